Background: an optimization exercise with open tools, aiming at small area, a short achievable clock period and few clock cycles per item. Do not read the settings as production practice.
RTL that was checked went through simulation tests only; none was proved equivalent to the original.
Order is by start time. A run may have started before the one above it ended, and the first run may already hold edits.
Not every run is shown, and edits may drop behaviour that the tests do not exercise.
Function not checked in runs 1, 4, 8, 10, 11, 13 to 15 and 19 to 21: the RTL went through the layout flow alone.

--- flow/design.v ---
package hedc_pkg;
	localparam int CFG_IDX_W = 3;
	localparam logic [CFG_IDX_W-1:0] CFG_START_BYTE   = 3'd0;
	localparam logic [CFG_IDX_W-1:0] CFG_ENV_VERSION  = 3'd1;
	localparam logic [CFG_IDX_W-1:0] CFG_FRAME_MARKER = 3'd2;
	localparam logic [CFG_IDX_W-1:0] CFG_FRAME_VER    = 3'd3;
	localparam logic [CFG_IDX_W-1:0] CFG_FRAME_KIND   = 3'd4;
	localparam logic [7:0] START_BYTE_RST   = 8'hA5;
	localparam logic [7:0] ENV_VERSION_RST  = 8'h01;
	localparam logic [7:0] FRAME_MARKER_RST = 8'hD7;
	localparam logic [7:0] FRAME_VER_RST    = 8'h02;
	localparam logic [7:0] FRAME_KIND_RST   = 8'h01;
	localparam int ENV_VER_POS  = 1;
	localparam int EMIT_FIRST   = 2;
	localparam int INNER_OFFSET = 4;
	localparam logic [15:0] CRC_INIT = 16'hFFFF;
	localparam logic [15:0] CRC_POLY = 16'h1021;
	localparam logic [15:0] CRC_MSB  = 16'h8000;
	typedef enum logic [7:0] {
		ST_IDLE    = 8'b0000_0001,
		ST_CHECK   = 8'b0000_0010,
		ST_FLUSH   = 8'b0000_0100,
		ST_DECIDE  = 8'b0000_1000,
		ST_SCAN    = 8'b0001_0000,
		ST_COPY    = 8'b0010_0000,
		ST_EMIT_RD = 8'b0100_0000,
		ST_EMIT_WR = 8'b1000_0000
	} hedc_state_t;
	typedef struct packed {
		logic       clr;
		logic       vld;
		logic [7:0] data;
		logic       env_ver;
		logic       marker;
		logic       fver;
		logic       kind;
		logic       crc_en;
		logic       got_hi;
		logic       got_lo;
	} hedc_chk_t;
	function automatic logic [15:0] crc16_byte(input logic [15:0] crc, input logic [7:0] data);
		logic [15:0] c;
		c = crc ^ {data, 8'h00};
		for (int b = 0; b < 8; b++) begin
			if ((c & CRC_MSB) != 16'h0000) begin
				c = (c << 1) ^ CRC_POLY;
			end else begin
				c = c << 1;
			end
		end
		crc16_byte = c;
	endfunction
endpackage
module hedc_ram #(
	parameter int WIDTH = 8,
	parameter int DEPTH = 40
) (
	input  logic                     clk,
	input  logic                     we,
	input  logic [$clog2(DEPTH)-1:0] waddr,
	input  logic [WIDTH-1:0]         wdata,
	input  logic                     re,
	input  logic [$clog2(DEPTH)-1:0] raddr,
	output logic [WIDTH-1:0]         rdata
);
	logic [WIDTH-1:0] mem_q [DEPTH];
	logic [WIDTH-1:0] rdata_q;
	always_ff @(posedge clk) begin
		if (we) begin
			mem_q[waddr] <= wdata;
		end
		if (re) begin
			rdata_q <= mem_q[raddr];
		end
	end
	assign rdata = rdata_q;
endmodule
module hedc_check (
	input  logic                clk,
	input  logic                arst_n,
	input  logic [7:0]          env_version,
	input  logic [7:0]          frame_marker,
	input  logic [7:0]          frame_version,
	input  logic [7:0]          frame_kind,
	input  hedc_pkg::hedc_chk_t beat,
	output logic                pass
);
	logic        ok_q;
	logic [15:0] crc_q;
	logic [15:0] got_q;
	logic        bad;
	assign bad = (beat.env_ver && (beat.data != env_version)) ||
		(beat.marker && (beat.data != frame_marker)) ||
		(beat.fver && (beat.data != frame_version)) ||
		(beat.kind && (beat.data != frame_kind));
	always_ff @(posedge clk or negedge arst_n) begin
		if (!arst_n) begin
			ok_q <= 1'b0;
		end else if (beat.clr) begin
			ok_q <= 1'b1;
		end else if (beat.vld && bad) begin
			ok_q <= 1'b0;
		end
	end
	always_ff @(posedge clk) begin
		if (beat.clr) begin
			crc_q <= hedc_pkg::CRC_INIT;
		end else if (beat.vld) begin
			if (beat.crc_en) begin
				crc_q <= hedc_pkg::crc16_byte(crc_q, beat.data);
			end
			if (beat.got_hi) begin
				got_q[15:8] <= beat.data;
			end
			if (beat.got_lo) begin
				got_q[7:0] <= beat.data;
			end
		end
	end
	assign pass = ok_q && (got_q == crc_q);
endmodule
module host_envelope_deframer_crc16_core #(
	parameter int ENVELOPE_BYTES    = 40,
	parameter int INNER_FRAME_BYTES = 36
) (
	input  logic                           clk,
	input  logic                           arst_n,
	input  logic                           cfg_we,
	input  logic [hedc_pkg::CFG_IDX_W-1:0] cfg_idx,
	input  logic [7:0]                     cfg_data,
	input  logic                           rx_valid,
	output logic                           rx_stall,
	input  logic [7:0]                     rx_byte,
	output logic                           out_valid,
	input  logic                           out_stall,
	output logic [7:0]                     out_byte,
	output logic                           out_last
);
	localparam int AW  = $clog2(ENVELOPE_BYTES);
	localparam int FCW = $clog2(ENVELOPE_BYTES + 1);
	localparam int XW  = $clog2(ENVELOPE_BYTES + INNER_FRAME_BYTES + hedc_pkg::INNER_OFFSET);
	localparam logic [FCW-1:0] FILL_LAST   = FCW'(ENVELOPE_BYTES - 1);
	localparam logic [XW-1:0]  ENV_X       = XW'(ENVELOPE_BYTES);
	localparam logic [XW-1:0]  ENV_LAST_X  = XW'(ENVELOPE_BYTES - 1);
	localparam logic [XW-1:0]  INN_X       = XW'(INNER_FRAME_BYTES);
	localparam logic [XW-1:0]  INN_M1_X    = XW'(INNER_FRAME_BYTES - 1);
	localparam logic [XW-1:0]  EMIT_LAST_X = XW'(INNER_FRAME_BYTES + 1);
	localparam logic [XW-1:0]  ONE_X       = XW'(1);
	logic [7:0] start_q;
	logic [7:0] env_ver_q;
	logic [7:0] marker_q;
	logic [7:0] fver_q;
	logic [7:0] kind_q;
	hedc_pkg::hedc_state_t    state_q;
	logic [FCW-1:0] fill_q;
	logic [XW-1:0]  cnt_q;
	logic [XW-1:0]  hit_q;
	logic [XW-1:0]  idx_s1;
	logic           chk_vld_s1;
	logic           scan_vld_s1;
	logic           copy_vld_s1;
	logic           zero_s1;
	logic           out_valid_q;
	logic [7:0]     out_byte_q;
	logic           out_last_q;
	logic           ram_we;
	logic [AW-1:0]  ram_waddr;
	logic [7:0]     ram_wdata;
	logic           ram_re;
	logic [XW-1:0]  rd_x;
	logic [7:0]     ram_rdata;
	logic           in_acc;
	logic           keep;
	logic           out_free;
	logic           out_load;
	logic [XW-1:0]  rest_x;
	logic           pass;
	hedc_pkg::hedc_chk_t      chk;
	assign in_acc   = rx_valid && (state_q == hedc_pkg::ST_IDLE);
	assign keep     = (fill_q != '0) || (rx_byte == start_q);
	assign rx_stall = (state_q != hedc_pkg::ST_IDLE);
	assign out_free = !out_valid_q || !out_stall;
	assign out_load = (state_q == hedc_pkg::ST_EMIT_WR) && out_free;
	assign rest_x   = ENV_X - hit_q;
	always_comb begin
		ram_we    = 1'b0;
		ram_waddr = '0;
		ram_wdata = '0;
		ram_re    = 1'b0;
		rd_x      = '0;
		case (state_q)
			hedc_pkg::ST_IDLE: begin
				if (in_acc && keep) begin
					ram_we    = 1'b1;
					ram_waddr = fill_q[AW-1:0];
					ram_wdata = rx_byte;
				end
			end
			hedc_pkg::ST_CHECK: begin
				if (cnt_q == '0) begin
					rd_x = XW'(hedc_pkg::ENV_VER_POS);
				end else begin
					rd_x = cnt_q + XW'(hedc_pkg::INNER_OFFSET - 1);
				end
				ram_re = (rd_x < ENV_X);
			end
			hedc_pkg::ST_SCAN: begin
				rd_x   = cnt_q;
				ram_re = (cnt_q < ENV_X);
			end
			hedc_pkg::ST_COPY: begin
				rd_x      = hit_q + cnt_q;
				ram_re    = (cnt_q < rest_x);
				ram_we    = copy_vld_s1;
				ram_waddr = idx_s1[AW-1:0];
				ram_wdata = ram_rdata;
			end
			hedc_pkg::ST_EMIT_RD: begin
				rd_x   = cnt_q + XW'(hedc_pkg::EMIT_FIRST);
				ram_re = (rd_x < ENV_X);
			end
			default: begin
			end
		endcase
	end
	hedc_ram #(
		.WIDTH(8),
		.DEPTH(ENVELOPE_BYTES)
	) u_store (
		.clk  (clk),
		.we   (ram_we),
		.waddr(ram_waddr),
		.wdata(ram_wdata),
		.re   (ram_re),
		.raddr(rd_x[AW-1:0]),
		.rdata(ram_rdata)
	);
	always_comb begin
		chk.clr     = in_acc && keep && (fill_q == FILL_LAST);
		chk.vld     = chk_vld_s1;
		chk.data    = zero_s1 ? 8'h00 : ram_rdata;
		chk.env_ver = (idx_s1 == '0);
		chk.marker  = (idx_s1 == XW'(1));
		chk.fver    = (idx_s1 == XW'(2));
		chk.kind    = (idx_s1 == XW'(3));
		chk.crc_en  = (idx_s1 != '0) && (idx_s1 < INN_M1_X);
		chk.got_hi  = (idx_s1 == INN_M1_X);
		chk.got_lo  = (idx_s1 == INN_X);
	end
	hedc_check u_check (
		.clk          (clk),
		.arst_n       (arst_n),
		.env_version  (env_ver_q),
		.frame_marker (marker_q),
		.frame_version(fver_q),
		.frame_kind   (kind_q),
		.beat         (chk),
		.pass         (pass)
	);
	always_ff @(posedge clk or negedge arst_n) begin
		if (!arst_n) begin
			start_q     <= hedc_pkg::START_BYTE_RST;
			env_ver_q   <= hedc_pkg::ENV_VERSION_RST;
			marker_q    <= hedc_pkg::FRAME_MARKER_RST;
			fver_q      <= hedc_pkg::FRAME_VER_RST;
			kind_q      <= hedc_pkg::FRAME_KIND_RST;
			state_q     <= hedc_pkg::ST_IDLE;
			fill_q      <= '0;
			cnt_q       <= '0;
			hit_q       <= '0;
			idx_s1      <= '0;
			chk_vld_s1  <= 1'b0;
			scan_vld_s1 <= 1'b0;
			copy_vld_s1 <= 1'b0;
			zero_s1     <= 1'b0;
			out_valid_q <= 1'b0;
		end else begin
			if (cfg_we) begin
				case (cfg_idx)
					hedc_pkg::CFG_START_BYTE:   start_q   <= cfg_data;
					hedc_pkg::CFG_ENV_VERSION:  env_ver_q <= cfg_data;
					hedc_pkg::CFG_FRAME_MARKER: marker_q  <= cfg_data;
					hedc_pkg::CFG_FRAME_VER:    fver_q    <= cfg_data;
					hedc_pkg::CFG_FRAME_KIND:   kind_q    <= cfg_data;
					default: begin
					end
				endcase
			end
			chk_vld_s1  <= 1'b0;
			scan_vld_s1 <= 1'b0;
			copy_vld_s1 <= 1'b0;
			if (out_load) begin
				out_valid_q <= 1'b1;
			end else if (!out_stall) begin
				out_valid_q <= 1'b0;
			end
			case (state_q)
				hedc_pkg::ST_IDLE: begin
					if (in_acc && keep) begin
						fill_q <= fill_q + FCW'(1);
						if (fill_q == FILL_LAST) begin
							cnt_q   <= '0;
							state_q <= hedc_pkg::ST_CHECK;
						end
					end
				end
				hedc_pkg::ST_CHECK: begin
					chk_vld_s1 <= 1'b1;
					idx_s1     <= cnt_q;
					zero_s1    <= !ram_re;
					cnt_q      <= cnt_q + ONE_X;
					if (cnt_q == INN_X) begin
						state_q <= hedc_pkg::ST_FLUSH;
					end
				end
				hedc_pkg::ST_FLUSH: begin
					state_q <= hedc_pkg::ST_DECIDE;
				end
				hedc_pkg::ST_DECIDE: begin
					if (pass) begin
						cnt_q   <= '0;
						state_q <= hedc_pkg::ST_EMIT_RD;
					end else begin
						cnt_q   <= ONE_X;
						state_q <= hedc_pkg::ST_SCAN;
					end
				end
				hedc_pkg::ST_SCAN: begin
					if (scan_vld_s1 && (ram_rdata == start_q)) begin
						hit_q   <= idx_s1;
						cnt_q   <= '0;
						state_q <= hedc_pkg::ST_COPY;
					end else if (scan_vld_s1 && (idx_s1 == ENV_LAST_X)) begin
						fill_q  <= '0;
						state_q <= hedc_pkg::ST_IDLE;
					end else if (ram_re) begin
						scan_vld_s1 <= 1'b1;
						idx_s1      <= cnt_q;
						cnt_q       <= cnt_q + ONE_X;
					end
				end
				hedc_pkg::ST_COPY: begin
					if (ram_re) begin
						copy_vld_s1 <= 1'b1;
						idx_s1      <= cnt_q;
						cnt_q       <= cnt_q + ONE_X;
					end
					if (copy_vld_s1 && (idx_s1 == (rest_x - ONE_X))) begin
						fill_q  <= rest_x[FCW-1:0];
						state_q <= hedc_pkg::ST_IDLE;
					end
				end
				hedc_pkg::ST_EMIT_RD: begin
					zero_s1 <= !ram_re;
					state_q <= hedc_pkg::ST_EMIT_WR;
				end
				hedc_pkg::ST_EMIT_WR: begin
					if (out_free) begin
						if (cnt_q == EMIT_LAST_X) begin
							fill_q  <= '0;
							state_q <= hedc_pkg::ST_IDLE;
						end else begin
							cnt_q   <= cnt_q + ONE_X;
							state_q <= hedc_pkg::ST_EMIT_RD;
						end
					end
				end
				default: begin
					state_q <= hedc_pkg::ST_IDLE;
				end
			endcase
		end
	end
	always_ff @(posedge clk) begin
		if (out_load) begin
			out_byte_q <= zero_s1 ? 8'h00 : ram_rdata;
			out_last_q <= (cnt_q == EMIT_LAST_X);
		end
	end
	assign out_valid = out_valid_q;
	assign out_byte  = out_byte_q;
	assign out_last  = out_last_q;
endmodule
--- flow/run.sh ---
#!/bin/bash
# synth_recipe.tcl (not shown) runs the flow's synth.tcl, then flattens the netlist and writes it again
# the make line also repeats each setting of config.mk as NAME=value (left out here)
make -C /OpenROAD-flow-scripts/flow DESIGN_CONFIG=/design/flow/config.mk WORK_HOME=/design/flow/orfs CLKGATE_MAP_FILE= SYNTH_SCRIPT=/design/flow/synth_recipe.tcl finish
--- flow/config.mk ---
export PLATFORM = sky130hd
export DESIGN_NAME = host_envelope_deframer_crc16_core
export DESIGN_NICKNAME = host_envelope_deframer_crc16_core
export VERILOG_FILES = /design/flow/design.v
export SDC_FILE = /design/flow/constraint.sdc
export NUM_CORES = 4
export LEC_CHECK = 0
export CAP_MARGIN = 20
export CORE_MARGIN = 2
export CORE_UTILIZATION = 40
export PLACE_DENSITY = 0.6
export SLEW_MARGIN = 20
--- flow/constraint.sdc ---
create_clock -name core_clock -period 5.0 [get_ports {clk}]
set_input_delay 1.0000 -clock core_clock [delete_from_list [all_inputs] [get_ports {clk}]]
set_output_delay 1.0000 -clock core_clock [all_outputs]
set_load 0.01 [all_outputs]
==> results of run 1 <==
## cells in the mapped netlist (21+ instances only)
cell type  count  area, sq um
and3_1        21          131
xnor2_1       65          569
dfrtp_1       67         1680
a311oi_1      26          228
nand3_1       23          115
nor2_1        79          297
a21oi_1       26          130
o21ai_0       29          145
clkbuf_1      51          191
xor2_1        39          342
edfxtp_1     353        10600
mux2i_1       73          731
a211oi_1      28          210
nand2_1      172          646
mux2_2        61          687
o211ai_1      31          233
buf_2         22          110
## kinds of logic after synthesis
kind of cell	Yosys count	share of synthesized area [%]
AOI/OAI and AO/OA	284	10.4
xor gates and xnor gates	105	4.53
adders and majority gates	20	1.25
buffers and inverters	103	2.23
DFF	450	62.9
muxes	148	8.40
and+or+nand+nor	435	10.4
## through the flow
| stage | setup slack (ns) | util, % |
|---|---|---|
| floorplan | 1.65 | - |
| CTS | 0.789 | 45.9 |
| finish | 0.749 | 46.0 |
| global route | 0.490 | 46.0 |
| global placement | 0.839 | 42.9 |
| detailed placement | 0.728 | 43.0 |
## sequential cells by signal (all words and copies together), names as in the netlist
register,count
start_q,8
state_q,8
env_ver_q,8
zero_s1,1
idx_s1,7
u_check.crc_q,16
u_store.mem_q,320
copy_vld_s1,1
out_byte_q,8
u_check.ok_q,1
kind_q,8
hit_q,7
out_valid_q,1
fill_q,6
cnt_q,7
u_store.rdata_q,8
scan_vld_s1,1
chk_vld_s1,1
fver_q,8
marker_q,8
out_last_q,1
u_check.got_q,16
## cells in the final DEF, fill, tap and decap left out, drive strengths merged, types with 15 or more instances in the layout
master,Yosys,routed
dfrtp,67,67
xnor2,65,65
mux2i,73,73
inv,18,21
and2,17,17
a21oi,28,28
clkdlybuf4s50,0,33
clkinv,1,18
o21ai,39,39
nand2,172,172
mux2,61,61
nand3,23,23
and3,21,21
xor2,39,39
buf,33,68
o211ai,31,31
nor3,17,17
dfxtp,16,16
a31oi,15,15
a22oi,17,17
nor2,80,80
edfxtp,353,353
a311oi,27,27
nor2b,16,16
clkbuf,51,62
a211oi,28,28
ha,19,19
## worst max path at each step
stage               startpoint              endpoint  slack, ns
CTS                   cnt_q[0]    u_store.rdata_q[7]       0.79
global route        state_q[6]  u_store.mem_q[39][7]       0.49
global placement    rx_byte[3]  u_store.mem_q[39][4]       0.84
floorplan             cnt_q[0]    u_store.rdata_q[7]       1.65
finish                cnt_q[0]    u_store.rdata_q[7]       0.75
detailed placement  rx_byte[2]  u_store.mem_q[39][3]       0.73
## layer usage
metal	share of wire, %	vias to the layer above	routed length [um]	track usage (%)
met5	0	-	0	0
met1	45	6590	23100	27.0
met3	5.1	93	2620	2.84
li1	-	6037	-	-
met2	46	391	23800	30.4
met4	3.4	0	1720	7.42
## critical path: stages, from the launching register on
cell	delay, ns
dfrtp_1	0.55
inv_1	0.14
ha_1	0.31
or4b_2	0.67
a311oi_2	0.38
a21o_2	0.34
nor3_2	0.18
buf_4	0.25
a221oi_1	0.28
o21ai_1	0.18
a2111oi_1	0.67
## area by class of cell
cell class,instances,area (sq um)
Fill cell,4544,27700
Sequential cell,450,13000
Multi-Input combinational cell,992,7230
Clock buffer,62,1240
Timing Repair Buffer,101,886
Tap cell,680,851
Clock inverter,26,289
Inverter,19,71.3
==> impl_metrics.ini, run 1 <==
[status]
status = finished clean

[clocking]
clk_latency_ns = 0.61
htreeDepth = 2
hold_buffers = 0
clock-sinks = 450
cts_buffers = 47
tritoncts = built
clk_path_buf_depth = 3
cts_resized = 0
cts.reportedPaths.clkPinSlew_ns = 0.06
clockRootBuffer = clkbuf_16
postCtsSetupBuffers = 0

[synth]
synth_flop_cell = edfxtp_1
netlist_instances = 1545
yosys_register_bits = 450
yosysSeqAreaShare_pct = 62.9
syn_nets = 1589
yosys_warnings = 3
synth_area_sq_um = 20600
async_flop_share_pct = 18.0
avgSynthCellArea_sq_um = 13.4
yosys.cell_types.count = 85
synth_edf_count = 353

[layout]
drive_gt1_share_pct = 15.8
final_area_sq_um = 23500
antenna_cells = 0
num-nets-final = 1655
area_growth_syn_to_layout_pct = 14.1
stdcell_count = 2330

[floorplanning]
start_util_pct = 40.3
row_count = 83
core_area_sq_um = 51200
die_area_sq_um = 53400
io_pins = 35
die_y_um = 231
die_w_um = 231

[flow_run]
drv_cap = 0

[global_routing]
grt_pass1_vias = 12833
grt_max_degree = 80
antenna_found_initial = 1
grt.overflow.total = 0
grt_use_total_pct = 19.3
grt_pass1_wl_um = 78600

[route]
drt_first_pass_iters = 6
vias = 13111
drtAntennaViolNets = 0
wirelength_um = 51300
vias_per_cell = 5.63
route.detailed.drc = 0
drtIter0Drc = 1302
routedWlPerCell_um = 22.0

[critical_path]
crit_path_end_kind = flip-flop
rrSetupSlack_ns = 0.75
required_ns = 5.32
crit_type = reg -> reg
crit_fanout = 12
crit_path_start_kind = flip-flop
reg2regPathDepth = 10
reg2reg_to = u_store.rdata_q[7]
worstPathArrival_ns = 4.57
r2r-start = cnt_q[0]

[timing]
rsz0062_at_grt = false
finalSetupTns_ns = 0
max_freq_ghz = 0.235
slew_headroom_pct = 29.3
final.period_utilization_pct = 85.0
slew_violations = 0
period_needed_ns = 4.25
finalHoldViolCount = 0
setup_viol = 0
finClkSkew_ns = 0.0183
hold_ws_ns = 0.374
tightestPinTransition_ns = 1.05

[placement]
portBuffers = 34
dp_hpwl_um = 34100
placedCellCount = 2241
gp_congestion = 0.886
post_dp_cell_area_sq_um = 22000

[min_path]
hold_class = in -> async
Power of run 1 is not shown: the default activity estimate is doubtful for this run.
==> run 2: changes to the inputs <==
==> flow/design.v (replaced) <==
package hedc_pkg;
	localparam int CFG_IDX_W = 3;
	localparam logic [CFG_IDX_W-1:0] CFG_START_BYTE   = 3'd0;
	localparam logic [CFG_IDX_W-1:0] CFG_ENV_VERSION  = 3'd1;
	localparam logic [CFG_IDX_W-1:0] CFG_FRAME_MARKER = 3'd2;
	localparam logic [CFG_IDX_W-1:0] CFG_FRAME_VER    = 3'd3;
	localparam logic [CFG_IDX_W-1:0] CFG_FRAME_KIND   = 3'd4;
	localparam logic [7:0] START_BYTE_RST   = 8'hA5;
	localparam logic [7:0] ENV_VERSION_RST  = 8'h01;
	localparam logic [7:0] FRAME_MARKER_RST = 8'hD7;
	localparam logic [7:0] FRAME_VER_RST    = 8'h02;
	localparam logic [7:0] FRAME_KIND_RST   = 8'h01;
	localparam int ENV_VER_POS  = 1;
	localparam int EMIT_FIRST   = 2;
	localparam int INNER_OFFSET = 4;
	localparam logic [15:0] CRC_INIT = 16'hFFFF;
	localparam logic [15:0] CRC_POLY = 16'h1021;
	localparam logic [15:0] CRC_MSB  = 16'h8000;
	typedef enum logic [7:0] {
		ST_IDLE    = 8'b0000_0001,
		ST_CHECK   = 8'b0000_0010,
		ST_FLUSH   = 8'b0000_0100,
		ST_DECIDE  = 8'b0000_1000,
		ST_SCAN    = 8'b0001_0000,
		ST_COPY    = 8'b0010_0000,
		ST_EMIT_RD = 8'b0100_0000,
		ST_EMIT_WR = 8'b1000_0000
	} hedc_state_t;
	typedef struct packed {
		logic       clr;
		logic       vld;
		logic [7:0] data;
		logic       env_ver;
		logic       marker;
		logic       fver;
		logic       kind;
		logic       crc_en;
		logic       got_hi;
		logic       got_lo;
	} hedc_chk_t;
	function automatic logic [15:0] crc16_byte(input logic [15:0] crc, input logic [7:0] data);
		logic [15:0] c;
		c = crc ^ {data, 8'h00};
		for (int b = 0; b < 8; b++) begin
			if ((c & CRC_MSB) != 16'h0000) begin
				c = (c << 1) ^ CRC_POLY;
			end else begin
				c = c << 1;
			end
		end
		crc16_byte = c;
	endfunction
endpackage
module hedc_ram #(
	parameter int WIDTH = 8,
	parameter int DEPTH = 40
) (
	input  logic                     clk,
	input  logic                     we,
	input  logic [$clog2(DEPTH)-1:0] waddr,
	input  logic [WIDTH-1:0]         wdata,
	input  logic                     re,
	input  logic [$clog2(DEPTH)-1:0] raddr,
	output logic [WIDTH-1:0]         rdata
);
	logic [WIDTH-1:0] mem_q [DEPTH];
	logic [WIDTH-1:0] rdata_q;
	always_ff @(posedge clk) begin
		if (we) begin
			mem_q[waddr] <= wdata;
		end
		if (re) begin
			rdata_q <= mem_q[raddr];
		end
	end
	assign rdata = rdata_q;
endmodule
module hedc_check (
	input  logic                clk,
	input  logic                arst_n,
	input  logic [7:0]          env_version,
	input  logic [7:0]          frame_marker,
	input  logic [7:0]          frame_version,
	input  logic [7:0]          frame_kind,
	input  hedc_pkg::hedc_chk_t beat,
	output logic                pass
);
	logic        ok_q;
	logic [15:0] crc_q;
	logic [15:0] got_q;
	logic        bad;
	assign bad = (beat.env_ver && (beat.data != env_version)) ||
		(beat.marker && (beat.data != frame_marker)) ||
		(beat.fver && (beat.data != frame_version)) ||
		(beat.kind && (beat.data != frame_kind));
	always_ff @(posedge clk or negedge arst_n) begin
		if (!arst_n) begin
			ok_q <= 1'b0;
		end else if (beat.clr) begin
			ok_q <= 1'b1;
		end else if (beat.vld && bad) begin
			ok_q <= 1'b0;
		end
	end
	always_ff @(posedge clk) begin
		if (beat.clr) begin
			crc_q <= hedc_pkg::CRC_INIT;
		end else if (beat.vld) begin
			if (beat.crc_en) begin
				crc_q <= hedc_pkg::crc16_byte(crc_q, beat.data);
			end
			if (beat.got_hi) begin
				got_q[15:8] <= beat.data;
			end
			if (beat.got_lo) begin
				got_q[7:0] <= beat.data;
			end
		end
	end
	assign pass = ok_q && (got_q == crc_q);
endmodule
module host_envelope_deframer_crc16_core #(
	parameter int ENVELOPE_BYTES    = 40,
	parameter int INNER_FRAME_BYTES = 36
) (
	input  logic                           clk,
	input  logic                           arst_n,
	input  logic                           cfg_we,
	input  logic [hedc_pkg::CFG_IDX_W-1:0] cfg_idx,
	input  logic [7:0]                     cfg_data,
	input  logic                           rx_valid,
	output logic                           rx_stall,
	input  logic [7:0]                     rx_byte,
	output logic                           out_valid,
	input  logic                           out_stall,
	output logic [7:0]                     out_byte,
	output logic                           out_last
);
	localparam int          NS      = 38;    
	localparam logic [5:0]  LASTPOS = 6'd39;
	function automatic logic [5:0] inc(input logic [5:0] p);
		inc = (p == 6'(NS - 1)) ? 6'd0 : p + 6'd1;
	endfunction
	logic [7:0] start_q, env_ver_q, marker_q, fver_q, kind_q;
	logic       in_v;
	logic [7:0] in_b;
	logic [7:0] mem [NS];
	logic [5:0] wp;       
	logic [5:0] ra;       
	logic [5:0] nf;       
	logic [5:0]  pos;     
	logic        ok;
	logic [15:0] crc;
	logic        fs_found;
	logic        fs_is1;
	logic [5:0]  fs_next;  
	logic        repro;   
	logic        rfull;   
	logic        rv;      
	logic        out_valid_q;
	logic [7:0]  out_byte_q;
	logic        out_last_q;
	logic        full, pos_ge2, consume, cv, is_start, empty, take, eq, last;
	logic        good, wr, ld, rd_out, rd_rep, rd;
	logic [7:0]  cb, cmp;
	logic [5:0]  wp_next, ra_inc;
	assign full     = (nf != 6'd0) && (wp == ra);
	assign pos_ge2  = (pos[5:1] != 5'd0);
	assign consume  = in_v && !repro && !rv && !(full && pos_ge2);
	assign rx_stall = in_v && !consume;
	assign cv       = rv || consume;
	assign cb       = rv ? out_byte_q : in_b;
	assign is_start = (cb == start_q);
	assign empty    = (pos == 6'd0);
	assign last     = (pos == LASTPOS);
	assign take     = cv && (!empty || is_start);
	assign wr       = consume && pos_ge2;
	assign wp_next  = wr ? inc(wp) : wp;
	always_comb begin
		case (pos)
			6'd1:    cmp = env_ver_q;
			6'd4:    cmp = marker_q;
			6'd5:    cmp = fver_q;
			6'd6:    cmp = kind_q;
			6'd38:   cmp = crc[15:8];
			default: cmp = crc[7:0];
		endcase
	end
	assign eq   = (cb == cmp);
	assign good = ok && eq;
	assign ld     = !out_valid_q || !out_stall;
	assign rd_out = ld && (nf != 6'd0);
	assign rd_rep = ld && repro && ((ra != wp) || rfull);
	assign rd     = rd_out || rd_rep;
	assign ra_inc = inc(ra);
	always_ff @(posedge clk) begin
		if (wr) begin
			mem[wp] <= in_b;
		end
	end
	always_ff @(posedge clk) begin
		if (!rx_stall) begin
			in_b <= rx_byte;
		end
		if (rd) begin
			out_byte_q <= mem[ra];
			out_last_q <= (nf == 6'd1);
		end
		if (cv) begin
			if (pos[5:2] == 4'd0) begin
				crc <= hedc_pkg::CRC_INIT;
			end else if (pos < 6'd38) begin
				crc <= hedc_pkg::crc16_byte(crc, cb);
			end
			if (pos == 6'd1) begin
				ok <= eq;
			end else if ((pos == 6'd4) || (pos == 6'd5) || (pos == 6'd6) || (pos == 6'd38)) begin
				ok <= ok && eq;
			end
			if (!empty && !last && is_start && !fs_found) begin
				fs_next <= rv ? ra : wp_next;
				fs_is1  <= (pos == 6'd1);
			end
		end
	end
	always_ff @(posedge clk or negedge arst_n) begin
		if (!arst_n) begin
			start_q     <= hedc_pkg::START_BYTE_RST;
			env_ver_q   <= hedc_pkg::ENV_VERSION_RST;
			marker_q    <= hedc_pkg::FRAME_MARKER_RST;
			fver_q      <= hedc_pkg::FRAME_VER_RST;
			kind_q      <= hedc_pkg::FRAME_KIND_RST;
			in_v        <= 1'b0;
			wp          <= '0;
			ra          <= '0;
			nf          <= '0;
			pos         <= '0;
			fs_found    <= 1'b0;
			repro       <= 1'b0;
			rfull       <= 1'b0;
			rv          <= 1'b0;
			out_valid_q <= 1'b0;
		end else begin
			if (cfg_we) begin
				case (cfg_idx)
					hedc_pkg::CFG_START_BYTE:   start_q   <= cfg_data;
					hedc_pkg::CFG_ENV_VERSION:  env_ver_q <= cfg_data;
					hedc_pkg::CFG_FRAME_MARKER: marker_q  <= cfg_data;
					hedc_pkg::CFG_FRAME_VER:    fver_q    <= cfg_data;
					hedc_pkg::CFG_FRAME_KIND:   kind_q    <= cfg_data;
					default: begin
					end
				endcase
			end
			if (!rx_stall) begin
				in_v <= rx_valid;
			end
			wp <= wp_next;
			if (ld) begin
				out_valid_q <= rd_out;
			end
			if (rd) begin
				ra <= ra_inc;
			end
			if (rd_out) begin
				nf <= nf - 6'd1;
			end
			rv <= rd_rep;
			if (rd_rep) begin
				rfull <= 1'b0;
				if (ra_inc == wp) begin
					repro <= 1'b0;
				end
			end else if (repro && ld) begin
				repro <= 1'b0;
			end
			if (take) begin
				if (empty) begin
					pos      <= 6'd1;
					fs_found <= 1'b0;
				end else if (last) begin
					fs_found <= 1'b0;
					if (good) begin
						pos <= 6'd0;
						nf  <= 6'(NS);
						ra  <= wp_next;
					end else if (fs_found) begin
						pos   <= 6'd1;
						ra    <= fs_next;
						repro <= 1'b1;
						rfull <= fs_is1;
					end else if (is_start) begin
						pos <= 6'd1;
					end else begin
						pos <= 6'd0;
					end
				end else begin
					pos <= pos + 6'd1;
					if (is_start) begin
						fs_found <= 1'b1;
					end
				end
			end
		end
	end
	assign out_valid = out_valid_q;
	assign out_byte  = out_byte_q;
	assign out_last  = out_last_q;
endmodule
==> run 2 against run 1 <==
Against the previous run: still clean; sequential share of layout area rose by 5.8 points; first-iteration DRC count is 41% lower; die area shrank 14%; worst setup slack gained 0.029 ns; via count is 30% lower; synthesized cell count shrank 33%; highest routed layer unchanged.
==> impl_metrics.ini, run 2 <==
[global_routing]
grt_pass1_wl_um = 59000
busiest_layer = met2
grt_use_met3_pct = 2.64
grt_max_degree = 91
grt.overflow.total = 0
met1_usage_pct = 23.9
use_met2_pct = 26.9
antenna_found_initial = 0
grt_pass1_vias = 9402
grt_use_total_pct = 16.9

[route]
vias = 9199
drtAntennaViolNets = 0
vias_per_cell = 5.42
wirelength_um = 38000
drt_first_pass_iters = 7
route.detailed.drc = 0
drtIter0Drc = 770
routedWlPerCell_um = 22.4

[floorplanning]
die_w_um = 214
die_area_sq_um = 45800
core_area_sq_um = 43300
die_y_um = 214
io_pins = 35
start_util_pct = 40.7
row_count = 76

[clocking]
tritoncts = built
clock-sinks = 415
cts_resized = 0
postCtsSetupBuffers = 0
htreeDepth = 2
cts.reportedPaths.clkPinSlew_ns = 0.06
clk_path_buf_depth = 3
hold_buffers = 0
clockRootBuffer = clkbuf_16
cts_buffers = 43
clk_latency_ns = 0.57

[layout]
mostFrequentLayoutCell = edfxtp_1
largestRegisters = mem: 304 flops, crc: 16 flops
top_register = mem
drive_gt1_share_pct = 21.9
num-nets-final = 1114
area_growth_syn_to_layout_pct = 13.1
antenna_cells = 0
layout_common_cells = edfxtp_1, mux4_2, nor2_1
largest_reg_flops = 304

[critical_path]
crit_path_start_kind = flip-flop
worstPathArrival_ns = 3.22
crit_type = reg -> out
cpPeakStageDelay_ns = 0.93
path_cells = or4_1, nor2_1, o21ai_0, nand2_1, buf_4, inv_1, clkdlybuf4s50_1
crit_path_end_kind = output port
required_ns = 4.00
crit_fanout = 19
slowest_stage = or4_1

[synth]
synth_flop_cell = edfxtp_1
yosys_warnings = 1
avgSynthCellArea_sq_um = 17.0
syn_nets = 1071
synth_most_common_cell = edfxtp_1
synth_edf_count = 345
yosysSeqAreaShare_pct = 68.8
synth.top_cell.area_share_pct = 58.8
synth_top_cell_by_area = edfxtp_1
yosys_register_bits = 415
synth_common_cells = edfxtp_1, mux4_2, nor2_1
yosys.cell_types.count = 71
synth_area_sq_um = 17600
ys_top_cells_by_area = edfxtp_1, mux4_2, dfrtp_1, mux2_2, xnor2_1
netlist_instances = 1037
async_flop_share_pct = 16.9

[timing]
finalHoldViolCount = 0
setup_viol = 0
max_freq_ghz = 0.237
tightestPinTransition_ns = 0.945
slew_violations = 0
slew_headroom_pct = 36.8
period_needed_ns = 4.22
final.period_utilization_pct = 84.5
rsz0062_at_grt = false
finClkSkew_ns = 0.0234
finalSetupTns_ns = 0

[flow_run]
drv_cap = 0

[placement]
dp_hpwl_um = 23900
gp_congestion = 0.804
portBuffers = 34

[status]
status = finished clean

[min_path]
hold_class = reg -> reg
run 2: changes by cell type in the layout (fill, tap and decap cells not counted), sizes merged, moves of 16 or more:
cell    previous run  this run
a311oi            27         0
nand2            172        62
a211oi            28         1
dfxtp             16         0
mux4              14        88
mux2i             73        32
buf               68        23
o211ai            31        10
xnor2             65        43
mux2              61        44
xor2              39        15
run 2: path summary, 6_finish.rpt:
check | from | end | slack (ns) | cells after the start
max | pos[5] | rx_stall | 0.78 | 7
max in group asynchronous | arst_n | ra[1] | 3.73 | 1
min reg2reg | marker_q[5] | marker_q[5] | 0.51 | 1
max reg2reg | pos[1] | ra[0] | 1.16 | 10
min | marker_q[5] | marker_q[5] | 0.51 | 1
min in group asynchronous | arst_n | rfull | 0.59 | 1
run 2: metal layers:
| layer | vias to the layer above | wire length (um) |
|---|---|---|
| met5 | - | 0 |
| met1 | 4760 | 17100 |
| met2 | 222 | 18300 |
| met3 | 56 | 1760 |
| met4 | 0 | 894 |
| li1 | 4161 | - |
run 2: through the flow:
step	std cells	utilization [%]	hold WS, ns	setup slack, ns	area [sq um]
after CTS	1696	46.1	0.512	0.733	19900
after floorplan	1037	-	0.473	1.94	17600
after global placement	1620	43.1	0.488	1.21	18600
after global routing	1696	46.1	0.527	0.565	19900
final	1696	46.1	0.512	0.777	19900
after detailed placement	1620	43.1	0.498	1.18	18600
run 2: worst max-delay path: cells and delay by family (launching register included):
| kind | cells | cell delay, ns |
|---|---|---|
| simple gates | 3 | 1.17 |
| buf+inv | 3 | 0.79 |
| compound gates | 1 | 0.09 |
| flops | 1 | 0.60 |
run 2: logic make-up after synthesis:
family,after synthesis,synth area share [%]
DFF,415,68.8
and+or+nand+nor,217,6.17
muxes,164,15.9
AOI/OAI and AO/OA,100,3.83
buffers and inverters,73,1.73
xor gates and xnor gates,58,2.88
adders and majority gates,10,0.710
run 2: layout make-up:
class | count | area [sq um]
sequential | 415 | 12100
tap | 585 | 732
multi-input combinational | 549 | 5200
fill | 3705 | 23300
clock inverter | 26 | 199
clock buffer | 50 | 1100
inverter | 15 | 56.3
timing repair buffer | 56 | 515
Testbench counts for the RTL of run 2, summed over its fixed seeds: cycles 18,481, beats 12,008.
Power of run 2 is not shown: the default activity estimate is doubtful for this run.
==> run 3: changes to the inputs <==
--- a/flow/design.v
+++ b/flow/design.v
@@ -137,44 +137,50 @@
 	output logic                           out_last
 );
-	localparam int          NS      = 38;    
-	localparam logic [5:0]  LASTPOS = 6'd39;
-	function automatic logic [5:0] inc(input logic [5:0] p);
-		inc = (p == 6'(NS - 1)) ? 6'd0 : p + 6'd1;
+	localparam int         NS      = 38;         
+	localparam logic [5:0] DMAX    = 6'(NS - 1);
+	localparam logic [5:0] LASTPOS = 6'd39;
+	function automatic logic [5:0] dstep(input logic [5:0] d);
+		dstep = (d == 6'd0) ? DMAX : d - 6'd1;
 	endfunction
 	logic [7:0] start_q, env_ver_q, marker_q, fver_q, kind_q;
-	logic       in_v;
-	logic [7:0] in_b;
-	logic [7:0] mem [NS];
-	logic [5:0] wp;       
-	logic [5:0] ra;       
-	logic [5:0] nf;       
-	logic [5:0]  pos;     
+	logic       in_v, sk_v;
+	logic [7:0] in_b, sk_b;
+	logic [7:0] drum [NS];
+	logic [7:0] tap;        
+	logic [5:0] dr;         
+	logic [5:0] dw;         
+	logic [5:0] df;         
+	logic [5:0] nf;         
+	logic       anchored;   
+	logic [5:0]  pos;       
 	logic        ok;
 	logic [15:0] crc;
-	logic        fs_found;
-	logic        fs_is1;
-	logic [5:0]  fs_next;  
-	logic        repro;   
-	logic        rfull;   
-	logic        rv;      
+	logic        ff;        
+	logic        fp1;       
+	logic        repro;     
+	logic        rphase;    
 	logic        out_valid_q;
 	logic [7:0]  out_byte_q;
 	logic        out_last_q;
-	logic        full, pos_ge2, consume, cv, is_start, empty, take, eq, last;
-	logic        good, wr, ld, rd_out, rd_rep, rd;
-	logic [7:0]  cb, cmp;
-	logic [5:0]  wp_next, ra_inc;
-	assign full     = (nf != 6'd0) && (wp == ra);
-	assign pos_ge2  = (pos[5:1] != 5'd0);
-	assign consume  = in_v && !repro && !rv && !(full && pos_ge2);
-	assign rx_stall = in_v && !consume;
-	assign cv       = rv || consume;
-	assign cb       = rv ? out_byte_q : in_b;
+	logic ld, rd_out, rep_end, rd_re, rep_active, pos_ge2, store_ok, consume, wr;
+	logic cv, is_start, empty, last, take, eq, good, in_free, incoming;
+	logic [7:0] cb, cmp;
+	assign tap        = drum[NS-1];
+	assign ld         = !out_valid_q || !out_stall;
+	assign rd_out     = (nf != 6'd0) && (dr == 6'd0) && ld;
+	assign rep_end    = repro && rphase && (dw == 6'd0);
+	assign rep_active = repro && !rep_end;
+	assign rd_re      = rep_active && (rphase || (df == 6'd0));
+	assign pos_ge2    = (pos[5:1] != 5'd0);
+	assign store_ok   = anchored ? ((dw == 6'd0) && !((nf != 6'd0) && (dr == 6'd0) && !rd_out))
+	                             : ((nf == 6'd0) || rd_out);
+	assign consume    = in_v && !rep_active && (!pos_ge2 || store_ok);
+	assign wr         = consume && pos_ge2;
+	assign cv       = rd_re || consume;
+	assign cb       = rd_re ? tap : in_b;
 	assign is_start = (cb == start_q);
 	assign empty    = (pos == 6'd0);
 	assign last     = (pos == LASTPOS);
 	assign take     = cv && (!empty || is_start);
-	assign wr       = consume && pos_ge2;
-	assign wp_next  = wr ? inc(wp) : wp;
 	always_comb begin
 		case (pos)
@@ -189,22 +195,27 @@
 	assign eq   = (cb == cmp);
 	assign good = ok && eq;
-	assign ld     = !out_valid_q || !out_stall;
-	assign rd_out = ld && (nf != 6'd0);
-	assign rd_rep = ld && repro && ((ra != wp) || rfull);
-	assign rd     = rd_out || rd_rep;
-	assign ra_inc = inc(ra);
+	assign in_free  = !in_v || consume;
+	assign incoming = rx_valid && !sk_v;
+	assign rx_stall = sk_v;
 	always_ff @(posedge clk) begin
-		if (wr) begin
-			mem[wp] <= in_b;
+		drum[0] <= wr ? in_b : tap;
+		for (int k = 1; k < NS; k++) begin
+			drum[k] <= drum[k-1];
 		end
 	end
 	always_ff @(posedge clk) begin
-		if (!rx_stall) begin
-			in_b <= rx_byte;
+		if (!sk_v) begin
+			sk_b <= rx_byte;
 		end
-		if (rd) begin
-			out_byte_q <= mem[ra];
+		if (in_free) begin
+			in_b <= sk_v ? sk_b : rx_byte;
+		end
+		if (rd_out) begin
+			out_byte_q <= tap;
 			out_last_q <= (nf == 6'd1);
 		end
+		dr <= rd_out ? 6'd0 : dstep(dr);
+		dw <= wr ? 6'd0 : dstep(dw);
+		df <= dstep(df);
 		if (cv) begin
 			if (pos[5:2] == 4'd0) begin
@@ -218,7 +229,23 @@
 				ok <= ok && eq;
 			end
-			if (!empty && !last && is_start && !fs_found) begin
-				fs_next <= rv ? ra : wp_next;
-				fs_is1  <= (pos == 6'd1);
+		end
+		if (wr && fp1) begin
+			df  <= DMAX;
+			fp1 <= 1'b0;
+		end
+		if (take) begin
+			if (empty || last) begin
+				ff  <= 1'b0;
+				fp1 <= 1'b0;
+			end else if (is_start && !ff) begin
+				ff <= 1'b1;
+				if (rd_re || wr) begin
+					df <= 6'd0;
+				end else begin
+					fp1 <= 1'b1;
+				end
+			end
+			if (last && good) begin
+				dr <= 6'd0;
 			end
 		end
@@ -232,12 +259,10 @@
 			kind_q      <= hedc_pkg::FRAME_KIND_RST;
 			in_v        <= 1'b0;
-			wp          <= '0;
-			ra          <= '0;
+			sk_v        <= 1'b0;
 			nf          <= '0;
+			anchored    <= 1'b0;
 			pos         <= '0;
-			fs_found    <= 1'b0;
 			repro       <= 1'b0;
-			rfull       <= 1'b0;
-			rv          <= 1'b0;
+			rphase      <= 1'b0;
 			out_valid_q <= 1'b0;
 		end else begin
@@ -253,51 +278,47 @@
 				endcase
 			end
-			if (!rx_stall) begin
-				in_v <= rx_valid;
+			if (in_free) begin
+				in_v <= sk_v || incoming;
+				sk_v <= 1'b0;
+			end else if (incoming) begin
+				sk_v <= 1'b1;
 			end
-			wp <= wp_next;
 			if (ld) begin
 				out_valid_q <= rd_out;
 			end
-			if (rd) begin
-				ra <= ra_inc;
-			end
 			if (rd_out) begin
 				nf <= nf - 6'd1;
 			end
-			rv <= rd_rep;
-			if (rd_rep) begin
-				rfull <= 1'b0;
-				if (ra_inc == wp) begin
-					repro <= 1'b0;
-				end
-			end else if (repro && ld) begin
+			if (rd_re) begin
+				rphase <= 1'b1;
+			end
+			if (rep_end) begin
 				repro <= 1'b0;
 			end
+			if (wr) begin
+				anchored <= 1'b1;
+			end
 			if (take) begin
 				if (empty) begin
 					pos      <= 6'd1;
-					fs_found <= 1'b0;
 				end else if (last) begin
-					fs_found <= 1'b0;
 					if (good) begin
-						pos <= 6'd0;
-						nf  <= 6'(NS);
-						ra  <= wp_next;
-					end else if (fs_found) begin
-						pos   <= 6'd1;
-						ra    <= fs_next;
-						repro <= 1'b1;
-						rfull <= fs_is1;
+						pos      <= 6'd0;
+						nf       <= 6'(NS);
+						anchored <= 1'b0;
+					end else if (ff) begin
+						pos      <= 6'd1;
+						repro    <= 1'b1;
+						rphase   <= 1'b0;
+						anchored <= 1'b1;
 					end else if (is_start) begin
-						pos <= 6'd1;
+						pos      <= 6'd1;
+						anchored <= 1'b0;
 					end else begin
-						pos <= 6'd0;
+						pos      <= 6'd0;
+						anchored <= 1'b0;
 					end
 				end else begin
 					pos <= pos + 6'd1;
-					if (is_start) begin
-						fs_found <= 1'b1;
-					end
 				end
 			end
==> run 3 against run 2 <==
Against the previous run: clock skew down 0.011 ns; synthesized cell count down 18%; utilization up 2.0 points; wire length down 46%; cell area down 28%; sequential share of layout area up 3.0 points; first-iteration DRC count down 59%; flip-flop and latch count up 9; via count down 34%; critical path depth up 1; highest routed layer unchanged.
==> impl_metrics.ini, run 3 <==
[global_routing]
grt_pass1_wl_um = 33500
grt_max_degree = 59
antenna_found_initial = 0
grt_use_total_pct = 13.4
grt.overflow.total = 0
grt_pass1_vias = 6172

[critical_path]
required_ns = 5.46
reg2regPathDepth = 8
rrSetupSlack_ns = 1.60
r2r-start = dw[2]
crit_fanout = 13
worst_path_most_repeated_cell = o21ai_1
slowest_stage = o21ai_1
worstPathArrival_ns = 3.86
reg2reg_to = nf[5]
cpPeakStageDelay_ns = 0.70
crit_type = reg -> reg
crit_path_end_kind = flip-flop
crit_path_start_kind = flip-flop
path_cells = or3_4, o21ai_1, o21ai_1, and4_4, nor4_4, nand4_2, nor3_4, nand2b_1

[route]
drtIter0Drc = 314
vias_per_cell = 4.58
route.detailed.drc = 0
wirelength_um = 20400
drtAntennaViolNets = 0
wl_met3_um = 872
drt_first_pass_iters = 4
routedWlPerCell_um = 15.3
met2_length_um = 9000
vias = 6110
drt-met1-wl_um = 9890
routed.top_layer = met4

[synth]
netlist_instances = 849
ys_top_cells_by_area = dfxtp_1, dfrtp_1, edfxtp_1, mux2_2, dfstp_2
synth_common_cells = dfxtp_1, nand2_1, mux2_2
syn_nets = 884
synth_edf_count = 35
synth.top_cell.area_share_pct = 54.4
synth_area_sq_um = 12200
avgSynthCellArea_sq_um = 14.3
yosys_register_bits = 424
yosys.cell_types.count = 72
yosysSeqAreaShare_pct = 75.1
async_flop_share_pct = 13.7
synth_flop_cell = dfxtp_1
synth_most_common_cell = dfxtp_1
yosys_warnings = 2
synth_top_cell_by_area = dfxtp_1

[clocking]
clk_latency_ns = 0.53
htreeDepth = 2
postCtsSetupBuffers = 0
cts.reportedPaths.clkPinSlew_ns = 0.06
clockRootBuffer = clkbuf_16
tritoncts = built
clk_path_buf_depth = 3
cts_resized = 0
clock-sinks = 424
cts_buffers = 41
hold_buffers = 0

[floorplanning]
io_pins = 35
start_util_pct = 40.9
die_area_sq_um = 31900
row_count = 63
core_area_sq_um = 29800
die_w_um = 179
die_y_um = 179

[timing]
max_freq_ghz = 0.294
finalSetupTns_ns = 0
finClkSkew_ns = 0.0120
timing.final.ws_setup_ns = 1.60
period_needed_ns = 3.40
rsz0062_at_grt = false
setup_viol = 0
slew_violations = 0
final.period_utilization_pct = 68.0
tightestPinTransition_ns = 0.860
finalHoldViolCount = 0
slew_headroom_pct = 42.3

[min_path]
holdPathEnd = drum[14][2]
hp-start = drum[13][2]
hold_class = reg -> reg
holdPathStages = 0

[placement]
gp_congestion = 0.853
dp_hpwl_um = 13300
placedCellCount = 1261
portBuffers = 34
pre_cts_slack_ns = 1.60

[layout]
mostFrequentLayoutCell = dfxtp_1
largest_reg_flops = 304
num-nets-final = 949
antenna_cells = 0
top_register = drum
largestRegisters = drum: 304 flops, crc: 16 flops
area_growth_syn_to_layout_pct = 17.6
stdcell_count = 1334
drive_gt1_share_pct = 17.8
layout_common_cells = dfxtp_1, nand2_1, mux2_2

[status]
status = finished clean

[flow_run]
drv_cap = 0
[run 3: metrics by stage]
step | hold slack [ns] | cell area (sq um) | util [%]
final | 0.322 | 14300 | 48.1
after global routing | 0.328 | 14300 | 48.1
after CTS | 0.324 | 14300 | 48.1
after detailed placement | 0.312 | 12900 | 43.4
after global placement | 0.310 | 12900 | 43.4
after floorplan | 0.310 | 12200 | -
[run 3: final cells by class]
type	instances	area [sq um]
fill	2602	15500
sequential	424	9150
multi-input combinational	395	2890
clock buffer	56	1230
tap	390	488
timing repair buffer	39	373
clock inverter	17	160
inverter	13	48.8
[run 3: kinds of logic after synthesis]
family,share of synthesized area [%]
compound gates,4.67
xor+xnor,3.43
fa+ha+maj,1.13
buf+inv,1.26
flops,75.1
mux,5.42
simple gates,9.00
[run 3: how the worst max path moves through the flow]
stage,from,end,slack (ns),depth (start not counted)
floorplan,dw[2],crc[0],2.06,5
global placement,cfg_we,start_q[3],1.59,4
detailed placement,out_stall,pos[3],1.60,8
CTS,dw[2],nf[5],1.59,8
global route,dw[2],nf[5],1.42,8
finish,dw[2],nf[5],1.60,8
[run 3: critical path: cells and delay by family, from the launching register on]
family | cells | cell delay [ns]
flip-flops | 1 | 0.34
AO/OA/AOI/OAI | 2 | 1.00
AND/OR/NAND/NOR | 6 | 1.99
[run 3: routing by layer]
layer,global-route usage [%],vias up
met2,20.5,111
met1,18.5,2911
met5,0,-
li1,-,3040
met4,5.01,0
met3,3.11,48
Testbench counts for the RTL of run 3, summed over its fixed seeds: cycles 19,430, beats 12,008.
Power of run 3 is not shown: the default activity estimate is doubtful for this run.
==> run 4: changes to the inputs <==
--- a/flow/design.v
+++ b/flow/design.v
@@ -137,7 +137,6 @@
 	output logic                           out_last
 );
-	localparam int         NS      = 38;         
-	localparam logic [5:0] DMAX    = 6'(NS - 1);
-	localparam logic [5:0] LASTPOS = 6'd39;
+	localparam int         NS   = 38;         
+	localparam logic [5:0] DMAX = 6'(NS - 1);
 	function automatic logic [5:0] dstep(input logic [5:0] d);
 		dstep = (d == 6'd0) ? DMAX : d - 6'd1;
@@ -146,56 +145,59 @@
 	logic       in_v, sk_v;
 	logic [7:0] in_b, sk_b;
+	logic       in_st, sk_st;
 	logic [7:0] drum [NS];
-	logic [7:0] tap;        
-	logic [5:0] dr;         
-	logic [5:0] dw;         
-	logic [5:0] df;         
-	logic [5:0] nf;         
-	logic       anchored;   
-	logic [5:0]  pos;       
+	logic [7:0] tap;         
+	logic       tap_st;      
+	logic [5:0] dr, dw, df;  
+	logic       dr0, dw0, df0;
+	logic [5:0] nf;          
+	logic       nz;          
+	logic       anchored;    
+	logic [5:0]  pos;        
 	logic        ok;
 	logic [15:0] crc;
-	logic        ff;        
-	logic        fp1;       
-	logic        repro;     
-	logic        rphase;    
+	logic [7:0]  cmp_q;      
+	logic        ff;         
+	logic        fp1;        
+	logic        repro;      
+	logic        rphase;     
+	logic        rdre;       
 	logic        out_valid_q;
 	logic [7:0]  out_byte_q;
 	logic        out_last_q;
-	logic ld, rd_out, rep_end, rd_re, rep_active, pos_ge2, store_ok, consume, wr;
-	logic cv, is_start, empty, last, take, eq, good, in_free, incoming;
-	logic [7:0] cb, cmp;
+	logic ld, rd_out, rep_end, rep_active, ge2, store_ok, consume, wr;
+	logic cv, cst, e0, last, take, eqv, good, in_free, incoming, cmp_rx;
+	logic to1, to0, inc, enter_rep, set_df0, set_dfm, vgood;
+	logic [7:0]  cb;
+	logic [15:0] crc_step;
 	assign tap        = drum[NS-1];
 	assign ld         = !out_valid_q || !out_stall;
-	assign rd_out     = (nf != 6'd0) && (dr == 6'd0) && ld;
-	assign rep_end    = repro && rphase && (dw == 6'd0);
+	assign rd_out     = nz && dr0 && ld;
+	assign rep_end    = repro && rphase && dw0;
 	assign rep_active = repro && !rep_end;
-	assign rd_re      = rep_active && (rphase || (df == 6'd0));
-	assign pos_ge2    = (pos[5:1] != 5'd0);
-	assign store_ok   = anchored ? ((dw == 6'd0) && !((nf != 6'd0) && (dr == 6'd0) && !rd_out))
-	                             : ((nf == 6'd0) || rd_out);
-	assign consume    = in_v && !rep_active && (!pos_ge2 || store_ok);
-	assign wr         = consume && pos_ge2;
-	assign cv       = rd_re || consume;
-	assign cb       = rd_re ? tap : in_b;
-	assign is_start = (cb == start_q);
-	assign empty    = (pos == 6'd0);
-	assign last     = (pos == LASTPOS);
-	assign take     = cv && (!empty || is_start);
-	always_comb begin
-		case (pos)
-			6'd1:    cmp = env_ver_q;
-			6'd4:    cmp = marker_q;
-			6'd5:    cmp = fver_q;
-			6'd6:    cmp = kind_q;
-			6'd38:   cmp = crc[15:8];
-			default: cmp = crc[7:0];
-		endcase
-	end
-	assign eq   = (cb == cmp);
-	assign good = ok && eq;
+	assign ge2        = (pos[5:1] != 5'd0);
+	assign store_ok   = anchored ? (dw0 && !(nz && dr0 && !rd_out)) : (!nz || rd_out);
+	assign consume    = in_v && !rep_active && (!ge2 || store_ok);
+	assign wr         = consume && ge2;
+	assign cv   = rdre || consume;
+	assign cb   = rdre ? tap : in_b;
+	assign cst  = rdre ? tap_st : in_st;
+	assign e0   = (pos == 6'd0);
+	assign last = (pos == 6'd39);
+	assign take = cv && (!e0 || cst);
+	assign eqv  = (cb == cmp_q);
+	assign good = ok && eqv;
+	assign to1   = take && (e0 || (last && !good && (ff || cst)));
+	assign to0   = take && last && (good || !(ff || cst));
+	assign inc   = take && !e0 && !last;
+	assign vgood = take && last && good;
+	assign enter_rep = take && last && !good && ff;
+	assign set_df0 = take && !e0 && !last && cst && !ff && (rdre || wr);
+	assign set_dfm = wr && fp1;
+	assign crc_step = hedc_pkg::crc16_byte(crc, cb);
 	assign in_free  = !in_v || consume;
 	assign incoming = rx_valid && !sk_v;
 	assign rx_stall = sk_v;
+	assign cmp_rx   = (rx_byte == start_q);
 	always_ff @(posedge clk) begin
 		drum[0] <= wr ? in_b : tap;
@@ -203,11 +205,14 @@
 			drum[k] <= drum[k-1];
 		end
+		tap_st <= (drum[NS-2] == start_q);
 	end
 	always_ff @(posedge clk) begin
 		if (!sk_v) begin
-			sk_b <= rx_byte;
+			sk_b  <= rx_byte;
+			sk_st <= cmp_rx;
 		end
 		if (in_free) begin
-			in_b <= sk_v ? sk_b : rx_byte;
+			in_b  <= sk_v ? sk_b : rx_byte;
+			in_st <= sk_v ? sk_st : cmp_rx;
 		end
 		if (rd_out) begin
@@ -215,40 +220,52 @@
 			out_last_q <= (nf == 6'd1);
 		end
-		dr <= rd_out ? 6'd0 : dstep(dr);
+		dr <= (rd_out || vgood) ? 6'd0 : dstep(dr);
 		dw <= wr ? 6'd0 : dstep(dw);
-		df <= dstep(df);
+		df <= set_df0 ? 6'd0 : set_dfm ? DMAX : dstep(df);
 		if (cv) begin
 			if (pos[5:2] == 4'd0) begin
 				crc <= hedc_pkg::CRC_INIT;
 			end else if (pos < 6'd38) begin
-				crc <= hedc_pkg::crc16_byte(crc, cb);
+				crc <= crc_step;
 			end
 			if (pos == 6'd1) begin
-				ok <= eq;
+				ok <= eqv;
 			end else if ((pos == 6'd4) || (pos == 6'd5) || (pos == 6'd6) || (pos == 6'd38)) begin
-				ok <= ok && eq;
+				ok <= ok && eqv;
 			end
 		end
-		if (wr && fp1) begin
-			df  <= DMAX;
+		if (to1) begin
+			cmp_q <= env_ver_q;
+		end else if (inc) begin
+			case (pos)
+				6'd3:    cmp_q <= marker_q;
+				6'd4:    cmp_q <= fver_q;
+				6'd5:    cmp_q <= kind_q;
+				6'd37:   cmp_q <= crc_step[15:8];
+				6'd38:   cmp_q <= crc[7:0];
+				default: begin
+				end
+			endcase
+		end
+		if (set_dfm) begin
 			fp1 <= 1'b0;
 		end
 		if (take) begin
-			if (empty || last) begin
+			if (e0 || last) begin
 				ff  <= 1'b0;
 				fp1 <= 1'b0;
-			end else if (is_start && !ff) begin
+			end else if (cst && !ff) begin
 				ff <= 1'b1;
-				if (rd_re || wr) begin
-					df <= 6'd0;
-				end else begin
+				if (!(rdre || wr)) begin
 					fp1 <= 1'b1;
 				end
 			end
-			if (last && good) begin
-				dr <= 6'd0;
-			end
 		end
 	end
+	logic repro_n, rphase_n, dw0_n, df0_n;
+	assign repro_n  = enter_rep || (repro && !rep_end);
+	assign rphase_n = !enter_rep && (rphase || rdre);
+	assign dw0_n    = wr || (dw == 6'd1);
+	assign df0_n    = set_df0 || (!set_dfm && (df == 6'd1));
 	always_ff @(posedge clk or negedge arst_n) begin
 		if (!arst_n) begin
@@ -261,8 +278,13 @@
 			sk_v        <= 1'b0;
 			nf          <= '0;
+			nz          <= 1'b0;
 			anchored    <= 1'b0;
 			pos         <= '0;
 			repro       <= 1'b0;
 			rphase      <= 1'b0;
+			rdre        <= 1'b0;
+			dr0         <= 1'b0;
+			dw0         <= 1'b0;
+			df0         <= 1'b0;
 			out_valid_q <= 1'b0;
 		end else begin
@@ -287,39 +309,29 @@
 				out_valid_q <= rd_out;
 			end
-			if (rd_out) begin
+			if (vgood) begin
+				nf <= 6'(NS);
+				nz <= 1'b1;
+			end else if (rd_out) begin
 				nf <= nf - 6'd1;
+				nz <= (nf != 6'd1);
 			end
-			if (rd_re) begin
-				rphase <= 1'b1;
-			end
-			if (rep_end) begin
-				repro <= 1'b0;
+			dr0 <= rd_out || vgood || (dr == 6'd1);
+			dw0 <= dw0_n;
+			df0 <= df0_n;
+			repro  <= repro_n;
+			rphase <= rphase_n;
+			rdre   <= repro_n && !(rphase_n && dw0_n) && (rphase_n || df0_n);
+			if (to1) begin
+				pos <= 6'd1;
+			end else if (to0) begin
+				pos <= 6'd0;
+			end else if (inc) begin
+				pos <= pos + 6'd1;
 			end
 			if (wr) begin
 				anchored <= 1'b1;
 			end
-			if (take) begin
-				if (empty) begin
-					pos      <= 6'd1;
-				end else if (last) begin
-					if (good) begin
-						pos      <= 6'd0;
-						nf       <= 6'(NS);
-						anchored <= 1'b0;
-					end else if (ff) begin
-						pos      <= 6'd1;
-						repro    <= 1'b1;
-						rphase   <= 1'b0;
-						anchored <= 1'b1;
-					end else if (is_start) begin
-						pos      <= 6'd1;
-						anchored <= 1'b0;
-					end else begin
-						pos      <= 6'd0;
-						anchored <= 1'b0;
-					end
-				end else begin
-					pos <= pos + 6'd1;
-				end
+			if (take && last) begin
+				anchored <= enter_rep;
 			end
 		end
--- a/flow/config.mk
+++ b/flow/config.mk
@@ -6,7 +6,9 @@
 export NUM_CORES = 4
 export LEC_CHECK = 0
+export ABC_CLOCK_PERIOD_IN_PS = 2000
 export CAP_MARGIN = 20
 export CORE_MARGIN = 2
 export CORE_UTILIZATION = 40
 export PLACE_DENSITY = 0.6
+export SETUP_SLACK_MARGIN = 2.8
 export SLEW_MARGIN = 20
==> run 4 against run 3 <==
Against the previous run: wire length grew 4.6%; global-route usage shrank 0.18 points; first-iteration DRC count grew 39%; critical endpoint is now cmp_q[3]; utilization grew 0.67 points.
==> impl_metrics.ini, run 4 <==
[status]
status = finished clean

[layout]
layout_common_cells = dfxtp_1, mux2_2, nand2_1
mostFrequentLayoutCell = dfxtp_1
largest_reg_flops = 304
area_growth_syn_to_layout_pct = 20.9
largestRegisters = drum: 304 flops, crc: 16 flops
antenna_cells = 0
top_register = drum
drive_gt1_share_pct = 25.2
num-nets-final = 984

[min_path]
holdPathStages = 0
hold_class = reg -> reg

[critical_path]
worstPathArrival_ns = 2.69
required_ns = 5.27
reg2regPathDepth = 8
crit_path_start_kind = flip-flop
crit_type = reg -> reg
crit_fanout = 9
crit_path_end_kind = flip-flop

[route]
drt_first_pass_iters = 5
vias = 6256
drtIter0Drc = 436
routedWlPerCell_um = 15.5
vias_per_cell = 4.54
route.detailed.drc = 0
drtAntennaViolNets = 0
wirelength_um = 21300

[synth]
synth_xor_area_share_pct = 4.79
synthSimpleGateAreaFrac_pct = 6.88
netlist_instances = 854
synth_compound_area_share_pct = 3.49
synth.top_cell.area_share_pct = 52.8
synthMuxAreaShare_pct = 6.63
synth_comb_area_leader = simple AND/OR/NAND/NOR gates
synth_most_common_cell = dfxtp_1
yosys.cell_types.count = 54
syn_nets = 893
synth_flop_cell = dfxtp_1
synthAdderAreaFrac_pct = 1.49
synth_common_cells = dfxtp_1, mux2_2, xnor2_1
synth_area_sq_um = 12600
yosysSeqAreaShare_pct = 75.7
ys_top_cells_by_area = dfxtp_1, edfxtp_1, dfrtp_1, mux2_2, xnor2_1
avgSynthCellArea_sq_um = 14.8
synth_edf_count = 44
yosys_register_bits = 439
synth_top_cell_by_area = dfxtp_1
yosys_warnings = 2
async_flop_share_pct = 14.1

[timing]
tightestPinTransition_ns = 0.777
slew_headroom_pct = 48.2
slew_violations = 0
final.period_utilization_pct = 48.5
max_freq_ghz = 0.413
setup_viol = 0
rsz0062_at_grt = true
finClkSkew_ns = 0.0204
period_needed_ns = 2.42
finalSetupTns_ns = 0
finalHoldViolCount = 0

[global_routing]
grt_pass1_wl_um = 34600
antenna_found_initial = 0
grt.overflow.total = 0
grt_pass1_vias = 6382
grt_max_degree = 34
grt_use_total_pct = 13.2

[placement]
portBuffers = 34
dp_hpwl_um = 13500
gp_congestion = 0.793

[clocking]
hold_buffers = 0
tritoncts = built
clk_path_buf_depth = 3
clockRootBuffer = clkbuf_16
htreeDepth = 2
clock-sinks = 439
clk_latency_ns = 0.53
cts.reportedPaths.clkPinSlew_ns = 0.06
cts_buffers = 41

[floorplanning]
die_area_sq_um = 33000
die_y_um = 182
core_area_sq_um = 31300
row_count = 65
start_util_pct = 40.3
die_w_um = 182
io_pins = 35

[flow_run]
drv_cap = 0
run 4: changes by cell type after synthesis, sizes merged, moves of 7 or more:
cell and delta:
a221oi -7, a222oi +7, edfxtp +9, mux2 +15
nand2 -16, nor2 +7, nor3 -7, o21ai -9
xnor2 +23
run 4: path summary, 6_finish.rpt:
| kind | endpoint | slack (ns) | from |
|---|---|---|---|
| setup / recovery | cmp_q[3] | 2.58 | rdre |
| hold / removal | drum[26][0] | 0.32 | drum[25][0] |
| setup reg to reg | cmp_q[3] | 2.58 | rdre |
| hold reg to reg | drum[26][0] | 0.32 | drum[25][0] |
| max in group asynchronous | rdre | 3.50 | arst_n |
| min in group asynchronous | marker_q[3] | 0.54 | arst_n |
run 4: area by class of cell:
type / instances / area (sq um)
clock buffer: 59 / 1190
sequential: 439 / 9570
timing repair buffer: 63 / 577
inverter: 13 / 52.6
multi-input combinational: 387 / 3250
tap: 402 / 503
fill: 2641 / 16000
clock inverter: 14 / 123
run 4: repair_timing:
item / in CTS / in global routing
resized for setup: 71 / 33
pin swaps: 11 / 7
setup buffers: 16 / 10
endpoints found under the setup margin: 139 / 66
hold endpoints to repair: 0 / 0
run 4: layer usage:
metal  part of all wire [%]  vias up  GRT usage (%)
met4                    2.3        0           4.62
met2                     45      101           20.1
met3                    3.8       36           2.71
li1                       -     3071              -
met1                     49     3048           18.8
met5                      0        -              0
run 4: kinds of logic (layout without fill, tap and decap cells):
family | Yosys count | after routing
mux | 72 | 72
fa+ha+maj | 15 | 15
xor+xnor | 69 | 69
compound gates | 61 | 61
buf+inv | 28 | 149
flops | 439 | 439
simple gates | 170 | 170
run 4: critical path, cell delays in order (launching register included):
cell and delay (ns):
dfrtp_4 0.55, buf_4 0.17, mux2i_4 0.19, xnor2_2 0.16, nor4_4 0.35, nand3_4 0.12, o21ai_4 0.18, buf_12 0.15
mux2_4 0.30
run 4: stage by stage:
step / hold WS (ns) / worst slack (ns) / instances / util (%) / instance area, sq um
after floorplan: 0.310 / 2.56 / 854 / - / 12700
after global placement: 0.311 / 1.90 / 1278 / 43.0 / 13500
after detailed placement: 0.312 / 1.88 / 1278 / 43.0 / 13500
after CTS: 0.317 / 2.56 / 1367 / 48.0 / 15000
after global routing: 0.329 / 2.53 / 1377 / 48.8 / 15300
final: 0.321 / 2.58 / 1377 / 48.8 / 15300
Power of run 4 is not shown: the default activity estimate is doubtful for this run.
==> run 5: changes to the inputs <==
--- a/flow/design.v
+++ b/flow/design.v
@@ -166,6 +166,9 @@
 	logic [7:0]  out_byte_q;
 	logic        out_last_q;
+	logic        o1_v;
+	logic [7:0]  o1_b;
+	logic        o1_l;
 	logic ld, rd_out, rep_end, rep_active, ge2, store_ok, consume, wr;
-	logic cv, cst, e0, last, take, eqv, good, in_free, incoming, cmp_rx;
+	logic cv, cst, e0, last, take, eqv, eq_in, eq_tap, good, in_free, incoming, cmp_rx;
 	logic to1, to0, inc, enter_rep, set_df0, set_dfm, vgood;
 	logic [7:0]  cb;
@@ -173,9 +176,9 @@
 	assign tap        = drum[NS-1];
 	assign ld         = !out_valid_q || !out_stall;
-	assign rd_out     = nz && dr0 && ld;
+	assign rd_out     = nz && dr0 && !o1_v;
 	assign rep_end    = repro && rphase && dw0;
 	assign rep_active = repro && !rep_end;
 	assign ge2        = (pos[5:1] != 5'd0);
-	assign store_ok   = anchored ? (dw0 && !(nz && dr0 && !rd_out)) : (!nz || rd_out);
+	assign store_ok   = anchored ? (dw0 && !(nz && dr0 && o1_v)) : (!nz || rd_out);
 	assign consume    = in_v && !rep_active && (!ge2 || store_ok);
 	assign wr         = consume && ge2;
@@ -186,5 +189,7 @@
 	assign last = (pos == 6'd39);
 	assign take = cv && (!e0 || cst);
-	assign eqv  = (cb == cmp_q);
+	assign eq_in  = (in_b == cmp_q);
+	assign eq_tap = (tap == cmp_q);
+	assign eqv    = rdre ? eq_tap : eq_in;
 	assign good = ok && eqv;
 	assign to1   = take && (e0 || (last && !good && (ff || cst)));
@@ -216,9 +221,13 @@
 			in_st <= sk_v ? sk_st : cmp_rx;
 		end
-		if (rd_out) begin
-			out_byte_q <= tap;
-			out_last_q <= (nf == 6'd1);
+		if (ld) begin
+			out_byte_q <= o1_v ? o1_b : tap;
+			out_last_q <= o1_v ? o1_l : (nf == 6'd1);
+		end
+		if (!o1_v) begin
+			o1_b <= tap;
+			o1_l <= (nf == 6'd1);
 		end
-		dr <= (rd_out || vgood) ? 6'd0 : dstep(dr);
+		dr <= (rd_out || (wr && !nz)) ? 6'd0 : dstep(dr);
 		dw <= wr ? 6'd0 : dstep(dw);
 		df <= set_df0 ? 6'd0 : set_dfm ? DMAX : dstep(df);
@@ -235,5 +244,5 @@
 			end
 		end
-		if (to1) begin
+		if (take && (e0 || last)) begin
 			cmp_q <= env_ver_q;
 		end else if (inc) begin
@@ -268,4 +277,10 @@
 	assign dw0_n    = wr || (dw == 6'd1);
 	assign df0_n    = set_df0 || (!set_dfm && (df == 6'd1));
+	always_ff @(posedge clk) begin
+		dr0    <= rd_out || (wr && !nz) || (dr == 6'd1);
+		dw0    <= dw0_n;
+		df0    <= df0_n;
+		rphase <= rphase_n;
+	end
 	always_ff @(posedge clk or negedge arst_n) begin
 		if (!arst_n) begin
@@ -282,10 +297,7 @@
 			pos         <= '0;
 			repro       <= 1'b0;
-			rphase      <= 1'b0;
 			rdre        <= 1'b0;
-			dr0         <= 1'b0;
-			dw0         <= 1'b0;
-			df0         <= 1'b0;
 			out_valid_q <= 1'b0;
+			o1_v        <= 1'b0;
 		end else begin
 			if (cfg_we) begin
@@ -307,5 +319,8 @@
 			end
 			if (ld) begin
-				out_valid_q <= rd_out;
+				out_valid_q <= o1_v || rd_out;
+				o1_v        <= 1'b0;
+			end else if (rd_out) begin
+				o1_v        <= 1'b1;
 			end
 			if (vgood) begin
@@ -316,9 +331,5 @@
 				nz <= (nf != 6'd1);
 			end
-			dr0 <= rd_out || vgood || (dr == 6'd1);
-			dw0 <= dw0_n;
-			df0 <= df0_n;
 			repro  <= repro_n;
-			rphase <= rphase_n;
 			rdre   <= repro_n && !(rphase_n && dw0_n) && (rphase_n || df0_n);
 			if (to1) begin
--- a/flow/config.mk
+++ b/flow/config.mk
@@ -10,5 +10,6 @@
 export CORE_MARGIN = 2
 export CORE_UTILIZATION = 40
+export CTS_BUF_LIST = sky130_fd_sc_hd__clkbuf_4 sky130_fd_sc_hd__clkbuf_8
 export PLACE_DENSITY = 0.6
-export SETUP_SLACK_MARGIN = 2.8
+export SETUP_SLACK_MARGIN = 3.0
 export SLEW_MARGIN = 20
==> run 5 against run 4 <==
Against the previous run: clock skew decreased by 0.0023 ns; cell area is 8.3% higher; synthesized cell count is 2.0% higher; first-iteration DRC count is 14% higher; hold slack got worse by 0.0063 ns; die area up 2.0%; wire length rose by 10%.
==> impl_metrics.ini, run 5 <==
[layout]
fillers = 2599
num-nets-final = 1070
mostFrequentLayoutCell = dfxtp_1
antenna_cells = 0
area_growth_syn_to_layout_pct = 28.4
layout_common_cells = dfxtp_1, clkbuf_8, mux2_2
largest_reg_flops = 304
drive_gt1_share_pct = 36.2
largestRegisters = drum: 304 flops, crc: 16 flops
top_register = drum

[synth]
netlist_instances = 871
synth_edf_count = 44
yosysSeqAreaShare_pct = 75.6
synth_common_cells = dfxtp_1, mux2_2, xnor2_1
synth_flop_cell = dfxtp_1
synth_most_common_cell = dfxtp_1
synth_area_sq_um = 12900
yosys.cell_types.count = 63
syn_nets = 910
yosys_warnings = 2
avgSynthCellArea_sq_um = 14.8
yosys_register_bits = 449
async_flop_share_pct = 13.4
synth.top_cell.area_share_pct = 53.6
ys_top_cells_by_area = dfxtp_1, edfxtp_1, dfrtp_1, mux2_2, xnor2_1
synth_top_cell_by_area = dfxtp_1

[global_routing]
grt_pass1_wl_um = 36600
antenna_found_initial = 0
grt_pass1_vias = 6869
grt_max_degree = 61
grt.overflow.total = 0
grt_use_total_pct = 13.9

[critical_path]
required_ns = 5.43
cpPeakStageDelay_ns = 0.50
crit_path_end_kind = flip-flop
crit_type = reg -> reg
path_cells = buf_12, mux2i_4, xnor2_2, nor4_4, nand2_2, buf_4, a311oi_2, a21oi_1
crit_fanout = 6
slowest_stage = dfrtp_4
crit_path_start_kind = flip-flop
worstPathArrival_ns = 2.63

[route]
wirelength_um = 23500
drt-met1-wl_um = 11900
wl_met3_um = 961
routedWlPerCell_um = 15.8
routed.top_layer = met4
vias_per_cell = 4.61
drtAntennaViolNets = 0
drtIter0Drc = 497
route.detailed.drc = 0
vias = 6869
met2_length_um = 10100
drt_first_pass_iters = 5

[timing]
setup_viol = 0
period_needed_ns = 2.20
slew_headroom_pct = 48.4
tightestPinTransition_ns = 0.767
final.period_utilization_pct = 44.1
finClkSkew_ns = 0.0181
finalHoldViolCount = 0
timing.final.ws_setup_ns = 2.80
slew_violations = 0
rsz0062_at_grt = true
max_freq_ghz = 0.454
finalSetupTns_ns = 0

[placement]
portBuffers = 34
dp_hpwl_um = 14100
pre_cts_slack_ns = 1.99
gp_congestion = 0.805

[clocking]
clock-sinks = 449
cts.reportedPaths.clkPinSlew_ns = 0.06
clk_path_buf_depth = 3
hold_buffers = 0
tritoncts = built
clockRootBuffer = clkbuf_8
cts_buffers = 70
htreeDepth = 3
clk_latency_ns = 0.57

[floorplanning]
row_count = 65
die_area_sq_um = 33700
die_w_um = 183
die_y_um = 183
core_area_sq_um = 31600
io_pins = 35
start_util_pct = 40.7

[status]
status = finished clean

[flow_run]
drv_cap = 0

[min_path]
hold_class = reg -> reg
[run 5: critical path, delay by kind of cell (launching register included)]
family | cells | cell delay (ns)
buffers and inverters | 2 | 0.35
flip-flops | 1 | 0.50
multiplexers | 1 | 0.20
AO/OA/AOI/OAI | 2 | 0.31
AND/OR/NAND/NOR | 2 | 0.54
XOR/XNOR | 1 | 0.17
[run 5: cells by family after synthesis]
| group | synth area share (%) |
|---|---|
| AO/OA/AOI/OAI | 4.57 |
| XOR/XNOR | 4.49 |
| flip-flops | 75.6 |
| AND/OR/NAND/NOR | 6.31 |
| multiplexers | 6.29 |
| buffers and inverters | 1.25 |
| adder cells (fa/ha/maj) | 1.46 |
[run 5: area by class of cell]
class / instances / area [sq um] / share of cell area [%]
Clock inverter: 21 / 221 / 1.34
Sequential cell: 449 / 9760 / 59.0
Clock buffer: 107 / 1320 / 8.00
Multi-Input combinational cell: 391 / 3720 / 22.5
Tap cell: 402 / 503 / 3.04
Timing Repair Buffer: 107 / 956 / 5.78
Inverter: 12 / 52.6 / 0.318
[run 5: stage by stage]
step	instances	hold WS (ns)	area (sq um)	util [%]
floorplan	871	0.310	13000	-
global placement	1288	0.310	13700	43.3
detailed placement	1288	0.312	13700	43.3
CTS	1449	0.311	15800	50.0
global route	1489	0.313	16500	52.3
finish	1489	0.315	16500	52.3
[run 5: what timing repair did]
item                                    4_1_cts  5_1_grt
setup buffers                                33       38
gates resized for setup                     112       77
endpoints found under the hold margin         0        0
pin swaps                                    12       32
gates cloned                                  0        2
endpoints found under the setup margin      135      113
[run 5: worst paths after layout]
| check | start | end | slack (ns) | depth (start not counted) |
|---|---|---|---|---|
| worst max-delay path | rdre | pos[0] | 2.80 | 8 |
| worst min-delay path | drum[31][2] | drum[32][2] | 0.31 | 0 |
| worst max register to register | rdre | pos[0] | 2.80 | 8 |
| worst min register to register | drum[31][2] | drum[32][2] | 0.31 | 0 |
| max in group asynchronous | arst_n | o1_v | 3.82 | 2 |
| min in group asynchronous | arst_n | fver_q[0] | 0.60 | 2 |
[run 5: layer usage]
metal  up-vias  track usage (%)
li1       3351                -
met1      3325             20.4
met4         0             5.25
met3        45             3.33
met2       148             20.0
met5         -                0
Testbench counts for the RTL of run 5, summed over its fixed seeds: cycles 19,434, beats 12,008.
Power of run 5 is not shown: the default activity estimate is doubtful for this run.
==> run 6: changes to the inputs <==
--- a/flow/config.mk
+++ b/flow/config.mk
@@ -10,5 +10,4 @@
 export CORE_MARGIN = 2
 export CORE_UTILIZATION = 40
-export CTS_BUF_LIST = sky130_fd_sc_hd__clkbuf_4 sky130_fd_sc_hd__clkbuf_8
 export PLACE_DENSITY = 0.6
 export SETUP_SLACK_MARGIN = 3.0
==> run 6 against run 5 <==
Against the previous run: largest cell class unchanged; global-route usage about the same; die area unchanged; still clean on timing, DRC and antenna; hold slack better by 0.0034 ns; critical path type unchanged.
==> impl_metrics.ini, run 6 <==
[timing]
slew_violations = 0
slew_headroom_pct = 48.2
final.period_utilization_pct = 43.6
finalSetupTns_ns = 0
tightestPinTransition_ns = 0.777
setup_viol = 0
finalHoldViolCount = 0
rsz0062_at_grt = true
period_needed_ns = 2.18
finClkSkew_ns = 0.0144
max_freq_ghz = 0.458

[route]
vias_per_cell = 4.69
drt_first_pass_iters = 5
drtAntennaViolNets = 0
wirelength_um = 23400
vias = 6683
drtIter0Drc = 407
routedWlPerCell_um = 16.4
route.detailed.drc = 0

[layout]
drive_gt1_share_pct = 30.8
final_area_sq_um = 16200
largest_reg_flops = 304
num-nets-final = 1031
area_growth_syn_to_layout_pct = 25.8
mostFrequentLayoutCell = dfxtp_1
stdcell_count = 1426
layout_common_cells = dfxtp_1, mux2_2, buf_4
largestRegisters = drum: 304 flops, crc: 16 flops
antenna_cells = 0
top_register = drum

[floorplanning]
core_area_sq_um = 31600
row_count = 65
start_util_pct = 40.7
die_w_um = 183
die_area_sq_um = 33700
io_pins = 35
die_y_um = 183

[placement]
gp_congestion = 0.805
post_dp_cell_area_sq_um = 13700
portBuffers = 34
placedCellCount = 1288
dp_hpwl_um = 14100

[synth]
synth_edf_count = 44
synth.top_cell.area_share_pct = 53.6
yosys_register_bits = 449
synth_top_cell_by_area = dfxtp_1
syn_nets = 910
netlist_instances = 871
async_flop_share_pct = 13.4
synth_most_common_cell = dfxtp_1
yosys_warnings = 2
ys_top_cells_by_area = dfxtp_1, edfxtp_1, dfrtp_1, mux2_2, xnor2_1
synth_flop_cell = dfxtp_1
synth_area_sq_um = 12900
synth_common_cells = dfxtp_1, mux2_2, xnor2_1
avgSynthCellArea_sq_um = 14.8
yosys.cell_types.count = 63
yosysSeqAreaShare_pct = 75.6

[global_routing]
grt_pass1_vias = 6692
grt_use_total_pct = 14.0
grt_use_met3_pct = 2.63
antenna_found_initial = 0
grt.overflow.total = 0
grt_pass1_wl_um = 36800
use_met2_pct = 20.8
grt_max_degree = 61
met1_usage_pct = 20.5
busiest_layer = met2

[clocking]
hold_buffers = 0
tritoncts = built
cts.reportedPaths.clkPinSlew_ns = 0.07
clockRootBuffer = clkbuf_16
clock-sinks = 449
htreeDepth = 2
clk_path_buf_depth = 3
clk_latency_ns = 0.54
cts_buffers = 42

[critical_path]
crit_fanout = 6
required_ns = 5.27
crit_path_end_kind = flip-flop
worstPathArrival_ns = 2.45
crit_path_start_kind = flip-flop
crit_type = reg -> reg
rrSetupSlack_ns = 2.82

[min_path]
hold_class = reg -> reg

[status]
status = finished clean

[flow_run]
drv_cap = 0
run 6: cell counts after synthesis:
Identical to the previous run, type by type.
run 6: stage by stage:
stage          hold WS (ns)  worst slack, ns  util (%)
2_1_floorplan         0.310             2.78         -
3_3_place_gp          0.310             2.10      43.3
3_5_place_dp          0.312             1.99      43.3
4_1_cts               0.313             2.79      49.9
5_1_grt               0.323             2.74      51.3
6_report              0.318             2.82      51.3
run 6: metal layers:
layer	up-vias	part of all wire, %
met5	-	0
met1	3255	50
met4	0	2.3
met2	127	43
met3	41	4.5
li1	3260	-
run 6: worst max-delay path, stage by stage (launching register included):
cell,delay (ns)
dfrtp_2,0.43
inv_4,0.07
ha_4,0.19
and2_4,0.16
or4_4,0.57
a311o_1,0.35
o21ai_1,0.08
a41oi_1,0.05
run 6: final timing paths:
path	startpoint	to	cells past startpoint
max	pos[1]	cmp_q[4]	7
min in group asynchronous	arst_n	anchored	2
max in group asynchronous	arst_n	rdre	2
max reg2reg	pos[1]	cmp_q[4]	7
min	drum[27][4]	drum[28][4]	0
min reg2reg	drum[27][4]	drum[28][4]	0
run 6: repair_timing:
item                       4_1_cts  5_1_grt
setup endpoints to repair      156      106
pin swaps                       17       34
gates cloned                     1        1
setup buffers                   39       21
resized for setup              126       52
run 6: cell type report:
cell class,instances,area [sq um]
multi-input combinational,391,3720
fill,2641,15400
clock inverter,14,151
sequential,449,9760
clock buffer,62,1200
timing repair buffer,96,836
tap,402,503
inverter,12,50.0
run 6: logic make-up after synthesis:
logic type,after synthesis,synth area share (%)
flops,449,75.6
simple gates,155,6.31
compound gates,80,4.57
mux,73,6.29
xor+xnor,66,4.49
buf+inv,33,1.25
fa+ha+maj,15,1.46
Power of run 6 is not shown: the default activity estimate is doubtful for this run.
==> run 7: changes to the inputs <==
--- a/flow/design.v
+++ b/flow/design.v
@@ -154,5 +154,6 @@
 	logic       nz;          
 	logic       anchored;    
-	logic [5:0]  pos;        
+	logic [5:0]  pos;
+	logic        e0, f1, g2, lt4, en, chk, d3, d4, d5, d37, d38, l39;
 	logic        ok;
 	logic [15:0] crc;
@@ -169,7 +170,7 @@
 	logic [7:0]  o1_b;
 	logic        o1_l;
-	logic ld, rd_out, rep_end, rep_active, ge2, store_ok, consume, wr;
-	logic cv, cst, e0, last, take, eqv, eq_in, eq_tap, good, in_free, incoming, cmp_rx;
-	logic to1, to0, inc, enter_rep, set_df0, set_dfm, vgood;
+	logic ld, rd_out, rep_end, rep_active, store_ok, consume, wr;
+	logic cstm, eqv, eq_in, eq_tap, gd, in_free, incoming, cmp_rx;
+	logic ev_s, ev_v, ev_v1, ev_v0, ev_m, ev_sv, ev_er, vgood, set_df0, set_dfm;
 	logic [7:0]  cb;
 	logic [15:0] crc_step;
@@ -179,24 +180,22 @@
 	assign rep_end    = repro && rphase && dw0;
 	assign rep_active = repro && !rep_end;
-	assign ge2        = (pos[5:1] != 5'd0);
 	assign store_ok   = anchored ? (dw0 && !(nz && dr0 && o1_v)) : (!nz || rd_out);
-	assign consume    = in_v && !rep_active && (!ge2 || store_ok);
-	assign wr         = consume && ge2;
-	assign cv   = rdre || consume;
-	assign cb   = rdre ? tap : in_b;
-	assign cst  = rdre ? tap_st : in_st;
-	assign e0   = (pos == 6'd0);
-	assign last = (pos == 6'd39);
-	assign take = cv && (!e0 || cst);
+	assign consume    = in_v && !rep_active && (!g2 || store_ok);
+	assign wr         = consume && g2;
+	assign cb     = rdre ? tap : in_b;
+	assign cstm   = rdre ? tap_st : in_st;
 	assign eq_in  = (in_b == cmp_q);
 	assign eq_tap = (tap == cmp_q);
 	assign eqv    = rdre ? eq_tap : eq_in;
-	assign good = ok && eqv;
-	assign to1   = take && (e0 || (last && !good && (ff || cst)));
-	assign to0   = take && last && (good || !(ff || cst));
-	assign inc   = take && !e0 && !last;
-	assign vgood = take && last && good;
-	assign enter_rep = take && last && !good && ff;
-	assign set_df0 = take && !e0 && !last && cst && !ff && (rdre || wr);
+	assign gd     = ok && eq_in;
+	assign ev_s  = e0 && consume && in_st;
+	assign ev_v  = l39 && consume;
+	assign ev_v1 = ev_v && !gd && (ff || in_st);
+	assign ev_v0 = ev_v && !ev_v1;
+	assign ev_m  = !e0 && !l39 && (rdre || consume);
+	assign ev_sv = ev_s || ev_v;
+	assign ev_er = ev_v && !gd && ff;
+	assign vgood = ev_v && gd;
+	assign set_df0 = ev_m && cstm && !ff && (rdre || wr);
 	assign set_dfm = wr && fp1;
 	assign crc_step = hedc_pkg::crc16_byte(crc, cb);
@@ -212,4 +211,9 @@
 		tap_st <= (drum[NS-2] == start_q);
 	end
+	logic repro_n, rphase_n, dw0_n, df0_n;
+	assign repro_n  = ev_er || (repro && !rep_end);
+	assign rphase_n = !ev_er && (rphase || rdre);
+	assign dw0_n    = wr || (dw == 6'd1);
+	assign df0_n    = set_df0 || (!set_dfm && (df == 6'd1));
 	always_ff @(posedge clk) begin
 		if (!sk_v) begin
@@ -229,58 +233,79 @@
 			o1_l <= (nf == 6'd1);
 		end
-		dr <= (rd_out || (wr && !nz)) ? 6'd0 : dstep(dr);
-		dw <= wr ? 6'd0 : dstep(dw);
-		df <= set_df0 ? 6'd0 : set_dfm ? DMAX : dstep(df);
-		if (cv) begin
-			if (pos[5:2] == 4'd0) begin
+		dr     <= (rd_out || (wr && !nz)) ? 6'd0 : dstep(dr);
+		dr0    <= rd_out || (wr && !nz) || (dr == 6'd1);
+		dw     <= wr ? 6'd0 : dstep(dw);
+		dw0    <= dw0_n;
+		df     <= set_df0 ? 6'd0 : set_dfm ? DMAX : dstep(df);
+		df0    <= df0_n;
+		rphase <= rphase_n;
+		if (ev_s || ev_v1) begin
+			pos <= 6'd1;
+		end else if (ev_v0) begin
+			pos <= 6'd0;
+		end else if (ev_m) begin
+			pos <= pos + 6'd1;
+		end
+		if (ev_sv) begin
+			f1  <= ev_s || ev_v1;
+			lt4 <= 1'b1;
+			en  <= 1'b0;
+			chk <= 1'b0;
+			d3  <= 1'b0;
+			d4  <= 1'b0;
+			d5  <= 1'b0;
+			d37 <= 1'b0;
+			d38 <= 1'b0;
+		end else if (ev_m) begin
+			f1  <= 1'b0;
+			lt4 <= (pos <= 6'd2);
+			en  <= (pos >= 6'd3) && (pos <= 6'd36);
+			chk <= (pos == 6'd3) || (pos == 6'd4) || (pos == 6'd5) || (pos == 6'd37);
+			d3  <= (pos == 6'd2);
+			d4  <= d3;
+			d5  <= d4;
+			d37 <= (pos == 6'd36);
+			d38 <= d37;
+		end
+		if (ev_m) begin
+			if (lt4) begin
 				crc <= hedc_pkg::CRC_INIT;
-			end else if (pos < 6'd38) begin
+			end else if (en) begin
 				crc <= crc_step;
 			end
-			if (pos == 6'd1) begin
+			if (f1) begin
 				ok <= eqv;
-			end else if ((pos == 6'd4) || (pos == 6'd5) || (pos == 6'd6) || (pos == 6'd38)) begin
+			end else if (chk) begin
 				ok <= ok && eqv;
 			end
 		end
-		if (take && (e0 || last)) begin
+		if (ev_sv) begin
 			cmp_q <= env_ver_q;
-		end else if (inc) begin
-			case (pos)
-				6'd3:    cmp_q <= marker_q;
-				6'd4:    cmp_q <= fver_q;
-				6'd5:    cmp_q <= kind_q;
-				6'd37:   cmp_q <= crc_step[15:8];
-				6'd38:   cmp_q <= crc[7:0];
-				default: begin
-				end
-			endcase
+		end else if (ev_m) begin
+			if (d3) begin
+				cmp_q <= marker_q;
+			end else if (d4) begin
+				cmp_q <= fver_q;
+			end else if (d5) begin
+				cmp_q <= kind_q;
+			end else if (d37) begin
+				cmp_q <= crc_step[15:8];
+			end else if (d38) begin
+				cmp_q <= crc[7:0];
+			end
 		end
 		if (set_dfm) begin
 			fp1 <= 1'b0;
 		end
-		if (take) begin
-			if (e0 || last) begin
-				ff  <= 1'b0;
-				fp1 <= 1'b0;
-			end else if (cst && !ff) begin
-				ff <= 1'b1;
-				if (!(rdre || wr)) begin
-					fp1 <= 1'b1;
-				end
+		if (ev_sv) begin
+			ff  <= 1'b0;
+			fp1 <= 1'b0;
+		end else if (ev_m && cstm && !ff) begin
+			ff <= 1'b1;
+			if (!(rdre || wr)) begin
+				fp1 <= 1'b1;
 			end
 		end
 	end
-	logic repro_n, rphase_n, dw0_n, df0_n;
-	assign repro_n  = enter_rep || (repro && !rep_end);
-	assign rphase_n = !enter_rep && (rphase || rdre);
-	assign dw0_n    = wr || (dw == 6'd1);
-	assign df0_n    = set_df0 || (!set_dfm && (df == 6'd1));
-	always_ff @(posedge clk) begin
-		dr0    <= rd_out || (wr && !nz) || (dr == 6'd1);
-		dw0    <= dw0_n;
-		df0    <= df0_n;
-		rphase <= rphase_n;
-	end
 	always_ff @(posedge clk or negedge arst_n) begin
 		if (!arst_n) begin
@@ -295,5 +320,7 @@
 			nz          <= 1'b0;
 			anchored    <= 1'b0;
-			pos         <= '0;
+			e0          <= 1'b1;
+			g2          <= 1'b0;
+			l39         <= 1'b0;
 			repro       <= 1'b0;
 			rdre        <= 1'b0;
@@ -331,18 +358,23 @@
 				nz <= (nf != 6'd1);
 			end
-			repro  <= repro_n;
-			rdre   <= repro_n && !(rphase_n && dw0_n) && (rphase_n || df0_n);
-			if (to1) begin
-				pos <= 6'd1;
-			end else if (to0) begin
-				pos <= 6'd0;
-			end else if (inc) begin
-				pos <= pos + 6'd1;
+			repro <= repro_n;
+			rdre  <= repro_n && !(rphase_n && dw0_n) && (rphase_n || df0_n);
+			if (ev_s) begin
+				e0 <= 1'b0;
+			end else if (ev_v0) begin
+				e0 <= 1'b1;
+			end
+			if (ev_v) begin
+				g2  <= 1'b0;
+				l39 <= 1'b0;
+			end else if (ev_m) begin
+				g2  <= 1'b1;
+				l39 <= d38;
 			end
 			if (wr) begin
 				anchored <= 1'b1;
 			end
-			if (take && last) begin
-				anchored <= enter_rep;
+			if (ev_v) begin
+				anchored <= ev_er;
 			end
 		end
==> run 7 against run 6 <==
Against the previous run: sequential share of layout area down 1.2 points; clock-buffer cell count up 1; wire length up 9.1%; clock skew down 0.0017 ns; cell area up 4.5%; highest routed layer unchanged; flip-flop and latch count up 12; still clean; largest cell class unchanged; synthesized cell count up 14%.
==> impl_metrics.ini, run 7 <==
[clocking]
cts.reportedPaths.clkPinSlew_ns = 0.07
htreeDepth = 2
tritoncts = built
clockRootBuffer = clkbuf_16
clk_latency_ns = 0.54
clk_path_buf_depth = 3
cts_buffers = 44
clock-sinks = 461

[synth]
synth_xor_area_share_pct = 4.97
async_flop_share_pct = 12.4
ys_top_cells_by_area = dfxtp_1, edfxtp_1, dfrtp_1, mux2_2, dfstp_2
synthAdderAreaFrac_pct = 1.18
synth_common_cells = dfxtp_1, nand2_1, mux2_2
yosys.cell_types.count = 69
synth_edf_count = 44
yosys_register_bits = 461
synth_comb_area_leader = simple AND/OR/NAND/NOR gates
synth_top_cell_by_area = dfxtp_1
synthSimpleGateAreaFrac_pct = 8.67
synth_area_sq_um = 13700
synth_compound_area_share_pct = 4.93
netlist_instances = 993
syn_nets = 1030
synth_most_common_cell = dfxtp_1
yosys_warnings = 2
synthMuxAreaShare_pct = 6.41
yosysSeqAreaShare_pct = 72.6
synth.top_cell.area_share_pct = 52.4
synth_flop_cell = dfxtp_1
avgSynthCellArea_sq_um = 13.8

[critical_path]
rrSetupSlack_ns = 2.86
crit_path_end_kind = flip-flop
required_ns = 5.29
crit_path_start_kind = flip-flop
reg2regPathDepth = 6
crit_type = reg -> reg
worstPathArrival_ns = 2.43
r2r-start = rdre
reg2reg_to = cmp_q[4]
crit_fanout = 7

[floorplanning]
io_pins = 35
row_count = 67
core_area_sq_um = 33700
die_w_um = 189
start_util_pct = 40.8
die_y_um = 189
die_area_sq_um = 35900

[layout]
largestRegisters = drum: 304 flops, crc: 16 flops
drive_gt1_share_pct = 25.7
mostFrequentLayoutCell = dfxtp_1
top_register = drum
area_growth_syn_to_layout_pct = 23.2
num-nets-final = 1139
layout_common_cells = dfxtp_1, nand2_1, mux2_2
largest_reg_flops = 304
antenna_cells = 0

[global_routing]
grt_use_met3_pct = 2.71
met1_usage_pct = 21.2
grt_pass1_vias = 7440
grt_use_total_pct = 14.3
grt.overflow.total = 0
antenna_found_initial = 0
grt_pass1_wl_um = 40600
busiest_layer = met1
use_met2_pct = 21.2
grt_max_degree = 58

[route]
vias_per_cell = 4.72
drtIter0Drc = 470
drtAntennaViolNets = 0
drt_first_pass_iters = 5
wirelength_um = 25500
routedWlPerCell_um = 16.1
vias = 7482
route.detailed.drc = 0

[min_path]
holdPathStages = 0
hold_class = reg -> reg
holdPathEnd = drum[31][4]
hp-start = drum[30][4]

[timing]
setup_viol = 0
slew_headroom_pct = 44.7
max_freq_ghz = 0.468
finClkSkew_ns = 0.0127
tightestPinTransition_ns = 0.828
period_needed_ns = 2.14
finalHoldViolCount = 0
rsz0062_at_grt = true
finalSetupTns_ns = 0
slew_violations = 0
final.period_utilization_pct = 42.7

[flow_run]
drv_cap = 0

[placement]
dp_hpwl_um = 15400
gp_congestion = 0.791
portBuffers = 34

[status]
status = finished clean
[run 7: cell types whose count changed after synthesis, sizes merged, moves of 12 or more]
| cell | previous run | this run |
|---|---|---|
| xor2 | 9 | 27 |
| nand2b | 6 | 20 |
| nand2 | 51 | 65 |
| xnor2 | 57 | 45 |
| clkbuf | 6 | 21 |
| nor2 | 33 | 46 |
| dfxtp | 345 | 360 |
[run 7: worst max path at each step]
stage	startpoint	endpoint	slack, ns	cells past startpoint
6_report	rdre	cmp_q[4]	2.86	6
5_1_grt	rdre	cmp_q[4]	2.78	7
4_1_cts	out_byte_q[5]	out_byte[5]	2.88	1
3_5_place_dp	rdre	crc[15]	1.96	4
3_3_place_gp	rdre	crc[14]	2.07	4
2_1_floorplan	l39	crc[0]	3.02	5
[run 7: logic make-up after synthesis]
| family | Yosys count |
|---|---|
| AO/OA/AOI/OAI | 97 |
| XOR/XNOR | 73 |
| AND/OR/NAND/NOR | 230 |
| flip-flops | 461 |
| buffers and inverters | 41 |
| multiplexers | 78 |
| adder cells (fa/ha/maj) | 13 |
[run 7: worst max-delay path, stage by stage, from the launching register on]
cell      delay [ns]
dfrtp_4         0.55
buf_6           0.15
mux2i_4         0.22
xnor3_1         0.29
or3_1           0.35
mux2i_2         0.21
o211ai_1        0.10
[run 7: timing repair]
item / in CTS / in global routing
resized for setup: 114 / 48
setup buffers: 34 / 12
pin swaps: 19 / 25
hold buffers: 0 / 0
setup endpoints to repair: 135 / 96
cloned: 2 / 2
[run 7: final cells by class]
type | instances | area (sq um)
clock buffer | 63 | 1290
fill | 2918 | 16800
sequential | 461 | 9980
multi-input combinational | 493 | 4100
inverter | 16 | 60.1
timing repair buffer | 86 | 797
tap | 448 | 561
clock inverter | 19 | 141
[run 7: metal layers]
layer  routed length, um  share of wire [%]  up-vias
li1                    -                  -     3644
met1               12600                 49     3605
met2               11000                 43      180
met3                1360                5.3       53
met4                 567                2.2        0
met5                   0                  0        -
[run 7: through the flow]
step / util, % / hold WS [ns] / std cells / cell area (sq um) / setup WS (ns)
after global routing: 50.3 / 0.327 / 1586 / 16900 / 2.78
after detailed placement: 43.2 / 0.312 / 1454 / 14600 / 1.96
after CTS: 49.2 / 0.322 / 1572 / 16600 / 2.88
final: 50.3 / 0.320 / 1586 / 16900 / 2.86
after floorplan: - / 0.310 / 993 / 13800 / 3.02
after global placement: 43.2 / 0.310 / 1454 / 14600 / 2.07
Testbench counts for the RTL of run 7, summed over its fixed seeds: cycles 19,434, beats 12,008.
Power of run 7 is not shown: the default activity estimate is doubtful for this run.
==> run 8: changes to the inputs <==
--- a/flow/design.v
+++ b/flow/design.v
@@ -164,4 +164,5 @@
 	logic        rphase;     
 	logic        rdre;       
+	logic        rdre_d;     
 	logic        out_valid_q;
 	logic [7:0]  out_byte_q;
@@ -183,9 +184,9 @@
 	assign consume    = in_v && !rep_active && (!g2 || store_ok);
 	assign wr         = consume && g2;
-	assign cb     = rdre ? tap : in_b;
-	assign cstm   = rdre ? tap_st : in_st;
+	assign cb     = rdre_d ? tap : in_b;
+	assign cstm   = rdre_d ? tap_st : in_st;
 	assign eq_in  = (in_b == cmp_q);
 	assign eq_tap = (tap == cmp_q);
-	assign eqv    = rdre ? eq_tap : eq_in;
+	assign eqv    = rdre_d ? eq_tap : eq_in;
 	assign gd     = ok && eq_in;
 	assign ev_s  = e0 && consume && in_st;
@@ -240,4 +241,5 @@
 		df0    <= df0_n;
 		rphase <= rphase_n;
+		rdre_d <= repro_n && !(rphase_n && dw0_n) && (rphase_n || df0_n);
 		if (ev_s || ev_v1) begin
 			pos <= 6'd1;
--- a/flow/config.mk
+++ b/flow/config.mk
@@ -10,4 +10,6 @@
 export CORE_MARGIN = 2
 export CORE_UTILIZATION = 40
+export CTS_CLUSTER_DIAMETER = 80
+export CTS_CLUSTER_SIZE = 28
 export PLACE_DENSITY = 0.6
 export SETUP_SLACK_MARGIN = 3.0
==> run 8 against run 7 <==
Against the previous run: non-clock buffer count down 13; utilization down 3.6 points; via count down 6.9%; sequential share of layout area up 5.0 points; clock-buffer cell count down 32; worst setup slack worse by 0.0015 ns; final cell count down 4.4%; clock skew up 0.0089 ns; maximum frequency about the same.
==> impl_metrics.ini, run 8 <==
[status]
status = finished clean

[critical_path]
required_ns = 4.00
cpPeakStageDelay_ns = 0.44
rrSetupSlack_ns = 2.97
crit_path_start_kind = flip-flop
cp.depth = 1
worstPathArrival_ns = 1.14
critPathLaunch = out_byte_q[2]
reg2reg_to = cmp_q[2]
crit_type = reg -> out
endpoint = out_byte[2]
path_cells = buf_2
crit_fanout = 1
critPathTopFamily = flip-flops
slowest_stage = edfxtp_1
crit_path_end_kind = output port
crit_buf_inv = 1
reg2regPathDepth = 7
r2r-start = rdre_d

[layout]
largest_reg_flops = 304
layout_common_cells = dfxtp_1, mux2_2, nand2_1
drive_gt1_share_pct = 20.4
largestRegisters = drum: 304 flops, crc: 16 flops
final_util_pct = 46.7
area_growth_syn_to_layout_pct = 15.1
antenna_cells = 0
top_register = drum
num-nets-final = 1092
mostFrequentLayoutCell = dfxtp_1
final_area_sq_um = 15600

[synth]
ys_top_cells_by_area = dfxtp_1, edfxtp_1, dfrtp_1, mux2_2, dfstp_2
syn_nets = 1019
yosys_register_bits = 462
synth_area_sq_um = 13600
yosys.cell_types.count = 64
yosysSeqAreaShare_pct = 73.5
synth_common_cells = dfxtp_1, nand2_1, mux2_2
synth.top_cell.area_share_pct = 53.2
avgSynthCellArea_sq_um = 13.8
netlist_instances = 982
async_flop_share_pct = 12.3
yosys_warnings = 2
synth_most_common_cell = dfxtp_1
synth_edf_count = 44
synth_top_cell_by_area = dfxtp_1
synth_flop_cell = dfxtp_1

[timing]
slew_violations = 0
timing.final.ws_setup_ns = 2.86
final.period_utilization_pct = 42.8
finalHoldViolCount = 0
finalSetupTns_ns = 0
tightestPinTransition_ns = 0.740
slew_headroom_pct = 50.6
setup_viol = 0
period_needed_ns = 2.14
max_freq_ghz = 0.468
finClkSkew_ns = 0.0216
rsz0062_at_grt = true

[route]
routedWlPerCell_um = 15.0
drt_first_pass_iters = 5
vias_per_cell = 4.59
route.detailed.drc = 0
wirelength_um = 22700
drtIter0Drc = 394
drtAntennaViolNets = 0
vias = 6967

[clocking]
clk_path_buf_depth = 3
tritoncts = built
cts_buffers = 21
clk_latency_ns = 0.54
cts.reportedPaths.clkPinSlew_ns = 0.10
hold_buffers = 0
clockRootBuffer = clkbuf_16
htreeDepth = 1
clock-sinks = 462

[flow_run]
drv_cap = 0

[floorplanning]
start_util_pct = 40.5
die_area_sq_um = 35500
row_count = 67
die_w_um = 188
die_y_um = 188
core_area_sq_um = 33500
io_pins = 35

[min_path]
hold_class = reg -> reg

[placement]
pre_cts_slack_ns = 1.99
portBuffers = 34
post_dp_cell_area_sq_um = 14400
dp_hpwl_um = 15000
gp_congestion = 0.788

[global_routing]
grt_use_total_pct = 12.9
grt_max_degree = 36
antenna_found_initial = 0
grt_pass1_vias = 6825
grt_pass1_wl_um = 36600
grt.overflow.total = 0
==> run 8: cell types whose count changed after synthesis, moves of 8 or more <==
cell / delta
xnor2_1: -8
nand2b_1: -8
mux2i_1: -8
inv_1: +10
o21ai_0: +11
a21oi_1: +23
==> run 8: kinds of logic after synthesis <==
logic type | share of synthesized area, %
and+or+nand+nor | 6.78
adders and majority gates | 1.20
xor gates and xnor gates | 5.23
DFF | 73.5
muxes | 5.83
AOI/OAI and AO/OA | 5.99
buffers and inverters | 1.45
==> run 8: per-layer routing <==
metal  wire (um)  vias to the layer above  GRT usage, %
met3         975                       35          2.46
met2        9880                      104          20.1
met1       11400                     3364          18.8
met5           0                        -             0
li1            -                     3464             -
met4         501                        0          2.85
==> run 8: worst min path at each step <==
stage	start	endpoint	slack [ns]	cells past startpoint
2_1_floorplan	drum[9][0]	drum[10][0]	0.31	0
3_3_place_gp	drum[26][4]	drum[27][4]	0.31	0
3_5_place_dp	drum[13][4]	drum[14][4]	0.31	0
4_1_cts	drum[19][3]	drum[20][3]	0.32	0
5_1_grt	drum[26][3]	drum[27][3]	0.32	0
6_report	drum[26][3]	drum[27][3]	0.32	0
==> run 8: through the flow <==
stage	instances	hold slack, ns
after global placement	1446	0.310
after global routing	1517	0.320
after CTS	1507	0.319
after detailed placement	1446	0.312
after floorplan	982	0.310
final	1517	0.317
==> run 8: cell type report <==
class                           count  area [sq um]
Clock buffer                       31           563
Clock inverter                      6          60.1
Fill cell                        3004         17900
Inverter                           26          97.6
Multi-Input combinational cell    471          3710
Sequential cell                   462         10000
Tap cell                          448           561
Timing Repair Buffer               73           649
==> run 8: what timing repair did <==
| item | CTS | global route |
|---|---|---|
| cloned | 0 | 1 |
| hold endpoints to repair | 0 | 0 |
| gates resized for setup | 87 | 35 |
| pin swaps | 25 | 19 |
| setup endpoints to repair | 167 | 69 |
| setup buffers | 24 | 9 |
Power of run 8 is not shown: the default activity estimate is doubtful for this run.
==> run 9: changes to the inputs <==
--- a/flow/design.v
+++ b/flow/design.v
@@ -164,5 +164,4 @@
 	logic        rphase;     
 	logic        rdre;       
-	logic        rdre_d;     
 	logic        out_valid_q;
 	logic [7:0]  out_byte_q;
@@ -184,9 +183,9 @@
 	assign consume    = in_v && !rep_active && (!g2 || store_ok);
 	assign wr         = consume && g2;
-	assign cb     = rdre_d ? tap : in_b;
-	assign cstm   = rdre_d ? tap_st : in_st;
+	assign cb     = rdre ? tap : in_b;
+	assign cstm   = rdre ? tap_st : in_st;
 	assign eq_in  = (in_b == cmp_q);
 	assign eq_tap = (tap == cmp_q);
-	assign eqv    = rdre_d ? eq_tap : eq_in;
+	assign eqv    = rdre ? eq_tap : eq_in;
 	assign gd     = ok && eq_in;
 	assign ev_s  = e0 && consume && in_st;
@@ -241,5 +240,4 @@
 		df0    <= df0_n;
 		rphase <= rphase_n;
-		rdre_d <= repro_n && !(rphase_n && dw0_n) && (rphase_n || df0_n);
 		if (ev_s || ev_v1) begin
 			pos <= 6'd1;
==> run 9 against run 8 <==
Against the previous run: flip-flop and latch count fell by 1; die area is 1.1% higher; final cell count increased by 0.79%; maximum frequency is 0.94% higher; first-iteration DRC count increased by 4.8%; register-to-register slack got worse by 0.09 ns; worst setup slack gained 0.020 ns; clock-buffer cell count up 1; synthesized area increased by 1.1%; critical endpoint is now cmp_q[4]; largest cell class unchanged.
==> impl_metrics.ini, run 9 <==
[status]
status = finished clean

[placement]
gp_congestion = 0.791
dp_hpwl_um = 15400
portBuffers = 34

[timing]
finClkSkew_ns = 0.0209
slew_headroom_pct = 43.2
rsz0062_at_grt = true
max_freq_ghz = 0.472
final.period_utilization_pct = 42.4
setup_viol = 0
slew_violations = 0
finalSetupTns_ns = 0
finalHoldViolCount = 0
tightestPinTransition_ns = 0.851
period_needed_ns = 2.12

[clocking]
htreeDepth = 1
cts.reportedPaths.clkPinSlew_ns = 0.11
cts_buffers = 20
clockRootBuffer = clkbuf_16
clk_path_buf_depth = 3
hold_buffers = 0
clk_latency_ns = 0.54
clock-sinks = 461
tritoncts = built

[flow_run]
drv_cap = 0

[synth]
ys_top_cells_by_area = dfxtp_1, edfxtp_1, dfrtp_1, mux2_2, dfstp_2
synth_common_cells = dfxtp_1, nand2_1, mux2_2
syn_nets = 1030
yosys.cell_types.count = 69
avgSynthCellArea_sq_um = 13.8
yosysSeqAreaShare_pct = 72.6
synth_top_cell_by_area = dfxtp_1
synth.top_cell.area_share_pct = 52.4
synth_area_sq_um = 13700
netlist_instances = 993
yosys_register_bits = 461
yosys_warnings = 2
synth_edf_count = 44
synth_most_common_cell = dfxtp_1
async_flop_share_pct = 12.4
synth_flop_cell = dfxtp_1

[route]
drt_first_pass_iters = 5
route.detailed.drc = 0
wirelength_um = 24500
drtAntennaViolNets = 0
routedWlPerCell_um = 16.0
vias = 7212
vias_per_cell = 4.72
drtIter0Drc = 413

[global_routing]
antenna_found_initial = 0
grt_pass1_vias = 7040
grt_pass1_wl_um = 39300
grt_use_total_pct = 13.7
grt_max_degree = 58
grt.overflow.total = 0

[critical_path]
crit_type = reg -> reg
path_cells = buf_12, mux2i_4, xnor3_1, or3_1, mux2i_1, o211ai_1
cpPeakStageDelay_ns = 0.47
crit_path_start_kind = flip-flop
worstPathArrival_ns = 2.42
required_ns = 5.30
crit_path_end_kind = flip-flop
crit_fanout = 6
slowest_stage = dfrtp_4

[layout]
drive_gt1_share_pct = 21.7
mostFrequentLayoutCell = dfxtp_1
area_growth_syn_to_layout_pct = 15.9
layout_common_cells = dfxtp_1, nand2_1, mux2_2
final_util_pct = 47.2
largestRegisters = drum: 304 flops, crc: 16 flops
largest_reg_flops = 304
antenna_cells = 0
top_register = drum
num-nets-final = 1107

[floorplanning]
die_area_sq_um = 35900
start_util_pct = 40.8
io_pins = 35
core_area_sq_um = 33700
die_y_um = 189
die_w_um = 189
row_count = 67

[min_path]
hold_class = reg -> reg
[run 9: cell types whose count changed after synthesis, moves of 8 or more]
cell | previous run | this run
mux2i_1 | 8 | 16
nand2b_1 | 12 | 20
a21oi_1 | 40 | 17
o21ai_0 | 28 | 17
inv_1 | 26 | 16
xnor2_1 | 34 | 42
[run 9: per-stage QoR]
stage / hold slack, ns / cell area [sq um] / std cells / setup slack [ns]
final: 0.327 / 15900 / 1529 / 2.88
after global routing: 0.338 / 15900 / 1529 / 2.83
after CTS: 0.333 / 15600 / 1516 / 2.87
after detailed placement: 0.312 / 14600 / 1454 / 1.96
after global placement: 0.310 / 14600 / 1454 / 2.07
after floorplan: 0.310 / 13800 / 993 / 3.02
[run 9: path summary, 6_finish.rpt]
kind | from | to | depth (start not counted) | slack [ns]
setup / recovery | rdre | cmp_q[4] | 6 | 2.88
hold / removal | drum[6][4] | drum[7][4] | 0 | 0.33
setup reg to reg | rdre | cmp_q[4] | 6 | 2.88
hold reg to reg | drum[6][4] | drum[7][4] | 0 | 0.33
max in group asynchronous | arst_n | rdre | 2 | 3.83
min in group asynchronous | arst_n | fver_q[4] | 2 | 0.60
[run 9: timing repair]
action	CTS	global route
setup endpoints to repair	135	101
cloned	2	0
setup buffers	27	13
resized for setup	96	48
pin swaps	16	22
[run 9: routing by layer]
| metal | part of all wire [%] | GRT usage, % | vias up |
|---|---|---|---|
| met4 | 1.7 | 2.47 | 0 |
| met1 | 51 | 21.1 | 3523 |
| met2 | 43 | 20.7 | 122 |
| li1 | - | - | 3542 |
| met3 | 4.0 | 2.06 | 25 |
| met5 | 0 | 0 | - |
[run 9: logic make-up (layout without fill, tap and decap cells)]
| family | count (synthesis) | in the layout | synth area share, % |
|---|---|---|---|
| buffers and inverters | 41 | 128 | 1.27 |
| xor gates and xnor gates | 73 | 73 | 4.97 |
| muxes | 78 | 78 | 6.41 |
| DFF | 461 | 461 | 72.6 |
| AOI/OAI and AO/OA | 97 | 97 | 4.93 |
| adders and majority gates | 13 | 13 | 1.18 |
| and+or+nand+nor | 230 | 231 | 8.67 |
[run 9: cell type report]
cell class,instances,area [sq um]
fillers,2987,17800
flip-flops and latches,461,9980
multi-input cells,492,4000
repair buffers,79,718
clock buffers,32,577
well taps,448,561
inverters,16,63.8
clock inverters,1,16.3
[run 9: critical path, delay by kind of cell (launching register included)]
| family | cells | cell delay (ns) |
|---|---|---|
| AO/OA/AOI/OAI | 1 | 0.10 |
| buffers and inverters | 1 | 0.17 |
| AND/OR/NAND/NOR | 1 | 0.33 |
| XOR/XNOR | 1 | 0.28 |
| flip-flops | 1 | 0.47 |
| multiplexers | 2 | 0.52 |
Testbench counts for the RTL of run 9, summed over its fixed seeds: cycles 19,434, beats 12,008.
Power of run 9 is not shown: the default activity estimate is doubtful for this run.
==> run 10: changes to the inputs <==
--- a/flow/design.v
+++ b/flow/design.v
@@ -164,4 +164,5 @@
 	logic        rphase;     
 	logic        rdre;       
+	logic        rdre_d;     
 	logic        out_valid_q;
 	logic [7:0]  out_byte_q;
@@ -183,9 +184,9 @@
 	assign consume    = in_v && !rep_active && (!g2 || store_ok);
 	assign wr         = consume && g2;
-	assign cb     = rdre ? tap : in_b;
-	assign cstm   = rdre ? tap_st : in_st;
+	assign cb     = rdre_d ? tap : in_b;
+	assign cstm   = rdre_d ? tap_st : in_st;
 	assign eq_in  = (in_b == cmp_q);
 	assign eq_tap = (tap == cmp_q);
-	assign eqv    = rdre ? eq_tap : eq_in;
+	assign eqv    = rdre_d ? eq_tap : eq_in;
 	assign gd     = ok && eq_in;
 	assign ev_s  = e0 && consume && in_st;
@@ -240,4 +241,5 @@
 		df0    <= df0_n;
 		rphase <= rphase_n;
+		rdre_d <= repro_n && !(rphase_n && dw0_n) && (rphase_n || df0_n);
 		if (ev_s || ev_v1) begin
 			pos <= 6'd1;
--- a/flow/config.mk
+++ b/flow/config.mk
@@ -9,8 +9,8 @@
 export CAP_MARGIN = 20
 export CORE_MARGIN = 2
-export CORE_UTILIZATION = 40
+export CORE_UTILIZATION = 60
 export CTS_CLUSTER_DIAMETER = 80
 export CTS_CLUSTER_SIZE = 28
-export PLACE_DENSITY = 0.6
+export PLACE_DENSITY = 0.75
 export SETUP_SLACK_MARGIN = 3.0
 export SLEW_MARGIN = 20
==> run 10 against run 9 <==
Against the previous run: final cell count is 12% lower; via count shrank 1.7%; synthesized cell count fell by 1.1%; still clean; largest cell class unchanged; synthesized area shrank 1.1%; critical path depth is 2 higher.
==> impl_metrics.ini, run 10 <==
[timing]
rsz0062_at_grt = true
tightestPinTransition_ns = 0.752
final.period_utilization_pct = 42.8
slew_headroom_pct = 49.8
finClkSkew_ns = 0.0236
finalHoldViolCount = 0
max_freq_ghz = 0.467
period_needed_ns = 2.14
finalSetupTns_ns = 0
setup_viol = 0
slew_violations = 0

[layout]
area_growth_syn_to_layout_pct = 13.8
antenna_cells = 0
drive_gt1_share_pct = 20.4
layout_common_cells = dfxtp_1, mux2_2, nand2_1
top_register = drum
final_area_sq_um = 15500
num-nets-final = 1090
largestRegisters = drum: 304 flops, crc: 16 flops
mostFrequentLayoutCell = dfxtp_1
largest_reg_flops = 304

[clocking]
clk_path_buf_depth = 3
cts_buffers = 20
tritoncts = built
hold_buffers = 0
htreeDepth = 1
clock-sinks = 462
clockRootBuffer = clkbuf_16
clk_latency_ns = 0.54
cts.reportedPaths.clkPinSlew_ns = 0.10

[placement]
gp_congestion = 0.788
post_dp_cell_area_sq_um = 14200
dp_hpwl_um = 14300
portBuffers = 34

[synth]
synth_edf_count = 44
synth_common_cells = dfxtp_1, nand2_1, mux2_2
yosys_warnings = 2
yosysSeqAreaShare_pct = 73.5
netlist_instances = 982
synth_top_cell_by_area = dfxtp_1
async_flop_share_pct = 12.3
synth.top_cell.area_share_pct = 53.2
yosys.cell_types.count = 64
synth_area_sq_um = 13600
avgSynthCellArea_sq_um = 13.8
synth_most_common_cell = dfxtp_1
synth_flop_cell = dfxtp_1
yosys_register_bits = 462
ys_top_cells_by_area = dfxtp_1, edfxtp_1, dfrtp_1, mux2_2, dfstp_2
syn_nets = 1019

[global_routing]
grt_max_degree = 42
grt_pass1_vias = 6974
antenna_found_initial = 0
grt.overflow.total = 0
grt_pass1_wl_um = 36700
grt_use_total_pct = 19.3

[route]
routed.top_layer = met4
drt-met1-wl_um = 11000
drt_first_pass_iters = 5
drtAntennaViolNets = 0
routedWlPerCell_um = 17.1
vias_per_cell = 5.25
met2_length_um = 10700
drtIter0Drc = 459
route.detailed.drc = 0
wirelength_um = 23100
vias = 7091
wl_met3_um = 874

[min_path]
holdPathStages = 0
hold_class = reg -> reg

[floorplanning]
die_w_um = 155
die_y_um = 155
core_area_sq_um = 22400
row_count = 55
io_pins = 35
start_util_pct = 60.6
die_area_sq_um = 23900

[status]
status = finished clean

[critical_path]
cpPeakStageDelay_ns = 0.44
path_cells = buf_12, buf_4, mux2i_2, xnor2_2, xnor2_4, or2_4, a21oi_2, o31ai_2
crit_path_start_kind = flip-flop
worstPathArrival_ns = 2.42
reg2regPathDepth = 8
crit_buf_inv = 2
crit_fanout = 7
crit_path_end_kind = flip-flop
slowest_stage = dfxtp_4
crit_type = reg -> reg
critPathTopFamily = flip-flops
cp.depth = 8
required_ns = 5.28

[flow_run]
drv_cap = 0
[run 10: cell types whose count changed in the layout (fill, tap and decap cells not counted), moves of 6 or more]
cell,delta
a21oi_1,+23
inv_1,+11
nand2_1,-9
nand2b_1,-8
o21ai_0,+12
xnor2_2,-6
xor2_1,+6
[run 10: cell families after synthesis]
| kind of cell | after synthesis | synth area share (%) |
|---|---|---|
| DFF | 462 | 73.5 |
| and+or+nand+nor | 190 | 6.78 |
| AOI/OAI and AO/OA | 128 | 5.99 |
| xor gates and xnor gates | 71 | 5.23 |
| muxes | 69 | 5.83 |
| buffers and inverters | 49 | 1.45 |
| adders and majority gates | 13 | 1.20 |
[run 10: path summary, 6_finish.rpt]
kind,end,slack (ns),startpoint
setup / recovery,cmp_q[6],2.86,rdre_d
hold / removal,drum[33][2],0.32,drum[32][2]
setup reg to reg,cmp_q[6],2.86,rdre_d
hold reg to reg,drum[33][2],0.32,drum[32][2]
max in group asynchronous,sk_v,3.73,arst_n
min in group asynchronous,fver_q[2],0.37,arst_n
[run 10: final cells by class]
type | instances | area (sq um)
timing repair buffer | 72 | 651
sequential | 462 | 10000
clock inverter | 3 | 27.5
clock buffer | 31 | 573
multi-input combinational | 471 | 3750
tap | 285 | 357
inverter | 26 | 97.6
fill | 1504 | 6970
[run 10: layer usage]
layer,GRT usage [%],vias to the layer above
met5,0,-
met4,4.45,0
met3,2.72,35
met2,31.0,157
met1,28.2,3445
li1,-,3454
[run 10: timing repair]
item                       4_1_cts  5_1_grt
pin swaps                       20       22
setup buffers                   23       10
setup endpoints to repair      165       70
resized for setup               87       36
hold endpoints to repair         0        0
[run 10: stage by stage]
| stage | setup WS [ns] | utilization [%] | instances | hold slack [ns] |
|---|---|---|---|---|
| floorplan | 3.02 | - | 982 | 0.310 |
| global placement | 2.00 | 63.5 | 1283 | 0.310 |
| detailed placement | 1.96 | 63.5 | 1283 | 0.312 |
| CTS | 2.85 | 67.9 | 1340 | 0.330 |
| global route | 2.83 | 68.9 | 1350 | 0.338 |
| finish | 2.86 | 68.9 | 1350 | 0.320 |
Power of run 10 is not shown: the default activity estimate is doubtful for this run.
==> run 11: changes to the inputs <==
--- a/flow/config.mk
+++ b/flow/config.mk
@@ -9,8 +9,8 @@
 export CAP_MARGIN = 20
 export CORE_MARGIN = 2
-export CORE_UTILIZATION = 60
+export CORE_UTILIZATION = 40
 export CTS_CLUSTER_DIAMETER = 80
 export CTS_CLUSTER_SIZE = 28
-export PLACE_DENSITY = 0.75
-export SETUP_SLACK_MARGIN = 3.0
+export PLACE_DENSITY = 0.6
+export SETUP_SLACK_MARGIN = 2.85
 export SLEW_MARGIN = 20
==> run 11 against run 10 <==
Against the previous run: non-clock buffer count fell by 4; critical endpoint is now rx_stall; sequential share of layout area fell by 0.15 points; cell area rose by 0.22%; synthesized area did not move; worst setup slack got worse by 0.015 ns; final cell count rose by 12%; critical path depth fell by 7; via count fell by 1.7%; flip-flop and latch count did not move; die area rose by 49%; largest cell class unchanged; global-route usage fell by 6.6 points; wire length fell by 1.1%.
==> impl_metrics.ini, run 11 <==
[synth]
yosysSeqAreaShare_pct = 73.5
async_flop_share_pct = 12.3
synth_area_sq_um = 13600
synth_most_common_cell = dfxtp_1
synth_top_cell_by_area = dfxtp_1
ys_top_cells_by_area = dfxtp_1, edfxtp_1, dfrtp_1, mux2_2, dfstp_2
synth.top_cell.area_share_pct = 53.2
yosys_register_bits = 462
yosys_warnings = 2
yosys.cell_types.count = 64
avgSynthCellArea_sq_um = 13.8
synth_common_cells = dfxtp_1, nand2_1, mux2_2
netlist_instances = 982
synth_edf_count = 44
synth_flop_cell = dfxtp_1
syn_nets = 1019

[critical_path]
endpoint = rx_stall
crit_buf_inv = 1
crit_path_start_kind = flip-flop
crit_path_end_kind = output port
rrSetupSlack_ns = 2.85
reg2regPathDepth = 8
worstPathArrival_ns = 1.16
path_cells = clkbuf_2
critPathTopFamily = flip-flops
cp.depth = 1
slowest_stage = dfrtp_2
critPathLaunch = sk_v
required_ns = 4.00
cpPeakStageDelay_ns = 0.46
crit_fanout = 2
r2r-start = rdre_d
reg2reg_to = cmp_q[5]
crit_type = reg -> out

[layout]
fillers = 3047
num-nets-final = 1087
mostFrequentLayoutCell = dfxtp_1
layout_common_cells = dfxtp_1, mux2_2, nand2_1
area_growth_syn_to_layout_pct = 14.0
drive_gt1_share_pct = 18.6
largestRegisters = drum: 304 flops, crc: 16 flops
largest_reg_flops = 304
top_register = drum
antenna_cells = 0

[floorplanning]
io_pins = 35
row_count = 67
start_util_pct = 40.5
core_area_sq_um = 33500
die_w_um = 188
die_area_sq_um = 35500
die_y_um = 188

[min_path]
hold_class = reg -> reg
hp-start = drum[1][1]

[clocking]
cts.reportedPaths.clkPinSlew_ns = 0.11
hold_buffers = 0
tritoncts = built
clk_latency_ns = 0.55
htreeDepth = 1
cts_buffers = 21
clk_path_buf_depth = 3
clock-sinks = 462
clockRootBuffer = clkbuf_16

[route]
drt_first_pass_iters = 4
vias_per_cell = 4.62
wirelength_um = 22800
routedWlPerCell_um = 15.1
drtIter0Drc = 363
drtAntennaViolNets = 0
vias = 6970
route.detailed.drc = 0

[timing]
period_needed_ns = 2.16
timing.final.ws_setup_ns = 2.84
tightestPinTransition_ns = 0.821
setup_viol = 0
finalHoldViolCount = 0
rsz0062_at_grt = true
final.period_utilization_pct = 43.1
max_freq_ghz = 0.464
finClkSkew_ns = 0.0307
slew_violations = 0
slew_headroom_pct = 45.2
finalSetupTns_ns = 0

[global_routing]
grt_pass1_vias = 6625
grt_max_degree = 58
grt_use_total_pct = 12.7
grt_pass1_wl_um = 35800
antenna_found_initial = 0
grt.overflow.total = 0

[placement]
gp_congestion = 0.761
pre_cts_slack_ns = 2.00
portBuffers = 34
dp_hpwl_um = 14800

[flow_run]
drv_cap = 0

[status]
status = finished clean
-- run 11: area by class of cell --
| cell class | count | area [sq um] | area share, % |
|---|---|---|---|
| inverter | 26 | 97.6 | 0.630 |
| timing repair buffer | 68 | 588 | 3.80 |
| clock inverter | 4 | 53.8 | 0.347 |
| sequential | 462 | 10000 | 64.5 |
| clock buffer | 31 | 563 | 3.63 |
| multi-input combinational | 471 | 3630 | 23.4 |
| tap | 448 | 561 | 3.62 |
-- run 11: cells by family after synthesis --
| kind of cell | share of synthesized area (%) |
|---|---|
| adder cells (fa/ha/maj) | 1.20 |
| AO/OA/AOI/OAI | 5.99 |
| XOR/XNOR | 5.23 |
| buffers and inverters | 1.45 |
| flip-flops | 73.5 |
| multiplexers | 5.83 |
| AND/OR/NAND/NOR | 6.78 |
-- run 11: worst min-delay path by stage --
stage | endpoint | slack [ns] | depth (start not counted)
global placement | drum[26][2] | 0.31 | 0
CTS | drum[2][1] | 0.33 | 0
detailed placement | drum[24][5] | 0.31 | 0
global route | drum[34][4] | 0.34 | 0
floorplan | drum[10][0] | 0.31 | 0
finish | drum[2][1] | 0.32 | 0
-- run 11: routing by layer --
metal,track usage [%],vias to the layer above,routed length (um)
met5,0,-,0
li1,-,3445,-
met4,3.06,0,500
met1,18.4,3377,11300
met3,2.22,33,971
met2,19.7,115,10100
-- run 11: worst reg2reg max path, cell delays in order, from the launching register on --
cell	delay, ns
dfxtp_4	0.44
buf_4	0.15
mux2i_4	0.30
xor2_4	0.24
buf_12	0.14
xnor2_4	0.10
or2_1	0.26
a21oi_2	0.17
o31ai_2	0.10
-- run 11: through the flow --
step | hold slack (ns) | util, % | instances | cell area [sq um]
after floorplan | 0.310 | - | 982 | 13600
after global placement | 0.310 | 43.1 | 1446 | 14400
after detailed placement | 0.312 | 43.1 | 1446 | 14400
after CTS | 0.329 | 45.5 | 1496 | 15300
after global routing | 0.335 | 46.2 | 1510 | 15500
final | 0.325 | 46.2 | 1510 | 15500
-- run 11: timing repair --
action	4_1_cts	5_1_grt
setup endpoints to repair	128	53
cloned	0	0
pin swaps	8	13
setup buffers	15	14
gates resized for setup	68	22
Power of run 11 is not shown: the default activity estimate is doubtful for this run.
==> run 12: changes to the inputs <==
--- a/flow/design.v
+++ b/flow/design.v
@@ -146,4 +146,5 @@
 	logic [7:0] in_b, sk_b;
 	logic       in_st, sk_st;
+	logic       stall_q;     
 	logic [7:0] drum [NS];
 	logic [7:0] tap;         
@@ -155,5 +156,5 @@
 	logic       anchored;    
 	logic [5:0]  pos;
-	logic        e0, f1, g2, lt4, en, chk, d3, d4, d5, d37, d38, l39;
+	logic        e0, g2, d38, l39;
 	logic        ok;
 	logic [15:0] crc;
@@ -202,6 +203,6 @@
 	assign crc_step = hedc_pkg::crc16_byte(crc, cb);
 	assign in_free  = !in_v || consume;
-	assign incoming = rx_valid && !sk_v;
-	assign rx_stall = sk_v;
+	assign incoming = rx_valid && !stall_q;
+	assign rx_stall = stall_q;
 	assign cmp_rx   = (rx_byte == start_q);
 	always_ff @(posedge clk) begin
@@ -241,4 +242,5 @@
 		df0    <= df0_n;
 		rphase <= rphase_n;
+		stall_q <= !in_free && (sk_v || incoming);
 		rdre_d <= repro_n && !(rphase_n && dw0_n) && (rphase_n || df0_n);
 		if (ev_s || ev_v1) begin
@@ -250,33 +252,17 @@
 		end
 		if (ev_sv) begin
-			f1  <= ev_s || ev_v1;
-			lt4 <= 1'b1;
-			en  <= 1'b0;
-			chk <= 1'b0;
-			d3  <= 1'b0;
-			d4  <= 1'b0;
-			d5  <= 1'b0;
-			d37 <= 1'b0;
 			d38 <= 1'b0;
 		end else if (ev_m) begin
-			f1  <= 1'b0;
-			lt4 <= (pos <= 6'd2);
-			en  <= (pos >= 6'd3) && (pos <= 6'd36);
-			chk <= (pos == 6'd3) || (pos == 6'd4) || (pos == 6'd5) || (pos == 6'd37);
-			d3  <= (pos == 6'd2);
-			d4  <= d3;
-			d5  <= d4;
-			d37 <= (pos == 6'd36);
-			d38 <= d37;
+			d38 <= (pos == 6'd37);
 		end
 		if (ev_m) begin
-			if (lt4) begin
+			if (pos[5:2] == 4'd0) begin
 				crc <= hedc_pkg::CRC_INIT;
-			end else if (en) begin
+			end else if (pos < 6'd38) begin
 				crc <= crc_step;
 			end
-			if (f1) begin
+			if (pos == 6'd1) begin
 				ok <= eqv;
-			end else if (chk) begin
+			end else if ((pos == 6'd4) || (pos == 6'd5) || (pos == 6'd6) || d38) begin
 				ok <= ok && eqv;
 			end
@@ -285,15 +271,13 @@
 			cmp_q <= env_ver_q;
 		end else if (ev_m) begin
-			if (d3) begin
-				cmp_q <= marker_q;
-			end else if (d4) begin
-				cmp_q <= fver_q;
-			end else if (d5) begin
-				cmp_q <= kind_q;
-			end else if (d37) begin
-				cmp_q <= crc_step[15:8];
-			end else if (d38) begin
-				cmp_q <= crc[7:0];
-			end
+			case (pos)
+				6'd3:    cmp_q <= marker_q;
+				6'd4:    cmp_q <= fver_q;
+				6'd5:    cmp_q <= kind_q;
+				6'd37:   cmp_q <= crc_step[15:8];
+				6'd38:   cmp_q <= crc[7:0];
+				default: begin
+				end
+			endcase
 		end
 		if (set_dfm) begin
--- a/flow/config.mk
+++ b/flow/config.mk
@@ -13,4 +13,4 @@
 export CTS_CLUSTER_SIZE = 28
 export PLACE_DENSITY = 0.6
-export SETUP_SLACK_MARGIN = 2.85
+export SETUP_SLACK_MARGIN = 3.0
 export SLEW_MARGIN = 20
==> run 12 against run 11 <==
Against the previous run: synthesized area is 1.7% lower; critical endpoint is now out_byte[5]; still clean; highest routed layer unchanged; utilization grew 1.2 points; critical path type unchanged; die area fell by 1.7%; register-to-register slack improved by 0.07 ns; worst setup slack better by 0.065 ns; clock-buffer cell count shrank 2.
==> impl_metrics.ini, run 12 <==
[timing]
tightestPinTransition_ns = 0.659
max_freq_ghz = 0.478
period_needed_ns = 2.09
finClkSkew_ns = 0.0166
rsz0062_at_grt = true
finalHoldViolCount = 0
final.period_utilization_pct = 41.8
finalSetupTns_ns = 0
slew_headroom_pct = 56.1
setup_viol = 0
slew_violations = 0

[route]
route.detailed.drc = 0
drtAntennaViolNets = 0
vias_per_cell = 4.70
drtIter0Drc = 460
drt_first_pass_iters = 4
wirelength_um = 23200
vias = 6863
routedWlPerCell_um = 15.9

[global_routing]
grt_pass1_vias = 6654
grt.overflow.total = 0
grt_max_degree = 45
grt_use_total_pct = 13.1
antenna_found_initial = 0
grt_pass1_wl_um = 36900

[critical_path]
critPathTopFamily = flip-flops
crit_path_start_kind = flip-flop
worstPathArrival_ns = 1.09
crit_path_end_kind = output port
cp.depth = 1
reg2regPathDepth = 6
path_cells = buf_2
crit_fanout = 1
cpPeakStageDelay_ns = 0.41
required_ns = 4.00
crit_buf_inv = 1
crit_type = reg -> out
slowest_stage = edfxtp_1

[layout]
fillers = 2938
largestRegisters = drum: 304 flops, crc: 16 flops
num-nets-final = 1047
largest_reg_flops = 304
mostFrequentLayoutCell = dfxtp_1
area_growth_syn_to_layout_pct = 15.9
layout_common_cells = dfxtp_1, mux2_2, nand2_1
top_register = drum
antenna_cells = 0
drive_gt1_share_pct = 21.1

[synth]
yosys.cell_types.count = 69
yosysSeqAreaShare_pct = 73.7
syn_nets = 976
async_flop_share_pct = 12.5
synth_top_cell_by_area = dfxtp_1
synth_area_sq_um = 13400
synth_flop_cell = dfxtp_1
ys_top_cells_by_area = dfxtp_1, edfxtp_1, dfrtp_1, mux2_2, dfstp_2
synth_edf_count = 43
avgSynthCellArea_sq_um = 14.2
synth.top_cell.area_share_pct = 53.2
synth_most_common_cell = dfxtp_1
yosys_warnings = 2
yosys_register_bits = 455
netlist_instances = 938
synth_common_cells = dfxtp_1, mux2_2, nand2_1

[floorplanning]
start_util_pct = 40.9
row_count = 66
die_area_sq_um = 34900
die_w_um = 187
core_area_sq_um = 32700
io_pins = 35
die_y_um = 187

[clocking]
clockRootBuffer = clkbuf_16
cts.reportedPaths.clkPinSlew_ns = 0.10
clk_latency_ns = 0.53
hold_buffers = 0
clock-sinks = 455
tritoncts = built
htreeDepth = 1
clk_path_buf_depth = 3
cts_buffers = 21

[status]
status = finished clean

[min_path]
hold_class = reg -> reg
holdPathStages = 0

[placement]
dp_hpwl_um = 15400
portBuffers = 34
gp_congestion = 0.823

[flow_run]
drv_cap = 0
run 12: cell count changes after synthesis, sizes merged, moves of 8 or more:
cell,previous run,this run
a21oi,42,22
a22oi,2,10
a31oi,0,8
inv,26,17
nand2,59,51
nand3,11,20
nor2,50,39
o21ai,31,21
run 12: path summary, 6_finish.rpt:
| path | startpoint | end | slack, ns |
|---|---|---|---|
| max | out_byte_q[5] | out_byte[5] | 2.91 |
| min | drum[32][1] | drum[33][1] | 0.33 |
| max reg2reg | in_b[7] | cmp_q[7] | 2.92 |
| min reg2reg | drum[32][1] | drum[33][1] | 0.33 |
| max in group asynchronous | arst_n | o1_v | 3.72 |
| min in group asynchronous | arst_n | fver_q[3] | 0.34 |
run 12: cells by family after synthesis:
kind of cell	count (synthesis)	share of synthesized area (%)
muxes	78	6.54
xor gates and xnor gates	72	5.45
buffers and inverters	41	1.24
DFF	455	73.7
and+or+nand+nor	168	6.06
adders and majority gates	14	1.31
AOI/OAI and AO/OA	110	5.73
run 12: layout make-up:
class | count | area [sq um] | area share [%]
flip-flops and latches | 455 | 9860 | 63.6
multi-input cells | 442 | 3740 | 24.1
repair buffers | 72 | 658 | 4.25
clock buffers | 29 | 556 | 3.59
well taps | 442 | 553 | 3.57
inverters | 17 | 67.6 | 0.436
clock inverters | 4 | 58.8 | 0.380
run 12: per-stage QoR:
stage	util [%]	cell area, sq um	hold WS (ns)	std cells	worst slack [ns]
after global routing	47.4	15500	0.326	1461	2.84
final	47.4	15500	0.326	1461	2.91
after CTS	46.4	15200	0.328	1450	2.86
after floorplan	-	13400	0.310	938	2.98
after global placement	43.4	14200	0.310	1392	2.20
after detailed placement	43.4	14200	0.312	1392	2.16
run 12: timing repair:
item / in CTS / in global routing
pin swaps: 15 / 18
setup buffers: 25 / 11
resized for setup: 88 / 44
cloned: 0 / 0
endpoints found under the setup margin: 144 / 91
run 12: routing by layer:
layer | up-vias | share of wire [%] | GRT usage, % | wire [um]
met5 | - | 0 | 0 | 0
met3 | 34 | 3.4 | 1.88 | 789
met4 | 0 | 2.6 | 3.36 | 596
met1 | 3388 | 51 | 19.6 | 11800
li1 | 3344 | - | - | -
met2 | 97 | 43 | 20.0 | 10000
Testbench counts for the RTL of run 12, summed over its fixed seeds: cycles 19,434, beats 12,008.
Power of run 12 is not shown: the default activity estimate is doubtful for this run.
==> run 13: changes to the inputs <==
--- a/flow/design.v
+++ b/flow/design.v
@@ -149,5 +149,4 @@
 	logic [7:0] drum [NS];
 	logic [7:0] tap;         
-	logic       tap_st;      
 	logic [5:0] dr, dw, df;  
 	logic       dr0, dw0, df0;
@@ -165,5 +164,4 @@
 	logic        rphase;     
 	logic        rdre;       
-	logic        rdre_d;     
 	logic        out_valid_q;
 	logic [7:0]  out_byte_q;
@@ -173,7 +171,6 @@
 	logic        o1_l;
 	logic ld, rd_out, rep_end, rep_active, store_ok, consume, wr;
-	logic cstm, eqv, eq_in, eq_tap, gd, in_free, incoming, cmp_rx;
+	logic eq_in, gd, in_free, incoming, cmp_rx, nxt_st, fresh_ok_n, rdre_n;
 	logic ev_s, ev_v, ev_v1, ev_v0, ev_m, ev_sv, ev_er, vgood, set_df0, set_dfm;
-	logic [7:0]  cb;
 	logic [15:0] crc_step;
 	assign tap        = drum[NS-1];
@@ -185,9 +182,5 @@
 	assign consume    = in_v && !rep_active && (!g2 || store_ok);
 	assign wr         = consume && g2;
-	assign cb     = rdre_d ? tap : in_b;
-	assign cstm   = rdre_d ? tap_st : in_st;
 	assign eq_in  = (in_b == cmp_q);
-	assign eq_tap = (tap == cmp_q);
-	assign eqv    = rdre_d ? eq_tap : eq_in;
 	assign gd     = ok && eq_in;
 	assign ev_s  = e0 && consume && in_st;
@@ -199,7 +192,7 @@
 	assign ev_er = ev_v && !gd && ff;
 	assign vgood = ev_v && gd;
-	assign set_df0 = ev_m && cstm && !ff && (rdre || wr);
+	assign set_df0 = ev_m && in_st && !ff && (rdre || wr);
 	assign set_dfm = wr && fp1;
-	assign crc_step = hedc_pkg::crc16_byte(crc, cb);
+	assign crc_step = hedc_pkg::crc16_byte(crc, in_b);
 	assign in_free  = !in_v || consume;
 	assign incoming = rx_valid && !stall_q;
@@ -211,6 +204,6 @@
 			drum[k] <= drum[k-1];
 		end
-		tap_st <= (drum[NS-2] == start_q);
 	end
+	assign nxt_st = (drum[NS-2] == start_q);
 	logic repro_n, rphase_n, dw0_n, df0_n;
 	assign repro_n  = ev_er || (repro && !rep_end);
@@ -218,4 +211,6 @@
 	assign dw0_n    = wr || (dw == 6'd1);
 	assign df0_n    = set_df0 || (!set_dfm && (df == 6'd1));
+	assign rdre_n     = repro_n && !ev_er && !(rphase_n && dw0_n) && (rphase_n || df0_n);
+	assign fresh_ok_n = !repro_n || (rphase_n && dw0_n);
 	always_ff @(posedge clk) begin
 		if (!sk_v) begin
@@ -223,5 +218,8 @@
 			sk_st <= cmp_rx;
 		end
-		if (in_free) begin
+		if (rdre_n) begin
+			in_b  <= drum[NS-2];
+			in_st <= nxt_st;
+		end else if (in_free && fresh_ok_n) begin
 			in_b  <= sk_v ? sk_b : rx_byte;
 			in_st <= sk_v ? sk_st : cmp_rx;
@@ -242,6 +240,5 @@
 		df0    <= df0_n;
 		rphase <= rphase_n;
-		stall_q <= !in_free && (sk_v || incoming);
-		rdre_d <= repro_n && !(rphase_n && dw0_n) && (rphase_n || df0_n);
+		stall_q <= !(in_free && fresh_ok_n) && (sk_v || incoming);
 		if (ev_s || ev_v1) begin
 			pos <= 6'd1;
@@ -263,7 +260,7 @@
 			end
 			if (pos == 6'd1) begin
-				ok <= eqv;
+				ok <= eq_in;
 			end else if ((pos == 6'd4) || (pos == 6'd5) || (pos == 6'd6) || d38) begin
-				ok <= ok && eqv;
+				ok <= ok && eq_in;
 			end
 		end
@@ -287,5 +284,5 @@
 			ff  <= 1'b0;
 			fp1 <= 1'b0;
-		end else if (ev_m && cstm && !ff) begin
+		end else if (ev_m && in_st && !ff) begin
 			ff <= 1'b1;
 			if (!(rdre || wr)) begin
@@ -325,9 +322,12 @@
 				endcase
 			end
-			if (in_free) begin
+			if (in_free && fresh_ok_n) begin
 				in_v <= sk_v || incoming;
 				sk_v <= 1'b0;
-			end else if (incoming) begin
-				sk_v <= 1'b1;
+			end else begin
+				in_v <= in_v && !consume;
+				if (incoming) begin
+					sk_v <= 1'b1;
+				end
 			end
 			if (ld) begin
@@ -345,5 +345,5 @@
 			end
 			repro <= repro_n;
-			rdre  <= repro_n && !(rphase_n && dw0_n) && (rphase_n || df0_n);
+			rdre  <= rdre_n;
 			if (ev_s) begin
 				e0 <= 1'b0;
==> run 13 against run 12 <==
Against the previous run: hold slack got worse by 0.00067 ns; synthesized area down 2.5%; critical path depth rose by 6; flip-flop and latch count is 2 lower.
==> impl_metrics.ini, run 13 <==
[critical_path]
crit_fanout = 5
rrSetupSlack_ns = 2.88
crit_buf_inv = 1
worstPathArrival_ns = 2.37
crit_path_start_kind = flip-flop
path_cells = xor2_1, nor4_2, buf_4, nand3_4, nand4_1, a21boi_4, o32a_4
slowest_stage = edfxtp_1
crit_path_end_kind = flip-flop
cpPeakStageDelay_ns = 0.45
crit_type = reg -> reg
critPathTopFamily = simple AND/OR/NAND/NOR gates
required_ns = 5.25

[route]
vias_per_cell = 4.54
route.detailed.drc = 0
routedWlPerCell_um = 15.4
wirelength_um = 22100
drtAntennaViolNets = 0
drtIter0Drc = 393
vias = 6552
drt_first_pass_iters = 5

[layout]
largestRegisters = drum: 304 flops, crc: 16 flops
area_growth_syn_to_layout_pct = 15.7
layout_common_cells = dfxtp_1, nand2_1, mux2_2
top_register = drum
largest_reg_flops = 304
num-nets-final = 1027
drive_gt1_share_pct = 21.5
mostFrequentLayoutCell = dfxtp_1
antenna_cells = 0
stdcell_count = 1442

[clocking]
tritoncts = built
clockRootBuffer = clkbuf_16
clk_latency_ns = 0.54
htreeDepth = 1
cts_buffers = 21
clock-sinks = 453
cts.reportedPaths.clkPinSlew_ns = 0.10
hold_buffers = 0
clk_path_buf_depth = 3

[synth]
synth_flop_cell = dfxtp_1
avgSynthCellArea_sq_um = 14.3
async_flop_share_pct = 12.6
synth_common_cells = dfxtp_1, nand2_1, mux2_2
synthMuxAreaShare_pct = 6.16
synth_top_cell_by_area = dfxtp_1
ys_top_cells_by_area = dfxtp_1, edfxtp_1, dfrtp_1, mux2_2, xnor2_1
yosysSeqAreaShare_pct = 75.3
netlist_instances = 914
synthAdderAreaFrac_pct = 1.25
synth_most_common_cell = dfxtp_1
yosys_warnings = 2
syn_nets = 951
synth_compound_area_share_pct = 4.66
synth_edf_count = 43
synth_comb_area_leader = simple AND/OR/NAND/NOR gates
synth_area_sq_um = 13000
synth_xor_area_share_pct = 4.57
yosys.cell_types.count = 62
synth.top_cell.area_share_pct = 54.3
synthSimpleGateAreaFrac_pct = 6.86
yosys_register_bits = 453

[floorplanning]
core_area_sq_um = 32300
row_count = 66
io_pins = 35
die_area_sq_um = 34000
start_util_pct = 40.3
die_y_um = 184
die_w_um = 184

[timing]
max_freq_ghz = 0.472
rsz0062_at_grt = true
finClkSkew_ns = 0.0215
hold_ws_ns = 0.326
setup_viol = 0
final.period_utilization_pct = 42.4
finalSetupTns_ns = 0
tightestPinTransition_ns = 0.773
slew_headroom_pct = 48.4
slew_violations = 0
timing.final.ws_setup_ns = 2.88
finalHoldViolCount = 0
period_needed_ns = 2.12

[global_routing]
grt_max_degree = 58
grt.overflow.total = 0
grt_use_total_pct = 13.2
antenna_found_initial = 0
grt_pass1_vias = 6430
grt_pass1_wl_um = 35400

[min_path]
hold_class = reg -> reg

[placement]
portBuffers = 34
gp_congestion = 0.780
pre_cts_slack_ns = 2.30
placedCellCount = 1374
dp_hpwl_um = 13900

[status]
status = finished clean

[flow_run]
drv_cap = 0
[run 13: changes by cell type after synthesis, sizes merged, moves of 5 or more]
| cell | delta |
|---|---|
| clkbuf | -10 |
| xnor2 | +16 |
| a22oi | -8 |
| o211ai | -5 |
| buf | +5 |
| mux2i | -13 |
| nor2 | +6 |
| a21oi | +8 |
| xor2 | -15 |
| nand2 | +15 |
| o2bb2ai | -5 |
| o21a | +6 |
| nand3 | -12 |
[run 13: worst paths after layout]
| kind | start | end | cells past startpoint |
|---|---|---|---|
| max | in_b[0] | in_b[6] | 7 |
| min | drum[33][0] | drum[34][0] | 0 |
| max reg2reg | in_b[0] | in_b[6] | 7 |
| min reg2reg | drum[33][0] | drum[34][0] | 0 |
| max in group asynchronous | arst_n | o1_v | 2 |
| min in group asynchronous | arst_n | kind_q[5] | 2 |
[run 13: timing repair]
action,in CTS,in global routing
setup endpoints to repair,122,107
pin swaps,11,15
resized for setup,87,34
cloned,1,1
setup buffers,18,15
[run 13: worst reg2reg max path, cell delays in order (launching register included)]
cell      delay [ns]
edfxtp_1        0.45
xor2_1          0.17
nor4_2          0.28
buf_4           0.18
nand3_4         0.10
nand4_1         0.16
a21boi_4        0.24
o32a_4          0.25
[run 13: area by class of cell]
class,instances,area (sq um)
multi-input combinational,428,3410
tap,442,553
clock buffer,27,569
fill,2861,17200
timing repair buffer,70,579
clock inverter,6,75.1
sequential,453,9820
inverter,16,62.6
[run 13: logic make-up (layout without fill, tap and decap cells)]
family / Yosys count / after routing
AO/OA/AOI/OAI: 96 / 97
buffers and inverters: 35 / 119
multiplexers: 68 / 69
AND/OR/NAND/NOR: 181 / 181
adder cells (fa/ha/maj): 13 / 13
XOR/XNOR: 68 / 68
flip-flops: 453 / 453
[run 13: stage by stage]
step / cell area (sq um) / utilization (%)
after floorplan: 13100 / -
final: 15100 / 46.7
after global placement: 13900 / 43.0
after CTS: 14800 / 45.8
after global routing: 15100 / 46.7
after detailed placement: 13900 / 43.0
[run 13: metal layers]
layer  global-route usage, %  wire (um)
met1                    19.6      11100
met2                    19.9       9630
met3                    2.13        813
met4                    3.81        559
met5                       0          0
Power of run 13 is not shown: the default activity estimate is doubtful for this run.
==> run 14: changes to the inputs <==
--- a/flow/design.v
+++ b/flow/design.v
@@ -211,5 +211,5 @@
 	assign dw0_n    = wr || (dw == 6'd1);
 	assign df0_n    = set_df0 || (!set_dfm && (df == 6'd1));
-	assign rdre_n     = repro_n && !ev_er && !(rphase_n && dw0_n) && (rphase_n || df0_n);
+	assign rdre_n     = repro_n && !(rphase_n && dw0_n) && (rphase_n || df0_n);
 	assign fresh_ok_n = !repro_n || (rphase_n && dw0_n);
 	always_ff @(posedge clk) begin
--- a/flow/config.mk
+++ b/flow/config.mk
@@ -6,4 +6,5 @@
 export NUM_CORES = 4
 export LEC_CHECK = 0
+export ABC_AREA = 1
 export ABC_CLOCK_PERIOD_IN_PS = 2000
 export CAP_MARGIN = 20
==> run 14 against run 13 <==
Against the previous run: synthesized area increased by 0.61%; wire length rose by 3.3%; first-iteration DRC count up 6.6%; hold slack about the same; non-clock buffer count increased by 26; die area grew 0.60%; maximum frequency increased by 0.49%; critical path type is now reg -> out; register-to-register slack better by 0.12 ns; cell area grew 2.8%.
==> impl_metrics.ini, run 14 <==
[status]
status = finished clean

[timing]
rsz0062_at_grt = true
setup_viol = 0
timing.final.ws_setup_ns = 2.89
slew_headroom_pct = 50.2
finalSetupTns_ns = 0
slew_violations = 0
tightestPinTransition_ns = 0.747
final.period_utilization_pct = 42.2
finClkSkew_ns = 0.0120
max_freq_ghz = 0.474
period_needed_ns = 2.11
finalHoldViolCount = 0

[global_routing]
grt_pass1_wl_um = 36400
busiest_layer = met2
use_met2_pct = 20.4
met1_usage_pct = 19.8
grt_max_degree = 58
grt.overflow.total = 0
grt_use_met3_pct = 2.18
grt_use_total_pct = 13.5
antenna_found_initial = 0
grt_pass1_vias = 6880

[synth]
synth_common_cells = dfxtp_1, nand2_1, inv_1
netlist_instances = 1104
avgSynthCellArea_sq_um = 11.9
ys_top_cells_by_area = dfxtp_1, edfxtp_1, dfrtp_1, nand2_1, dfstp_2
synth_top_cell_by_area = dfxtp_1
synth_area_sq_um = 13100
async_flop_share_pct = 12.6
synth_flop_cell = dfxtp_1
synth_most_common_cell = dfxtp_1
synth.top_cell.area_share_pct = 53.9
yosys_register_bits = 453
yosys.cell_types.count = 47
syn_nets = 1141
yosysSeqAreaShare_pct = 74.8
yosys_warnings = 2
synth_edf_count = 43

[route]
vias = 7357
route.detailed.drc = 0
vias_per_cell = 4.43
routedWlPerCell_um = 13.8
drt_first_pass_iters = 5
drtIter0Drc = 419
wirelength_um = 22900
drtAntennaViolNets = 0

[critical_path]
crit_buf_inv = 1
slowest_stage = dfrtp_1
path_cells = buf_2
crit_fanout = 2
cpPeakStageDelay_ns = 0.43
crit_path_end_kind = output port
critPathTopFamily = flip-flops
required_ns = 4.00
crit_path_start_kind = flip-flop
crit_type = reg -> out
worstPathArrival_ns = 1.11

[layout]
largestRegisters = drum: 304 flops, crc: 16 flops
num-nets-final = 1248
largest_reg_flops = 304
antenna_cells = 0
layout_common_cells = dfxtp_1, nand2_1, inv_1
area_growth_syn_to_layout_pct = 18.1
stdcell_count = 1662
top_register = drum
mostFrequentLayoutCell = dfxtp_1
drive_gt1_share_pct = 17.9

[floorplanning]
start_util_pct = 40.5
die_y_um = 185
io_pins = 35
row_count = 66
core_area_sq_um = 32400
die_w_um = 185
die_area_sq_um = 34200

[clocking]
cts_buffers = 21
hold_buffers = 0
clockRootBuffer = clkbuf_16
clk_latency_ns = 0.53
clock-sinks = 453
tritoncts = built
htreeDepth = 1
clk_path_buf_depth = 3
cts.reportedPaths.clkPinSlew_ns = 0.10

[placement]
dp_hpwl_um = 14700
placedCellCount = 1566
pre_cts_slack_ns = 2.35
portBuffers = 34
gp_congestion = 0.811

[flow_run]
drv_cap = 0

[min_path]
hold_class = reg -> reg
-- run 14: logic make-up (layout without fill, tap and decap cells) --
| logic type | count (synthesis) | after routing | synth area share (%) |
|---|---|---|---|
| fa+ha+maj | 13 | 13 | 1.24 |
| buf+inv | 106 | 220 | 3.23 |
| compound gates | 124 | 125 | 5.29 |
| xor+xnor | 48 | 48 | 3.21 |
| simple gates | 360 | 361 | 12.2 |
| flops | 453 | 453 | 74.8 |
-- run 14: worst paths after layout --
check,slack (ns),startpoint,depth (start not counted),endpoint
min in group asynchronous,0.60,arst_n,2,fver_q[0]
min,0.33,drum[30][5],0,drum[31][5]
max in group asynchronous,3.84,arst_n,2,nz
max reg2reg,3.00,in_b[4],8,cmp_q[4]
min reg2reg,0.33,drum[30][5],0,drum[31][5]
max,2.89,out_valid_q,1,out_valid
-- run 14: stage by stage --
step	cell area, sq um	hold slack [ns]	utilization (%)
global placement	13900	0.310	43.1
finish	15500	0.325	47.8
detailed placement	13900	0.312	43.1
CTS	15100	0.330	46.6
global route	15500	0.333	47.8
floorplan	13100	0.310	-
-- run 14: cell type report --
class / instances / area, sq um
clock buffers: 27 / 591
clock inverters: 5 / 51.3
fillers: 2954 / 16900
inverters: 91 / 379
multi-input cells: 547 / 3250
flip-flops and latches: 453 / 9820
well taps: 442 / 553
repair buffers: 96 / 832
repair inverters: 1 / 7.51
-- run 14: what timing repair did --
item | CTS | global route
endpoints found under the setup margin | 88 | 87
pin swaps | 15 | 39
resized for setup | 91 | 63
cloned | 3 | 1
setup buffers | 38 | 22
-- run 14: layer usage --
| layer | wire, um | part of all wire [%] |
|---|---|---|
| met1 | 11200 | 49 |
| met2 | 9940 | 43 |
| met3 | 1160 | 5.1 |
| met4 | 586 | 2.6 |
| met5 | 0 | 0 |
Power of run 14 is not shown: the default activity estimate is doubtful for this run.
==> run 15: changes to the inputs <==
--- a/flow/config.mk
+++ b/flow/config.mk
@@ -10,8 +10,8 @@
 export CAP_MARGIN = 20
 export CORE_MARGIN = 2
-export CORE_UTILIZATION = 40
-export CTS_CLUSTER_DIAMETER = 80
-export CTS_CLUSTER_SIZE = 28
-export PLACE_DENSITY = 0.6
+export CORE_UTILIZATION = 45
+export CTS_CLUSTER_DIAMETER = 70
+export CTS_CLUSTER_SIZE = 30
+export PLACE_DENSITY = 0.65
 export SETUP_SLACK_MARGIN = 3.0
 export SLEW_MARGIN = 20
==> run 15 against run 14 <==
Against the previous run: still clean on timing, DRC and antenna; critical path depth did not move; first-iteration DRC count is 37% higher; final cell count is 3.7% lower; wire length is 1.8% lower; highest routed layer unchanged.
==> impl_metrics.ini, run 15 <==
[min_path]
holdPathStages = 0
hold_class = reg -> reg

[timing]
finalHoldViolCount = 0
finalSetupTns_ns = 0
tightestPinTransition_ns = 0.794
rsz0062_at_grt = true
finClkSkew_ns = 0.0190
slew_headroom_pct = 47.1
max_freq_ghz = 0.485
final.period_utilization_pct = 41.2
setup_viol = 0
slew_violations = 0
period_needed_ns = 2.06

[layout]
mostFrequentLayoutCell = dfxtp_1
antenna_cells = 0
final_area_sq_um = 15300
multi_input_area_sq_um = 3190
drive_gt1_share_pct = 16.6
layout_common_cells = dfxtp_1, nand2_1, inv_1
largestRegisters = drum: 304 flops, crc: 16 flops
regArea_sq_um = 9820
num-nets-final = 1242
top_register = drum
largest_reg_flops = 304
fillers = 2438
area_growth_syn_to_layout_pct = 16.8

[clocking]
clk_latency_ns = 0.54
hold_buffers = 0
clk_path_buf_depth = 3
tritoncts = built
cts.reportedPaths.clkPinSlew_ns = 0.10
cts_buffers = 20
clock-sinks = 453
htreeDepth = 1
clockRootBuffer = clkbuf_16

[route]
drt_first_pass_iters = 6
route.detailed.drc = 0
vias = 7315
wirelength_um = 22500
routedWlPerCell_um = 14.0
vias_per_cell = 4.57
drtAntennaViolNets = 0
drtIter0Drc = 573

[synth]
syn_nets = 1141
yosys_register_bits = 453
synth_most_common_cell = dfxtp_1
yosys.cell_types.count = 47
async_flop_share_pct = 12.6
yosys_warnings = 2
synth_edf_count = 43
avgSynthCellArea_sq_um = 11.9
synth_flop_cell = dfxtp_1
synth_top_cell_by_area = dfxtp_1
ys_top_cells_by_area = dfxtp_1, edfxtp_1, dfrtp_1, nand2_1, dfstp_2
yosysSeqAreaShare_pct = 74.8
netlist_instances = 1104
synth_common_cells = dfxtp_1, nand2_1, inv_1
synth_area_sq_um = 13100
synth.top_cell.area_share_pct = 53.9

[critical_path]
slowest_stage = edfxtp_1
path_cells = buf_2
crit_path_end_kind = output port
crit_fanout = 1
required_ns = 4.00
crit_buf_inv = 1
cpPeakStageDelay_ns = 0.39
cp.depth = 1
crit_type = reg -> out
reg2regPathDepth = 14
critPathTopFamily = flip-flops
crit_path_start_kind = flip-flop
worstPathArrival_ns = 1.06

[flow_run]
drv_cap = 0

[floorplanning]
die_y_um = 175
start_util_pct = 45.7
io_pins = 35
core_area_sq_um = 28700
row_count = 62
die_w_um = 175
die_area_sq_um = 30500

[global_routing]
grt.overflow.total = 0
grt_pass1_wl_um = 35600
grt_max_degree = 58
grt_pass1_vias = 6931
antenna_found_initial = 0
grt_use_total_pct = 14.6

[status]
status = finished clean

[placement]
gp_congestion = 0.798
portBuffers = 34
dp_hpwl_um = 14500
post_dp_cell_area_sq_um = 13900
## run 15: through the flow
step / hold slack [ns] / worst slack, ns / cells / util, %
after floorplan: 0.310 / 3.02 / 1104 / -
after global placement: 0.310 / 2.42 / 1508 / 48.3
after detailed placement: 0.312 / 2.31 / 1508 / 48.3
after CTS: 0.328 / 2.90 / 1577 / 51.9
after global routing: 0.324 / 2.84 / 1600 / 53.3
final: 0.322 / 2.94 / 1600 / 53.3
## run 15: logic make-up (layout without fill, tap and decap cells)
kind of cell,Yosys count,count (layout),share of synthesized area (%)
buf+inv,106,216,3.23
xor+xnor,48,48,3.21
simple gates,360,361,12.2
flops,453,453,74.8
compound gates,124,125,5.29
fa+ha+maj,13,13,1.24
## run 15: final cells by class
class | count | share of cell area [%]
Clock buffer | 28 | 3.81
Clock inverter | 5 | 0.400
Inverter | 91 | 2.49
Multi-Input combinational cell | 547 | 20.8
Sequential cell | 453 | 64.1
Tap cell | 384 | 3.14
Timing Repair Buffer | 92 | 5.23
## run 15: final timing paths
| kind | from | end | slack [ns] |
|---|---|---|---|
| worst max-delay path | out_byte_q[4] | out_byte[4] | 2.94 |
| worst min-delay path | drum[13][5] | drum[14][5] | 0.32 |
| worst max register to register | o1_v | in_b[4] | 2.96 |
| worst min register to register | drum[13][5] | drum[14][5] | 0.32 |
| max in group asynchronous | arst_n | nz | 3.83 |
| min in group asynchronous | arst_n | nf[4] | 0.60 |
## run 15: repair_timing
item                       CTS  global route
setup endpoints to repair   87            85
cloned                       2             1
gates resized for setup     83            56
setup buffers               34            22
pin swaps                   16            25
## run 15: metal layers
| metal | track usage, % | routed length (um) | vias up |
|---|---|---|---|
| li1 | - | - | 3714 |
| met1 | 21.8 | 11200 | 3412 |
| met2 | 21.5 | 9620 | 153 |
| met3 | 2.15 | 973 | 36 |
| met4 | 5.14 | 652 | 0 |
| met5 | 0 | 0 | - |
Power of run 15 is not shown: the default activity estimate is doubtful for this run.
==> run 16: changes to the inputs <==
==> flow/design.v: back to that of run 12 <==
--- a/flow/config.mk
+++ b/flow/config.mk
@@ -10,8 +10,8 @@
 export CAP_MARGIN = 20
 export CORE_MARGIN = 2
-export CORE_UTILIZATION = 45
-export CTS_CLUSTER_DIAMETER = 70
-export CTS_CLUSTER_SIZE = 30
-export PLACE_DENSITY = 0.65
+export CORE_UTILIZATION = 40
+export CTS_CLUSTER_DIAMETER = 80
+export CTS_CLUSTER_SIZE = 28
+export PLACE_DENSITY = 0.6
 export SETUP_SLACK_MARGIN = 3.0
 export SLEW_MARGIN = 20
==> run 16 against run 15 <==
Against the previous run: still clean on timing, DRC and antenna; worst setup slack got worse by 0.012 ns; non-clock buffer count decreased by 41; critical path depth did not move; synthesized area increased by 2.3%; die area grew 15%; via count increased by 4.8%; synthesized cell count grew 9.2%; cell area is 1.5% lower; clock skew rose by 0.0082 ns; global-route usage is 1.1 points lower; sequential share of layout area grew 1.2 points; hold slack got worse by 0.0058 ns.
==> impl_metrics.ini, run 16 <==
[synth]
ys_top_cells_by_area = dfxtp_1, edfxtp_1, nand2_1, dfrtp_1, inv_1
synthSimpleGateAreaFrac_pct = 13.6
synth_most_common_cell = dfxtp_1
synth_compound_area_share_pct = 5.07
yosys_register_bits = 455
synth_top_cell_by_area = dfxtp_1
yosysSeqAreaShare_pct = 73.4
synth_comb_area_leader = simple AND/OR/NAND/NOR gates
synth_xor_area_share_pct = 2.81
syn_nets = 1244
synth.top_cell.area_share_pct = 53.0
synth_flop_cell = dfxtp_1
synthAdderAreaFrac_pct = 1.31
async_flop_share_pct = 12.5
yosys.cell_types.count = 40
avgSynthCellArea_sq_um = 11.1
synth_edf_count = 43
synth_area_sq_um = 13400
synthMuxAreaShare_pct = 0
yosys_warnings = 2
synth_common_cells = dfxtp_1, nand2_1, inv_1
netlist_instances = 1206

[clocking]
htreeDepth = 1
hold_buffers = 0
cts.reportedPaths.clkPinSlew_ns = 0.11
cts_buffers = 20
clk_latency_ns = 0.54
clk_path_buf_depth = 3
clock-sinks = 455
tritoncts = built
clockRootBuffer = clkbuf_16

[timing]
period_needed_ns = 2.07
rsz0062_at_grt = true
finalHoldViolCount = 0
tightestPinTransition_ns = 0.825
finalSetupTns_ns = 0
finClkSkew_ns = 0.0273
setup_viol = 0
slew_violations = 0
max_freq_ghz = 0.482
final.period_utilization_pct = 41.5
slew_headroom_pct = 45.0

[critical_path]
path_cells = buf_2
critPathTopFamily = flip-flops
slowest_stage = edfxtp_1
crit_fanout = 1
required_ns = 4.00
crit_path_start_kind = flip-flop
crit_buf_inv = 1
crit_type = reg -> out
worstPathArrival_ns = 1.07
crit_path_end_kind = output port
cpPeakStageDelay_ns = 0.38

[floorplanning]
die_w_um = 187
die_area_sq_um = 35000
io_pins = 35
row_count = 67
die_y_um = 187
core_area_sq_um = 33300
start_util_pct = 40.3

[global_routing]
grt.overflow.total = 0
antenna_found_initial = 0
grt_max_degree = 58
grt_pass1_vias = 7250
grt_use_total_pct = 13.5
grt_pass1_wl_um = 38100

[route]
drt_first_pass_iters = 7
wirelength_um = 23500
drtAntennaViolNets = 0
vias_per_cell = 4.45
drtIter0Drc = 446
routedWlPerCell_um = 13.7
route.detailed.drc = 0
vias = 7669

[placement]
gp_congestion = 0.872
dp_hpwl_um = 16000
portBuffers = 34

[layout]
largest_reg_flops = 304
regArea_sq_um = 9850
multi_input_area_sq_um = 3220
fillers = 3108
area_growth_syn_to_layout_pct = 12.5
top_register = drum
drive_gt1_share_pct = 9.50
largestRegisters = drum: 304 flops, crc: 16 flops
num-nets-final = 1302
layout_common_cells = dfxtp_1, nand2_1, inv_1
mostFrequentLayoutCell = dfxtp_1
antenna_cells = 0

[status]
status = finished clean

[flow_run]
drv_cap = 0

[min_path]
hold_class = reg -> reg
## run 16: cell count changes in the layout (fill, tap and decap cells not counted), sizes merged, moves of 11 or more
cell	change
nor2	+23
nand2	+56
o21ai	+13
a21oi	-11
inv	+22
buf	-41
## run 16: layout make-up
class	count	share of cell area [%]
Multi-Input combinational cell	622	21.4
Clock inverter	2	0.166
Timing Repair Buffer	51	2.87
Clock buffer	30	3.72
Tap cell	448	3.72
Inverter	114	2.85
Sequential cell	455	65.3
## run 16: final timing paths
| kind | start | end | slack (ns) | depth (start not counted) |
|---|---|---|---|---|
| worst max-delay path | out_byte_q[4] | out_byte[4] | 2.93 | 1 |
| worst min-delay path | drum[0][1] | drum[1][1] | 0.32 | 0 |
| worst max register to register | rdre_d | cmp_q[4] | 3.07 | 10 |
| worst min register to register | drum[0][1] | drum[1][1] | 0.32 | 0 |
| max in group asynchronous | arst_n | o1_v | 3.76 | 2 |
| min in group asynchronous | arst_n | kind_q[6] | 0.65 | 2 |
## run 16: cells by family after synthesis
group / count (synthesis)
adders and majority gates: 14
and+or+nand+nor: 446
xor gates and xnor gates: 38
DFF: 455
AOI/OAI and AO/OA: 123
buffers and inverters: 130
## run 16: stage by stage
| step | cells | instance area (sq um) | hold WS (ns) | setup WS [ns] | util, % |
|---|---|---|---|---|---|
| 6_report | 1722 | 15100 | 0.316 | 2.93 | 45.3 |
| 5_1_grt | 1722 | 15100 | 0.327 | 2.83 | 45.3 |
| 4_1_cts | 1710 | 14900 | 0.319 | 2.90 | 44.7 |
| 3_5_place_dp | 1673 | 14200 | 0.312 | 2.48 | 42.8 |
| 3_3_place_gp | 1673 | 14200 | 0.310 | 2.54 | 42.8 |
| 2_1_floorplan | 1206 | 13400 | 0.310 | 3.09 | - |
## run 16: metal layers
metal	vias to the layer above	GRT usage, %	part of all wire, %
li1	3911	-	-
met1	3577	19.4	49
met2	138	20.7	43
met3	43	2.21	4.3
met4	0	4.49	3.2
met5	-	0	0
## run 16: repair_timing
action,in CTS,in global routing
gates cloned,1,0
pin swaps,3,7
setup buffers,4,12
resized for setup,61,30
endpoints found under the setup margin,86,59
hold endpoints to repair,0,0
Testbench counts for the RTL of run 16, summed over its fixed seeds: cycles 19,434, beats 12,008.
Power of run 16 is not shown: the default activity estimate is doubtful for this run.
==> run 17: changes to the inputs <==
--- a/flow/design.v
+++ b/flow/design.v
@@ -149,5 +149,4 @@
 	logic [7:0] drum [NS];
 	logic [7:0] tap;         
-	logic       tap_st;      
 	logic [5:0] dr, dw, df;  
 	logic       dr0, dw0, df0;
@@ -165,5 +164,4 @@
 	logic        rphase;     
 	logic        rdre;       
-	logic        rdre_d;     
 	logic        out_valid_q;
 	logic [7:0]  out_byte_q;
@@ -173,7 +171,6 @@
 	logic        o1_l;
 	logic ld, rd_out, rep_end, rep_active, store_ok, consume, wr;
-	logic cstm, eqv, eq_in, eq_tap, gd, in_free, incoming, cmp_rx;
+	logic eq_in, gd, in_free, incoming, cmp_rx, nxt_st, fresh_ok_n, rdre_n;
 	logic ev_s, ev_v, ev_v1, ev_v0, ev_m, ev_sv, ev_er, vgood, set_df0, set_dfm;
-	logic [7:0]  cb;
 	logic [15:0] crc_step;
 	assign tap        = drum[NS-1];
@@ -185,9 +182,5 @@
 	assign consume    = in_v && !rep_active && (!g2 || store_ok);
 	assign wr         = consume && g2;
-	assign cb     = rdre_d ? tap : in_b;
-	assign cstm   = rdre_d ? tap_st : in_st;
 	assign eq_in  = (in_b == cmp_q);
-	assign eq_tap = (tap == cmp_q);
-	assign eqv    = rdre_d ? eq_tap : eq_in;
 	assign gd     = ok && eq_in;
 	assign ev_s  = e0 && consume && in_st;
@@ -199,7 +192,7 @@
 	assign ev_er = ev_v && !gd && ff;
 	assign vgood = ev_v && gd;
-	assign set_df0 = ev_m && cstm && !ff && (rdre || wr);
+	assign set_df0 = ev_m && in_st && !ff && (rdre || wr);
 	assign set_dfm = wr && fp1;
-	assign crc_step = hedc_pkg::crc16_byte(crc, cb);
+	assign crc_step = hedc_pkg::crc16_byte(crc, in_b);
 	assign in_free  = !in_v || consume;
 	assign incoming = rx_valid && !stall_q;
@@ -211,6 +204,6 @@
 			drum[k] <= drum[k-1];
 		end
-		tap_st <= (drum[NS-2] == start_q);
 	end
+	assign nxt_st = (drum[NS-2] == start_q);
 	logic repro_n, rphase_n, dw0_n, df0_n;
 	assign repro_n  = ev_er || (repro && !rep_end);
@@ -218,4 +211,6 @@
 	assign dw0_n    = wr || (dw == 6'd1);
 	assign df0_n    = set_df0 || (!set_dfm && (df == 6'd1));
+	assign rdre_n     = repro_n && !(rphase_n && dw0_n) && (rphase_n || df0_n);
+	assign fresh_ok_n = !repro_n || (rphase_n && dw0_n);
 	always_ff @(posedge clk) begin
 		if (!sk_v) begin
@@ -223,5 +218,8 @@
 			sk_st <= cmp_rx;
 		end
-		if (in_free) begin
+		if (rdre_n) begin
+			in_b  <= drum[NS-2];
+			in_st <= nxt_st;
+		end else if (in_free && fresh_ok_n) begin
 			in_b  <= sk_v ? sk_b : rx_byte;
 			in_st <= sk_v ? sk_st : cmp_rx;
@@ -242,6 +240,10 @@
 		df0    <= df0_n;
 		rphase <= rphase_n;
-		stall_q <= !in_free && (sk_v || incoming);
-		rdre_d <= repro_n && !(rphase_n && dw0_n) && (rphase_n || df0_n);
+		if (vgood) begin
+			nf <= 6'(NS);
+		end else if (rd_out) begin
+			nf <= nf - 6'd1;
+		end
+		stall_q <= !(in_free && fresh_ok_n) && (sk_v || incoming);
 		if (ev_s || ev_v1) begin
 			pos <= 6'd1;
@@ -263,7 +265,7 @@
 			end
 			if (pos == 6'd1) begin
-				ok <= eqv;
+				ok <= eq_in;
 			end else if ((pos == 6'd4) || (pos == 6'd5) || (pos == 6'd6) || d38) begin
-				ok <= ok && eqv;
+				ok <= ok && eq_in;
 			end
 		end
@@ -287,5 +289,5 @@
 			ff  <= 1'b0;
 			fp1 <= 1'b0;
-		end else if (ev_m && cstm && !ff) begin
+		end else if (ev_m && in_st && !ff) begin
 			ff <= 1'b1;
 			if (!(rdre || wr)) begin
@@ -303,5 +305,4 @@
 			in_v        <= 1'b0;
 			sk_v        <= 1'b0;
-			nf          <= '0;
 			nz          <= 1'b0;
 			anchored    <= 1'b0;
@@ -325,9 +326,12 @@
 				endcase
 			end
-			if (in_free) begin
+			if (in_free && fresh_ok_n) begin
 				in_v <= sk_v || incoming;
 				sk_v <= 1'b0;
-			end else if (incoming) begin
-				sk_v <= 1'b1;
+			end else begin
+				in_v <= in_v && !consume;
+				if (incoming) begin
+					sk_v <= 1'b1;
+				end
 			end
 			if (ld) begin
@@ -338,12 +342,10 @@
 			end
 			if (vgood) begin
-				nf <= 6'(NS);
 				nz <= 1'b1;
 			end else if (rd_out) begin
-				nf <= nf - 6'd1;
 				nz <= (nf != 6'd1);
 			end
 			repro <= repro_n;
-			rdre  <= repro_n && !(rphase_n && dw0_n) && (rphase_n || df0_n);
+			rdre  <= rdre_n;
 			if (ev_s) begin
 				e0 <= 1'b0;
--- a/flow/config.mk
+++ b/flow/config.mk
@@ -6,5 +6,4 @@
 export NUM_CORES = 4
 export LEC_CHECK = 0
-export ABC_AREA = 1
 export ABC_CLOCK_PERIOD_IN_PS = 2000
 export CAP_MARGIN = 20
==> run 17 against run 16 <==
Against the previous run: utilization rose by 2.7 points; critical path depth is 7 higher; first-iteration DRC count down 17%; flip-flop and latch count decreased by 2; clock-buffer cell count fell by 3; die area decreased by 3.4%; highest routed layer unchanged; critical endpoint is now in_b[4]; worst setup slack got worse by 0.28 ns; clock skew fell by 0.0080 ns; synthesized cell count is 26% lower; non-clock buffer count up 43; still clean; wire length down 4.9%; maximum frequency is 12% lower.
==> impl_metrics.ini, run 17 <==
[critical_path]
crit_path_start_kind = flip-flop
crit_fanout = 10
critPathLaunch = repro
crit_type = reg -> reg
reg2reg_to = in_b[4]
crit_path_end_kind = flip-flop
worstPathArrival_ns = 2.65
rrSetupSlack_ns = 2.65
endpoint = in_b[4]
r2r-start = repro
required_ns = 5.30
reg2regPathDepth = 8

[synth]
synth_flop_cell = dfxtp_1
synth_xor_area_share_pct = 4.81
synth_most_common_cell = dfxtp_1
syn_nets = 927
synth_top_cell_by_area = dfxtp_1
synth_comb_area_leader = multiplexers
netlist_instances = 890
synth_edf_count = 43
synthMuxAreaShare_pct = 6.61
synth_compound_area_share_pct = 4.67
yosysSeqAreaShare_pct = 75.5
yosys.cell_types.count = 61
yosys_register_bits = 453
async_flop_share_pct = 11.3
yosys_warnings = 2
synth_common_cells = dfxtp_1, mux2_2, nand2_1
ys_top_cells_by_area = dfxtp_1, edfxtp_1, dfrtp_1, mux2_2, xnor2_1
synth.top_cell.area_share_pct = 55.5
avgSynthCellArea_sq_um = 14.5
synthSimpleGateAreaFrac_pct = 6.12
synthAdderAreaFrac_pct = 1.26
synth_area_sq_um = 12900

[route]
vias = 6628
route.detailed.drc = 0
drt_first_pass_iters = 5
vias_per_cell = 4.73
drtAntennaViolNets = 0
routedWlPerCell_um = 16.0
wirelength_um = 22400
drtIter0Drc = 370

[timing]
final.period_utilization_pct = 47.1
period_needed_ns = 2.35
finalSetupTns_ns = 0
finClkSkew_ns = 0.0193
rsz0062_at_grt = true
tightestPinTransition_ns = 0.684
setup_viol = 0
max_freq_ghz = 0.425
slew_violations = 0
finalHoldViolCount = 0
slew_headroom_pct = 54.4

[floorplanning]
die_y_um = 184
row_count = 65
die_w_um = 184
die_area_sq_um = 33800
start_util_pct = 40.8
core_area_sq_um = 31700
io_pins = 35

[global_routing]
grt_pass1_vias = 6272
grt_use_total_pct = 13.2
grt.overflow.total = 0
grt_pass1_wl_um = 35000
grt_max_degree = 52
antenna_found_initial = 0

[layout]
layout_common_cells = dfxtp_1, mux2_2, nand2_1
num-nets-final = 1027
mostFrequentLayoutCell = dfxtp_1
area_growth_syn_to_layout_pct = 17.8
largestRegisters = drum: 304 flops, crc: 16 flops
top_register = drum
drive_gt1_share_pct = 25.8
largest_reg_flops = 304
antenna_cells = 0

[clocking]
clk_latency_ns = 0.54
cts_buffers = 20
clockRootBuffer = clkbuf_16
tritoncts = built
cts.reportedPaths.clkPinSlew_ns = 0.11
hold_buffers = 0
htreeDepth = 1
clk_path_buf_depth = 3
clock-sinks = 453

[status]
status = finished clean

[placement]
dp_hpwl_um = 14100
gp_congestion = 0.831
portBuffers = 34

[min_path]
hold_class = reg -> reg
holdPathStages = 0

[flow_run]
drv_cap = 0
-- run 17: cell types whose count changed in the layout (fill, tap and decap cells not counted), moves of 7 or more --
cell     previous run  this run
nand2_2             7         0
mux2_2              0        64
mux2_4              0         9
o21ai_0            70        14
nand2_1           295        60
inv_1             107        14
nand3_1            47         3
xnor2_1            21        38
buf_4              16        51
nor2_1             64        41
xor2_1             10        19
-- run 17: final cells by class --
cell class              count  area [sq um]
inverters                  17          63.8
repair buffers             94           812
flip-flops and latches    453          9800
clock buffers              27           527
clock inverters             4          42.5
fillers                  2762         16500
multi-input cells         404          3490
well taps                 402           503
-- run 17: kinds of logic after synthesis --
logic type      after synthesis
simple gates                159
mux                          73
compound gates               88
flops                       453
buf+inv                      33
xor+xnor                     71
fa+ha+maj                    13
-- run 17: worst min-delay path by stage --
stage / startpoint / to / slack [ns]
floorplan: drum[9][0] / drum[10][0] / 0.31
global placement: drum[3][4] / drum[4][4] / 0.31
detailed placement: drum[10][0] / drum[11][0] / 0.31
CTS: drum[3][7] / drum[4][7] / 0.32
global route: drum[3][7] / drum[4][7] / 0.33
finish: drum[29][5] / drum[30][5] / 0.32
-- run 17: per-stage QoR --
| stage | utilization (%) | setup slack [ns] | area, sq um | std cells | hold slack [ns] |
|---|---|---|---|---|---|
| floorplan | - | 2.66 | 13000 | 890 | 0.310 |
| global placement | 43.4 | 2.10 | 13800 | 1313 | 0.311 |
| detailed placement | 43.4 | 2.02 | 13800 | 1313 | 0.312 |
| CTS | 46.5 | 2.66 | 14800 | 1371 | 0.325 |
| global route | 48.1 | 2.54 | 15200 | 1401 | 0.329 |
| finish | 48.1 | 2.65 | 15200 | 1401 | 0.325 |
-- run 17: critical path, stage by stage, from the launching register on --
cell and delay (ns):
dfrtp_1 0.39, a21bo_2 0.24, nand2_1 0.11, a21o_1 0.22
a2111oi_4 0.36, o2bb2ai_4 0.14, a21oi_4 0.19, buf_12 0.16
mux2_4 0.30
-- run 17: per-layer routing --
| layer | track usage (%) | vias up | part of all wire, % | wire (um) |
|---|---|---|---|---|
| li1 | - | 3205 | - | - |
| met1 | 19.7 | 3244 | 49 | 11100 |
| met2 | 20.2 | 147 | 44 | 9870 |
| met3 | 1.90 | 32 | 4.3 | 956 |
| met4 | 3.17 | 0 | 2.2 | 484 |
| met5 | 0 | - | 0 | 0 |
-- run 17: what timing repair did --
action                     in CTS  in global routing
setup endpoints to repair     128                100
pin swaps                      16                 22
gates resized for setup       101                 45
setup buffers                  27                 30
Testbench counts for the RTL of run 17, summed over its fixed seeds: cycles 19,364, beats 12,008.
Power of run 17 is not shown: the default activity estimate is doubtful for this run.
==> run 18: changes to the inputs <==
--- a/flow/config.mk
+++ b/flow/config.mk
@@ -6,4 +6,5 @@
 export NUM_CORES = 4
 export LEC_CHECK = 0
+export ABC_AREA = 1
 export ABC_CLOCK_PERIOD_IN_PS = 2000
 export CAP_MARGIN = 20
@@ -13,4 +14,4 @@
 export CTS_CLUSTER_SIZE = 28
 export PLACE_DENSITY = 0.6
-export SETUP_SLACK_MARGIN = 3.0
+export SETUP_SLACK_MARGIN = 2.95
 export SLEW_MARGIN = 20
==> run 18 against run 17 <==
Against the previous run: clock-buffer cell count up 2; wire length down 0.67%; highest routed layer unchanged; global-route usage down 0.13 points; via count up 8.6%; worst setup slack better by 0.27 ns; critical path depth down 7; hold slack worse by 0.0030 ns; still clean.
==> impl_metrics.ini, run 18 <==
[status]
status = finished clean

[floorplanning]
die_area_sq_um = 34000
start_util_pct = 40.3
core_area_sq_um = 32300
row_count = 66
io_pins = 35
die_y_um = 184
die_w_um = 184

[layout]
layout_common_cells = dfxtp_1, nand2_1, inv_1
area_growth_syn_to_layout_pct = 15.9
num-nets-final = 1213
largestRegisters = drum: 304 flops, crc: 16 flops
top_register = drum
largest_reg_flops = 304
mostFrequentLayoutCell = dfxtp_1
stdcell_count = 1630
drive_gt1_share_pct = 14.0
antenna_cells = 0

[synth]
ys_top_cells_by_area = dfxtp_1, edfxtp_1, dfrtp_1, nand2_1, dfstp_2
yosys_register_bits = 453
synth_comb_area_leader = simple AND/OR/NAND/NOR gates
async_flop_share_pct = 11.3
avgSynthCellArea_sq_um = 11.9
yosysSeqAreaShare_pct = 75.0
syn_nets = 1132
synthMuxAreaShare_pct = 0.346
synth_common_cells = dfxtp_1, nand2_1, inv_1
yosys_warnings = 2
synth_edf_count = 43
synthAdderAreaFrac_pct = 1.25
synth_flop_cell = dfxtp_1
synth.top_cell.area_share_pct = 55.2
synth_most_common_cell = dfxtp_1
synthSimpleGateAreaFrac_pct = 12.0
synth_area_sq_um = 13000
synth_top_cell_by_area = dfxtp_1
synth_xor_area_share_pct = 3.03
netlist_instances = 1095
synth_compound_area_share_pct = 5.14
yosys.cell_types.count = 50

[clocking]
clock-sinks = 453
hold_buffers = 0
cts_buffers = 22
cts.reportedPaths.clkPinSlew_ns = 0.10
clockRootBuffer = clkbuf_16
clk_path_buf_depth = 3
htreeDepth = 1
clk_latency_ns = 0.53
tritoncts = built

[global_routing]
grt_max_degree = 52
grt_use_total_pct = 13.1
grt_pass1_wl_um = 35400
antenna_found_initial = 0
grt.overflow.total = 0
grt_pass1_vias = 6848

[placement]
dp_hpwl_um = 14400
gp_congestion = 0.800
portBuffers = 34
placedCellCount = 1557

[route]
drtIter0Drc = 489
vias_per_cell = 4.41
drt_first_pass_iters = 5
routedWlPerCell_um = 13.6
vias = 7195
drtAntennaViolNets = 0
route.detailed.drc = 0
wirelength_um = 22200

[timing]
slew_headroom_pct = 54.3
finalHoldViolCount = 0
final.period_utilization_pct = 41.7
setup_viol = 0
period_needed_ns = 2.08
tightestPinTransition_ns = 0.686
slew_violations = 0
finClkSkew_ns = 0.0204
rsz0062_at_grt = true
finalSetupTns_ns = 0
max_freq_ghz = 0.480

[critical_path]
required_ns = 4.00
crit_path_start_kind = flip-flop
crit_fanout = 2
critPathTopFamily = flip-flops
path_cells = buf_6
worstPathArrival_ns = 1.08
crit_type = reg -> out
crit_path_end_kind = output port
slowest_stage = dfrtp_1
crit_buf_inv = 1
cpPeakStageDelay_ns = 0.42

[flow_run]
drv_cap = 0

[min_path]
hold_class = reg -> reg
-- run 18: kinds of logic (layout without fill, tap and decap cells) --
kind of cell	Yosys count	in the layout
DFF	453	453
and+or+nand+nor	351	352
AOI/OAI and AO/OA	120	120
buffers and inverters	109	201
xor gates and xnor gates	45	45
adders and majority gates	13	13
muxes	4	4
-- run 18: path summary, 6_finish.rpt --
path	startpoint	to	slack, ns	cells past startpoint
max	out_valid_q	out_valid	2.92	1
min	drum[15][5]	drum[16][5]	0.32	0
max reg2reg	in_b[3]	in_b[3]	2.97	10
min reg2reg	drum[15][5]	drum[16][5]	0.32	0
max in group asynchronous	arst_n	o1_v	3.92	2
min in group asynchronous	arst_n	fver_q[2]	0.58	2
-- run 18: stage by stage --
stage	hold WS (ns)	util (%)	instance area [sq um]	setup slack (ns)
after floorplan	0.310	-	13000	2.97
after global routing	0.310	46.7	15100	2.83
after CTS	0.318	45.9	14800	2.87
after detailed placement	0.312	42.9	13900	2.38
final	0.322	46.7	15100	2.92
after global placement	0.310	42.9	13900	2.45
-- run 18: final cells by class --
cell class	instances	area, sq um
fill	2922	17200
sequential	453	9780
multi-input combinational	534	3060
timing repair buffer	71	622
clock buffer	29	598
tap	442	553
inverter	94	375
clock inverter	7	97.6
-- run 18: what timing repair did --
item / in CTS / in global routing
endpoints found under the setup margin: 75 / 85
resized for setup: 69 / 38
endpoints found under the hold margin: 0 / 0
gates cloned: 0 / 2
setup buffers: 24 / 11
pin swaps: 8 / 17
-- run 18: per-layer routing --
metal / routed length, um / vias up / GRT usage [%]
met4: 444 / 0 / 3.36
met2: 9520 / 118 / 19.9
met3: 797 / 32 / 2.04
met1: 11500 / 3385 / 19.4
li1: - / 3660 / -
met5: 0 / - / 0
Power of run 18 is not shown: the default activity estimate is doubtful for this run.
==> run 19: changes to the inputs <==
--- a/flow/design.v
+++ b/flow/design.v
@@ -145,5 +145,5 @@
 	logic       in_v, sk_v;
 	logic [7:0] in_b, sk_b;
-	logic       in_st, sk_st;
+	logic       in_st;       
 	logic       stall_q;     
 	logic [7:0] drum [NS];
@@ -171,5 +171,5 @@
 	logic        o1_l;
 	logic ld, rd_out, rep_end, rep_active, store_ok, consume, wr;
-	logic eq_in, gd, in_free, incoming, cmp_rx, nxt_st, fresh_ok_n, rdre_n;
+	logic eq_in, gd, in_free, incoming, fresh_ok_n, rdre_n;
 	logic ev_s, ev_v, ev_v1, ev_v0, ev_m, ev_sv, ev_er, vgood, set_df0, set_dfm;
 	logic [15:0] crc_step;
@@ -183,4 +183,5 @@
 	assign wr         = consume && g2;
 	assign eq_in  = (in_b == cmp_q);
+	assign in_st  = (in_b == start_q);
 	assign gd     = ok && eq_in;
 	assign ev_s  = e0 && consume && in_st;
@@ -198,5 +199,4 @@
 	assign incoming = rx_valid && !stall_q;
 	assign rx_stall = stall_q;
-	assign cmp_rx   = (rx_byte == start_q);
 	always_ff @(posedge clk) begin
 		drum[0] <= wr ? in_b : tap;
@@ -205,5 +205,4 @@
 		end
 	end
-	assign nxt_st = (drum[NS-2] == start_q);
 	logic repro_n, rphase_n, dw0_n, df0_n;
 	assign repro_n  = ev_er || (repro && !rep_end);
@@ -215,13 +214,10 @@
 	always_ff @(posedge clk) begin
 		if (!sk_v) begin
-			sk_b  <= rx_byte;
-			sk_st <= cmp_rx;
+			sk_b <= rx_byte;
 		end
 		if (rdre_n) begin
-			in_b  <= drum[NS-2];
-			in_st <= nxt_st;
+			in_b <= drum[NS-2];
 		end else if (in_free && fresh_ok_n) begin
-			in_b  <= sk_v ? sk_b : rx_byte;
-			in_st <= sk_v ? sk_st : cmp_rx;
+			in_b <= sk_v ? sk_b : rx_byte;
 		end
 		if (ld) begin
==> run 19 against run 18 <==
Against the previous run: clock-buffer cell count unchanged; via count is 1.5% lower; register-to-register slack worse by 0.19 ns; die area is 1.3% lower; synthesized cell count down 2.8%; maximum frequency shrank 6.1%; global-route usage is 0.28 points lower; final cell count decreased by 3.9%; first-iteration DRC count fell by 18%; hold slack improved by 0.0025 ns; synthesized area is 1.3% lower.
==> impl_metrics.ini, run 19 <==
[global_routing]
grt_pass1_wl_um = 34300
grt_pass1_vias = 6456
antenna_found_initial = 0
grt_max_degree = 52
grt.overflow.total = 0
grt_use_total_pct = 12.8

[synth]
netlist_instances = 1064
synth_most_common_cell = dfxtp_1
async_flop_share_pct = 11.3
synth_area_sq_um = 12900
yosys.cell_types.count = 45
yosys_warnings = 2
synth_edf_count = 42
synth_top_cell_by_area = dfxtp_1
yosysSeqAreaShare_pct = 75.6
synth_common_cells = dfxtp_1, nand2_1, inv_1
ys_top_cells_by_area = dfxtp_1, edfxtp_1, dfrtp_1, nand2_1, dfstp_2
synth.top_cell.area_share_pct = 55.8
avgSynthCellArea_sq_um = 12.1
syn_nets = 1101
synth_flop_cell = dfxtp_1
yosys_register_bits = 451

[route]
vias_per_cell = 4.52
routedWlPerCell_um = 13.7
vias = 7084
wirelength_um = 21500
route.detailed.drc = 0
drtIter0Drc = 403
drtAntennaViolNets = 0
drt_first_pass_iters = 7

[timing]
final.period_utilization_pct = 44.3
slew_violations = 0
setup_viol = 0
slew_headroom_pct = 53.8
period_needed_ns = 2.22
finalSetupTns_ns = 0
tightestPinTransition_ns = 0.693
finalHoldViolCount = 0
max_freq_ghz = 0.451
rsz0062_at_grt = true
finClkSkew_ns = 0.0217

[placement]
gp_congestion = 0.843
post_dp_cell_area_sq_um = 13700
placedCellCount = 1487
dp_hpwl_um = 13700
portBuffers = 34

[critical_path]
crit_path_start_kind = flip-flop
crit_path_end_kind = flip-flop
worstPathArrival_ns = 2.43
crit_type = reg -> reg
crit_fanout = 10
required_ns = 5.21

[floorplanning]
row_count = 65
io_pins = 35
core_area_sq_um = 31600
start_util_pct = 40.6
die_area_sq_um = 33600
die_y_um = 183
die_w_um = 183

[clocking]
clockRootBuffer = clkbuf_16
cts.reportedPaths.clkPinSlew_ns = 0.11
hold_buffers = 0
cts_buffers = 20
clk_latency_ns = 0.53
htreeDepth = 1
clk_path_buf_depth = 3
tritoncts = built
clock-sinks = 451

[layout]
top_register = drum
mostFrequentLayoutCell = dfxtp_1
largest_reg_flops = 304
largestRegisters = drum: 304 flops, crc: 16 flops
layout_common_cells = dfxtp_1, nand2_1, inv_1
drive_gt1_share_pct = 16.7
final_util_pct = 47.1
num-nets-final = 1191
final_area_sq_um = 14900
area_growth_syn_to_layout_pct = 15.9
stdcell_count = 1566

[flow_run]
drv_cap = 0

[min_path]
hold_class = reg -> reg

[status]
status = finished clean
==> run 19: layer usage <==
metal | wire length (um) | track usage (%) | share of wire, %
met5 | 0 | 0 | 0
met4 | 572 | 3.90 | 2.7
met3 | 1030 | 2.01 | 4.8
met2 | 8790 | 18.4 | 41
met1 | 11100 | 19.7 | 52
==> run 19: area by class of cell <==
type | count | area, sq um
Antenna cell | 1 | 2.50
Clock buffer | 29 | 556
Clock inverter | 2 | 27.5
Fill cell | 2868 | 16700
Inverter | 84 | 352
Multi-Input combinational cell | 517 | 3040
Sequential cell | 451 | 9730
Tap cell | 402 | 503
Timing Repair Buffer | 80 | 694
==> run 19: what timing repair did <==
action	CTS	global route
pin swaps	18	16
resized for setup	89	54
setup buffers	35	10
gates cloned	2	0
setup endpoints to repair	114	104
==> run 19: final timing paths <==
check                                 from         end  slack [ns]  cells past startpoint
worst max-delay path               in_b[2]     in_b[5]        2.78                      9
worst min-delay path            drum[6][2]  drum[7][2]        0.32                      0
worst max register to register     in_b[2]     in_b[5]        2.78                      9
worst min register to register  drum[6][2]  drum[7][2]        0.32                      0
max in group asynchronous           arst_n        o1_v        3.91                      2
min in group asynchronous           arst_n   fver_q[3]        0.59                      2
==> run 19: per-stage QoR <==
stage	worst slack (ns)	hold WS (ns)
after floorplan	2.95	0.310
after global placement	2.09	0.310
after detailed placement	1.95	0.312
after CTS	2.85	0.330
after global routing	2.75	0.339
final	2.78	0.324
==> run 19: logic make-up (layout without fill, tap and decap cells) <==
group / Yosys count / in the layout / synth area share [%]
flip-flops: 451 / 451 / 75.6
AND/OR/NAND/NOR: 340 / 342 / 11.8
AO/OA/AOI/OAI: 114 / 114 / 4.92
buffers and inverters: 98 / 195 / 2.95
XOR/XNOR: 40 / 40 / 2.73
adder cells (fa/ha/maj): 13 / 13 / 1.27
multiplexers: 8 / 8 / 0.701
other: 0 / 1 / 0
==> run 19: critical path, stage by stage (launching register included) <==
cell and delay (ns):
edfxtp_1 0.57, xnor2_1 0.22, nand2_1 0.08, nor2_2 0.15, nand3b_1 0.22, nor2_2 0.22, nand3_4 0.10, nand3_4 0.10
nand2_8 0.08, o21ai_4 0.13
Power of run 19 is not shown: the default activity estimate is doubtful for this run.
==> run 20: changes to the inputs <==
--- a/flow/config.mk
+++ b/flow/config.mk
@@ -7,5 +7,5 @@
 export LEC_CHECK = 0
 export ABC_AREA = 1
-export ABC_CLOCK_PERIOD_IN_PS = 2000
+export ABC_CLOCK_PERIOD_IN_PS = 2500
 export CAP_MARGIN = 20
 export CORE_MARGIN = 2
@@ -14,4 +14,4 @@
 export CTS_CLUSTER_SIZE = 28
 export PLACE_DENSITY = 0.6
-export SETUP_SLACK_MARGIN = 2.95
+export SETUP_SLACK_MARGIN = 3.0
 export SLEW_MARGIN = 20
==> run 20 against run 19 <==
Against the previous run: first-iteration DRC count grew 34%; global-route usage rose by 0.60 points; cell area is 1.3% higher; via count is 1.2% higher; synthesized cell count unchanged; sequential share of layout area decreased by 0.83 points; maximum frequency grew 2.7%; synthesized area unchanged.
==> impl_metrics.ini, run 20 <==
[floorplanning]
start_util_pct = 40.6
die_y_um = 183
row_count = 65
die_w_um = 183
core_area_sq_um = 31600
io_pins = 35
die_area_sq_um = 33600

[min_path]
holdPathStages = 0
holdPathEnd = drum[6][2]
hp-start = drum[5][2]
hold_class = reg -> reg

[global_routing]
grt_use_total_pct = 13.4
grt.overflow.total = 0
grt_pass1_wl_um = 35600
grt_max_degree = 52
grt_pass1_vias = 6692
antenna_found_initial = 0

[route]
drt_first_pass_iters = 8
vias_per_cell = 4.55
drtIter0Drc = 542
route.detailed.drc = 0
vias = 7171
routedWlPerCell_um = 14.2
wirelength_um = 22400
drtAntennaViolNets = 0

[timing]
period_needed_ns = 2.16
tightestPinTransition_ns = 0.676
slew_violations = 0
slew_headroom_pct = 54.9
rsz0062_at_grt = true
timing.final.ws_setup_ns = 2.84
max_freq_ghz = 0.463
final.period_utilization_pct = 43.2
finalHoldViolCount = 0
finClkSkew_ns = 0.0235
setup_viol = 0
finalSetupTns_ns = 0

[placement]
gp_congestion = 0.821
pre_cts_slack_ns = 2.05
portBuffers = 34
post_dp_cell_area_sq_um = 13700
placedCellCount = 1487
dp_hpwl_um = 14000

[critical_path]
rrSetupSlack_ns = 2.84
r2r-start = in_b[3]
crit_path_end_kind = flip-flop
crit_path_start_kind = flip-flop
worstPathArrival_ns = 2.38
required_ns = 5.22
crit_type = reg -> reg
reg2reg_to = in_b[0]
crit_fanout = 8
reg2regPathDepth = 9

[synth]
netlist_instances = 1064
yosysSeqAreaShare_pct = 75.6
synth_edf_count = 42
synth_area_sq_um = 12900
synth_top_cell_by_area = dfxtp_1
avgSynthCellArea_sq_um = 12.1
yosys.cell_types.count = 45
ys_top_cells_by_area = dfxtp_1, edfxtp_1, dfrtp_1, nand2_1, dfstp_2
synth_flop_cell = dfxtp_1
synth.top_cell.area_share_pct = 55.8
syn_nets = 1101
yosys_warnings = 2
yosys_register_bits = 451
synth_common_cells = dfxtp_1, nand2_1, inv_1
async_flop_share_pct = 11.3
synth_most_common_cell = dfxtp_1

[clocking]
htreeDepth = 1
hold_buffers = 0
clock-sinks = 451
clockRootBuffer = clkbuf_16
clk_path_buf_depth = 3
tritoncts = built
cts_buffers = 20
cts.reportedPaths.clkPinSlew_ns = 0.11
clk_latency_ns = 0.54

[layout]
antenna_cells = 0
layout_common_cells = dfxtp_1, nand2_1, inv_1
fillers = 2807
multi_input_area_sq_um = 3140
final_area_sq_um = 15100
top_register = drum
mostFrequentLayoutCell = dfxtp_1
area_growth_syn_to_layout_pct = 17.4
largest_reg_flops = 304
drive_gt1_share_pct = 19.5
stdcell_count = 1577
regArea_sq_um = 9730
largestRegisters = drum: 304 flops, crc: 16 flops
num-nets-final = 1204

[status]
status = finished clean

[flow_run]
drv_cap = 0
[run 20: layout make-up]
type / count / share of cell area (%)
inverters: 84 / 2.32
clock inverters: 3 / 0.191
multi-input cells: 518 / 20.8
well taps: 402 / 3.33
clock buffers: 27 / 3.63
repair buffers: 92 / 5.25
flip-flops and latches: 451 / 64.5
[run 20: worst max path at each step]
stage,cells past startpoint,end,start,slack [ns]
6_report,9,in_b[0],in_b[3],2.84
3_5_place_dp,12,in_b[5],o1_v,2.05
3_3_place_gp,12,in_b[5],o1_v,2.20
5_1_grt,9,in_b[0],in_b[7],2.74
2_1_floorplan,12,in_b[0],o1_v,3.01
4_1_cts,9,in_b[5],in_b[3],2.87
[run 20: metrics by stage]
| step | hold slack, ns | utilization [%] |
|---|---|---|
| 2_1_floorplan | 0.310 | - |
| 3_3_place_gp | 0.310 | 43.2 |
| 3_5_place_dp | 0.312 | 43.2 |
| 4_1_cts | 0.312 | 46.7 |
| 5_1_grt | 0.316 | 47.7 |
| 6_report | 0.309 | 47.7 |
[run 20: kinds of logic (layout without fill, tap and decap cells)]
| family | after synthesis | count (layout) | synth area share (%) |
|---|---|---|---|
| flip-flops | 451 | 451 | 75.6 |
| AND/OR/NAND/NOR | 340 | 343 | 11.8 |
| AO/OA/AOI/OAI | 114 | 114 | 4.92 |
| buffers and inverters | 98 | 206 | 2.95 |
| XOR/XNOR | 40 | 40 | 2.73 |
| adder cells (fa/ha/maj) | 13 | 13 | 1.27 |
| multiplexers | 8 | 8 | 0.701 |
[run 20: per-layer routing]
layer / global-route usage, % / wire length [um]
met1: 19.9 / 11200
met2: 20.4 / 9820
met3: 2.03 / 898
met4: 3.46 / 539
met5: 0 / 0
[run 20: timing repair]
item / in CTS / in global routing
gates cloned: 3 / 0
endpoints found under the hold margin: 0 / 0
setup endpoints to repair: 114 / 110
setup buffers: 41 / 16
resized for setup: 110 / 54
pin swaps: 24 / 19
[run 20: critical path, stage by stage (launching register included)]
cell and delay [ns]:
edfxtp_1 0.55, xnor2_1 0.19, nand2_1 0.08, nor2_2 0.13, nand3b_1 0.21, nor2_2 0.22
nand3_4 0.11, nand3_4 0.13, nand2_8 0.09, o21ai_4 0.13
Power of run 20 is not shown: the default activity estimate is doubtful for this run.
==> run 21: changes to the inputs <==
==> flow/flow/run.sh (new file) <==
#!/bin/bash
# The standard layout (standard.sh, ORFS synthesis to finish), with
# the port buffers that buffer_ports inserts made sky130_fd_sc_hd__buf_2
# instead of the delay cell it picks by default. Everything else, including
# synthesis, floorplan, power grid and tap cells, is the standard flow.
set -euo pipefail
cd "$(dirname "$0")/.."
bash standard.sh 'BUFFER_PORTS_ARGS=-buffer_cell sky130_fd_sc_hd__buf_2' finish > run_make.log 2>&1
==> flow/standard.sh (new file) <==
#!/bin/bash
# synth_recipe.tcl (not shown) runs the flow's synth.tcl, then flattens the netlist and writes it again
# the make line also repeats each setting of config.mk as NAME=value (left out here)
make -C /OpenROAD-flow-scripts/flow DESIGN_CONFIG=/design/flow/config.mk WORK_HOME=/design/flow/orfs CLKGATE_MAP_FILE= SYNTH_SCRIPT=/design/flow/synth_recipe.tcl "${@:-finish}"
--- a/flow/config.mk
+++ b/flow/config.mk
@@ -7,5 +7,5 @@
 export LEC_CHECK = 0
 export ABC_AREA = 1
-export ABC_CLOCK_PERIOD_IN_PS = 2500
+export ABC_CLOCK_PERIOD_IN_PS = 2000
 export CAP_MARGIN = 20
 export CORE_MARGIN = 2
@@ -14,4 +14,4 @@
 export CTS_CLUSTER_SIZE = 28
 export PLACE_DENSITY = 0.6
-export SETUP_SLACK_MARGIN = 3.0
+export SETUP_SLACK_MARGIN = 2.95
 export SLEW_MARGIN = 20
removed: flow/run.sh
==> run 21 against run 20 <==
Against the previous run: first-iteration DRC count shrank 11%; utilization decreased by 0.79 points; sequential share of layout area increased by 1.1 points; worst setup slack lost 0.056 ns; via count decreased by 1.4%; clock-buffer cell count rose by 1; critical endpoint is now cmp_q[1]; cell area fell by 1.7%.
==> impl_metrics.ini, run 21 <==
[synth]
synth_edf_count = 42
ys_top_cells_by_area = dfxtp_1, edfxtp_1, dfrtp_1, nand2_1, dfstp_2
netlist_instances = 1064
yosys_register_bits = 451
syn_nets = 1101
yosys.cell_types.count = 45
async_flop_share_pct = 11.3
yosysSeqAreaShare_pct = 75.6
synth_most_common_cell = dfxtp_1
synth_top_cell_by_area = dfxtp_1
avgSynthCellArea_sq_um = 12.1
synth_flop_cell = dfxtp_1
synth_common_cells = dfxtp_1, nand2_1, inv_1
synth_area_sq_um = 12900
yosys_warnings = 2
synth.top_cell.area_share_pct = 55.8

[global_routing]
grt_pass1_vias = 6928
grt_max_degree = 52
grt_use_total_pct = 13.3
antenna_found_initial = 0
grt.overflow.total = 0
grt_pass1_wl_um = 35800

[flow_run]
drv_cap = 0

[floorplanning]
die_y_um = 183
row_count = 65
start_util_pct = 40.6
io_pins = 35
die_area_sq_um = 33600
die_w_um = 183
core_area_sq_um = 31600

[layout]
layout_common_cells = dfxtp_1, nand2_1, inv_1
num-nets-final = 1201
largest_reg_flops = 304
drive_gt1_share_pct = 18.1
final_util_pct = 46.9
area_growth_syn_to_layout_pct = 15.4
top_register = drum
mostFrequentLayoutCell = dfxtp_1
stdcell_count = 1575
final_area_sq_um = 14800
largestRegisters = drum: 304 flops, crc: 16 flops
fillers = 2858
antenna_cells = 0

[timing]
slew_violations = 0
finalSetupTns_ns = 0
final.period_utilization_pct = 44.3
setup_viol = 0
finalHoldViolCount = 0
rsz0062_at_grt = true
period_needed_ns = 2.21
tightestPinTransition_ns = 0.684
max_freq_ghz = 0.451
slew_headroom_pct = 54.4
finClkSkew_ns = 0.0271

[critical_path]
worstPathArrival_ns = 2.51
path_cells = xnor2_1, nand2_1, nor2_2, nand3b_1, buf_4, nor3_4, buf_4, nor2_4, buf_4, nand2_1, nand2_1
cpPeakStageDelay_ns = 0.55
crit_buf_inv = 3
crit_type = reg -> reg
required_ns = 5.30
crit_path_start_kind = flip-flop
critPathTopFamily = simple AND/OR/NAND/NOR gates
crit_path_end_kind = flip-flop
crit_fanout = 4
slowest_stage = edfxtp_1

[placement]
placedCellCount = 1487
dp_hpwl_um = 14000
post_dp_cell_area_sq_um = 13500
portBuffers = 34
gp_congestion = 0.811

[route]
routedWlPerCell_um = 14.0
drtIter0Drc = 482
route.detailed.drc = 0
vias = 7071
drtAntennaViolNets = 0
wirelength_um = 22000
vias_per_cell = 4.49
drt_first_pass_iters = 5

[clocking]
tritoncts = built
htreeDepth = 1
clk_latency_ns = 0.54
cts.reportedPaths.clkPinSlew_ns = 0.11
cts_buffers = 20
hold_buffers = 0
clockRootBuffer = clkbuf_16
clock-sinks = 451
clk_path_buf_depth = 3

[status]
status = finished clean

[min_path]
hold_class = reg -> reg
-- run 21: cell counts after synthesis --
No cell type changed its count.
-- run 21: kinds of logic (layout without fill, tap and decap cells) --
kind of cell | count (synthesis) | in the layout | share of synthesized area, %
xor+xnor | 40 | 40 | 2.73
compound gates | 114 | 114 | 4.92
simple gates | 340 | 342 | 11.8
fa+ha+maj | 13 | 13 | 1.27
flops | 451 | 451 | 75.6
buf+inv | 98 | 205 | 2.95
mux | 8 | 8 | 0.701
-- run 21: layer usage --
layer | GRT usage (%) | vias up | wire length, um
met5 | 0 | - | 0
met4 | 3.58 | 0 | 464
met3 | 2.01 | 31 | 1010
met2 | 20.2 | 136 | 9400
met1 | 19.7 | 3308 | 11100
li1 | - | 3596 | -
-- run 21: layout make-up --
class	instances	area, sq um	share of cell area (%)
Clock buffer	28	552	3.72
Clock inverter	3	28.8	0.194
Inverter	84	349	2.35
Multi-Input combinational cell	517	3010	20.3
Sequential cell	451	9730	65.6
Tap cell	402	503	3.39
Timing Repair Buffer	90	666	4.49
-- run 21: per-stage QoR --
step	setup slack, ns	hold WS (ns)
finish	2.79	0.321
global route	2.70	0.334
CTS	2.84	0.314
detailed placement	1.89	0.312
global placement	2.06	0.310
floorplan	2.95	0.310
-- run 21: path summary, 6_finish.rpt --
path                                     to  slack [ns]   startpoint  cells after the start
worst min register to register  drum[20][2]        0.32  drum[19][2]                      0
max in group asynchronous                nz        3.93       arst_n                      2
worst max register to register     cmp_q[1]        2.79      in_b[6]                     11
min in group asynchronous         kind_q[5]        0.57       arst_n                      2
worst min-delay path            drum[20][2]        0.32  drum[19][2]                      0
worst max-delay path               cmp_q[1]        2.79      in_b[6]                     11
-- run 21: timing repair --
| item | CTS | global route |
|---|---|---|
| endpoints found under the hold margin | 0 | 0 |
| resized for setup | 49 | 29 |
| pin swaps | 18 | 18 |
| gates cloned | 2 | 1 |
| setup endpoints to repair | 111 | 78 |
| setup buffers | 35 | 19 |
Power of run 21 is not shown: the default activity estimate is doubtful for this run.
==> run 22: changes to the inputs <==
--- a/flow/design.v
+++ b/flow/design.v
@@ -145,5 +145,5 @@
 	logic       in_v, sk_v;
 	logic [7:0] in_b, sk_b;
-	logic       in_st;       
+	logic       in_st, sk_st;
 	logic       stall_q;     
 	logic [7:0] drum [NS];
@@ -171,5 +171,5 @@
 	logic        o1_l;
 	logic ld, rd_out, rep_end, rep_active, store_ok, consume, wr;
-	logic eq_in, gd, in_free, incoming, fresh_ok_n, rdre_n;
+	logic eq_in, gd, in_free, incoming, cmp_rx, nxt_st, fresh_ok_n, rdre_n;
 	logic ev_s, ev_v, ev_v1, ev_v0, ev_m, ev_sv, ev_er, vgood, set_df0, set_dfm;
 	logic [15:0] crc_step;
@@ -183,5 +183,4 @@
 	assign wr         = consume && g2;
 	assign eq_in  = (in_b == cmp_q);
-	assign in_st  = (in_b == start_q);
 	assign gd     = ok && eq_in;
 	assign ev_s  = e0 && consume && in_st;
@@ -199,4 +198,5 @@
 	assign incoming = rx_valid && !stall_q;
 	assign rx_stall = stall_q;
+	assign cmp_rx   = (rx_byte == start_q);
 	always_ff @(posedge clk) begin
 		drum[0] <= wr ? in_b : tap;
@@ -205,4 +205,5 @@
 		end
 	end
+	assign nxt_st = (drum[NS-2] == start_q);
 	logic repro_n, rphase_n, dw0_n, df0_n;
 	assign repro_n  = ev_er || (repro && !rep_end);
@@ -214,10 +215,13 @@
 	always_ff @(posedge clk) begin
 		if (!sk_v) begin
-			sk_b <= rx_byte;
+			sk_b  <= rx_byte;
+			sk_st <= cmp_rx;
 		end
 		if (rdre_n) begin
-			in_b <= drum[NS-2];
+			in_b  <= drum[NS-2];
+			in_st <= nxt_st;
 		end else if (in_free && fresh_ok_n) begin
-			in_b <= sk_v ? sk_b : rx_byte;
+			in_b  <= sk_v ? sk_b : rx_byte;
+			in_st <= sk_v ? sk_st : cmp_rx;
 		end
 		if (ld) begin
--- a/flow/config.mk
+++ b/flow/config.mk
@@ -11,6 +11,6 @@
 export CORE_MARGIN = 2
 export CORE_UTILIZATION = 40
-export CTS_CLUSTER_DIAMETER = 80
-export CTS_CLUSTER_SIZE = 28
+export CTS_CLUSTER_DIAMETER = 70
+export CTS_CLUSTER_SIZE = 34
 export PLACE_DENSITY = 0.6
 export SETUP_SLACK_MARGIN = 2.95
==> run 22 against run 21 <==
Against the previous run: first-iteration DRC count down 12%; register-to-register slack better by 0.19 ns; non-clock buffer count down 20; synthesized area up 1.3%; via count up 1.3%; clock skew up 0.00098 ns; highest routed layer unchanged; cell area up 1.1%; hold slack better by 0.0077 ns; still clean on timing, DRC and antenna; global-route usage down 0.20 points; clock-buffer cell count down 4; sequential share of layout area down 0.35 points; die area up 1.3%; critical endpoint is now out_byte[4].
==> impl_metrics.ini, run 22 <==
[clocking]
cts.reportedPaths.clkPinSlew_ns = 0.11
clk_latency_ns = 0.55
clock-sinks = 453
cts_buffers = 21
clk_path_buf_depth = 3
tritoncts = built
htreeDepth = 1
clockRootBuffer = clkbuf_16

[global_routing]
grt.overflow.total = 0
grt_use_total_pct = 13.1
grt_pass1_wl_um = 34900
grt_max_degree = 52
grt_pass1_vias = 6610
antenna_found_initial = 0

[synth]
yosys_warnings = 2
netlist_instances = 1095
synth_most_common_cell = dfxtp_1
ys_top_cells_by_area = dfxtp_1, edfxtp_1, dfrtp_1, nand2_1, dfstp_2
avgSynthCellArea_sq_um = 11.9
yosys_register_bits = 453
yosys.cell_types.count = 50
syn_nets = 1132
synth_flop_cell = dfxtp_1
synth.top_cell.area_share_pct = 55.2
synth_common_cells = dfxtp_1, nand2_1, inv_1
synth_top_cell_by_area = dfxtp_1
yosysSeqAreaShare_pct = 75.0
synth_edf_count = 43
synth_area_sq_um = 13000
async_flop_share_pct = 11.3

[timing]
slew_headroom_pct = 55.0
hold_ws_ns = 0.328
setup_viol = 0
timing.final.ws_setup_ns = 2.88
finalHoldViolCount = 0
final.period_utilization_pct = 42.3
period_needed_ns = 2.12
max_freq_ghz = 0.473
rsz0062_at_grt = true
tightestPinTransition_ns = 0.675
slew_violations = 0
finClkSkew_ns = 0.0281
finalSetupTns_ns = 0

[critical_path]
path_cells = buf_2
crit_path_end_kind = output port
worstPathArrival_ns = 1.12
cpPeakStageDelay_ns = 0.42
critPathLaunch = out_byte_q[4]
rrSetupSlack_ns = 2.98
reg2reg_to = in_b[4]
reg2regPathDepth = 12
r2r-start = o1_v
required_ns = 4.00
crit_path_start_kind = flip-flop
cp.depth = 1
slowest_stage = edfxtp_1
critPathTopFamily = flip-flops
endpoint = out_byte[4]
crit_fanout = 1
crit_type = reg -> out
crit_buf_inv = 1

[placement]
pre_cts_slack_ns = 2.44
gp_congestion = 0.890
dp_hpwl_um = 14700
portBuffers = 34

[floorplanning]
row_count = 66
die_y_um = 184
io_pins = 35
die_area_sq_um = 34000
start_util_pct = 40.3
die_w_um = 184
core_area_sq_um = 32300

[route]
drtIter0Drc = 424
vias_per_cell = 4.40
route.detailed.drc = 0
routedWlPerCell_um = 13.4
wirelength_um = 21800
drt_first_pass_iters = 5
drtAntennaViolNets = 0
vias = 7160

[layout]
regArea_sq_um = 9780
fillers = 2917
drive_gt1_share_pct = 15.5
layout_common_cells = dfxtp_1, nand2_1, inv_1
num-nets-final = 1210
largest_reg_flops = 304
antenna_cells = 0
mostFrequentLayoutCell = dfxtp_1
largestRegisters = drum: 304 flops, crc: 16 flops
top_register = drum
area_growth_syn_to_layout_pct = 15.1
final_util_pct = 46.4
multi_input_area_sq_um = 3020

[status]
status = finished clean

[min_path]
hold_class = reg -> reg

[flow_run]
drv_cap = 0
-- run 22: worst min path at each step --
stage	start	end	slack, ns	cells past startpoint
after CTS	drum[15][1]	drum[16][1]	0.33	0
after detailed placement	drum[10][0]	drum[11][0]	0.31	0
final	drum[15][1]	drum[16][1]	0.33	0
after floorplan	drum[9][0]	drum[10][0]	0.31	0
after global placement	drum[1][7]	drum[2][7]	0.31	0
after global routing	drum[22][0]	drum[23][0]	0.34	0
-- run 22: cells by family (layout without fill, tap and decap cells) --
kind of cell | count (synthesis) | after routing | synth area share, %
xor+xnor | 45 | 45 | 3.03
simple gates | 351 | 351 | 12.0
fa+ha+maj | 13 | 13 | 1.25
compound gates | 120 | 120 | 5.14
mux | 4 | 4 | 0.346
buf+inv | 109 | 201 | 3.27
flops | 453 | 453 | 75.0
-- run 22: stage by stage --
step / instances / cell area (sq um)
6_report: 1629 / 15000
5_1_grt: 1629 / 15000
4_1_cts: 1615 / 14800
3_5_place_dp: 1557 / 13700
3_3_place_gp: 1557 / 13700
2_1_floorplan: 1095 / 13000
-- run 22: layout make-up --
| type | count | share of cell area [%] |
|---|---|---|
| well taps | 442 | 3.69 |
| flip-flops and latches | 453 | 65.2 |
| clock inverters | 13 | 1.50 |
| clock buffers | 24 | 3.72 |
| repair buffers | 70 | 3.20 |
| multi-input cells | 533 | 20.2 |
| inverters | 94 | 2.53 |
-- run 22: per-layer routing --
| metal | share of wire, % | up-vias | GRT usage [%] |
|---|---|---|---|
| li1 | - | 3644 | - |
| met1 | 51 | 3324 | 19.6 |
| met2 | 42 | 158 | 19.1 |
| met3 | 4.6 | 34 | 2.02 |
| met4 | 3.0 | 0 | 4.67 |
| met5 | 0 | - | 0 |
-- run 22: worst register-to-register path, cell delays in order (launching register included) --
cell	delay (ns)
dfrtp_2	0.44
o21ai_2	0.14
nand2_1	0.09
nand2_2	0.10
nand2_4	0.09
nor2_8	0.14
nand3_4	0.13
nand3_4	0.10
nand2_4	0.08
inv_8	0.08
nand2_8	0.08
o21ai_4	0.10
clkbuf_16	0.18
-- run 22: timing repair --
action	4_1_cts	5_1_grt
setup buffers	21	13
hold endpoints to repair	0	0
hold buffers	0	0
pin swaps	6	12
resized for setup	23	27
endpoints found under the setup margin	69	69
gates cloned	0	1
Testbench counts for the RTL of run 22, summed over its fixed seeds: cycles 19,364, beats 12,008.
Power of run 22 is not shown: the default activity estimate is doubtful for this run.
==> run 23: changes to the inputs <==
--- a/flow/config.mk
+++ b/flow/config.mk
@@ -11,6 +11,6 @@
 export CORE_MARGIN = 2
 export CORE_UTILIZATION = 40
-export CTS_CLUSTER_DIAMETER = 70
-export CTS_CLUSTER_SIZE = 34
+export CTS_CLUSTER_DIAMETER = 80
+export CTS_CLUSTER_SIZE = 28
 export PLACE_DENSITY = 0.6
 export SETUP_SLACK_MARGIN = 2.95
==> run 23 against run 22 <==
Against the previous run: still clean; global-route usage shrank 0.11 points; critical path type unchanged; critical path depth is the same; via count grew 0.34%; synthesized cell count is the same; wire length grew 0.42%; synthesized area is the same; final cell count shrank 0.18%.
==> impl_metrics.ini, run 23 <==
[critical_path]
cpPeakStageDelay_ns = 0.41
critPathTopFamily = flip-flops
path_cells = buf_2
required_ns = 4.00
crit_type = reg -> out
worstPathArrival_ns = 1.09
crit_path_end_kind = output port
crit_path_start_kind = flip-flop
crit_buf_inv = 1
crit_fanout = 1
slowest_stage = edfxtp_1

[layout]
area_growth_syn_to_layout_pct = 14.0
multi_input_area_sq_um = 3030
largest_reg_flops = 304
fillers = 2948
antenna_cells = 0
num-nets-final = 1212
mostFrequentLayoutCell = dfxtp_1
largestRegisters = drum: 304 flops, crc: 16 flops
drive_gt1_share_pct = 15.0
top_register = drum
regArea_sq_um = 9780
layout_common_cells = dfxtp_1, nand2_1, inv_1

[timing]
finalSetupTns_ns = 0
finClkSkew_ns = 0.0201
finalHoldViolCount = 0
period_needed_ns = 2.09
slew_violations = 0
final.period_utilization_pct = 41.8
slew_headroom_pct = 54.6
setup_viol = 0
max_freq_ghz = 0.478
rsz0062_at_grt = true
tightestPinTransition_ns = 0.681

[synth]
async_flop_share_pct = 11.3
yosysSeqAreaShare_pct = 75.0
ys_top_cells_by_area = dfxtp_1, edfxtp_1, dfrtp_1, nand2_1, dfstp_2
netlist_instances = 1095
synth_most_common_cell = dfxtp_1
synth_flop_cell = dfxtp_1
synth_edf_count = 43
synth_common_cells = dfxtp_1, nand2_1, inv_1
synth.top_cell.area_share_pct = 55.2
avgSynthCellArea_sq_um = 11.9
yosys_register_bits = 453
yosys.cell_types.count = 50
yosys_warnings = 2
synth_top_cell_by_area = dfxtp_1
syn_nets = 1132
synth_area_sq_um = 13000

[floorplanning]
core_area_sq_um = 32300
start_util_pct = 40.3
die_y_um = 184
die_w_um = 184
row_count = 66
io_pins = 35
die_area_sq_um = 34000

[global_routing]
grt_pass1_vias = 6559
antenna_found_initial = 0
grt_use_total_pct = 12.9
grt_max_degree = 52
grt.overflow.total = 0
grt_pass1_wl_um = 34700

[clocking]
htreeDepth = 1
clock-sinks = 453
tritoncts = built
clk_path_buf_depth = 3
clk_latency_ns = 0.53
cts_buffers = 21
clockRootBuffer = clkbuf_16
hold_buffers = 0
cts.reportedPaths.clkPinSlew_ns = 0.10

[min_path]
hold_class = reg -> reg

[flow_run]
drv_cap = 0

[placement]
portBuffers = 34
gp_congestion = 0.890
dp_hpwl_um = 14700

[route]
wirelength_um = 21900
vias = 7184
vias_per_cell = 4.42
routedWlPerCell_um = 13.5
drt_first_pass_iters = 5
drtIter0Drc = 566
route.detailed.drc = 0
drtAntennaViolNets = 0

[status]
status = finished clean
## run 23: cell counts after synthesis
No cell type changed its count.
## run 23: logic make-up (layout without fill, tap and decap cells)
kind of cell,count (synthesis),after routing,synth area share (%)
AOI/OAI and AO/OA,120,120,5.14
xor gates and xnor gates,45,45,3.03
adders and majority gates,13,13,1.25
buffers and inverters,109,196,3.27
DFF,453,453,75.0
muxes,4,4,0.346
and+or+nand+nor,351,353,12.0
## run 23: cell type report
cell class                      count  area share [%]
Clock inverter                      3           0.413
Multi-Input combinational cell    535            20.4
Tap cell                          442            3.72
Clock buffer                       29            3.74
Sequential cell                   453            65.9
Inverter                           94            2.55
Timing Repair Buffer               70            3.32
## run 23: final timing paths
| check | from | endpoint | slack [ns] | cells past startpoint |
|---|---|---|---|---|
| worst max-delay path | out_byte_q[1] | out_byte[1] | 2.91 | 1 |
| worst min-delay path | drum[10][5] | drum[11][5] | 0.31 | 0 |
| worst max register to register | o1_v | in_b[6] | 2.97 | 12 |
| worst min register to register | drum[10][5] | drum[11][5] | 0.31 | 0 |
| max in group asynchronous | arst_n | o1_v | 3.92 | 2 |
| min in group asynchronous | arst_n | kind_q[5] | 0.59 | 2 |
## run 23: through the flow
step | setup WS, ns | instance area [sq um] | cells | utilization [%] | hold slack (ns)
after floorplan | 2.97 | 13000 | 1095 | - | 0.310
after global placement | 2.55 | 13700 | 1557 | 42.4 | 0.310
after detailed placement | 2.44 | 13700 | 1557 | 42.4 | 0.312
after CTS | 2.87 | 14500 | 1606 | 45.0 | 0.313
after global routing | 2.84 | 14900 | 1626 | 46.0 | 0.313
final | 2.91 | 14900 | 1626 | 46.0 | 0.312
## run 23: repair_timing
action                                  in CTS  in global routing
setup buffers                               17                 17
pin swaps                                    5                 14
gates resized for setup                     21                 29
cloned                                       0                  3
endpoints found under the setup margin      67                 70
## run 23: metal layers
metal | part of all wire (%) | routed length (um) | vias to the layer above | track usage (%)
met4 | 3.3 | 720 | 0 | 4.61
li1 | - | - | 3641 | -
met2 | 41 | 8920 | 158 | 18.6
met5 | 0 | 0 | - | 0
met3 | 5.4 | 1180 | 41 | 2.51
met1 | 51 | 11100 | 3344 | 19.4
Power of run 23 is not shown: the default activity estimate is doubtful for this run.
==> run 24: changes to the inputs <==
==> flow/flow/run.sh (replaced) <==
#!/bin/bash
# The standard layout (standard.sh, ORFS synthesis to finish), with
# two changes to how the layout is made:
#  - the port buffers that buffer_ports inserts are sky130_fd_sc_hd__buf_2
#    instead of the delay cell it picks by default;
#  - clock tree synthesis runs with the standard arguments (and the cluster
#    settings of config.mk) but inserts no dummy loads.
# Everything else, including synthesis, floorplan, power grid and tap cells,
# is the standard flow.
set -euo pipefail
cd "$(dirname "$0")/.."
bash standard.sh \
	'BUFFER_PORTS_ARGS=-buffer_cell sky130_fd_sc_hd__buf_2' \
	'CTS_ARGS=-sink_clustering_enable -repair_clock_nets -sink_clustering_size 28 -sink_clustering_max_diameter 80 -dont_use_dummy_load -distance_between_buffers 1000 -branching_point_buffers_distance 1000' \
	finish > run_make.log 2>&1
==> run 24 against run 23 <==
Against the previous run: non-clock buffer count rose by 4; register-to-register slack hardly changed; first-iteration DRC count is 18% lower; final cell count is 0.49% lower; largest cell class unchanged; synthesized cell count did not move; critical endpoint unchanged; critical path type unchanged.
==> impl_metrics.ini, run 24 <==
[timing]
slew_headroom_pct = 53.7
max_freq_ghz = 0.479
finalSetupTns_ns = 0
finClkSkew_ns = 0.0508
slew_violations = 0
final.period_utilization_pct = 41.7
period_needed_ns = 2.09
tightestPinTransition_ns = 0.695
finalHoldViolCount = 0
rsz0062_at_grt = true
setup_viol = 0

[layout]
area_growth_syn_to_layout_pct = 13.5
num-nets-final = 1215
largest_reg_flops = 304
layout_common_cells = dfxtp_1, nand2_1, inv_1
top_register = drum
antenna_cells = 0
largestRegisters = drum: 304 flops, crc: 16 flops
drive_gt1_share_pct = 15.0
final_area_sq_um = 14800
mostFrequentLayoutCell = dfxtp_1

[floorplanning]
io_pins = 35
row_count = 66
die_area_sq_um = 34000
start_util_pct = 40.3
core_area_sq_um = 32300
die_y_um = 184
die_w_um = 184

[placement]
post_dp_cell_area_sq_um = 13700
dp_hpwl_um = 14700
gp_congestion = 0.890
portBuffers = 34

[critical_path]
crit_type = reg -> out
required_ns = 4.00
critPathTopFamily = flip-flops
worstPathArrival_ns = 1.09
cpPeakStageDelay_ns = 0.41
slowest_stage = edfxtp_1
crit_path_end_kind = output port
path_cells = buf_2
crit_fanout = 1
crit_buf_inv = 1
crit_path_start_kind = flip-flop

[status]
status = finished clean

[global_routing]
antenna_found_initial = 0
grt_pass1_vias = 6550
grt_use_total_pct = 12.9
grt.overflow.total = 0
grt_max_degree = 52
grt_pass1_wl_um = 34600

[synth]
syn_nets = 1132
synth_top_cell_by_area = dfxtp_1
avgSynthCellArea_sq_um = 11.9
synth_common_cells = dfxtp_1, nand2_1, inv_1
synth_edf_count = 43
synth_area_sq_um = 13000
yosys.cell_types.count = 50
synth_flop_cell = dfxtp_1
yosys_register_bits = 453
synth_most_common_cell = dfxtp_1
netlist_instances = 1095
yosysSeqAreaShare_pct = 75.0
yosys_warnings = 2
async_flop_share_pct = 11.3
synth.top_cell.area_share_pct = 55.2
ys_top_cells_by_area = dfxtp_1, edfxtp_1, dfrtp_1, nand2_1, dfstp_2

[route]
vias_per_cell = 4.41
vias = 7143
wirelength_um = 21800
drtAntennaViolNets = 0
route.detailed.drc = 0
drtIter0Drc = 463
routedWlPerCell_um = 13.5
drt_first_pass_iters = 5

[clocking]
clock-sinks = 453
cts_buffers = 21
clockRootBuffer = clkbuf_16
clk_latency_ns = 0.53
tritoncts = built
clk_path_buf_depth = 3
cts.reportedPaths.clkPinSlew_ns = 0.10
htreeDepth = 1

[flow_run]
drv_cap = 0

[min_path]
hold_class = reg -> reg
## run 24: repair_timing
| item | CTS | global route |
|---|---|---|
| cloned | 0 | 2 |
| endpoints found under the setup margin | 67 | 69 |
| gates resized for setup | 21 | 25 |
| hold buffers | 0 | 0 |
| pin swaps | 5 | 14 |
| setup buffers | 17 | 21 |
## run 24: stage by stage
step	worst slack (ns)	hold slack, ns	instances	util, %
finish	2.91	0.269	1618	45.8
global route	2.85	0.270	1618	45.8
CTS	2.87	0.270	1595	44.8
detailed placement	2.44	0.312	1557	42.4
global placement	2.55	0.310	1557	42.4
floorplan	2.97	0.310	1095	-
## run 24: layout make-up
| class | count | area (sq um) |
|---|---|---|
| Fill cell | 2956 | 17500 |
| Sequential cell | 453 | 9780 |
| Multi-Input combinational cell | 534 | 3010 |
| Tap cell | 442 | 553 |
| Timing Repair Buffer | 74 | 533 |
| Clock buffer | 21 | 526 |
| Inverter | 94 | 379 |
## run 24: routing by layer
layer	GRT usage (%)	vias to the layer above	wire, um
met5	0	-	0
met3	2.51	37	990
met1	19.3	3348	11200
met4	4.61	0	714
li1	-	3631	-
met2	18.6	127	8930
## run 24: cell families (layout without fill, tap and decap cells)
kind of cell | count (synthesis) | count (layout) | share of synthesized area [%]
compound gates | 120 | 120 | 5.14
xor+xnor | 45 | 45 | 3.03
fa+ha+maj | 13 | 13 | 1.25
buf+inv | 109 | 189 | 3.27
flops | 453 | 453 | 75.0
mux | 4 | 4 | 0.346
simple gates | 351 | 352 | 12.0
## run 24: worst paths after layout
path | startpoint | endpoint | slack, ns | depth (start not counted)
worst max-delay path | out_byte_q[1] | out_byte[1] | 2.91 | 1
worst min-delay path | drum[10][5] | drum[11][5] | 0.27 | 0
worst max register to register | o1_v | in_b[6] | 2.97 | 12
worst min register to register | drum[10][5] | drum[11][5] | 0.27 | 0
max in group asynchronous | arst_n | o1_v | 3.90 | 2
min in group asynchronous | arst_n | fver_q[0] | 0.59 | 2
Power of run 24 is not shown: the default activity estimate is doubtful for this run.
==> run 25: changes to the inputs <==
--- a/flow/flow/run.sh
+++ b/flow/flow/run.sh
@@ -12,4 +12,4 @@
 bash standard.sh \
 	'BUFFER_PORTS_ARGS=-buffer_cell sky130_fd_sc_hd__buf_2' \
-	'CTS_ARGS=-sink_clustering_enable -repair_clock_nets -sink_clustering_size 28 -sink_clustering_max_diameter 80 -dont_use_dummy_load -distance_between_buffers 1000 -branching_point_buffers_distance 1000' \
+	'CTS_ARGS=-sink_clustering_enable -repair_clock_nets -sink_clustering_size 28 -sink_clustering_max_diameter 80 -dont_use_dummy_load -sink_clustering_levels 1' \
 	finish > run_make.log 2>&1
==> run 25 against run 24 <==
Against the previous run: cell area stayed put; utilization did not move; die area unchanged; highest routed layer unchanged; clock-buffer cell count unchanged; clock skew did not move; via count unchanged; final cell count stayed put; critical path depth stayed put; wire length stayed put; still clean; synthesized cell count did not move; non-clock buffer count stayed put; synthesized area is the same.
==> impl_metrics.ini, run 25 <==
[status]
status = finished clean

[timing]
setup_viol = 0
period_needed_ns = 2.09
finalHoldViolCount = 0
hold_ws_ns = 0.269
rsz0062_at_grt = true
max_freq_ghz = 0.479
finalSetupTns_ns = 0
slew_headroom_pct = 53.7
finClkSkew_ns = 0.0508
tightestPinTransition_ns = 0.695
final.period_utilization_pct = 41.7
slew_violations = 0

[route]
drtIter0Drc = 463
drt_first_pass_iters = 5
vias = 7143
wirelength_um = 21800
route.detailed.drc = 0
drtAntennaViolNets = 0
routedWlPerCell_um = 13.5
vias_per_cell = 4.41

[layout]
stdcell_count = 1618
fillers = 2956
area_growth_syn_to_layout_pct = 13.5
layout_common_cells = dfxtp_1, nand2_1, inv_1
mostFrequentLayoutCell = dfxtp_1
num-nets-final = 1215
antenna_cells = 0
final_util_pct = 45.8
largestRegisters = drum: 304 flops, crc: 16 flops
drive_gt1_share_pct = 15.0
top_register = drum
largest_reg_flops = 304

[critical_path]
path_cells = buf_2
endpoint = out_byte[1]
rrSetupSlack_ns = 2.97
required_ns = 4.00
crit_path_end_kind = output port
critPathTopFamily = flip-flops
r2r-start = o1_v
critPathLaunch = out_byte_q[1]
reg2regPathDepth = 12
cp.depth = 1
crit_type = reg -> out
worstPathArrival_ns = 1.09
slowest_stage = edfxtp_1
crit_buf_inv = 1
reg2reg_to = in_b[6]
cpPeakStageDelay_ns = 0.41
crit_fanout = 1
crit_path_start_kind = flip-flop

[synth]
synth_edf_count = 43
netlist_instances = 1095
synth_common_cells = dfxtp_1, nand2_1, inv_1
yosys_register_bits = 453
async_flop_share_pct = 11.3
yosys_warnings = 2
syn_nets = 1132
synth_top_cell_by_area = dfxtp_1
synth.top_cell.area_share_pct = 55.2
yosys.cell_types.count = 50
avgSynthCellArea_sq_um = 11.9
synth_area_sq_um = 13000
synth_flop_cell = dfxtp_1
ys_top_cells_by_area = dfxtp_1, edfxtp_1, dfrtp_1, nand2_1, dfstp_2
yosysSeqAreaShare_pct = 75.0
synth_most_common_cell = dfxtp_1

[global_routing]
grt_use_total_pct = 12.9
grt_pass1_vias = 6550
antenna_found_initial = 0
grt_max_degree = 52
grt.overflow.total = 0
grt_pass1_wl_um = 34600

[placement]
gp_congestion = 0.890
portBuffers = 34
placedCellCount = 1557
dp_hpwl_um = 14700

[clocking]
clk_latency_ns = 0.53
htreeDepth = 1
clk_path_buf_depth = 3
cts.reportedPaths.clkPinSlew_ns = 0.10
tritoncts = built
clock-sinks = 453
clockRootBuffer = clkbuf_16
hold_buffers = 0
cts_buffers = 21

[floorplanning]
io_pins = 35
die_w_um = 184
start_util_pct = 40.3
die_y_um = 184
core_area_sq_um = 32300
row_count = 66
die_area_sq_um = 34000

[min_path]
hold_class = reg -> reg

[flow_run]
drv_cap = 0
run 25: cell counts in the layout (fill, tap and decap cells not counted):
No cell type changed its count.
run 25: worst min path at each step:
| stage | from | slack, ns | depth (start not counted) | end |
|---|---|---|---|---|
| finish | drum[10][5] | 0.27 | 0 | drum[11][5] |
| global route | drum[12][5] | 0.27 | 0 | drum[13][5] |
| CTS | drum[10][5] | 0.27 | 0 | drum[11][5] |
| detailed placement | drum[10][0] | 0.31 | 0 | drum[11][0] |
| global placement | drum[1][7] | 0.31 | 0 | drum[2][7] |
| floorplan | drum[9][0] | 0.31 | 0 | drum[10][0] |
run 25: what timing repair did:
action	CTS	global route
setup endpoints to repair	67	69
cloned	0	2
resized for setup	21	25
setup buffers	17	21
pin swaps	5	14
hold endpoints to repair	0	0
run 25: logic make-up after synthesis:
| family | Yosys count | share of synthesized area (%) |
|---|---|---|
| adder cells (fa/ha/maj) | 13 | 1.25 |
| AND/OR/NAND/NOR | 351 | 12.0 |
| multiplexers | 4 | 0.346 |
| XOR/XNOR | 45 | 3.03 |
| buffers and inverters | 109 | 3.27 |
| flip-flops | 453 | 75.0 |
| AO/OA/AOI/OAI | 120 | 5.14 |
run 25: area by class of cell:
type | instances | area [sq um] | area share (%)
clock buffer | 21 | 526 | 3.55
inverter | 94 | 379 | 2.56
multi-input combinational | 534 | 3010 | 20.4
sequential | 453 | 9780 | 66.2
tap | 442 | 553 | 3.74
timing repair buffer | 74 | 533 | 3.61
run 25: per-layer routing:
metal / vias up / track usage (%) / wire length [um]
met5: - / 0 / 0
met4: 0 / 4.61 / 714
met3: 37 / 2.51 / 990
met2: 127 / 18.6 / 8930
met1: 3348 / 19.3 / 11200
li1: 3631 / - / -
run 25: metrics by stage:
stage / worst slack (ns) / cell area, sq um
floorplan: 2.97 / 13000
global placement: 2.55 / 13700
detailed placement: 2.44 / 13700
CTS: 2.87 / 14500
global route: 2.85 / 14800
finish: 2.91 / 14800
Power of run 25 is not shown: the default activity estimate is doubtful for this run.
==> run 26: changes to the inputs <==
--- a/flow/flow/run.sh
+++ b/flow/flow/run.sh
@@ -12,4 +12,4 @@
 bash standard.sh \
 	'BUFFER_PORTS_ARGS=-buffer_cell sky130_fd_sc_hd__buf_2' \
-	'CTS_ARGS=-sink_clustering_enable -repair_clock_nets -sink_clustering_size 28 -sink_clustering_max_diameter 80 -dont_use_dummy_load -sink_clustering_levels 1' \
+	'CTS_ARGS=-sink_clustering_enable -repair_clock_nets -sink_clustering_size 28 -sink_clustering_max_diameter 80 -dont_use_dummy_load' \
 	finish > run_make.log 2>&1
==> run 26 against run 25 <==
Against the previous run: still clean; synthesized cell count unchanged; register-to-register slack about the same; clock skew unchanged; non-clock buffer count unchanged; synthesized area unchanged; final cell count unchanged; cell area unchanged; flip-flop and latch count unchanged; wire length unchanged.
==> impl_metrics.ini, run 26 <==
[route]
drtIter0Drc = 463
routedWlPerCell_um = 13.5
vias = 7143
drtAntennaViolNets = 0
drt_first_pass_iters = 5
route.detailed.drc = 0
wirelength_um = 21800
vias_per_cell = 4.41

[critical_path]
crit_path_end_kind = output port
cpPeakStageDelay_ns = 0.41
crit_fanout = 1
required_ns = 4.00
rrSetupSlack_ns = 2.97
critPathTopFamily = flip-flops
crit_path_start_kind = flip-flop
crit_type = reg -> out
slowest_stage = edfxtp_1
crit_buf_inv = 1
reg2reg_to = in_b[6]
path_cells = buf_2
r2r-start = o1_v
reg2regPathDepth = 12
worstPathArrival_ns = 1.09

[placement]
pre_cts_slack_ns = 2.44
dp_hpwl_um = 14700
gp_congestion = 0.890
post_dp_cell_area_sq_um = 13700
portBuffers = 34

[layout]
mostFrequentLayoutCell = dfxtp_1
layout_common_cells = dfxtp_1, nand2_1, inv_1
top_register = drum
fillers = 2956
num-nets-final = 1215
final_area_sq_um = 14800
drive_gt1_share_pct = 15.0
area_growth_syn_to_layout_pct = 13.5
largest_reg_flops = 304
antenna_cells = 0
largestRegisters = drum: 304 flops, crc: 16 flops

[timing]
slew_headroom_pct = 53.7
hold_ws_ns = 0.269
finalHoldViolCount = 0
max_freq_ghz = 0.479
setup_viol = 0
finClkSkew_ns = 0.0508
period_needed_ns = 2.09
timing.final.ws_setup_ns = 2.91
final.period_utilization_pct = 41.7
tightestPinTransition_ns = 0.695
slew_violations = 0
rsz0062_at_grt = true
finalSetupTns_ns = 0

[floorplanning]
die_area_sq_um = 34000
die_w_um = 184
start_util_pct = 40.3
row_count = 66
die_y_um = 184
io_pins = 35
core_area_sq_um = 32300

[global_routing]
grt.overflow.total = 0
antenna_found_initial = 0
grt_max_degree = 52
grt_pass1_wl_um = 34600
grt_use_total_pct = 12.9
grt_pass1_vias = 6550

[clocking]
cts.reportedPaths.clkPinSlew_ns = 0.10
cts_buffers = 21
htreeDepth = 1
clk_path_buf_depth = 3
tritoncts = built
clockRootBuffer = clkbuf_16
clock-sinks = 453
clk_latency_ns = 0.53

[synth]
synth_most_common_cell = dfxtp_1
synth_top_cell_by_area = dfxtp_1
synth_edf_count = 43
netlist_instances = 1095
yosysSeqAreaShare_pct = 75.0
yosys_warnings = 2
syn_nets = 1132
synth_flop_cell = dfxtp_1
yosys_register_bits = 453
async_flop_share_pct = 11.3
yosys.cell_types.count = 50
ys_top_cells_by_area = dfxtp_1, edfxtp_1, dfrtp_1, nand2_1, dfstp_2
synth.top_cell.area_share_pct = 55.2
synth_area_sq_um = 13000
avgSynthCellArea_sq_um = 11.9
synth_common_cells = dfxtp_1, nand2_1, inv_1

[min_path]
hold_class = reg -> reg
holdPathStages = 0
hp-start = drum[10][5]
holdPathEnd = drum[11][5]

[flow_run]
drv_cap = 0

[status]
status = finished clean
## run 26: metrics by stage
stage / utilization (%) / cells
floorplan: - / 1095
global placement: 42.4 / 1557
detailed placement: 42.4 / 1557
CTS: 44.8 / 1595
global route: 45.8 / 1618
finish: 45.8 / 1618
## run 26: cell type report
type | instances | area, sq um | area share (%)
Multi-Input combinational cell | 534 | 3010 | 20.4
Clock buffer | 21 | 526 | 3.55
Tap cell | 442 | 553 | 3.74
Timing Repair Buffer | 74 | 533 | 3.61
Sequential cell | 453 | 9780 | 66.2
Inverter | 94 | 379 | 2.56
## run 26: logic make-up after synthesis
family	Yosys count	share of synthesized area (%)
buffers and inverters	109	3.27
AOI/OAI and AO/OA	120	5.14
adders and majority gates	13	1.25
DFF	453	75.0
xor gates and xnor gates	45	3.03
muxes	4	0.346
and+or+nand+nor	351	12.0
## run 26: layer usage
layer / track usage [%] / vias up / wire length, um
met3: 2.51 / 37 / 990
met1: 19.3 / 3348 / 11200
li1: - / 3631 / -
met5: 0 / - / 0
met4: 4.61 / 0 / 714
met2: 18.6 / 127 / 8930
## run 26: worst max-delay path by stage
stage | startpoint | endpoint | cells after the start
after floorplan | in_b[2] | in_b[0] | 12
after global placement | o1_v | in_b[2] | 10
after detailed placement | o1_v | in_b[2] | 10
after CTS | out_byte_q[1] | out_byte[1] | 1
after global routing | out_byte_q[4] | out_byte[4] | 1
final | out_byte_q[1] | out_byte[1] | 1
## run 26: timing repair
action / 4_1_cts / 5_1_grt
setup buffers: 17 / 21
pin swaps: 5 / 14
gates cloned: 0 / 2
setup endpoints to repair: 67 / 69
resized for setup: 21 / 25
hold buffers: 0 / 0
Power of run 26 is not shown: the default activity estimate is doubtful for this run.

==> re-timing with driven ports <==
The flow's constraints put no driver on any port. The routed layouts listed below were extracted and timed again, unchanged, in two steps. Step 1: set_driving_cell puts a clkbuf_16 on clk and a buf_2 on each other input, an assumption about the parent block. Step 2 times the ports against the registers' clock, not the clock port: input delays grow and output delays shrink by t, the midpoint of the rising clock arrivals with the driver on. Three values: ideal, step 1, step 2; two values: the first two.
run | shift t [ns] | slack for setup (ns) | hold slack, ns
run 1 | 0.655 | 0.749 / 0.749 / 0.622 | 0.374 / 0.347 / 0.527
run 2 | 0.612 | 0.777 / 0.724 / 1.155 | 0.512 / 0.512 / 0.512
run 3 | 0.569 | 1.598 / 1.598 / 1.584 | 0.322 / 0.322 / 0.322
run 4 | 0.571 | 2.577 / 2.577 / 2.144 | 0.321 / 0.321 / 0.321
run 5 | 0.609 | 2.797 / 2.797 / 2.449 | 0.315 / 0.315 / 0.315
run 6 | 0.581 | 2.818 / 2.818 / 2.519 | 0.318 / 0.318 / 0.318
run 7 | 0.585 | 2.863 / 2.859 / 2.440 | 0.320 / 0.320 / 0.320
run 8 | 0.577 | 2.861 / 2.812 / 2.552 | 0.317 / 0.317 / 0.317
run 9 | 0.575 | 2.881 / 2.845 / 2.578 | 0.327 / 0.327 / 0.327
run 10 | 0.575 | 2.858 / 2.817 / 2.525 | 0.320 / 0.320 / 0.320
run 11 | 0.578 | 2.843 / 2.796 / 2.366 | 0.325 / 0.325 / 0.325
run 12 | 0.571 | 2.908 / 2.861 / 2.497 | 0.326 / 0.319 / 0.326
run 13 | 0.570 | 2.881 / 2.840 / 2.486 | 0.326 / 0.326 / 0.326
run 14 | 0.573 | 2.891 / 2.840 / 2.545 | 0.325 / 0.325 / 0.325
run 15 | 0.572 | 2.939 / 2.890 / 2.445 | 0.322 / 0.322 / 0.322
run 16 | 0.574 | 2.927 / 2.878 / 2.472 | 0.316 / 0.316 / 0.316
run 17 | 0.572 | 2.645 / 2.645 / 2.449 | 0.325 / 0.325 / 0.325
run 18 | 0.572 | 2.917 / 2.870 / 2.431 | 0.322 / 0.322 / 0.322
run 19 | 0.570 | 2.783 / 2.783 / 2.408 | 0.324 / 0.324 / 0.324
run 20 | 0.571 | 2.841 / 2.841 / 2.449 | 0.309 / 0.309 / 0.309
run 21 | 0.574 | 2.785 / 2.785 / 2.770 | 0.321 / 0.321 / 0.321
run 22 | 0.580 | 2.884 / 2.837 / 2.800 | 0.328 / 0.328 / 0.328
run 23 | 0.569 | 2.908 / 2.861 / 2.815 | 0.312 / 0.312 / 0.312
run 24 | 0.551 | 2.913 / 2.866 / 2.821 | 0.269 / 0.269 / 0.269
run 25 | 0.551 | 2.913 / 2.866 / 2.821 | 0.269 / 0.269 / 0.269
run 26 | 0.551 | 2.913 / 2.866 / 2.821 | 0.269 / 0.269 / 0.269
After both steps setup and hold are still met in every run listed. For run 15, which loses most, drivers alone change the setup slack by -0.049 ns; drivers and shift together by -0.494 ns.
